What follows belongs to an exercise in optimizing a design on an open flow for small area, a short achievable clock period and few clock cycles; a production flow would make more cautious choices.
At most, simulation tests tie the RTL to the original design; equivalence was not proved.
Runs are listed by start time; runs that overlapped did not see each other's results, and the first one shown may already differ from the original design.
Not every run is shown, and edits may drop behaviour that the tests do not exercise.
The RTL of runs 4 to 8, 11 to 18 and 24 was laid out without a check of its function.

==> design/flow/design.v <==
`timescale 1ns / 1ps
package plr_pkg;
   localparam int MAX_PER_SEGMENT_DEF = 63;
   localparam int COORD_BITS_DEF      = 10;
   localparam int POINT_W   = 10;
   localparam int SAMPLE_W  = 18;
   localparam int FRAC_BITS = 8;
   localparam int REQ_DATA_W = 24;
   localparam int RSP_DATA_W = 40;
   localparam int RSP_USER_W = 2;
   localparam int USER_PATH_END = 0;
   localparam int USER_CLIPPED  = 1;
   localparam int  CSR_ADDR_W = 3;
   localparam int  CSR_DATA_W = 32;
   localparam logic CSR_IDX_SAMPLE_INTERVAL = 1'b0;
   localparam logic [7:0] SAMPLE_INTERVAL_RESET = 8'd5;
endpackage
`timescale 1ns / 1ps
module plr_div #(
   parameter int DW = 18,
   parameter int NW = 6
) (
   input  logic          clock,
   input  logic          reset,
   input  logic          start,
   input  logic [DW-1:0] dividend,
   input  logic [NW-1:0] divisor,
   output logic          done,
   output logic [DW-1:0] quotient,
   output logic [NW-1:0] remainder
);
   localparam int CNT_W = $clog2(DW + 1);
   logic             busy_ff, busy_in;
   logic             done_ff, done_in;
   logic [CNT_W-1:0] cnt_ff, cnt_in;
   logic [DW-1:0]    quo_ff, quo_in;
   logic [NW-1:0]    rem_ff, rem_in;
   logic [NW-1:0]    dvs_ff, dvs_in;
   logic [NW:0]      shifted;
   logic             fits;
   always_comb begin
      shifted = {rem_ff, quo_ff[DW-1]};
      fits    = shifted >= {1'b0, dvs_ff};
      busy_in = busy_ff;
      done_in = 1'b0;
      cnt_in  = cnt_ff;
      quo_in  = quo_ff;
      rem_in  = rem_ff;
      dvs_in  = dvs_ff;
      if (start) begin
         busy_in = 1'b1;
         cnt_in  = CNT_W'(DW);
         quo_in  = dividend;
         rem_in  = '0;
         dvs_in  = divisor;
      end else if (busy_ff) begin
         rem_in = fits ? NW'(shifted - {1'b0, dvs_ff}) : NW'(shifted);
         quo_in = {quo_ff[DW-2:0], fits};
         cnt_in = cnt_ff - CNT_W'(1);
         if (cnt_ff == CNT_W'(1)) begin
            busy_in = 1'b0;
            done_in = 1'b1;
         end
      end
   end
   always_ff @(posedge clock) begin
      if (reset) begin
         busy_ff <= 1'b0;
         done_ff <= 1'b0;
         cnt_ff  <= '0;
      end else begin
         busy_ff <= busy_in;
         done_ff <= done_in;
         cnt_ff  <= cnt_in;
      end
      quo_ff <= quo_in;
      rem_ff <= rem_in;
      dvs_ff <= dvs_in;
   end
   assign done      = done_ff;
   assign quotient  = quo_ff;
   assign remainder = rem_ff;
endmodule
`timescale 1ns / 1ps
module polyline_uniform_resampler #(
   parameter int MAX_PER_SEGMENT = plr_pkg::MAX_PER_SEGMENT_DEF,
   parameter int COORD_BITS      = plr_pkg::COORD_BITS_DEF
) (
   input  logic                           clock,
   input  logic                           reset,
   input  logic                           req_tvalid,
   output logic                           req_tready,
   input  logic [plr_pkg::REQ_DATA_W-1:0] req_tdata,   
   input  logic                           req_tlast,   
   output logic                           rsp_tvalid,
   input  logic                           rsp_tready,
   output logic [plr_pkg::RSP_DATA_W-1:0] rsp_tdata,   
   output logic                           rsp_tlast,   
   output logic [plr_pkg::RSP_USER_W-1:0] rsp_tuser,   
   input  logic                           psel,
   input  logic                           penable,
   input  logic                           pwrite,
   input  logic [plr_pkg::CSR_ADDR_W-1:0] paddr,
   input  logic [plr_pkg::CSR_DATA_W-1:0] pwdata,
   output logic [plr_pkg::CSR_DATA_W-1:0] prdata,
   output logic                           pready
);
   localparam int CW    = COORD_BITS;
   localparam int NUM_W = $clog2(MAX_PER_SEGMENT + 2);
   localparam int T_W   = $clog2((MAX_PER_SEGMENT + 1) * 255 + 1);
   localparam int MW    = (CW > T_W) ? CW : T_W;
   localparam int PW    = 2 * MW;
   localparam int CMP_W = PW + 1;
   localparam int L_W   = 2 * CW + 1;
   localparam int DW    = CW + plr_pkg::FRAC_BITS;
   localparam int PTW   = plr_pkg::POINT_W;
   typedef enum logic [7:0] {
      ST_IDLE   = 8'b0000_0001,
      ST_LENX   = 8'b0000_0010,
      ST_LENY   = 8'b0000_0100,
      ST_SEARCH = 8'b0000_1000,
      ST_DIVX   = 8'b0001_0000,
      ST_DIVY   = 8'b0010_0000,
      ST_EMIT   = 8'b0100_0000,
      ST_FINAL  = 8'b1000_0000
   } state_type;
   state_type state_ff, state_in;
   logic [7:0]       interval_ff, interval_in;
   logic [T_W-1:0]   step_iv;
   logic [CW-1:0]    prev_x_ff, prev_x_in, prev_y_ff, prev_y_in;
   logic             have_prev_ff, have_prev_in;
   logic [CW-1:0]    cur_x_ff, cur_x_in, cur_y_ff, cur_y_in;
   logic             fin_ff, fin_in;
   logic [CW-1:0]    mag_x_ff, mag_x_in, mag_y_ff, mag_y_in;
   logic             neg_x_ff, neg_x_in, neg_y_ff, neg_y_in;
   logic [L_W-1:0]   len2_ff, len2_in;
   logic [T_W-1:0]   t_ff, t_in;
   logic [NUM_W-1:0] n_ff, n_in;
   logic [NUM_W-1:0] num_ff, num_in;
   logic             clip_ff, clip_in;
   logic [NUM_W-1:0] j_ff, j_in;
   logic [DW-1:0]    quo_x_ff, quo_x_in, quo_y_ff, quo_y_in;
   logic [NUM_W-1:0] rem_x_ff, rem_x_in, rem_y_ff, rem_y_in;
   logic [DW-1:0]    acc_qx_ff, acc_qx_in, acc_qy_ff, acc_qy_in;
   logic [NUM_W-1:0] acc_rx_ff, acc_rx_in, acc_ry_ff, acc_ry_in;
   logic             rsp_valid_ff, rsp_valid_in;
   logic [plr_pkg::SAMPLE_W-1:0] rsp_x_ff, rsp_x_in, rsp_y_ff, rsp_y_in;
   logic             rsp_last_ff, rsp_last_in;
   logic             rsp_end_ff, rsp_end_in;
   logic             rsp_clip_ff, rsp_clip_in;
   logic [MW-1:0]    mul_a;
   logic [PW-1:0]    prod;
   logic             too_far;
   logic             div_start;
   logic [DW-1:0]    div_dividend;
   logic [NUM_W-1:0] div_divisor;
   logic             div_done;
   logic [DW-1:0]    div_quo;
   logic [NUM_W-1:0] div_rem;
   logic             req_fire;
   logic             csr_write;
   logic             out_free;
   logic [CW-1:0]    in_x, in_y;
   logic [NUM_W-1:0] num_sel;
   logic             search_done;
   logic             last_sample;
   logic [NUM_W:0]   rx_sum, ry_sum;
   logic             rx_wrap, ry_wrap;
   logic [DW-1:0]    base_x, base_y, samp_x, samp_y;
   assign req_fire  = req_tvalid && req_tready;
   assign req_tready = (state_ff == ST_IDLE);
   assign csr_write = psel && penable && pwrite;
   assign pready    = 1'b1;
   assign out_free  = !rsp_valid_ff || rsp_tready;
   assign in_x = CW'(req_tdata[PTW-1:0]);
   assign in_y = CW'(req_tdata[2*PTW-1:PTW]);
   assign step_iv = (interval_ff == 8'd0) ? T_W'(1) : T_W'(interval_ff);
   always_comb begin
      unique case (state_ff)
         ST_LENX: mul_a = MW'(mag_x_ff);
         ST_LENY: mul_a = MW'(mag_y_ff);
         default: mul_a = MW'(t_ff);
      endcase
   end
   assign prod    = PW'(mul_a) * PW'(mul_a);
   assign too_far = CMP_W'(prod) > CMP_W'(len2_ff);
   assign search_done = too_far || (n_ff == NUM_W'(MAX_PER_SEGMENT));
   assign num_sel     = too_far ? n_ff : NUM_W'(MAX_PER_SEGMENT);
   assign div_start    = ((state_ff == ST_SEARCH) && search_done && (num_sel != '0))
                         || ((state_ff == ST_DIVX) && div_done);
   assign div_dividend = (state_ff == ST_SEARCH) ? {mag_x_ff, plr_pkg::FRAC_BITS'(0)}
                                                 : {mag_y_ff, plr_pkg::FRAC_BITS'(0)};
   assign div_divisor  = (state_ff == ST_SEARCH) ? num_sel : num_ff;
   plr_div #(
      .DW (DW),
      .NW (NUM_W)
   ) u_div (
      .clock     (clock),
      .reset     (reset),
      .start     (div_start),
      .dividend  (div_dividend),
      .divisor   (div_divisor),
      .done      (div_done),
      .quotient  (div_quo),
      .remainder (div_rem)
   );
   assign rx_sum  = (NUM_W+1)'(acc_rx_ff) + (NUM_W+1)'(rem_x_ff);
   assign ry_sum  = (NUM_W+1)'(acc_ry_ff) + (NUM_W+1)'(rem_y_ff);
   assign rx_wrap = rx_sum >= (NUM_W+1)'(num_ff);
   assign ry_wrap = ry_sum >= (NUM_W+1)'(num_ff);
   assign base_x = {prev_x_ff, plr_pkg::FRAC_BITS'(0)};
   assign base_y = {prev_y_ff, plr_pkg::FRAC_BITS'(0)};
   assign samp_x = neg_x_ff ? (base_x - acc_qx_ff) : (base_x + acc_qx_ff);
   assign samp_y = neg_y_ff ? (base_y - acc_qy_ff) : (base_y + acc_qy_ff);
   assign last_sample = ((NUM_W+1)'(j_ff) + (NUM_W+1)'(1)) == (NUM_W+1)'(num_ff);
   always_comb begin
      state_in     = state_ff;
      interval_in  = interval_ff;
      prev_x_in    = prev_x_ff;
      prev_y_in    = prev_y_ff;
      have_prev_in = have_prev_ff;
      cur_x_in     = cur_x_ff;
      cur_y_in     = cur_y_ff;
      fin_in       = fin_ff;
      mag_x_in     = mag_x_ff;
      mag_y_in     = mag_y_ff;
      neg_x_in     = neg_x_ff;
      neg_y_in     = neg_y_ff;
      len2_in      = len2_ff;
      t_in         = t_ff;
      n_in         = n_ff;
      num_in       = num_ff;
      clip_in      = clip_ff;
      j_in         = j_ff;
      quo_x_in     = quo_x_ff;
      quo_y_in     = quo_y_ff;
      rem_x_in     = rem_x_ff;
      rem_y_in     = rem_y_ff;
      acc_qx_in    = acc_qx_ff;
      acc_qy_in    = acc_qy_ff;
      acc_rx_in    = acc_rx_ff;
      acc_ry_in    = acc_ry_ff;
      rsp_valid_in = rsp_valid_ff && !rsp_tready;
      rsp_x_in     = rsp_x_ff;
      rsp_y_in     = rsp_y_ff;
      rsp_last_in  = rsp_last_ff;
      rsp_end_in   = rsp_end_ff;
      rsp_clip_in  = rsp_clip_ff;
      if (csr_write && (paddr[2] == plr_pkg::CSR_IDX_SAMPLE_INTERVAL)) begin
         interval_in = pwdata[7:0];
      end
      unique case (state_ff)
         ST_IDLE: begin
            if (req_fire) begin
               cur_x_in = in_x;
               cur_y_in = in_y;
               fin_in   = req_tlast;
               neg_x_in = in_x < prev_x_ff;
               neg_y_in = in_y < prev_y_ff;
               mag_x_in = (in_x < prev_x_ff) ? (prev_x_ff - in_x) : (in_x - prev_x_ff);
               mag_y_in = (in_y < prev_y_ff) ? (prev_y_ff - in_y) : (in_y - prev_y_ff);
               if (have_prev_ff) begin
                  state_in = ST_LENX;
               end else if (req_tlast) begin
                  state_in = ST_FINAL;
               end else begin
                  prev_x_in    = in_x;
                  prev_y_in    = in_y;
                  have_prev_in = 1'b1;
               end
            end
         end
         ST_LENX: begin
            len2_in  = L_W'(prod);
            state_in = ST_LENY;
         end
         ST_LENY: begin
            len2_in  = len2_ff + L_W'(prod);
            t_in     = step_iv;
            n_in     = '0;
            state_in = ST_SEARCH;
         end
         ST_SEARCH: begin
            if (search_done) begin
               num_in  = num_sel;
               clip_in = !too_far;
               if (num_sel != '0) begin
                  state_in = ST_DIVX;
               end else if (fin_ff) begin
                  state_in = ST_FINAL;
               end else begin
                  prev_x_in    = cur_x_ff;
                  prev_y_in    = cur_y_ff;
                  have_prev_in = 1'b1;
                  state_in     = ST_IDLE;
               end
            end else begin
               n_in = n_ff + NUM_W'(1);
               t_in = t_ff + step_iv;
            end
         end
         ST_DIVX: begin
            if (div_done) begin
               quo_x_in = div_quo;
               rem_x_in = div_rem;
               state_in = ST_DIVY;
            end
         end
         ST_DIVY: begin
            if (div_done) begin
               quo_y_in  = div_quo;
               rem_y_in  = div_rem;
               acc_qx_in = '0;
               acc_qy_in = '0;
               acc_rx_in = '0;
               acc_ry_in = '0;
               j_in      = '0;
               state_in  = ST_EMIT;
            end
         end
         ST_EMIT: begin
            if (out_free) begin
               rsp_valid_in = 1'b1;
               rsp_x_in     = plr_pkg::SAMPLE_W'(samp_x);
               rsp_y_in     = plr_pkg::SAMPLE_W'(samp_y);
               rsp_last_in  = last_sample && !fin_ff;
               rsp_end_in   = 1'b0;
               rsp_clip_in  = clip_ff;
               acc_qx_in    = acc_qx_ff + quo_x_ff + DW'(rx_wrap);
               acc_qy_in    = acc_qy_ff + quo_y_ff + DW'(ry_wrap);
               acc_rx_in    = rx_wrap ? NUM_W'(rx_sum - (NUM_W+1)'(num_ff)) : NUM_W'(rx_sum);
               acc_ry_in    = ry_wrap ? NUM_W'(ry_sum - (NUM_W+1)'(num_ff)) : NUM_W'(ry_sum);
               j_in         = j_ff + NUM_W'(1);
               if (last_sample) begin
                  if (fin_ff) begin
                     state_in = ST_FINAL;
                  end else begin
                     prev_x_in    = cur_x_ff;
                     prev_y_in    = cur_y_ff;
                     have_prev_in = 1'b1;
                     state_in     = ST_IDLE;
                  end
               end
            end
         end
         ST_FINAL: begin
            if (out_free) begin
               rsp_valid_in = 1'b1;
               rsp_x_in     = plr_pkg::SAMPLE_W'({cur_x_ff, plr_pkg::FRAC_BITS'(0)});
               rsp_y_in     = plr_pkg::SAMPLE_W'({cur_y_ff, plr_pkg::FRAC_BITS'(0)});
               rsp_last_in  = 1'b1;
               rsp_end_in   = 1'b1;
               rsp_clip_in  = 1'b0;
               prev_x_in    = '0;
               prev_y_in    = '0;
               have_prev_in = 1'b0;
               state_in     = ST_IDLE;
            end
         end
         default: begin
            state_in = ST_IDLE;
         end
      endcase
   end
   always_ff @(posedge clock) begin
      if (reset) begin
         state_ff     <= ST_IDLE;
         interval_ff  <= plr_pkg::SAMPLE_INTERVAL_RESET;
         prev_x_ff    <= '0;
         prev_y_ff    <= '0;
         have_prev_ff <= 1'b0;
         rsp_valid_ff <= 1'b0;
      end else begin
         state_ff     <= state_in;
         interval_ff  <= interval_in;
         prev_x_ff    <= prev_x_in;
         prev_y_ff    <= prev_y_in;
         have_prev_ff <= have_prev_in;
         rsp_valid_ff <= rsp_valid_in;
      end
      cur_x_ff    <= cur_x_in;
      cur_y_ff    <= cur_y_in;
      fin_ff      <= fin_in;
      mag_x_ff    <= mag_x_in;
      mag_y_ff    <= mag_y_in;
      neg_x_ff    <= neg_x_in;
      neg_y_ff    <= neg_y_in;
      len2_ff     <= len2_in;
      t_ff        <= t_in;
      n_ff        <= n_in;
      num_ff      <= num_in;
      clip_ff     <= clip_in;
      j_ff        <= j_in;
      quo_x_ff    <= quo_x_in;
      quo_y_ff    <= quo_y_in;
      rem_x_ff    <= rem_x_in;
      rem_y_ff    <= rem_y_in;
      acc_qx_ff   <= acc_qx_in;
      acc_qy_ff   <= acc_qy_in;
      acc_rx_ff   <= acc_rx_in;
      acc_ry_ff   <= acc_ry_in;
      rsp_x_ff    <= rsp_x_in;
      rsp_y_ff    <= rsp_y_in;
      rsp_last_ff <= rsp_last_in;
      rsp_end_ff  <= rsp_end_in;
      rsp_clip_ff <= rsp_clip_in;
   end
   assign rsp_tvalid = rsp_valid_ff;
   assign rsp_tdata  = plr_pkg::RSP_DATA_W'({rsp_y_ff, rsp_x_ff});
   assign rsp_tlast  = rsp_last_ff;
   assign rsp_tuser  = {rsp_clip_ff, rsp_end_ff};
   assign prdata = (paddr[2] == plr_pkg::CSR_IDX_SAMPLE_INTERVAL)
                   ? plr_pkg::CSR_DATA_W'(interval_ff) : '0;
endmodule
==> design/flow/run.sh <==
#!/bin/bash
# synth_recipe.tcl (not shown) runs the flow's synth.tcl, then flattens the netlist and writes it again
# the make line also repeats each setting of config.mk as NAME=value (left out here)
make -C /OpenROAD-flow-scripts/flow DESIGN_CONFIG=/design/flow/config.mk WORK_HOME=/design/flow/orfs CLKGATE_MAP_FILE= SYNTH_SCRIPT=/design/flow/synth_recipe.tcl finish
==> design/flow/config.mk <==
export PLATFORM = sky130hd
export DESIGN_NAME = polyline_uniform_resampler
export DESIGN_NICKNAME = polyline_uniform_resampler
export VERILOG_FILES = /design/flow/design.v
export SDC_FILE = /design/flow/constraint.sdc
export NUM_CORES = 4
export LEC_CHECK = 0
export CAP_MARGIN = 20
export CORE_MARGIN = 2
export CORE_UTILIZATION = 40
export SLEW_MARGIN = 20
==> design/flow/constraint.sdc <==
create_clock -name core_clock -period 11.0 [get_ports {clock}]
set_input_delay 2.2000 -clock core_clock [delete_from_list [all_inputs] [get_ports {clock}]]
set_output_delay 2.2000 -clock core_clock [all_outputs]
set_load 0.01 [all_outputs]
==> summary.txt, run 1 <==
cts hold-fix bufs -> 0
cell accounting for the most synthesized area -> edfxtp_1
clock tree sinks -> 316
MaxCap Viol Count -> 0
initial antenna violation count -> 0
Area contributors post-synth -> edfxtp_1 (31%), ha_1 (14%), fa_1 (10%), inv_1 (4.9%), a21oi_1 (4.0%)
status -> finished clean
FMAX -> 97.0 MHz
register area share after synthesis -> 0.345
fin. max-slew vios -> 0
Root Buffer -> clkbuf_16
setup_tns -> 0 ns
Setup Fix Bufs, Post-CTS -> 0
IO buf count -> 85
cts repair resizes -> 0
Core Area -> 64,300 um^2
Top FF cell, synth -> edfxtp_1
CTS tree -> built
proportion of layout cells with a drive suffix above 1 -> 0.0567
worst setup path class -> flop to flop
# IOs -> 145
die area -> 67,000 um^2
Starting DRT DRC Count -> 1,199
CP max-delay cell -> or4_4
Clock Pin Slew Worst Setup and Hold Paths -> 0.06 ns
Cell Rows -> 93
diode count -> 0
H-tree depth -> 2
Final min period -> 10.31 ns
WHS -> 0.477 ns
first-pass GRT wire length -> 103,000 um
grt ovf -> 0
hpwl dp -> 48,700 um
clock buffer count from CTS -> 40
Slew HR -> 0.298
synthesized area -> 26,000 um^2
Final setup violation count -> 0
max incr delay on CP -> 0.62 ns
Area Growth Syn to Fin -> 12.1%
vias per cell -> 5.23
EDFF count, synth -> 264
Nets -> 3,275
Avg Cell Area, Syn -> 9.61 um^2
share of the synthesized area in the top cell type -> 0.305
Worst EP arrival -> 10.63 ns
die height -> 259 um
Worst Max-Slew Pin Slew -> 1.05 ns
largest net degree at the start of global routing -> 57
Filler Cells Inserted -> 6,071
Hold Violations, Final -> 0
starting density of the core -> 0.404
Cells after Synth -> 2,704
vias in the first global route -> 19,600
pre-CTS setup slack -> 0.519 ns
clock latency on the worst-skew pair -> 0.57 ns
Max FO, Critical Path -> 29
Die W -> 259 um
Reg2Reg Depth -> 41
CP required -> 11.32 ns
drt first pass iters -> 5
Critical Path Source Type -> flop
Yosys warning total -> 2
worst hold path type -> flop to flop
Global Route Usage Sum -> 0.192
Yosys reg bits -> 316
post-route ant nets -> 0
clk buf depth -> 3
CP Capture Type -> flop
Routed WL per cell -> 17.4 um
# DRC -> 0
total number of vias -> 19,200
Tcrit/Tclk final -> 0.937
Detailed Route WL -> 63,900 um
most used cell, CP -> fa_1
GP Congestion -> 0.874
Post-synth ARST share -> 0
post-synth cell types -> 79
Setup WS post-layout -> 0.691 ns
Worst Hold Path Cells -> 0
unrepaired setup endpoints after global routing -> no
Max Clock Skew -> 0.0222 ns
layout make-up:
| type | count | area (um^2) | share of cell area |
|---|---|---|---|
| clock buffer | 46 | 1020 | 0.0351 |
| clock inverter | 27 | 260 | 0.00893 |
| inverter | 344 | 1290 | 0.0444 |
| sequential | 316 | 8970 | 0.308 |
| timing repair buffer | 124 | 1140 | 0.0392 |
| multi-input combinational | 1963 | 15400 | 0.528 |
| tap | 855 | 1070 | 0.0367 |
state kept, by name, indices dropped and copies added (netlist names), 14 cells and up:
name / flops
u_div.quo_ff: 18
rsp_x_ff: 18
acc_qx_ff: 18
len2_ff: 21
quo_x_ff: 18
rsp_y_ff: 18
acc_qy_ff: 18
quo_y_ff: 18
t_ff: 14
worst max-delay path: cells and delay by family, from the launching register on:
kind | cells | cell delay, ns
multiplexers | 2 | 0.67
buffers and inverters | 7 | 0.89
adder cells (fa/ha/maj) | 8 | 3.78
AO/OA/AOI/OAI | 10 | 1.64
AND/OR/NAND/NOR | 14 | 2.70
flip-flops | 1 | 0.38
cells in the mapped netlist (all sizes together) (5+ instances only):
| library cell | n |
|---|---|
| a211oi | 36 |
| a21o | 50 |
| a21oi | 208 |
| a221o | 7 |
| a221oi | 6 |
| a31oi | 11 |
| and2 | 23 |
| and3 | 29 |
| buf | 46 |
| clkbuf | 62 |
| dfxtp | 52 |
| edfxtp | 264 |
| fa | 135 |
| ha | 284 |
| inv | 340 |
| mux2 | 17 |
| mux2i | 27 |
| nand2 | 227 |
| nand2b | 27 |
| nand3 | 19 |
| nand3b | 7 |
| nand4 | 16 |
| nor2 | 256 |
| nor2b | 42 |
| nor3 | 51 |
| nor3b | 7 |
| nor4 | 9 |
| o211ai | 7 |
| o21a | 20 |
| o21ai | 104 |
| o21bai | 42 |
| o22ai | 5 |
| o31ai | 10 |
| o41ai | 9 |
| or2 | 9 |
| or3 | 11 |
| xnor2 | 113 |
| xor2 | 61 |
final timing paths:
check	start	end	slack, ns
setup reg to reg	state_ff[0]$_SDFFE_PP1P_	u_div.quo_ff[17]$_DFFE_PP_	0.69
hold / removal	u_div.quo_ff[5]$_SDFFCE_PN0P_	quo_x_ff[5]$_DFFE_PP_	0.48
setup / recovery	state_ff[0]$_SDFFE_PP1P_	u_div.quo_ff[17]$_DFFE_PP_	0.69
hold reg to reg	u_div.quo_ff[5]$_SDFFCE_PN0P_	quo_x_ff[5]$_DFFE_PP_	0.48
logic make-up (layout without fill, tap and decap cells):
| family | count (synthesis) | count (layout) | synth area share |
|---|---|---|---|
| xor+xnor | 174 | 174 | 0.0589 |
| compound gates | 551 | 551 | 0.133 |
| mux | 44 | 44 | 0.0188 |
| simple gates | 746 | 746 | 0.132 |
| buf+inv | 452 | 541 | 0.0704 |
| other cells | 2 | 29 | 0.000289 |
| flops | 316 | 316 | 0.345 |
| fa+ha+maj | 419 | 419 | 0.241 |
per-layer routing:
layer  vias up  part of all wire  global-route usage  routed length [um]
li1       9373                 -                   -                   -
met1      9352              0.45               0.253               29000
met2       394              0.47               0.324               30100
met3       111             0.043              0.0228                2720
met4         0             0.032              0.0679                2070
met5         -                 0                   0                   0
cell usage in the layout, fill, tap and decap left out, drive strengths merged, types with 36 or more instances in the layout:
cell type / Yosys / final
o21ai: 104 / 104
ha: 284 / 284
clkbuf: 62 / 46
a21o: 50 / 50
dfxtp: 52 / 52
buf: 46 / 40
edfxtp: 264 / 264
nor2: 256 / 256
a21oi: 208 / 208
xor2: 61 / 61
o21bai: 42 / 42
xnor2: 113 / 113
fa: 135 / 135
nor3: 51 / 51
clkdlybuf4s50: 0 / 84
inv: 340 / 343
a211oi: 36 / 36
nand2: 227 / 227
nor2b: 42 / 42
stage by stage:
stage	instances	area (um^2)	utilization
after floorplan	2731	26100	-
after global placement	3601	27800	0.432
after detailed placement	3601	27800	0.432
after CTS	3674	29100	0.452
after global routing	3675	29100	0.453
final	3675	29100	0.453
Testbench counts, summed over its fixed seeds: cycles 143,642.
Power of run 1 is not shown: the default activity estimate is doubtful for this run.
==> inputs of run 2 (changes only) <==
==> design/flow/design.v (replaced) <==
`timescale 1ns / 1ps
package plr_pkg;
   localparam int MAX_PER_SEGMENT_DEF = 63;
   localparam int COORD_BITS_DEF      = 10;
   localparam int POINT_W   = 10;
   localparam int SAMPLE_W  = 18;
   localparam int FRAC_BITS = 8;
   localparam int REQ_DATA_W = 24;
   localparam int RSP_DATA_W = 40;
   localparam int RSP_USER_W = 2;
   localparam int USER_PATH_END = 0;
   localparam int USER_CLIPPED  = 1;
   localparam int  CSR_ADDR_W = 3;
   localparam int  CSR_DATA_W = 32;
   localparam logic CSR_IDX_SAMPLE_INTERVAL = 1'b0;
   localparam logic [7:0] SAMPLE_INTERVAL_RESET = 8'd5;
endpackage
`timescale 1ns / 1ps
module plr_div #(
   parameter int DW = 18,
   parameter int NW = 6
) (
   input  logic [NW-1:0] divisor,
   input  logic [NW-1:0] rem_in,
   input  logic [DW-1:0] dq_in,
   output logic [NW-1:0] rem_out,
   output logic [DW-1:0] dq_out
);
   logic [NW:0]   s1, s2;
   logic [NW-1:0] r1;
   logic          b1, b2;
   always_comb begin
      s1      = {rem_in, dq_in[DW-1]};
      b1      = s1 >= {1'b0, divisor};
      r1      = b1 ? NW'(s1 - {1'b0, divisor}) : NW'(s1);
      s2      = {r1, dq_in[DW-2]};
      b2      = s2 >= {1'b0, divisor};
      rem_out = b2 ? NW'(s2 - {1'b0, divisor}) : NW'(s2);
      dq_out  = {dq_in[DW-3:0], b1, b2};
   end
endmodule
`timescale 1ns / 1ps
module polyline_uniform_resampler #(
   parameter int MAX_PER_SEGMENT = plr_pkg::MAX_PER_SEGMENT_DEF,
   parameter int COORD_BITS      = plr_pkg::COORD_BITS_DEF
) (
   input  logic                           clock,
   input  logic                           reset,
   input  logic                           req_tvalid,
   output logic                           req_tready,
   input  logic [plr_pkg::REQ_DATA_W-1:0] req_tdata,   
   input  logic                           req_tlast,   
   output logic                           rsp_tvalid,
   input  logic                           rsp_tready,
   output logic [plr_pkg::RSP_DATA_W-1:0] rsp_tdata,   
   output logic                           rsp_tlast,   
   output logic [plr_pkg::RSP_USER_W-1:0] rsp_tuser,   
   input  logic                           psel,
   input  logic                           penable,
   input  logic                           pwrite,
   input  logic [plr_pkg::CSR_ADDR_W-1:0] paddr,
   input  logic [plr_pkg::CSR_DATA_W-1:0] pwdata,
   output logic [plr_pkg::CSR_DATA_W-1:0] prdata,
   output logic                           pready
);
   localparam int CW = 10;    
   localparam int LW = 21;    
   localparam int DW = 18;    
   localparam int NW = 6;     
   logic [7:0]  iv_ff;        
   logic [15:0] w_ff;         
   logic [7:0]  rd_ff;        
   logic        csr_wr_iv;
   assign csr_wr_iv = psel && penable && pwrite && !paddr[2];
   assign pready    = 1'b1;
   assign prdata    = {24'd0, rd_ff};
   typedef enum logic [2:0] {
      N_IDLE = 3'd0,
      N_SQ   = 3'd1,
      N_SRCH = 3'd2,
      N_HAND = 3'd3
   } n_state_t;
   n_state_t    n_st_ff;
   logic        rdy_ff;                  
   logic        cur_v_ff;                
   logic [CW-1:0] cur_x_ff, cur_y_ff;
   logic        cur_fin_ff;
   logic [CW-1:0] prev_x_ff, prev_y_ff;
   logic        have_prev_ff;
   logic [CW-1:0] mag_x_ff, mag_y_ff;
   logic        neg_x_ff, neg_y_ff;
   logic        jfin_ff;                 
   logic        wmode_ff;                
   logic        wpend_ff;                
   n_state_t    n_st_nx;
   logic        wmode_nx, wpend_nx, have_prev_nx, cur_v_nx;
   logic [2:0]  k_ff;                    
   logic [LW-1:0] a_ff;                  
   logic [LW-1:0] c_ff;                  
   logic [6:0]  n_ff;                    
   logic        b_v_ff;                  
   logic        b_done_ff;               
   logic [3:0]  b_cnt_ff;                
   logic [CW-1:0] b_base_x_ff, b_base_y_ff;
   logic [DW-1:0] b_dq_x_ff, b_dq_y_ff;
   logic [NW-1:0] b_rem_x_ff, b_rem_y_ff;
   logic [NW-1:0] b_num_ff;
   logic        b_clip_ff, b_fin_ff, b_neg_x_ff, b_neg_y_ff;
   logic        o_v_ff;                  
   logic [DW-1:0] o_x_ff, o_y_ff;        
   logic        o_last_ff, o_end_ff, o_clip_ff;
   logic        c_fin_ff, c_clip_ff, c_neg_x_ff, c_neg_y_ff;
   logic [NW-1:0] c_left_ff;             
   logic [NW-1:0] c_num_ff;
   logic [DW-1:0] c_q_x_ff, c_q_y_ff;
   logic [NW-1:0] c_r_x_ff, c_r_y_ff;
   logic [NW-1:0] c_e_x_ff, c_e_y_ff;    
   logic        c_w_x_ff, c_w_y_ff;      
   logic req_fire;
   logic n_free;       
   logic n_hand;       
   logic c_take;       
   logic c_adv;        
   assign req_fire   = req_tvalid && rdy_ff;
   assign req_tready = rdy_ff;
   logic [CW:0]   dx_s, dy_s;
   logic [CW-1:0] dx_m, dy_m;
   logic          zero_len;
   logic [1:0]    dig_x, dig_y;
   logic [LW-1:0] sq_sum;
   logic [27:0]   wb;
   logic          wb_ovf;
   logic [LW+1:0] t_srch;
   logic          srch_ok;
   logic          n_zero;
   logic [NW-1:0] n_num;
   logic [CW-1:0] hand_bx, hand_by;
   assign dx_s     = {1'b0, cur_x_ff} - {1'b0, prev_x_ff};
   assign dy_s     = {1'b0, cur_y_ff} - {1'b0, prev_y_ff};
   assign dx_m     = dx_s[CW] ? CW'(-dx_s) : dx_s[CW-1:0];
   assign dy_m     = dy_s[CW] ? CW'(-dy_s) : dy_s[CW-1:0];
   assign zero_len = (cur_x_ff == prev_x_ff) && (cur_y_ff == prev_y_ff);
   always_comb begin
      unique case (k_ff)
         3'd0:    begin dig_x = mag_x_ff[9:8]; dig_y = mag_y_ff[9:8]; end
         3'd1:    begin dig_x = mag_x_ff[7:6]; dig_y = mag_y_ff[7:6]; end
         3'd2:    begin dig_x = mag_x_ff[5:4]; dig_y = mag_y_ff[5:4]; end
         3'd3:    begin dig_x = mag_x_ff[3:2]; dig_y = mag_y_ff[3:2]; end
         default: begin dig_x = mag_x_ff[1:0]; dig_y = mag_y_ff[1:0]; end
      endcase
   end
   assign sq_sum = LW'({a_ff, 2'b00})
                   + (dig_x[1] ? LW'({mag_x_ff, 1'b0}) : LW'(0)) + (dig_x[0] ? LW'(mag_x_ff) : LW'(0))
                   + (dig_y[1] ? LW'({mag_y_ff, 1'b0}) : LW'(0)) + (dig_y[0] ? LW'(mag_y_ff) : LW'(0));
   assign wb      = 28'(w_ff) << {k_ff, 1'b0};
   assign wb_ovf  = |wb[27:LW];
   assign t_srch  = {2'b00, a_ff} - {2'b00, c_ff} - {2'b00, wb[LW-1:0]};
   assign srch_ok = !t_srch[LW+1] && !wb_ovf;
   assign n_zero  = a_ff < LW'(w_ff);
   assign n_num   = n_ff[6] ? NW'(MAX_PER_SEGMENT) : n_ff[NW-1:0];
   assign hand_bx = (n_num == '0) ? prev_x_ff : (neg_x_ff ? prev_x_ff + mag_x_ff : prev_x_ff - mag_x_ff);
   assign hand_by = (n_num == '0) ? prev_y_ff : (neg_y_ff ? prev_y_ff + mag_y_ff : prev_y_ff - mag_y_ff);
   assign n_free = cur_v_ff && (n_st_ff == N_IDLE) && !wmode_ff && !wpend_ff;
   assign n_hand = (n_st_ff == N_HAND) && !b_v_ff && !((n_num == '0) && !jfin_ff);
   always_comb begin
      n_st_nx      = n_st_ff;
      wmode_nx     = wmode_ff;
      wpend_nx     = wpend_ff || csr_wr_iv;
      have_prev_nx = have_prev_ff;
      cur_v_nx     = req_fire || (cur_v_ff && !n_free);
      unique case (n_st_ff)
         N_IDLE: begin
            if (wpend_ff) begin
               wpend_nx = csr_wr_iv;
               wmode_nx = 1'b1;
               n_st_nx  = N_SQ;
            end else if (n_free) begin
               if (!have_prev_ff) begin
                  have_prev_nx = 1'b1;
                  if (cur_fin_ff) n_st_nx = N_HAND;
               end else if (zero_len) begin
                  if (cur_fin_ff) n_st_nx = N_HAND;
               end else begin
                  n_st_nx = N_SQ;
               end
            end
         end
         N_SQ: begin
            if (k_ff == 3'd4) begin
               wmode_nx = 1'b0;
               n_st_nx  = wmode_ff ? N_IDLE : N_SRCH;
            end
         end
         N_SRCH: begin
            if ((k_ff == 3'd0) || ((k_ff == 3'd6) && (srch_ok || n_zero))) n_st_nx = N_HAND;
         end
         N_HAND: begin
            if ((n_num == '0) && !jfin_ff) begin
               n_st_nx = N_IDLE;
            end else if (!b_v_ff) begin
               n_st_nx = N_IDLE;
               if (jfin_ff) have_prev_nx = 1'b0;
            end
         end
         default: n_st_nx = N_IDLE;
      endcase
   end
   logic [DW-1:0] b_dq_x_nx, b_dq_y_nx;
   logic [NW-1:0] b_rem_x_nx, b_rem_y_nx;
   plr_div #(.DW(DW), .NW(NW)) u_div_x (
      .divisor (b_num_ff),
      .rem_in  (b_rem_x_ff),
      .dq_in   (b_dq_x_ff),
      .rem_out (b_rem_x_nx),
      .dq_out  (b_dq_x_nx)
   );
   plr_div #(.DW(DW), .NW(NW)) u_div_y (
      .divisor (b_num_ff),
      .rem_in  (b_rem_y_ff),
      .dq_in   (b_dq_y_ff),
      .rem_out (b_rem_y_nx),
      .dq_out  (b_dq_y_nx)
   );
   logic short_div;
   assign short_div = (w_ff[15:10] == 6'd0);
   logic          c_last_now;
   logic [NW-1:0] c_left_nx;
   logic [NW:0]   ex_sum, ey_sum;
   logic          ex_wrap, ey_wrap;
   logic [DW-1:0] step_x, step_y;
   assign c_last_now = (c_left_ff == '0);
   assign c_take = b_v_ff && b_done_ff && (!o_v_ff || (rsp_tready && c_last_now));
   assign c_adv  = o_v_ff && rsp_tready && !c_last_now;
   assign c_left_nx = c_left_ff - NW'(1);
   assign ex_sum  = {1'b0, c_e_x_ff} + {1'b0, c_r_x_ff};
   assign ey_sum  = {1'b0, c_e_y_ff} + {1'b0, c_r_y_ff};
   assign ex_wrap = ex_sum >= {1'b0, c_num_ff};
   assign ey_wrap = ey_sum >= {1'b0, c_num_ff};
   assign step_x  = o_x_ff + (c_q_x_ff ^ {DW{c_neg_x_ff}}) + DW'(c_w_x_ff ^ c_neg_x_ff);
   assign step_y  = o_y_ff + (c_q_y_ff ^ {DW{c_neg_y_ff}}) + DW'(c_w_y_ff ^ c_neg_y_ff);
   always_ff @(posedge clock) begin
      rd_ff <= paddr[2] ? 8'd0 : iv_ff;
      if (reset) begin
         iv_ff <= plr_pkg::SAMPLE_INTERVAL_RESET;
         w_ff  <= 16'd25;
      end else begin
         if (csr_wr_iv) iv_ff <= pwdata[7:0];
         if (wmode_ff && (n_st_ff == N_SQ) && (k_ff == 3'd4)) w_ff <= sq_sum[15:0];
      end
      if (reset) begin
         n_st_ff      <= N_IDLE;
         rdy_ff       <= 1'b0;
         cur_v_ff     <= 1'b0;
         have_prev_ff <= 1'b0;
         wmode_ff     <= 1'b0;
         wpend_ff     <= 1'b0;
      end else begin
         n_st_ff      <= n_st_nx;
         rdy_ff       <= !cur_v_nx || ((n_st_nx == N_IDLE) && !wmode_nx && !wpend_nx);
         cur_v_ff     <= cur_v_nx;
         have_prev_ff <= have_prev_nx;
         wmode_ff     <= wmode_nx;
         wpend_ff     <= wpend_nx;
      end
      unique case (n_st_ff)
         N_IDLE: begin
            if (wpend_ff) begin
               k_ff     <= 3'd0;
               a_ff     <= '0;
               mag_x_ff <= (iv_ff == 8'd0) ? CW'(1) : CW'(iv_ff);
               mag_y_ff <= '0;
            end else if (n_free) begin
               prev_x_ff <= cur_x_ff;
               prev_y_ff <= cur_y_ff;
               jfin_ff   <= cur_fin_ff;
               mag_x_ff  <= dx_m;
               mag_y_ff  <= dy_m;
               neg_x_ff  <= dx_s[CW];
               neg_y_ff  <= dy_s[CW];
               k_ff      <= 3'd0;
               a_ff      <= '0;
               n_ff      <= '0;
            end
         end
         N_SQ: begin
            a_ff <= sq_sum;
            k_ff <= (k_ff == 3'd4) ? 3'd6 : k_ff + 3'd1;
            c_ff <= '0;
         end
         N_SRCH: begin
            k_ff <= k_ff - 3'd1;
            c_ff <= srch_ok ? LW'((c_ff >> 1) + wb[LW-1:0]) : (c_ff >> 1);
            if (srch_ok) a_ff <= t_srch[LW-1:0];
            n_ff[k_ff] <= srch_ok && !((k_ff == 3'd6) && n_zero);
         end
         default: begin
         end
      endcase
      if (req_fire) begin
         cur_x_ff   <= req_tdata[CW-1:0];
         cur_y_ff   <= req_tdata[2*CW-1:CW];
         cur_fin_ff <= req_tlast;
      end
      if (reset) begin
         b_v_ff <= 1'b0;
      end else if (n_hand) begin
         b_v_ff <= 1'b1;
      end else if (c_take) begin
         b_v_ff <= 1'b0;
      end
      if (n_hand) begin
         b_base_x_ff <= hand_bx;
         b_base_y_ff <= hand_by;
         b_num_ff    <= n_num;
         b_clip_ff   <= n_ff[6];
         b_fin_ff    <= jfin_ff;
         b_neg_x_ff  <= neg_x_ff;
         b_neg_y_ff  <= neg_y_ff;
         if (n_num == '0) begin
            b_done_ff <= 1'b1;
            b_cnt_ff  <= '0;
         end else if (short_div || n_ff[6]) begin
            b_done_ff  <= 1'b0;
            b_cnt_ff   <= 4'd7;
            b_rem_x_ff <= NW'(mag_x_ff[9:6]);
            b_rem_y_ff <= NW'(mag_y_ff[9:6]);
            b_dq_x_ff  <= {mag_x_ff[5:0], 12'd0};
            b_dq_y_ff  <= {mag_y_ff[5:0], 12'd0};
         end else begin
            b_done_ff  <= 1'b0;
            b_cnt_ff   <= 4'd9;
            b_rem_x_ff <= '0;
            b_rem_y_ff <= '0;
            b_dq_x_ff  <= {mag_x_ff, 8'd0};
            b_dq_y_ff  <= {mag_y_ff, 8'd0};
         end
      end else if (b_v_ff && !b_done_ff) begin
         b_rem_x_ff <= b_rem_x_nx;
         b_rem_y_ff <= b_rem_y_nx;
         b_dq_x_ff  <= b_dq_x_nx;
         b_dq_y_ff  <= b_dq_y_nx;
         b_cnt_ff   <= b_cnt_ff - 4'd1;
         if (b_cnt_ff == 4'd1) b_done_ff <= 1'b1;
      end
      if (reset) begin
         o_v_ff <= 1'b0;
      end else if (c_take) begin
         o_v_ff <= 1'b1;
      end else if (rsp_tready && c_last_now) begin
         o_v_ff <= 1'b0;
      end
      if (c_take) begin
         o_x_ff     <= {b_base_x_ff, 8'd0};
         o_y_ff     <= {b_base_y_ff, 8'd0};
         o_last_ff  <= (b_num_ff == '0) || ((b_num_ff == NW'(1)) && !b_fin_ff);
         o_end_ff   <= (b_num_ff == '0);
         o_clip_ff  <= b_clip_ff && (b_num_ff != '0);
         c_left_ff  <= b_num_ff + NW'(b_fin_ff) - NW'(1);
         c_num_ff   <= b_num_ff;
         c_fin_ff   <= b_fin_ff;
         c_clip_ff  <= b_clip_ff;
         c_neg_x_ff <= b_neg_x_ff;
         c_neg_y_ff <= b_neg_y_ff;
         c_q_x_ff   <= b_dq_x_ff;
         c_q_y_ff   <= b_dq_y_ff;
         c_r_x_ff   <= b_rem_x_ff;
         c_r_y_ff   <= b_rem_y_ff;
         c_e_x_ff   <= b_rem_x_ff;
         c_e_y_ff   <= b_rem_y_ff;
         c_w_x_ff   <= 1'b0;
         c_w_y_ff   <= 1'b0;
      end else if (c_adv) begin
         o_x_ff     <= step_x;
         o_y_ff     <= step_y;
         o_last_ff  <= (c_left_nx == '0);
         o_end_ff   <= c_fin_ff && (c_left_nx == '0);
         o_clip_ff  <= c_clip_ff && !(c_fin_ff && (c_left_nx == '0));
         c_left_ff  <= c_left_nx;
         c_w_x_ff   <= ex_wrap;
         c_w_y_ff   <= ey_wrap;
         c_e_x_ff   <= ex_wrap ? NW'(ex_sum - {1'b0, c_num_ff}) : NW'(ex_sum);
         c_e_y_ff   <= ey_wrap ? NW'(ey_sum - {1'b0, c_num_ff}) : NW'(ey_sum);
      end
   end
   assign rsp_tvalid = o_v_ff;
   assign rsp_tdata  = {4'd0, o_y_ff, o_x_ff};
   assign rsp_tlast  = o_last_ff;
   assign rsp_tuser  = {o_clip_ff, o_end_ff};
endmodule
--- a/design/flow/config.mk
+++ b/design/flow/config.mk
@@ -6,4 +6,5 @@
 export NUM_CORES = 4
 export LEC_CHECK = 0
+export ABC_CLOCK_PERIOD_IN_PS = 3000
 export CAP_MARGIN = 20
 export CORE_MARGIN = 2
==> run 2 against run 1 <==
Clock-buffer cell count rose by 10. Non-clock buffer count down 18. Synthesized area shrank 1.8%. Worst hold slack lost 0.057 ns. Core utilization grew 0.30 points. Synthesized cell count is 1.9% lower. Sequential share of layout area up 4.5 points. Still clean. First-iteration DRC count rose by 29%. Register-to-register slack better by 2.8 ns. Highest routed layer unchanged.
==> summary.txt, run 2 <==
top flop regs -> a_ff x21, c_ff x21
commonest non-fill, non-tap cells in the layout -> edfxtp_1 (298), nand2_1 (263), ha_1 (231), nor2_1 (218), inv_1 (204)
vias in the first global route -> 18,900
grt ovf -> 0
cell accounting for the most synthesized area -> edfxtp_1
Critical Path Source Type -> flop
clock latency on the worst-skew pair -> 0.60 ns
# IOs -> 145
CP Capture Type -> flop
Slew HR -> 0.294
Clock Pin Slew Worst Setup and Hold Paths -> 0.06 ns
clk buf depth -> 3
Final setup violation count -> 0
Avg Cell Area, Syn -> 9.63 um^2
count leader, synth -> edfxtp_1
synthesized area -> 25,500 um^2
clock tree sinks -> 358
cts hold-fix bufs -> 0
EDFF count, synth -> 298
Root Buffer -> clkbuf_16
Tcrit/Tclk final -> 0.683
cts repair resizes -> 0
Area contributors post-synth -> edfxtp_1 (35%), ha_1 (11%), dfxtp_1 (4.7%), xnor2_1 (4.1%), nand2_1 (3.9%)
Yosys warning total -> 2
unrepaired setup endpoints after global routing -> no
hpwl dp -> 48,200 um
vias per cell -> 5.41
Detailed Route WL -> 65,100 um
final core utilization -> 0.456
worst hold path type -> flop to flop
IO buf count -> 85
fin. max-slew vios -> 0
Nets -> 3,063
die height -> 257 um
Reg2Reg Depth -> 24
setup_tns -> 0 ns
Cells after Synth -> 2,652
Worst Max-Slew Pin Slew -> 1.06 ns
pre-CTS setup slack -> 3.59 ns
most common cell after layout, fill and taps aside -> edfxtp_1
Max FO, Critical Path -> 25
post-route ant nets -> 0
Area Growth Syn to Fin -> 12.6%
Hold Violations, Final -> 0
proportion of layout cells with a drive suffix above 1 -> 0.0560
clock buffer count from CTS -> 44
drt first pass iters -> 5
WHS -> 0.420 ns
starting density of the core -> 0.405
largest net degree at the start of global routing -> 78
Worst Hold Path Cells -> 0
diode count -> 0
Top FF cell, synth -> edfxtp_1
CP required -> 11.31 ns
status -> finished clean
Max Clock Skew -> 0.0246 ns
die area -> 65,900 um^2
Global Route Usage Sum -> 0.195
total number of vias -> 19,500
Post-synth ARST share -> 0
Routed WL per cell -> 18.1 um
MaxCap Viol Count -> 0
register area share after synthesis -> 0.398
Setup Fix Bufs, Post-CTS -> 0
# DRC -> 0
GP Congestion -> 0.902
Starting DRT DRC Count -> 1,544
Setup WS post-layout -> 3.49 ns
Worst EP arrival -> 7.83 ns
post-synth cell types -> 82
Yosys reg bits -> 358
FMAX -> 133 MHz
Core Area -> 63,100 um^2
Cell Rows -> 92
CTS tree -> built
initial antenna violation count -> 0
Final min period -> 7.51 ns
H-tree depth -> 2
worst setup path class -> flop to flop
share of the synthesized area in the top cell type -> 0.351
Die W -> 257 um
first-pass GRT wire length -> 103,000 um
top cells by count, synth -> edfxtp_1 (298), nand2_1 (265), ha_1 (231)
[run 2: cell count changes in the layout (fill, tap and decap cells not counted), sizes merged, moves of 38 or more]
cell   change
fa        -88
ha        -53
inv      -135
nand2     +38
nand3     +46
nor2      -38
o21ai     +56
xor2      +42
[run 2: cell families (layout without fill, tap and decap cells)]
group                      count (synthesis)  count (layout)  share of synthesized area
xor gates and xnor gates                 222             222                     0.0762
other                                      2              30                   0.000294
muxes                                     70              70                     0.0294
AOI/OAI and AO/OA                        629             629                      0.155
adders and majority gates                278             278                      0.150
and+or+nand+nor                          771             771                      0.139
buffers and inverters                    322             394                     0.0528
DFF                                      358             358                      0.398
[run 2: area by class of cell]
class / instances / area (um^2)
Fill cell: 5997 / 34300
Sequential cell: 358 / 10100
Inverter: 208 / 782
Clock buffer: 56 / 1280
Multi-Input combinational cell: 2000 / 14200
Clock inverter: 24 / 305
Tap cell: 846 / 1060
Timing Repair Buffer: 106 / 1020
[run 2: worst max-delay path, stage by stage (launching register included)]
cell and delay, ns:
edfxtp_1 1.05, inv_2 0.28, ha_1 0.31, ha_1 0.29, nor2_1 0.13, o21ai_1 0.17, o21ai_0 0.12, a221oi_1 0.08
nor2_1 0.50, nand2_1 0.17, fa_1 0.55, inv_1 0.05, fa_1 0.61, fa_1 0.44, ha_1 0.26, fa_1 0.42
a21o_1 0.18, a21oi_1 0.29, o21a_1 0.17, o21ai_0 0.12, a31o_2 0.28, a21oi_1 0.36, nor2b_1 0.11, xnor2_1 0.20
o22ai_1 0.10
[run 2: metal layers]
layer,up-vias,GRT usage,part of all wire
met2,553,0.309,0.45
met5,-,0,0
li1,9502,-,-
met1,9299,0.275,0.47
met3,103,0.0296,0.058
met4,0,0.0573,0.024
[run 2: final timing paths]
| kind | to | from | slack (ns) |
|---|---|---|---|
| hold / removal | c_neg_y_ff$_DFFE_PP_ | b_neg_y_ff$_DFFE_PP_ | 0.42 |
| setup reg to reg | a_ff[15]$_DFFE_PP_ | k_ff[1]$_DFFE_PP_ | 3.49 |
| setup / recovery | a_ff[15]$_DFFE_PP_ | k_ff[1]$_DFFE_PP_ | 3.49 |
| hold reg to reg | c_neg_y_ff$_DFFE_PP_ | b_neg_y_ff$_DFFE_PP_ | 0.42 |
[run 2: metrics by stage]
stage,instance area (um^2),cells
after floorplan,25600,2680
after global placement,27100,3517
after detailed placement,27200,3518
after CTS,28700,3598
after global routing,28800,3598
final,28800,3598
Testbench counts for the RTL of run 2, summed over its fixed seeds: cycles 42,000.
Power of run 2 is not shown: the default activity estimate is doubtful for this run.
==> inputs of run 3 (changes only) <==
--- a/design/flow/config.mk
+++ b/design/flow/config.mk
@@ -10,3 +10,5 @@
 export CORE_MARGIN = 2
 export CORE_UTILIZATION = 40
+export SETUP_SLACK_MARGIN = 5
 export SLEW_MARGIN = 20
+export TNS_END_PERCENT = 100
==> run 3 against run 2 <==
Register-to-register slack improved by 1.7 ns. Flip-flop and latch count did not move. Clock-buffer cell count did not move. Via count rose by 0.38%. Worst hold slack got worse by 0.0015 ns. Largest cell class unchanged.
==> summary.txt, run 3 <==
cell accounting for the most synthesized area -> edfxtp_1
Hold Violations, Final -> 0
Avg Cell Area, Syn -> 9.63 um^2
# IOs -> 145
Final setup violation count -> 0
Final min period -> 5.76 ns
GP Congestion -> 0.902
Nets -> 3,078
post-route ant nets -> 0
clk buf depth -> 3
post-synth cell types -> 82
most common cell after layout, fill and taps aside -> edfxtp_1
diode count -> 0
MaxCap Viol Count -> 0
worst hold path type -> flop to flop
register area share after synthesis -> 0.398
clock tree sinks -> 358
# DRC -> 0
proportion of layout cells with a drive suffix above 1 -> 0.0698
vias in the first global route -> 19,000
die height -> 257 um
Slew HR -> 0.332
commonest non-fill, non-tap cells in the layout -> edfxtp_1 (298), nand2_1 (263), ha_1 (224), nor2_1 (214), inv_1 (202)
Worst Max-Slew Pin Slew -> 1.00 ns
Detailed Route WL -> 65,500 um
clock buffer count from CTS -> 44
Die W -> 257 um
Area contributors post-synth -> edfxtp_1 (35%), ha_1 (11%), dfxtp_1 (4.7%), xnor2_1 (4.1%), nand2_1 (3.9%)
synthesized area -> 25,500 um^2
FMAX -> 173 MHz
largest net degree at the start of global routing -> 78
first-pass GRT wire length -> 104,000 um
Cells after Synth -> 2,652
status -> finished clean
Cell Rows -> 92
worst setup path class -> flop to flop
Yosys warning total -> 2
setup_tns -> 0 ns
Top FF cell, synth -> edfxtp_1
top cells by count, synth -> edfxtp_1 (298), nand2_1 (265), ha_1 (231)
Worst EP arrival -> 6.08 ns
Starting DRT DRC Count -> 1,489
count leader, synth -> edfxtp_1
CTS tree -> built
Global Route Usage Sum -> 0.196
starting density of the core -> 0.405
Root Buffer -> clkbuf_16
clock latency on the worst-skew pair -> 0.60 ns
unrepaired setup endpoints after global routing -> no
total number of vias -> 19,500
fin. max-slew vios -> 0
CP Capture Type -> flop
Clock Pin Slew Worst Setup and Hold Paths -> 0.06 ns
die area -> 65,900 um^2
initial antenna violation count -> 0
share of the synthesized area in the top cell type -> 0.351
Tcrit/Tclk final -> 0.524
Yosys reg bits -> 358
top flop regs -> a_ff x21, c_ff x21
grt ovf -> 0
Core Area -> 63,100 um^2
hpwl dp -> 48,200 um
EDFF count, synth -> 298
H-tree depth -> 2
Critical Path Source Type -> flop
Post-synth ARST share -> 0
CP required -> 11.31 ns
Max FO, Critical Path -> 29
vias per cell -> 5.41
drt first pass iters -> 5
Routed WL per cell -> 18.1 um
Area Growth Syn to Fin -> 13.7%
IO buf count -> 85
Max Clock Skew -> 0.0300 ns
[run 3: per-layer routing]
metal  GRT usage  wire length (um)  vias to the layer above  share of wire
li1            -                 -                     9538              -
met1       0.276             30500                     9325           0.47
met2       0.308             29300                      552           0.45
met3      0.0307              4000                      115          0.061
met4      0.0589              1730                        0          0.026
met5           0                 0                        -              0
[run 3: final cells by class]
class	instances	area, um^2
Clock buffer	56	1280
Fill cell	5965	34100
Sequential cell	358	10100
Inverter	208	790
Tap cell	846	1060
Multi-Input combinational cell	2000	14300
Clock inverter	24	305
Timing Repair Buffer	121	1150
[run 3: per-stage QoR]
stage	setup slack (ns)	instances	utilization	cell area (um^2)	hold WS, ns
after floorplan	5.01	2680	-	25600	0.400
after global placement	3.67	3517	0.430	27100	0.409
after detailed placement	3.59	3518	0.431	27200	0.409
after CTS	5.04	3609	0.458	28900	0.421
after global routing	4.98	3613	0.460	29000	0.428
final	5.24	3613	0.460	29000	0.418
[run 3: logic make-up (layout without fill, tap and decap cells)]
logic type	Yosys count	in the layout	share of synthesized area
buffers and inverters	322	409	0.0528
and+or+nand+nor	771	771	0.139
xor gates and xnor gates	222	222	0.0762
muxes	70	70	0.0294
other	2	30	0.000294
DFF	358	358	0.398
adders and majority gates	278	278	0.150
AOI/OAI and AO/OA	629	629	0.155
[run 3: worst max-delay path: stages, from the launching register on]
cell      delay [ns]
edfxtp_1        0.43
buf_12          0.20
ha_1            0.25
ha_4            0.21
nor2_2          0.11
o21ai_2         0.08
o21ai_0         0.11
a221oi_2        0.07
nor2_2          0.22
nand2_1         0.11
fa_1            0.55
inv_1           0.05
fa_1            0.59
fa_1            0.45
ha_2            0.23
fa_2            0.36
a21o_1          0.20
a21oi_4         0.16
o21a_1          0.15
o21ai_0         0.12
a31o_2          0.29
a21oi_4         0.19
nor2b_1         0.08
xnor2_1         0.20
o22ai_1         0.10
[run 3: timing repair]
item,4_1_cts,5_1_grt
resized for setup,16,18
cloned,0,0
pin swaps,3,9
hold buffers,0,0
setup buffers,11,4
setup endpoints to repair,25,14
[run 3: path summary, 6_finish.rpt]
path / startpoint / end / slack [ns] / cells past startpoint
min reg2reg: b_neg_y_ff$_DFFE_PP_ / c_neg_y_ff$_DFFE_PP_ / 0.42 / 0
max reg2reg: k_ff[0]$_DFFE_PP_ / a_ff[15]$_DFFE_PP_ / 5.24 / 24
min: b_neg_y_ff$_DFFE_PP_ / c_neg_y_ff$_DFFE_PP_ / 0.42 / 0
max: k_ff[0]$_DFFE_PP_ / a_ff[15]$_DFFE_PP_ / 5.24 / 24
Power of run 3 is not shown: the default activity estimate is doubtful for this run.
==> inputs of run 4 (changes only) <==
==> design/flow/design.v (replaced) <==
`timescale 1ns / 1ps
package plr_pkg;
   localparam int MAX_PER_SEGMENT_DEF = 63;
   localparam int COORD_BITS_DEF      = 10;
   localparam int POINT_W   = 10;
   localparam int SAMPLE_W  = 18;
   localparam int FRAC_BITS = 8;
   localparam int REQ_DATA_W = 24;
   localparam int RSP_DATA_W = 40;
   localparam int RSP_USER_W = 2;
   localparam int USER_PATH_END = 0;
   localparam int USER_CLIPPED  = 1;
   localparam int  CSR_ADDR_W = 3;
   localparam int  CSR_DATA_W = 32;
   localparam logic CSR_IDX_SAMPLE_INTERVAL = 1'b0;
   localparam logic [7:0] SAMPLE_INTERVAL_RESET = 8'd5;
endpackage
`timescale 1ns / 1ps
module plr_div #(
   parameter int DW = 18,
   parameter int NW = 6
) (
   input  logic [NW-1:0] divisor,
   input  logic [NW-1:0] rem_in,
   input  logic [DW-1:0] dq_in,
   output logic [NW-1:0] rem_out,
   output logic [DW-1:0] dq_out
);
   logic [NW:0]   s1, s2;
   logic [NW-1:0] r1;
   logic          b1, b2;
   always_comb begin
      s1      = {rem_in, dq_in[DW-1]};
      b1      = s1 >= {1'b0, divisor};
      r1      = b1 ? NW'(s1 - {1'b0, divisor}) : NW'(s1);
      s2      = {r1, dq_in[DW-2]};
      b2      = s2 >= {1'b0, divisor};
      rem_out = b2 ? NW'(s2 - {1'b0, divisor}) : NW'(s2);
      dq_out  = {dq_in[DW-3:0], b1, b2};
   end
endmodule
module plr_csa6 #(
   parameter int W = 21
) (
   input  logic [W-1:0] r0,
   input  logic [W-1:0] r1,
   input  logic [W-1:0] r2,
   input  logic [W-1:0] r3,
   input  logic [W-1:0] r4,
   input  logic [W-1:0] r5,
   output logic [W-1:0] s,
   output logic [W-1:0] c
);
   logic [W-1:0] s1, c1, s2, c2, s3, c3;
   always_comb begin
      s1 = r0 ^ r1 ^ r2;
      c1 = W'({(r0 & r1) | (r0 & r2) | (r1 & r2), 1'b0});
      s2 = r3 ^ r4 ^ r5;
      c2 = W'({(r3 & r4) | (r3 & r5) | (r4 & r5), 1'b0});
      s3 = s1 ^ c1 ^ s2;
      c3 = W'({(s1 & c1) | (s1 & s2) | (c1 & s2), 1'b0});
      s  = s3 ^ c3 ^ c2;
      c  = W'({(s3 & c3) | (s3 & c2) | (c3 & c2), 1'b0});
   end
endmodule
`timescale 1ns / 1ps
module polyline_uniform_resampler #(
   parameter int MAX_PER_SEGMENT = plr_pkg::MAX_PER_SEGMENT_DEF,
   parameter int COORD_BITS      = plr_pkg::COORD_BITS_DEF
) (
   input  logic                           clock,
   input  logic                           reset,
   input  logic                           req_tvalid,
   output logic                           req_tready,
   input  logic [plr_pkg::REQ_DATA_W-1:0] req_tdata,   
   input  logic                           req_tlast,   
   output logic                           rsp_tvalid,
   input  logic                           rsp_tready,
   output logic [plr_pkg::RSP_DATA_W-1:0] rsp_tdata,   
   output logic                           rsp_tlast,   
   output logic [plr_pkg::RSP_USER_W-1:0] rsp_tuser,   
   input  logic                           psel,
   input  logic                           penable,
   input  logic                           pwrite,
   input  logic [plr_pkg::CSR_ADDR_W-1:0] paddr,
   input  logic [plr_pkg::CSR_DATA_W-1:0] pwdata,
   output logic [plr_pkg::CSR_DATA_W-1:0] prdata,
   output logic                           pready
);
   localparam int CW = 10;    
   localparam int LW = 21;    
   localparam int DW = 18;    
   localparam int NW = 6;     
   logic [7:0]  iv_ff;        
   logic [15:0] w_ff;         
   logic [7:0]  rd_ff;        
   logic        wpend_ff;     
   logic        csr_wr_iv;
   assign csr_wr_iv = psel && penable && pwrite && !paddr[2];
   assign pready    = 1'b1;
   assign prdata    = {24'd0, rd_ff};
   typedef enum logic [1:0] {
      N1_IDLE = 2'd0,
      N1_SQ   = 2'd1,
      N1_DONE = 2'd2
   } n1_state_t;
   n1_state_t     n1_st_ff, n1_st_nx;
   logic          rdy_ff;                  
   logic          cur_v_ff, cur_v_nx;      
   logic [CW-1:0] cur_x_ff, cur_y_ff;
   logic          cur_fin_ff;
   logic [CW-1:0] prev_x_ff, prev_y_ff;
   logic          have_prev_ff, have_prev_nx;
   logic          wmode_ff, wmode_nx;      
   logic          wpend_nx;
   logic [2:0]    k1_ff;
   logic [CW-1:0] m1_x_ff, m1_y_ff;        
   logic          m1_nx_ff, m1_ny_ff;      
   logic          m1_fin_ff;
   logic          m1_zero_ff;              
   logic [CW-1:0] m1_bx_ff, m1_by_ff;      
   logic [LW-1:0] as_ff, ac_ff;            
   typedef enum logic [1:0] {
      N2_IDLE = 2'd0,
      N2_SRCH = 2'd1,
      N2_HAND = 2'd2
   } n2_state_t;
   n2_state_t     n2_st_ff;
   logic [2:0]    k2_ff;                   
   logic [LW-1:0] a_ff;                    
   logic [LW-1:0] c_ff;                    
   logic [6:0]    n_ff;                    
   logic [CW-1:0] m2_x_ff, m2_y_ff;
   logic          m2_nx_ff, m2_ny_ff, m2_fin_ff;
   logic [CW-1:0] m2_bx_ff, m2_by_ff;
   logic          b_v_ff;                  
   logic          b_done_ff;               
   logic [3:0]    b_cnt_ff;                
   logic [CW-1:0] b_bx_ff, b_by_ff;
   logic [DW-1:0] b_dq_x_ff, b_dq_y_ff;
   logic [NW-1:0] b_rem_x_ff, b_rem_y_ff;
   logic [NW-1:0] b_num_ff;
   logic          b_clip_ff, b_fin_ff, b_nx_ff, b_ny_ff;
   logic          o_v_ff;                  
   logic [DW-1:0] o_x_ff, o_y_ff;          
   logic          o_last_ff, o_end_ff, o_clip_ff;
   logic          c_fin_ff, c_clip_ff, c_nx_ff, c_ny_ff;
   logic [NW-1:0] c_left_ff;               
   logic [NW-1:0] c_num_ff;
   logic [DW-1:0] c_q_x_ff, c_q_y_ff;
   logic [NW-1:0] c_r_x_ff, c_r_y_ff;
   logic [NW-1:0] c_e_x_ff, c_e_y_ff;      
   logic          c_w_x_ff, c_w_y_ff;      
   logic req_fire;
   logic n1_free;      
   logic n2_load;      
   logic n2_hand;      
   logic c_take;       
   logic c_adv;        
   assign req_fire   = req_tvalid && rdy_ff;
   assign req_tready = rdy_ff;
   logic [CW:0]   dx_s, dy_s;
   logic          zero_len;
   logic [1:0]    dig_x, dig_y;
   logic [LW-1:0] sq_s, sq_c;
   assign dx_s     = {1'b0, cur_x_ff} - {1'b0, prev_x_ff};
   assign dy_s     = {1'b0, cur_y_ff} - {1'b0, prev_y_ff};
   assign zero_len = (cur_x_ff == prev_x_ff) && (cur_y_ff == prev_y_ff);
   always_comb begin
      unique case (k1_ff)
         3'd0:    begin dig_x = m1_x_ff[9:8]; dig_y = m1_y_ff[9:8]; end
         3'd1:    begin dig_x = m1_x_ff[7:6]; dig_y = m1_y_ff[7:6]; end
         3'd2:    begin dig_x = m1_x_ff[5:4]; dig_y = m1_y_ff[5:4]; end
         3'd3:    begin dig_x = m1_x_ff[3:2]; dig_y = m1_y_ff[3:2]; end
         default: begin dig_x = m1_x_ff[1:0]; dig_y = m1_y_ff[1:0]; end
      endcase
   end
   plr_csa6 #(.W(LW)) u_csa (
      .r0 ({as_ff[LW-3:0], 2'b00}),
      .r1 ({ac_ff[LW-3:0], 2'b00}),
      .r2 (dig_x[1] ? LW'({m1_x_ff, 1'b0}) : LW'(0)),
      .r3 (dig_x[0] ? LW'(m1_x_ff) : LW'(0)),
      .r4 (dig_y[1] ? LW'({m1_y_ff, 1'b0}) : LW'(0)),
      .r5 (dig_y[0] ? LW'(m1_y_ff) : LW'(0)),
      .s  (sq_s),
      .c  (sq_c)
   );
   assign n1_free = cur_v_ff && !wpend_ff && !wmode_ff
                    && ((n1_st_ff == N1_IDLE) || ((n1_st_ff == N1_DONE) && n2_load));
   always_comb begin
      n1_st_nx     = n1_st_ff;
      wmode_nx     = wmode_ff;
      wpend_nx     = wpend_ff || csr_wr_iv;
      have_prev_nx = have_prev_ff;
      cur_v_nx     = req_fire || (cur_v_ff && !n1_free);
      unique case (n1_st_ff)
         N1_IDLE: begin
            if (wpend_ff && (n2_st_ff == N2_IDLE)) begin
               wpend_nx = csr_wr_iv;
               wmode_nx = 1'b1;
               n1_st_nx = N1_SQ;
            end
         end
         N1_SQ: begin
            if (k1_ff == 3'd4) n1_st_nx = N1_DONE;
         end
         N1_DONE: begin
            if (wmode_ff) begin
               wmode_nx = 1'b0;
               n1_st_nx = N1_IDLE;
            end else if (n2_load) begin
               n1_st_nx = N1_IDLE;
            end
         end
         default: n1_st_nx = N1_IDLE;
      endcase
      if (n1_free) begin
         n1_st_nx = N1_IDLE;
         if (!have_prev_ff) begin
            have_prev_nx = !cur_fin_ff;
            if (cur_fin_ff) n1_st_nx = N1_DONE;
         end else begin
            if (cur_fin_ff) have_prev_nx = 1'b0;
            if (!zero_len) begin
               n1_st_nx = N1_SQ;
            end else if (cur_fin_ff) begin
               n1_st_nx = N1_DONE;
            end
         end
      end
   end
   logic [27:0]   wb;
   logic          wb_ovf;
   logic [LW+1:0] t_srch;
   logic          srch_ok;
   logic          n_zero;
   logic [NW-1:0] n_num;
   logic          n2_free;
   assign wb      = 28'(w_ff) << {k2_ff, 1'b0};
   assign wb_ovf  = |wb[27:LW];
   assign t_srch  = {2'b00, a_ff} - {2'b00, c_ff} - {2'b00, wb[LW-1:0]};
   assign srch_ok = !t_srch[LW+1] && !wb_ovf;
   assign n_zero  = a_ff < LW'(w_ff);
   assign n_num   = n_ff[6] ? NW'(MAX_PER_SEGMENT) : n_ff[NW-1:0];
   assign n2_hand = (n2_st_ff == N2_HAND) && !b_v_ff && ((n_num != '0) || m2_fin_ff);
   assign n2_free = (n2_st_ff == N2_IDLE)
                    || ((n2_st_ff == N2_HAND) && (!b_v_ff || ((n_num == '0) && !m2_fin_ff)));
   assign n2_load = (n1_st_ff == N1_DONE) && !wmode_ff && n2_free;
   logic [DW-1:0] b_dq_x_nx, b_dq_y_nx;
   logic [NW-1:0] b_rem_x_nx, b_rem_y_nx;
   logic          short_div;
   plr_div #(.DW(DW), .NW(NW)) u_div_x (
      .divisor (b_num_ff),
      .rem_in  (b_rem_x_ff),
      .dq_in   (b_dq_x_ff),
      .rem_out (b_rem_x_nx),
      .dq_out  (b_dq_x_nx)
   );
   plr_div #(.DW(DW), .NW(NW)) u_div_y (
      .divisor (b_num_ff),
      .rem_in  (b_rem_y_ff),
      .dq_in   (b_dq_y_ff),
      .rem_out (b_rem_y_nx),
      .dq_out  (b_dq_y_nx)
   );
   assign short_div = (w_ff[15:10] == 6'd0) || n_ff[6];
   logic          c_last_now;
   logic [NW-1:0] c_left_nx;
   logic [NW:0]   ex_sum, ey_sum;
   logic          ex_wrap, ey_wrap;
   logic [DW-1:0] step_x, step_y;
   assign c_last_now = (c_left_ff == '0);
   assign c_take     = b_v_ff && b_done_ff && (!o_v_ff || (rsp_tready && c_last_now));
   assign c_adv      = o_v_ff && rsp_tready && !c_last_now;
   assign c_left_nx  = c_left_ff - NW'(1);
   assign ex_sum  = {1'b0, c_e_x_ff} + {1'b0, c_r_x_ff};
   assign ey_sum  = {1'b0, c_e_y_ff} + {1'b0, c_r_y_ff};
   assign ex_wrap = ex_sum >= {1'b0, c_num_ff};
   assign ey_wrap = ey_sum >= {1'b0, c_num_ff};
   assign step_x  = o_x_ff + (c_q_x_ff ^ {DW{c_nx_ff}}) + DW'(c_w_x_ff ^ c_nx_ff);
   assign step_y  = o_y_ff + (c_q_y_ff ^ {DW{c_ny_ff}}) + DW'(c_w_y_ff ^ c_ny_ff);
   always_ff @(posedge clock) begin
      rd_ff <= paddr[2] ? 8'd0 : iv_ff;
      if (reset) begin
         iv_ff <= plr_pkg::SAMPLE_INTERVAL_RESET;
         w_ff  <= 16'd25;
      end else begin
         if (csr_wr_iv) iv_ff <= pwdata[7:0];
         if (wmode_ff && (n1_st_ff == N1_DONE)) w_ff <= 16'(as_ff + ac_ff);
      end
      if (reset) begin
         n1_st_ff     <= N1_IDLE;
         rdy_ff       <= 1'b0;
         cur_v_ff     <= 1'b0;
         have_prev_ff <= 1'b0;
         wmode_ff     <= 1'b0;
         wpend_ff     <= 1'b0;
      end else begin
         n1_st_ff     <= n1_st_nx;
         rdy_ff       <= !cur_v_nx || ((n1_st_nx == N1_IDLE) && !wpend_nx);
         cur_v_ff     <= cur_v_nx;
         have_prev_ff <= have_prev_nx;
         wmode_ff     <= wmode_nx;
         wpend_ff     <= wpend_nx;
      end
      if (req_fire) begin
         cur_x_ff   <= req_tdata[CW-1:0];
         cur_y_ff   <= req_tdata[2*CW-1:CW];
         cur_fin_ff <= req_tlast;
      end
      if (n1_free) begin
         prev_x_ff  <= cur_x_ff;
         prev_y_ff  <= cur_y_ff;
         m1_x_ff    <= dx_s[CW] ? CW'(-dx_s) : dx_s[CW-1:0];
         m1_y_ff    <= dy_s[CW] ? CW'(-dy_s) : dy_s[CW-1:0];
         m1_nx_ff   <= dx_s[CW];
         m1_ny_ff   <= dy_s[CW];
         m1_fin_ff  <= cur_fin_ff;
         m1_zero_ff <= !have_prev_ff || zero_len;
         m1_bx_ff   <= cur_x_ff;
         m1_by_ff   <= cur_y_ff;
         k1_ff      <= 3'd0;
         as_ff      <= '0;
         ac_ff      <= '0;
      end else if ((n1_st_ff == N1_IDLE) && wpend_ff && (n2_st_ff == N2_IDLE)) begin
         m1_x_ff    <= (iv_ff == 8'd0) ? CW'(1) : CW'(iv_ff);
         m1_y_ff    <= '0;
         k1_ff      <= 3'd0;
         as_ff      <= '0;
         ac_ff      <= '0;
      end else if (n1_st_ff == N1_SQ) begin
         k1_ff      <= k1_ff + 3'd1;
         as_ff      <= sq_s;
         ac_ff      <= sq_c;
      end
      if (reset) begin
         n2_st_ff <= N2_IDLE;
      end else if (n2_load) begin
         n2_st_ff <= m1_zero_ff ? N2_HAND : N2_SRCH;
      end else if (n2_free) begin
         n2_st_ff <= N2_IDLE;
      end else if (n2_st_ff == N2_SRCH) begin
         if ((k2_ff == 3'd0) || ((k2_ff == 3'd6) && (srch_ok || n_zero))) n2_st_ff <= N2_HAND;
      end
      if (n2_load) begin
         a_ff      <= as_ff + ac_ff;
         c_ff      <= '0;
         n_ff      <= '0;
         k2_ff     <= 3'd6;
         m2_x_ff   <= m1_x_ff;
         m2_y_ff   <= m1_y_ff;
         m2_nx_ff  <= m1_nx_ff;
         m2_ny_ff  <= m1_ny_ff;
         m2_fin_ff <= m1_fin_ff;
         m2_bx_ff  <= m1_bx_ff;
         m2_by_ff  <= m1_by_ff;
      end else if (n2_st_ff == N2_SRCH) begin
         k2_ff      <= k2_ff - 3'd1;
         c_ff       <= srch_ok ? LW'((c_ff >> 1) + wb[LW-1:0]) : (c_ff >> 1);
         if (srch_ok) a_ff <= t_srch[LW-1:0];
         n_ff[k2_ff] <= srch_ok;
      end
      if (reset) begin
         b_v_ff <= 1'b0;
      end else if (n2_hand) begin
         b_v_ff <= 1'b1;
      end else if (c_take) begin
         b_v_ff <= 1'b0;
      end
      if (n2_hand) begin
         b_bx_ff   <= (n_num == '0) ? m2_bx_ff : (m2_nx_ff ? m2_bx_ff + m2_x_ff : m2_bx_ff - m2_x_ff);
         b_by_ff   <= (n_num == '0) ? m2_by_ff : (m2_ny_ff ? m2_by_ff + m2_y_ff : m2_by_ff - m2_y_ff);
         b_num_ff  <= n_num;
         b_clip_ff <= n_ff[6];
         b_fin_ff  <= m2_fin_ff;
         b_nx_ff   <= m2_nx_ff;
         b_ny_ff   <= m2_ny_ff;
         if (n_num == '0) begin
            b_done_ff <= 1'b1;
            b_cnt_ff  <= '0;
         end else if (short_div) begin
            b_done_ff  <= 1'b0;
            b_cnt_ff   <= 4'd7;
            b_rem_x_ff <= NW'(m2_x_ff[9:6]);
            b_rem_y_ff <= NW'(m2_y_ff[9:6]);
            b_dq_x_ff  <= {m2_x_ff[5:0], 12'd0};
            b_dq_y_ff  <= {m2_y_ff[5:0], 12'd0};
         end else begin
            b_done_ff  <= 1'b0;
            b_cnt_ff   <= 4'd9;
            b_rem_x_ff <= '0;
            b_rem_y_ff <= '0;
            b_dq_x_ff  <= {m2_x_ff, 8'd0};
            b_dq_y_ff  <= {m2_y_ff, 8'd0};
         end
      end else if (b_v_ff && !b_done_ff) begin
         b_rem_x_ff <= b_rem_x_nx;
         b_rem_y_ff <= b_rem_y_nx;
         b_dq_x_ff  <= b_dq_x_nx;
         b_dq_y_ff  <= b_dq_y_nx;
         b_cnt_ff   <= b_cnt_ff - 4'd1;
         if (b_cnt_ff == 4'd1) b_done_ff <= 1'b1;
      end
      if (reset) begin
         o_v_ff <= 1'b0;
      end else if (c_take) begin
         o_v_ff <= 1'b1;
      end else if (rsp_tready && c_last_now) begin
         o_v_ff <= 1'b0;
      end
      if (c_take) begin
         o_x_ff    <= {b_bx_ff, 8'd0};
         o_y_ff    <= {b_by_ff, 8'd0};
         o_last_ff <= (b_num_ff == '0) || ((b_num_ff == NW'(1)) && !b_fin_ff);
         o_end_ff  <= (b_num_ff == '0);
         o_clip_ff <= b_clip_ff && (b_num_ff != '0);
         c_left_ff <= b_num_ff + NW'(b_fin_ff) - NW'(1);
         c_num_ff  <= b_num_ff;
         c_fin_ff  <= b_fin_ff;
         c_clip_ff <= b_clip_ff;
         c_nx_ff   <= b_nx_ff;
         c_ny_ff   <= b_ny_ff;
         c_q_x_ff  <= b_dq_x_ff;
         c_q_y_ff  <= b_dq_y_ff;
         c_r_x_ff  <= b_rem_x_ff;
         c_r_y_ff  <= b_rem_y_ff;
         c_e_x_ff  <= b_rem_x_ff;
         c_e_y_ff  <= b_rem_y_ff;
         c_w_x_ff  <= 1'b0;
         c_w_y_ff  <= 1'b0;
      end else if (c_adv) begin
         o_x_ff    <= step_x;
         o_y_ff    <= step_y;
         o_last_ff <= (c_left_nx == '0);
         o_end_ff  <= c_fin_ff && (c_left_nx == '0);
         o_clip_ff <= c_clip_ff && !(c_fin_ff && (c_left_nx == '0));
         c_left_ff <= c_left_nx;
         c_w_x_ff  <= ex_wrap;
         c_w_y_ff  <= ey_wrap;
         c_e_x_ff  <= ex_wrap ? NW'(ex_sum - {1'b0, c_num_ff}) : NW'(ex_sum);
         c_e_y_ff  <= ey_wrap ? NW'(ey_sum - {1'b0, c_num_ff}) : NW'(ey_sum);
      end
   end
   assign rsp_tvalid = o_v_ff;
   assign rsp_tdata  = {4'd0, o_y_ff, o_x_ff};
   assign rsp_tlast  = o_last_ff;
   assign rsp_tuser  = {o_clip_ff, o_end_ff};
endmodule
==> run 4 against run 3 <==
Die area grew 14%. Setup slack gained 0.29 ns. Critical endpoint is now a_ff[1]$_DFFE_PP_. Flip-flop and latch count grew 88. Critical path type unchanged. Wire length grew 7.4%.
==> summary.txt, run 4 <==
count leader, synth -> nand2_1
commonest non-fill, non-tap cells in the layout -> nand2_1 (321), edfxtp_1 (311), a21oi_1 (261), ha_1 (258), inv_1 (216)
clock tree sinks -> 446
Nets -> 3,435
synthesized area -> 29,000 um^2
Post-synth ARST share -> 0
Max Clock Skew -> 0.0298 ns
cts hold-fix bufs -> 0
Yosys reg bits -> 446
# IOs -> 145
XOR/XNOR share of the synthesized area -> 0.0676
WL met3 -> 2540 um
die height -> 273 um
Clock Pin Slew Worst Setup and Hold Paths -> 0.06 ns
post-route ant nets -> 0
post-synth cell types -> 80
EDFF count, synth -> 311
status -> finished clean
complex-gate fraction of the synthesized area -> 0.152
Setup Fix Bufs, Post-CTS -> 0
vias in the first global route -> 21,200
Placed Cells -> 3,945
Avg Cell Area, Syn -> 9.72 um^2
most common cell after layout, fill and taps aside -> nand2_1
proportion of layout cells with a drive suffix above 1 -> 0.0501
worst setup path class -> flop to flop
Area contributors post-synth -> edfxtp_1 (32%), ha_1 (11%), dfxtp_1 (9.3%), a21oi_1 (4.5%), fa_1 (4.3%)
grt ovf -> 0
largest net degree at the start of global routing -> 87
worst hold path type -> flop to flop
clk buf depth -> 3
MaxCap Viol Count -> 0
hpwl dp -> 52,200 um
Worst EP arrival -> 5.68 ns
drt first pass iters -> 6
top flop regs -> a_ff x21, as_ff x21, c_ff x21
total number of vias -> 21,500
initial antenna violation count -> 0
CP Capture Type -> flop
H-tree depth -> 2
Area Growth Syn to Fin -> 12.3%
Slew HR -> 0.281
# DRC -> 0
diode count -> 0
Cells after Synth -> 2,987
Critical Path Source Type -> flop
unrepaired setup endpoints after global routing -> no
Top FF cell, synth -> edfxtp_1
CTS tree -> built
first-pass GRT wire length -> 114,000 um
max incr delay on CP -> 0.39 ns
crit-path cells -> inv_1 -> ha_1 -> inv_1 -> fa_1 -> a21o_1 -> a21oi_1 -> o21bai_1 -> a21oi_1 -> o21bai_1 -> a211oi_1 -> nor2_1 -> ha_1 -> and3_1 -> a221o_1 -> a31o_2 -> a31o_1 -> o41ai_4 -> a211oi_4 -> buf_4 -> nand2_1 -> nand2_2
post-synthesis simple-gate area fraction -> 0.137
Starting DRT DRC Count -> 1,483
share of the synthesized area in the top cell type -> 0.322
IO buf count -> 85
Final setup violation count -> 0
top cells by count, synth -> nand2_1 (324), edfxtp_1 (311), a21oi_1 (262)
Final min period -> 5.48 ns
Tcrit/Tclk final -> 0.498
Core Area -> 71,700 um^2
wire length on met1 -> 33,800 um
Buf/Inv on CP -> 3
FMAX -> 183 MHz
CP max-delay cell -> fa_1
Global Route Usage Sum -> 0.188
Yosys warning total -> 3
clock latency on the worst-skew pair -> 0.61 ns
setup_tns -> 0 ns
fin. max-slew vios -> 0
adder-cell share of the synthesized area -> 0.154
CP required -> 11.20 ns
Routed WL per cell -> 17.4 um
Root Buffer -> clkbuf_16
vias per cell -> 5.31
Detailed Route WL -> 70,300 um
cell accounting for the most synthesized area -> edfxtp_1
Top Family by Delay on Critical Path -> compound AO/OA/AOI/OAI gates
Die W -> 273 um
Hold Violations, Final -> 0
Worst Max-Slew Pin Slew -> 1.08 ns
fin cells -> 4,041
final core utilization -> 0.455
Max FO, Critical Path -> 32
multiplexer share of the synthesized area -> 0.0240
clock buffer count from CTS -> 51
Top Metal Used -> met4
cts repair resizes -> 0
WHS -> 0.433 ns
main combinational cell family by area after synthesis -> adder cells
die area -> 74,800 um^2
Cell Rows -> 98
starting density of the core -> 0.405
register area share after synthesis -> 0.415
GP Congestion -> 0.883
metal2 WL -> 32,500 um
[run 4: path summary, 6_finish.rpt]
| path | cells past startpoint | end | startpoint | slack [ns] |
|---|---|---|---|---|
| worst max register to register | 21 | a_ff[1]$_DFFE_PP_ | a_ff[0]$_DFFE_PP_ | 5.52 |
| worst max-delay path | 21 | a_ff[1]$_DFFE_PP_ | a_ff[0]$_DFFE_PP_ | 5.52 |
| worst min register to register | 0 | m2_ny_ff$_DFFE_PP_ | m1_ny_ff$_DFFE_PP_ | 0.43 |
| worst min-delay path | 0 | m2_ny_ff$_DFFE_PP_ | m1_ny_ff$_DFFE_PP_ | 0.43 |
[run 4: layout make-up]
type / count / area [um^2]
timing repair buffer: 106 / 1010
fill: 6831 / 39100
clock buffer: 74 / 1480
sequential: 446 / 12000
inverter: 222 / 835
multi-input combinational: 2221 / 15700
clock inverter: 22 / 355
tap: 950 / 1190
[run 4: per-stage QoR]
step                      instance area (um^2)  setup slack [ns]
after floorplan                          29100              6.00
final                                    32600              5.52
after CTS                                32600              5.24
after global routing                     32600              5.06
after detailed placement                 30800              5.27
after global placement                   30800              5.35
[run 4: cells by family after synthesis]
family | count (synthesis)
flops | 446
buf+inv | 347
other cells | 2
mux | 67
fa+ha+maj | 320
compound gates | 716
xor+xnor | 224
simple gates | 865
[run 4: worst register-to-register path, cell delays in order (launching register included)]
cell and delay (ns):
edfxtp_1 0.35, inv_1 0.09, ha_1 0.17, inv_1 0.06, fa_1 0.39, a21o_1 0.17
a21oi_1 0.29, o21bai_1 0.11, a21oi_1 0.26, o21bai_1 0.11, a211oi_1 0.27, nor2_1 0.08
ha_1 0.35, and3_1 0.19, a221o_1 0.36, a31o_2 0.27, a31o_1 0.27, o41ai_4 0.35
a211oi_4 0.10, buf_4 0.28, nand2_1 0.22, nand2_2 0.35
[run 4: per-layer routing]
| layer | vias to the layer above | GRT usage |
|---|---|---|
| met4 | 0 | 0.0493 |
| met1 | 10300 | 0.264 |
| met3 | 97 | 0.0222 |
| met5 | - | 0 |
| li1 | 10600 | - |
| met2 | 405 | 0.309 |
Power of run 4 is not shown: the default activity estimate is doubtful for this run.
==> inputs of run 5 (changes only) <==
==> design/flow/flow/run.sh (new file) <==
#!/bin/bash
# The standard layout, with timing repair aiming below the clock period so that the
# achieved period is as short as the repair can make it. Constraints are unchanged.
set -euo pipefail
bash standard.sh SETUP_SLACK_MARGIN=7.5 finish > standard.log 2>&1
==> design/flow/standard.sh (new file) <==
#!/bin/bash
# synth_recipe.tcl (not shown) runs the flow's synth.tcl, then flattens the netlist and writes it again
# the make line also repeats each setting of config.mk as NAME=value (left out here)
make -C /OpenROAD-flow-scripts/flow DESIGN_CONFIG=/design/flow/config.mk WORK_HOME=/design/flow/orfs CLKGATE_MAP_FILE= SYNTH_SCRIPT=/design/flow/synth_recipe.tcl "${@:-finish}"
--- a/design/flow/config.mk
+++ b/design/flow/config.mk
@@ -10,5 +10,4 @@
 export CORE_MARGIN = 2
 export CORE_UTILIZATION = 40
-export SETUP_SLACK_MARGIN = 5
 export SLEW_MARGIN = 20
 export TNS_END_PERCENT = 100
removed: design/flow/run.sh
==> run 5 against run 4 <==
Global-route usage is 0.95 points higher. Synthesized cell count stayed put. Die area stayed put. Sequential share of layout area is 2.1 points lower. Via count is 4.0% higher. Core utilization is 2.8 points higher. Clock skew is 0.0083 ns lower. Design area is 6.2% higher. Fmax is 18% higher.
==> summary.txt, run 5 <==
status -> finished clean
GP Congestion -> 0.907
Core Area -> 71,700 um^2
Critical Path Source Type -> flop
Routed WL per cell -> 18.1 um
# IOs -> 145
synthesized area -> 29,000 um^2
grt ovf -> 0
FMAX -> 216 MHz
Top FF cell, synth -> edfxtp_1
max incr delay on CP -> 0.39 ns
initial antenna violation count -> 1
IO buf count -> 85
clock latency on the worst-skew pair -> 0.60 ns
Detailed Route WL -> 75,300 um
starting density of the core -> 0.405
Buf/Inv on CP -> 5
clock buffer count from CTS -> 50
CTS tree -> built
commonest non-fill, non-tap cells in the layout -> nand2_1 (314), edfxtp_1 (311), ha_1 (241), a21oi_1 (236), nor2_1 (200)
CP Capture Type -> flop
Max Clock Skew -> 0.0215 ns
Cell Rows -> 98
met2 GRT Util -> 0.327
GR Util met3 -> 0.0289
post-synth cell types -> 80
unrepaired setup endpoints after global routing -> yes
Critical Path Source -> a_ff[0]$_DFFE_PP_
Clock Pin Slew Worst Setup and Hold Paths -> 0.06 ns
Reg2Reg Depth -> 23
Worst Max-Slew Pin Slew -> 1.07 ns
die height -> 273 um
post-route ant nets -> 0
GRT busiest layer -> met2
largest net degree at the start of global routing -> 64
Yosys warning total -> 3
top flop regs -> a_ff x21, as_ff x21, c_ff x21
cts hold-fix bufs -> 0
CP required -> 11.55 ns
die area -> 74,800 um^2
Area Growth Syn to Fin -> 19.3%
Max FO, Critical Path -> 6
fin area -> 34,600 um^2
Tcrit/Tclk final -> 0.421
vias in the first global route -> 22,200
Filler Cells Inserted -> 6,620
diode count -> 0
Reg area -> 12,100 um^2
FF-to-FF setup slack -> 6.37 ns
capturing point of the worst reg2reg path -> c_ff[9]$_SDFFE_PP0P_
cell accounting for the most synthesized area -> edfxtp_1
top cells by count, synth -> nand2_1 (324), edfxtp_1 (311), a21oi_1 (262)
worst flop-to-flop path startpoint -> a_ff[0]$_DFFE_PP_
Die W -> 273 um
most common cell after layout, fill and taps aside -> nand2_1
first-pass GRT wire length -> 119,000 um
worst setup path class -> flop to flop
CP Depth -> 23
register area share after synthesis -> 0.415
Root Buffer -> clkbuf_16
Avg Cell Area, Syn -> 9.72 um^2
CP max-delay cell -> edfxtp_1
Post-synth ARST share -> 0
vias per cell -> 5.36
Nets -> 3,560
Worst EP arrival -> 5.17 ns
post-placement cell area -> 30,900 um^2
Global Route Usage Sum -> 0.198
MaxCap Viol Count -> 0
Final setup violation count -> 0
proportion of layout cells with a drive suffix above 1 -> 0.145
share of the synthesized area in the top cell type -> 0.322
multi-input logic area -> 16,700 um^2
# DRC -> 0
Area contributors post-synth -> edfxtp_1 (32%), ha_1 (11%), dfxtp_1 (9.3%), a21oi_1 (4.5%), fa_1 (4.3%)
drt first pass iters -> 5
total number of vias -> 22,300
met1 GRT Util -> 0.268
worst hold path type -> flop to flop
Final min period -> 4.63 ns
Slew HR -> 0.282
Top Family by Delay on Critical Path -> compound AO/OA/AOI/OAI gates
crit-path cells -> inv_2 -> ha_4 -> inv_2 -> fa_2 -> a21o_1 -> a21oi_2 -> o21bai_1 -> a21oi_2 -> o21bai_1 -> a211oi_2 -> nor2_1 -> ha_1 -> and3_4 -> a221o_1 -> a31o_4 -> a31o_4 -> o41ai_4 -> a211oi_4 -> buf_12 -> buf_16 -> buf_6 -> a31oi_1 -> o31a_1
H-tree depth -> 2
end point of the critical path -> c_ff[9]$_SDFFE_PP0P_
fin. max-slew vios -> 0
count leader, synth -> nand2_1
Cells after Synth -> 2,987
clock tree sinks -> 446
Starting DRT DRC Count -> 1,513
setup_tns -> 0 ns
Hold Violations, Final -> 0
hpwl dp -> 52,400 um
EDFF count, synth -> 311
clk buf depth -> 3
Yosys reg bits -> 446
run 5: cell counts after synthesis:
Identical to the previous run, type by type.
run 5: cell families after synthesis:
family,count (synthesis),synth area share
adders and majority gates,320,0.154
buffers and inverters,347,0.0499
other,2,0.000259
and+or+nand+nor,865,0.137
xor gates and xnor gates,224,0.0676
DFF,446,0.415
AOI/OAI and AO/OA,716,0.152
muxes,67,0.0240
run 5: stage by stage:
stage | cells | util | hold WS (ns) | setup slack (ns)
2_1_floorplan | 3014 | - | 0.400 | 6.67
3_3_place_gp | 3946 | 0.431 | 0.406 | 5.90
3_5_place_dp | 3946 | 0.431 | 0.405 | 5.88
4_1_cts | 4119 | 0.471 | 0.420 | 6.33
5_1_grt | 4163 | 0.483 | 0.430 | 6.16
6_report | 4163 | 0.483 | 0.416 | 6.37
run 5: area by class of cell:
type | count | share of cell area
Clock buffer | 58 | 0.0385
Clock inverter | 34 | 0.00961
Inverter | 222 | 0.0249
Multi-Input combinational cell | 2226 | 0.481
Sequential cell | 446 | 0.348
Tap cell | 950 | 0.0343
Timing Repair Buffer | 226 | 0.0628
Timing Repair inverter | 1 | 0.000253
run 5: worst min-delay path by stage:
stage,from,end,cells past startpoint,slack [ns]
after floorplan,b_nx_ff$_DFFE_PP_,c_nx_ff$_DFFE_PP_,0,0.40
after global placement,m1_fin_ff$_DFFE_PP_,m2_fin_ff$_DFFE_PP_,0,0.41
after detailed placement,b_ny_ff$_DFFE_PP_,c_ny_ff$_DFFE_PP_,0,0.40
after CTS,b_ny_ff$_DFFE_PP_,c_ny_ff$_DFFE_PP_,0,0.42
after global routing,m1_fin_ff$_DFFE_PP_,m2_fin_ff$_DFFE_PP_,0,0.43
final,b_ny_ff$_DFFE_PP_,c_ny_ff$_DFFE_PP_,0,0.42
run 5: timing repair:
item,4_1_cts,5_1_grt
setup buffers,72,39
pin swaps,50,96
gates resized for setup,224,139
setup endpoints to repair,314,309
cloned,9,5
run 5: routing by layer:
layer | wire [um] | part of all wire
met5 | 13 | 0.00017
met4 | 2030 | 0.027
met3 | 3170 | 0.042
met2 | 35600 | 0.47
met1 | 34500 | 0.46
Power of run 5 is not shown: the default activity estimate is doubtful for this run.
==> inputs of run 6 (changes only) <==
--- a/design/flow/design.v
+++ b/design/flow/design.v
@@ -27,15 +27,24 @@
    output logic [DW-1:0] dq_out
 );
-   logic [NW:0]   s1, s2;
-   logic [NW-1:0] r1;
-   logic          b1, b2;
+   logic [NW:0]   s1, s2a, s2b;
+   logic [NW+1:0] d1, d2a, d2b;
+   logic          b1, b2a, b2b;
    always_comb begin
       s1      = {rem_in, dq_in[DW-1]};
-      b1      = s1 >= {1'b0, divisor};
-      r1      = b1 ? NW'(s1 - {1'b0, divisor}) : NW'(s1);
-      s2      = {r1, dq_in[DW-2]};
-      b2      = s2 >= {1'b0, divisor};
-      rem_out = b2 ? NW'(s2 - {1'b0, divisor}) : NW'(s2);
-      dq_out  = {dq_in[DW-3:0], b1, b2};
+      d1      = {1'b0, s1} - {2'b00, divisor};
+      b1      = !d1[NW+1];
+      s2a     = {d1[NW-1:0], dq_in[DW-2]};
+      s2b     = {s1[NW-1:0], dq_in[DW-2]};
+      d2a     = {1'b0, s2a} - {2'b00, divisor};
+      d2b     = {1'b0, s2b} - {2'b00, divisor};
+      b2a     = !d2a[NW+1];
+      b2b     = !d2b[NW+1];
+      if (b1) begin
+         rem_out = b2a ? NW'(d2a) : NW'(s2a);
+         dq_out  = {dq_in[DW-3:0], 1'b1, b2a};
+      end else begin
+         rem_out = b2b ? NW'(d2b) : NW'(s2b);
+         dq_out  = {dq_in[DW-3:0], 1'b0, b2b};
+      end
    end
 endmodule
@@ -128,9 +137,9 @@
    n2_state_t     n2_st_ff;
    logic [2:0]    k2_ff;                   
-   logic [LW-1:0] a_ff;                    
+   logic [LW+1:0] x_ff;                    
    logic [LW-1:0] c_ff;                    
    logic [6:0]    n_ff;                    
    logic [CW-1:0] m2_x_ff, m2_y_ff;
-   logic          m2_nx_ff, m2_ny_ff, m2_fin_ff;
+   logic          m2_nx_ff, m2_ny_ff, m2_fin_ff, m2_zero_ff;
    logic [CW-1:0] m2_bx_ff, m2_by_ff;
    logic          b_v_ff;                  
@@ -141,5 +150,5 @@
    logic [NW-1:0] b_rem_x_ff, b_rem_y_ff;
    logic [NW-1:0] b_num_ff;
-   logic          b_clip_ff, b_fin_ff, b_nx_ff, b_ny_ff;
+   logic          b_clip_ff, b_fin_ff, b_nx_ff, b_ny_ff, b_skip_ff;
    logic          o_v_ff;                  
    logic [DW-1:0] o_x_ff, o_y_ff;          
@@ -152,4 +161,5 @@
    logic [NW-1:0] c_e_x_ff, c_e_y_ff;      
    logic          c_w_x_ff, c_w_y_ff;      
+   logic          c_skip_ff;               
    logic req_fire;
    logic n1_free;      
@@ -230,17 +240,30 @@
       end
    end
-   logic [27:0]   wb;
-   logic          wb_ovf;
-   logic [LW+1:0] t_srch;
    logic          srch_ok;
+   logic [LW+1:0] x_ok, x_no;
+   logic [LW-1:0] c_ok;
+   logic [LW-1:0] wb;                      
+   logic          first_ff;                
+   logic [2:0]    k_top;
    logic          n_zero;
    logic [NW-1:0] n_num;
    logic          n2_free;
-   assign wb      = 28'(w_ff) << {k2_ff, 1'b0};
-   assign wb_ovf  = |wb[27:LW];
-   assign t_srch  = {2'b00, a_ff} - {2'b00, c_ff} - {2'b00, wb[LW-1:0]};
-   assign srch_ok = !t_srch[LW+1] && !wb_ovf;
-   assign n_zero  = a_ff < LW'(w_ff);
+   logic [LW-1:0] l2_sum;
+   logic          n2_skip;
+   assign srch_ok = !x_ff[LW+1] && (x_ff[LW:0] >= {1'b0, wb});
+   assign x_ok    = x_ff - {2'b00, c_ff[LW-1:1]} - {wb, 1'b0};
+   assign x_no    = x_ff + {2'b00, c_ff[LW-1:1]};
+   assign c_ok    = {1'b0, c_ff[LW-1:1]} + wb;
+   assign n_zero  = x_ff[LW-1:0] < LW'(w_ff);    
+   assign wb      = LW'({w_ff, 12'd0} >> {3'd6 - k2_ff, 1'b0});
+   always_comb begin
+      if (w_ff[15:9] == '0)       k_top = 3'd6;
+      else if (w_ff[15:11] == '0) k_top = 3'd5;
+      else if (w_ff[15:13] == '0) k_top = 3'd4;
+      else if (w_ff[15] == 1'b0)  k_top = 3'd3;
+      else                        k_top = 3'd2;
+   end
    assign n_num   = n_ff[6] ? NW'(MAX_PER_SEGMENT) : n_ff[NW-1:0];
+   assign l2_sum  = as_ff + ac_ff;
    assign n2_hand = (n2_st_ff == N2_HAND) && !b_v_ff && ((n_num != '0) || m2_fin_ff);
    assign n2_free = (n2_st_ff == N2_IDLE)
@@ -265,17 +288,21 @@
    );
    assign short_div = (w_ff[15:10] == 6'd0) || n_ff[6];
+   assign n2_skip   = (n_num == '0) && !m2_zero_ff;
    logic          c_last_now;
    logic [NW-1:0] c_left_nx;
    logic [NW:0]   ex_sum, ey_sum;
    logic          ex_wrap, ey_wrap;
+   logic [NW+1:0] ex_dif, ey_dif;
    logic [DW-1:0] step_x, step_y;
    assign c_last_now = (c_left_ff == '0);
-   assign c_take     = b_v_ff && b_done_ff && (!o_v_ff || (rsp_tready && c_last_now));
-   assign c_adv      = o_v_ff && rsp_tready && !c_last_now;
+   assign c_take     = b_v_ff && b_done_ff && !c_skip_ff && (!o_v_ff || (rsp_tready && c_last_now));
+   assign c_adv      = (o_v_ff && rsp_tready && !c_last_now) || c_skip_ff;
    assign c_left_nx  = c_left_ff - NW'(1);
    assign ex_sum  = {1'b0, c_e_x_ff} + {1'b0, c_r_x_ff};
    assign ey_sum  = {1'b0, c_e_y_ff} + {1'b0, c_r_y_ff};
-   assign ex_wrap = ex_sum >= {1'b0, c_num_ff};
-   assign ey_wrap = ey_sum >= {1'b0, c_num_ff};
+   assign ex_dif  = {1'b0, ex_sum} - {2'b00, c_num_ff};
+   assign ey_dif  = {1'b0, ey_sum} - {2'b00, c_num_ff};
+   assign ex_wrap = !ex_dif[NW+1];
+   assign ey_wrap = !ey_dif[NW+1];
    assign step_x  = o_x_ff + (c_q_x_ff ^ {DW{c_nx_ff}}) + DW'(c_w_x_ff ^ c_nx_ff);
    assign step_y  = o_y_ff + (c_q_y_ff ^ {DW{c_ny_ff}}) + DW'(c_w_y_ff ^ c_ny_ff);
@@ -287,5 +314,5 @@
       end else begin
          if (csr_wr_iv) iv_ff <= pwdata[7:0];
-         if (wmode_ff && (n1_st_ff == N1_DONE)) w_ff <= 16'(as_ff + ac_ff);
+         if (wmode_ff && (n1_st_ff == N1_DONE)) w_ff <= l2_sum[15:0];
       end
       if (reset) begin
@@ -318,6 +345,6 @@
          m1_fin_ff  <= cur_fin_ff;
          m1_zero_ff <= !have_prev_ff || zero_len;
-         m1_bx_ff   <= cur_x_ff;
-         m1_by_ff   <= cur_y_ff;
+         m1_bx_ff   <= (!have_prev_ff || zero_len) ? cur_x_ff : prev_x_ff;
+         m1_by_ff   <= (!have_prev_ff || zero_len) ? cur_y_ff : prev_y_ff;
          k1_ff      <= 3'd0;
          as_ff      <= '0;
@@ -341,11 +368,12 @@
          n2_st_ff <= N2_IDLE;
       end else if (n2_st_ff == N2_SRCH) begin
-         if ((k2_ff == 3'd0) || ((k2_ff == 3'd6) && (srch_ok || n_zero))) n2_st_ff <= N2_HAND;
+         if ((k2_ff == 3'd0) || (first_ff && (((k2_ff == 3'd6) && srch_ok) || n_zero))) n2_st_ff <= N2_HAND;
       end
       if (n2_load) begin
-         a_ff      <= as_ff + ac_ff;
+         x_ff      <= {2'b00, l2_sum};
          c_ff      <= '0;
          n_ff      <= '0;
-         k2_ff     <= 3'd6;
+         k2_ff     <= k_top;
+         first_ff  <= 1'b1;
          m2_x_ff   <= m1_x_ff;
          m2_y_ff   <= m1_y_ff;
@@ -353,11 +381,13 @@
          m2_ny_ff  <= m1_ny_ff;
          m2_fin_ff <= m1_fin_ff;
+         m2_zero_ff <= m1_zero_ff;
          m2_bx_ff  <= m1_bx_ff;
          m2_by_ff  <= m1_by_ff;
       end else if (n2_st_ff == N2_SRCH) begin
          k2_ff      <= k2_ff - 3'd1;
-         c_ff       <= srch_ok ? LW'((c_ff >> 1) + wb[LW-1:0]) : (c_ff >> 1);
-         if (srch_ok) a_ff <= t_srch[LW-1:0];
-         n_ff[k2_ff] <= srch_ok;
+         first_ff   <= 1'b0;
+         c_ff       <= srch_ok ? c_ok : (c_ff >> 1);
+         x_ff       <= srch_ok ? x_ok : x_no;
+         n_ff[k2_ff] <= srch_ok && !(first_ff && n_zero);
       end
       if (reset) begin
@@ -369,15 +399,16 @@
       end
       if (n2_hand) begin
-         b_bx_ff   <= (n_num == '0) ? m2_bx_ff : (m2_nx_ff ? m2_bx_ff + m2_x_ff : m2_bx_ff - m2_x_ff);
-         b_by_ff   <= (n_num == '0) ? m2_by_ff : (m2_ny_ff ? m2_by_ff + m2_y_ff : m2_by_ff - m2_y_ff);
-         b_num_ff  <= n_num;
+         b_bx_ff   <= m2_bx_ff;
+         b_by_ff   <= m2_by_ff;
+         b_num_ff  <= n2_skip ? NW'(1) : n_num;
+         b_skip_ff <= n2_skip;
          b_clip_ff <= n_ff[6];
          b_fin_ff  <= m2_fin_ff;
          b_nx_ff   <= m2_nx_ff;
          b_ny_ff   <= m2_ny_ff;
-         if (n_num == '0) begin
+         if ((n_num == '0) && !n2_skip) begin
             b_done_ff <= 1'b1;
             b_cnt_ff  <= '0;
-         end else if (short_div) begin
+         end else if (short_div && !n2_skip) begin
             b_done_ff  <= 1'b0;
             b_cnt_ff   <= 4'd7;
@@ -403,9 +434,14 @@
       end
       if (reset) begin
-         o_v_ff <= 1'b0;
+         o_v_ff    <= 1'b0;
+         c_skip_ff <= 1'b0;
       end else if (c_take) begin
-         o_v_ff <= 1'b1;
+         o_v_ff    <= !b_skip_ff;
+         c_skip_ff <= b_skip_ff;
+      end else if (c_skip_ff) begin
+         o_v_ff    <= 1'b1;
+         c_skip_ff <= 1'b0;
       end else if (rsp_tready && c_last_now) begin
-         o_v_ff <= 1'b0;
+         o_v_ff    <= 1'b0;
       end
       if (c_take) begin
@@ -438,6 +474,6 @@
          c_w_x_ff  <= ex_wrap;
          c_w_y_ff  <= ey_wrap;
-         c_e_x_ff  <= ex_wrap ? NW'(ex_sum - {1'b0, c_num_ff}) : NW'(ex_sum);
-         c_e_y_ff  <= ey_wrap ? NW'(ey_sum - {1'b0, c_num_ff}) : NW'(ey_sum);
+         c_e_x_ff  <= ex_wrap ? NW'(ex_dif) : NW'(ex_sum);
+         c_e_y_ff  <= ey_wrap ? NW'(ey_dif) : NW'(ey_sum);
       end
    end
==> run 6 against run 5 <==
Via count grew 3.7%. Register-to-register slack improved by 0.48 ns. Clock skew up 0.0067 ns. Fmax rose by 12%.
==> summary.txt, run 6 <==
top flop regs -> x_ff x23, as_ff x21, c_ff x20
diode count -> 0
Post-synth ARST share -> 0
Worst Hold Path Cells -> 0
register area share after synthesis -> 0.422
GP Congestion -> 0.891
most common cell after layout, fill and taps aside -> nand2_1
hpwl dp -> 53,000 um
Die W -> 279 um
proportion of layout cells with a drive suffix above 1 -> 0.173
# DRC -> 0
setup_tns -> 0 ns
vias in the first global route -> 22,200
Final setup violation count -> 0
worst setup path class -> flop to flop
clock tree sinks -> 471
count leader, synth -> nand2_1
die height -> 279 um
# IOs -> 145
cts hold-fix bufs -> 0
Filler Cells Inserted -> 6,687
total number of vias -> 23,100
status -> finished clean
unrepaired setup endpoints after global routing -> yes
IO buf count -> 85
Clock Pin Slew Worst Setup and Hold Paths -> 0.06 ns
multi-input logic area -> 17,700 um^2
vias per cell -> 5.35
Cell Rows -> 100
Starting DRT DRC Count -> 1,654
Max FO, Critical Path -> 7
fin. max-slew vios -> 0
Yosys reg bits -> 471
Reg area -> 12,800 um^2
Area contributors post-synth -> edfxtp_1 (33%), ha_1 (11%), dfxtp_1 (8.9%), fa_1 (5.3%), a21oi_1 (4.5%)
H-tree depth -> 2
WHS -> 0.401 ns
Yosys warning total -> 3
CTS tree -> built
largest register by flop count -> x_ff
EDFF count, synth -> 336
cell accounting for the most synthesized area -> edfxtp_1
MaxCap Viol Count -> 0
FF-to-FF setup slack -> 6.86 ns
CP Capture Type -> flop
worst flop-to-flop path startpoint -> k2_ff[0]$_DFFE_PP_
die area -> 78,000 um^2
top cells by count, synth -> nand2_1 (354), edfxtp_1 (336), a21oi_1 (275)
clock latency on the worst-skew pair -> 0.63 ns
clock buffer count from CTS -> 52
Global Route Usage Sum -> 0.195
Nets -> 3,733
Core Area -> 74,700 um^2
Critical Path Source Type -> flop
Reg2Reg Depth -> 18
Slew HR -> 0.418
worst hold path type -> flop to flop
Hold Violations, Final -> 0
synthesized area -> 30,300 um^2
Area Growth Syn to Fin -> 22.7%
clk buf depth -> 3
Hold EP -> m2_by_ff[2]$_DFFE_PP_
commonest non-fill, non-tap cells in the layout -> nand2_1 (344), edfxtp_1 (336), ha_1 (245), a21oi_1 (231), inv_1 (223)
grt ovf -> 0
Max Clock Skew -> 0.0283 ns
capturing point of the worst reg2reg path -> x_ff[17]$_DFFE_PP_
Worst Max-Slew Pin Slew -> 0.872 ns
Final min period -> 4.14 ns
post-synth cell types -> 92
Cells after Synth -> 3,077
drt first pass iters -> 5
largest net degree at the start of global routing -> 78
Detailed Route WL -> 78,700 um
Min-Delay Startpoint -> m1_by_ff[2]$_DFFE_PP_
Avg Cell Area, Syn -> 9.86 um^2
Tcrit/Tclk final -> 0.377
Top FF cell, synth -> edfxtp_1
share of the synthesized area in the top cell type -> 0.333
Worst EP arrival -> 4.49 ns
starting density of the core -> 0.406
Root Buffer -> clkbuf_16
CP required -> 11.35 ns
FMAX -> 241 MHz
initial antenna violation count -> 1
Largest register FFs -> 23
Routed WL per cell -> 18.2 um
post-route ant nets -> 0
first-pass GRT wire length -> 122,000 um
run 6: worst max path at each step:
stage | from | to | slack (ns) | depth (start not counted)
global placement | k2_ff[0]$_DFFE_PP_ | x_ff[17]$_DFFE_PP_ | 5.94 | 15
finish | k2_ff[0]$_DFFE_PP_ | x_ff[17]$_DFFE_PP_ | 6.86 | 18
floorplan | k2_ff[0]$_DFFE_PP_ | x_ff[18]$_DFFE_PP_ | 7.00 | 18
global route | k2_ff[0]$_DFFE_PP_ | x_ff[20]$_DFFE_PP_ | 6.73 | 17
detailed placement | k2_ff[0]$_DFFE_PP_ | x_ff[17]$_DFFE_PP_ | 5.83 | 15
CTS | k2_ff[0]$_DFFE_PP_ | x_ff[17]$_DFFE_PP_ | 6.84 | 18
run 6: layer usage:
layer	track usage	vias to the layer above	wire length (um)
met5	0	-	0
met4	0.0611	0	2190
met2	0.318	542	36900
met1	0.270	11100	36000
li1	-	11300	-
met3	0.0244	150	3590
run 6: cell families after synthesis:
| group | Yosys count | synth area share |
|---|---|---|
| fa+ha+maj | 352 | 0.165 |
| buf+inv | 363 | 0.0492 |
| other cells | 2 | 0.000248 |
| simple gates | 892 | 0.136 |
| xor+xnor | 195 | 0.0568 |
| compound gates | 763 | 0.158 |
| mux | 39 | 0.0132 |
| flops | 471 | 0.422 |
run 6: cell type report:
| cell class | instances | share of cell area |
|---|---|---|
| clock buffer | 68 | 0.0379 |
| timing repair buffer | 278 | 0.0721 |
| tap | 969 | 0.0326 |
| inverter | 239 | 0.0251 |
| clock inverter | 29 | 0.0128 |
| multi-input combinational | 2272 | 0.475 |
| sequential | 471 | 0.344 |
run 6: critical path, cell delays in order, from the launching register on:
cell and delay (ns):
edfxtp_1 0.39, buf_12 0.16, inv_8 0.04, ha_4 0.33, buf_8 0.15, mux2i_4 0.25, nand2_1 0.10, o21a_2 0.17
fa_1 0.49, ha_4 0.30, a21oi_4 0.17, nand4_1 0.17, a311oi_2 0.33, a211oi_2 0.09, a21o_1 0.20, a21oi_2 0.12
xnor2_1 0.10, mux2i_1 0.21, a21oi_1 0.09
run 6: timing repair:
| item | CTS | global route |
|---|---|---|
| gates cloned | 8 | 6 |
| setup buffers | 101 | 56 |
| pin swaps | 77 | 127 |
| endpoints found under the setup margin | 357 | 168 |
| resized for setup | 320 | 207 |
run 6: through the flow:
stage	setup WS, ns	instances	utilization	instance area (um^2)
3_3_place_gp	5.94	4058	0.432	32300
3_5_place_dp	5.83	4058	0.432	32300
5_1_grt	6.73	4326	0.498	37200
6_report	6.86	4326	0.498	37200
2_1_floorplan	7.00	3104	-	30700
4_1_cts	6.84	4264	0.481	35900
Power of run 6 is not shown: the default activity estimate is doubtful for this run.
==> inputs of run 7 (changes only) <==
--- a/design/flow/design.v
+++ b/design/flow/design.v
@@ -244,4 +244,5 @@
    logic [LW-1:0] c_ok;
    logic [LW-1:0] wb;                      
+   logic [LW-1:0] wb_top;                  
    logic          first_ff;                
    logic [2:0]    k_top;
@@ -256,5 +257,5 @@
    assign c_ok    = {1'b0, c_ff[LW-1:1]} + wb;
    assign n_zero  = x_ff[LW-1:0] < LW'(w_ff);    
-   assign wb      = LW'({w_ff, 12'd0} >> {3'd6 - k2_ff, 1'b0});
+   assign wb_top  = LW'({w_ff, 12'd0} >> {3'd6 - k_top, 1'b0});
    always_comb begin
       if (w_ff[15:9] == '0)       k_top = 3'd6;
@@ -375,4 +376,5 @@
          n_ff      <= '0;
          k2_ff     <= k_top;
+         wb        <= wb_top;
          first_ff  <= 1'b1;
          m2_x_ff   <= m1_x_ff;
@@ -387,4 +389,5 @@
          k2_ff      <= k2_ff - 3'd1;
          first_ff   <= 1'b0;
+         wb         <= wb >> 2;
          c_ff       <= srch_ok ? c_ok : (c_ff >> 1);
          x_ff       <= srch_ok ? x_ok : x_no;
==> run 7 against run 6 <==
Register-to-register slack better by 0.70 ns. Design area is 3.6% lower. Via count is 0.15% lower.
==> summary.txt, run 7 <==
commonest non-fill, non-tap cells in the layout -> nand2_1 (377), edfxtp_1 (357), ha_1 (267), a21oi_1 (232), inv_1 (223)
Root Buffer -> clkbuf_16
first-pass GRT wire length -> 122,000 um
Yosys warning total -> 3
Tcrit/Tclk final -> 0.315
IO buf count -> 85
CP Capture Type -> primary output
count leader, synth -> nand2_1
most common cell after layout, fill and taps aside -> nand2_1
register area share after synthesis -> 0.427
Avg Cell Area, Syn -> 9.87 um^2
post-route ant nets -> 0
diode count -> 0
hpwl dp -> 55,200 um
status -> finished clean
cts hold-fix bufs -> 0
Cell Rows -> 102
largest register by flop count -> x_ff
Routed WL per cell -> 17.4 um
GP Congestion -> 0.883
pre-CTS setup slack -> 5.94 ns
top flop regs -> x_ff x23, as_ff x21, wb x21
worst hold path type -> flop to flop
proportion of layout cells with a drive suffix above 1 -> 0.0989
WL met3 -> 3410 um
CP max-delay cell -> dfxtp_2
CTS tree -> built
clock buffer count from CTS -> 54
# IOs -> 145
clock tree sinks -> 492
Setup WS post-layout -> 7.53 ns
top cells by count, synth -> nand2_1 (381), edfxtp_1 (357), ha_1 (273)
wire length on met1 -> 35,900 um
Clock Pin Slew Worst Setup and Hold Paths -> 0.06 ns
Area contributors post-synth -> edfxtp_1 (34%), ha_1 (11%), dfxtp_1 (8.6%), fa_1 (5.1%), nand2_1 (4.6%)
clock latency on the worst-skew pair -> 0.63 ns
starting density of the core -> 0.405
Max FO, Critical Path -> 2
die area -> 80,800 um^2
Starting DRT DRC Count -> 1,599
total number of vias -> 23,100
initial antenna violation count -> 0
Detailed Route WL -> 76,200 um
grt ovf -> 0
Core Area -> 77,600 um^2
FMAX -> 288 MHz
EDFF count, synth -> 357
Area Growth Syn to Fin -> 14.2%
unrepaired setup endpoints after global routing -> yes
Largest register FFs -> 23
Worst Max-Slew Pin Slew -> 0.975 ns
# DRC -> 0
drt first pass iters -> 6
largest net degree at the start of global routing -> 76
MaxCap Viol Count -> 0
Top FF cell, synth -> edfxtp_1
setup_tns -> 0 ns
share of the synthesized area in the top cell type -> 0.341
Top Metal Used -> met4
Global Route Usage Sum -> 0.186
Worst EP arrival -> 1.27 ns
Top Family by Delay on Critical Path -> flip-flops
Cells after Synth -> 3,181
CP required -> 8.80 ns
Yosys reg bits -> 492
crit-path cells -> clkdlybuf4s15_1
Max Clock Skew -> 0.0347 ns
H-tree depth -> 2
clk buf depth -> 3
metal2 WL -> 35,300 um
synthesized area -> 31,400 um^2
Final setup violation count -> 0
Buf/Inv on CP -> 1
worst setup path class -> flop to primary output
Critical Path Source Type -> flop
Filler Cells Inserted -> 7,466
Slew HR -> 0.349
post-synth cell types -> 94
cell accounting for the most synthesized area -> edfxtp_1
vias in the first global route -> 22,000
vias per cell -> 5.28
Nets -> 3,713
Final min period -> 3.47 ns
Die W -> 284 um
Post-synth ARST share -> 0
fin. max-slew vios -> 0
max incr delay on CP -> 0.40 ns
die height -> 284 um
Hold Violations, Final -> 0
## run 7: cell count changes after synthesis, moves of 13 or more
cell,before,now
a21o_1,58,44
a21oi_1,275,248
and2_1,54,29
edfxtp_1,336,357
mux2_2,3,27
nand2_1,354,381
nand3_1,72,93
nor2_1,203,222
nor2b_1,38,58
nor3_1,39,54
xnor2_1,91,104
xor2_1,103,84
## run 7: cells by family (layout without fill, tap and decap cells)
family	after synthesis	in the layout	share of synthesized area
XOR/XNOR	188	188	0.0524
other	2	29	0.000239
AND/OR/NAND/NOR	977	978	0.143
flip-flops	492	492	0.427
adder cells (fa/ha/maj)	353	353	0.160
AO/OA/AOI/OAI	738	740	0.147
buffers and inverters	371	498	0.0491
multiplexers	60	60	0.0203
## run 7: metal layers
metal | vias to the layer above | track usage
met5 | - | 0
met4 | 0 | 0.0449
met3 | 98 | 0.0241
met2 | 482 | 0.304
met1 | 11000 | 0.260
li1 | 11500 | -
## run 7: stage by stage
step                cells  hold WS (ns)  cell area [um^2]  utilization
CTS                  4365         0.409             35500        0.458
detailed placement   4226         0.405             33300        0.429
floorplan            3208         0.400             31600            -
finish               4378         0.412             35900        0.462
global placement     4226         0.404             33300        0.429
global route         4378         0.421             35900        0.462
## run 7: path summary, 6_finish.rpt
path                         start                    end  slack [ns]  cells past startpoint
max reg2reg  k1_ff[0]$_SDFFE_PP0P_  as_ff[4]$_SDFFE_PP0P_        7.56                     14
min          m1_bx_ff[1]$_DFFE_PP_  m2_bx_ff[1]$_DFFE_PN_        0.41                      0
min reg2reg  m1_bx_ff[1]$_DFFE_PP_  m2_bx_ff[1]$_DFFE_PN_        0.41                      0
max              rdy_ff$_SDFF_PP0_             req_tready        7.53                      1
## run 7: area by class of cell
cell class | instances | area [um^2] | share of cell area
timing repair inverter | 1 | 6.26 | 0.000174
tap | 1040 | 1300 | 0.0363
inverter | 242 | 932 | 0.0260
clock buffer | 61 | 1410 | 0.0392
multi-input combinational | 2348 | 17000 | 0.473
clock inverter | 40 | 500 | 0.0140
sequential | 492 | 13400 | 0.375
timing repair buffer | 154 | 1330 | 0.0371
## run 7: what timing repair did
action	4_1_cts	5_1_grt
setup buffers	35	11
gates resized for setup	181	80
pin swaps	9	38
cloned	3	2
setup endpoints to repair	255	189
hold endpoints to repair	0	0
Power of run 7 is not shown: the default activity estimate is doubtful for this run.
==> inputs of run 8 (changes only) <==
==> design/flow/flow/run.sh (replaced) <==
#!/bin/bash
# The standard layout, with timing repair aiming below the clock period so that the
# achieved period is as short as the repair can make it. Constraints are unchanged.
set -euo pipefail
bash standard.sh SETUP_SLACK_MARGIN=7.0 finish > standard.log 2>&1
==> run 8 against run 7 <==
Die area stayed put. Core utilization is 0.91 points lower. Critical path depth stayed put. Worst hold slack better by 0.00081 ns. Clock-buffer cell count is 7 higher. Still clean on timing, DRC and antenna. Fmax is 12% lower. Register-to-register slack worse by 0.31 ns. Via count is 0.74% lower. Design area is 2.0% lower.
==> summary.txt, run 8 <==
vias per cell -> 5.29
IO buf count -> 85
fin. max-slew vios -> 0
die area -> 80,800 um^2
Area Growth Syn to Fin -> 12.0%
Hold Violations, Final -> 0
clock latency on the worst-skew pair -> 0.64 ns
clock buffer count from CTS -> 54
Detailed Route WL -> 75,000 um
commonest non-fill, non-tap cells in the layout -> nand2_1 (378), edfxtp_1 (357), ha_1 (273), a21oi_1 (247), inv_1 (236)
hpwl dp -> 55,100 um
diode count -> 0
Nets -> 3,674
status -> finished clean
CP Capture Type -> primary output
Avg Cell Area, Syn -> 9.87 um^2
Cell Rows -> 102
grt ovf -> 0
Yosys reg bits -> 492
unrepaired setup endpoints after global routing -> no
Starting DRT DRC Count -> 1,684
post-synth cell types -> 94
met1 GRT Util -> 0.256
Worst EP arrival -> 1.73 ns
drt first pass iters -> 6
Tcrit/Tclk final -> 0.358
fin cells -> 4,335
FMAX -> 254 MHz
CTS tree -> built
cts hold-fix bufs -> 0
largest net degree at the start of global routing -> 81
Final min period -> 3.93 ns
post-placement cell area -> 33,300 um^2
largest register by flop count -> x_ff
Critical Path Source Type -> flop
starting density of the core -> 0.405
Post-synth ARST share -> 0
Worst Max-Slew Pin Slew -> 1.01 ns
proportion of layout cells with a drive suffix above 1 -> 0.0561
Filler Cells Inserted -> 7,480
Cells after Synth -> 3,181
share of the synthesized area in the top cell type -> 0.341
GP Congestion -> 0.874
Buf/Inv on CP -> 1
Slew HR -> 0.325
initial antenna violation count -> 1
count leader, synth -> nand2_1
total number of vias -> 22,900
Final setup violation count -> 0
GRT busiest layer -> met2
max incr delay on CP -> 0.61 ns
post-route ant nets -> 0
worst setup path class -> flop to primary output
Area contributors post-synth -> edfxtp_1 (34%), ha_1 (11%), dfxtp_1 (8.6%), fa_1 (5.1%), nand2_1 (4.6%)
Max FO, Critical Path -> 3
Yosys warning total -> 3
# IOs -> 145
crit-path cells -> clkdlybuf4s50_1
Placed Cells -> 4,229
clock tree sinks -> 492
EDFF count, synth -> 357
vias in the first global route -> 21,900
H-tree depth -> 2
met2 GRT Util -> 0.302
MaxCap Viol Count -> 0
Max Clock Skew -> 0.0324 ns
register area share after synthesis -> 0.427
top flop regs -> x_ff x23, as_ff x21, wb x21
Global Route Usage Sum -> 0.183
GR Util met3 -> 0.0226
Largest register FFs -> 23
fin area -> 35,200 um^2
CP max-delay cell -> clkdlybuf4s50_1
Routed WL per cell -> 17.3 um
Top Family by Delay on Critical Path -> buffers and inverters
setup_tns -> 0 ns
first-pass GRT wire length -> 120,000 um
Root Buffer -> clkbuf_16
clk buf depth -> 3
worst hold path type -> flop to flop
cell accounting for the most synthesized area -> edfxtp_1
Die W -> 284 um
CP required -> 8.80 ns
Core Area -> 77,600 um^2
Top FF cell, synth -> edfxtp_1
die height -> 284 um
synthesized area -> 31,400 um^2
most common cell after layout, fill and taps aside -> nand2_1
# DRC -> 0
Clock Pin Slew Worst Setup and Hold Paths -> 0.06 ns
top cells by count, synth -> nand2_1 (381), edfxtp_1 (357), ha_1 (273)
==> run 8: routing by layer <==
| layer | wire length (um) | part of all wire |
|---|---|---|
| met5 | 0 | 0 |
| met4 | 1420 | 0.019 |
| met2 | 35000 | 0.47 |
| met1 | 35200 | 0.47 |
| met3 | 3330 | 0.044 |
==> run 8: metrics by stage <==
stage | hold slack (ns) | setup WS (ns) | utilization
6_report | 0.413 | 7.07 | 0.453
3_3_place_gp | 0.404 | 5.84 | 0.429
2_1_floorplan | 0.400 | 7.17 | -
4_1_cts | 0.414 | 6.99 | 0.452
3_5_place_dp | 0.405 | 5.80 | 0.429
5_1_grt | 0.419 | 7.01 | 0.453
==> run 8: area by class of cell <==
type,count,area (um^2),share of cell area
clock buffers,68,1490,0.0422
clock inverters,29,260,0.00740
inverters,242,940,0.0267
multi-input cells,2345,16600,0.472
flip-flops and latches,492,13400,0.382
well taps,1040,1300,0.0370
repair buffers,119,1160,0.0330
==> run 8: worst paths after layout <==
path	startpoint	to	slack, ns	depth (start not counted)
max	o_v_ff$_SDFFE_PP0P_	rsp_tvalid	7.07	1
min	b_ny_ff$_DFFE_PP_	c_ny_ff$_DFFE_PP_	0.41	0
max reg2reg	b_num_ff[0]$_SDFFCE_PP1P_	b_rem_y_ff[1]$_DFFE_PP_	7.25	14
min reg2reg	b_ny_ff$_DFFE_PP_	c_ny_ff$_DFFE_PP_	0.41	0
==> run 8: cell families after synthesis <==
kind of cell,after synthesis,synth area share
XOR/XNOR,188,0.0524
flip-flops,492,0.427
buffers and inverters,371,0.0491
other,2,0.000239
AND/OR/NAND/NOR,977,0.143
AO/OA/AOI/OAI,738,0.147
adder cells (fa/ha/maj),353,0.160
multiplexers,60,0.0203
==> run 8: repair_timing <==
item | 4_1_cts | 5_1_grt
hold endpoints to repair | 0 | 0
setup buffers | 4 | 4
resized for setup | 9 | 9
endpoints found under the setup margin | 100 | 80
gates cloned | 0 | 1
pin swaps | 0 | 0
Power of run 8 is not shown: the default activity estimate is doubtful for this run.
==> inputs of run 9 (changes only) <==
--- a/design/flow/design.v
+++ b/design/flow/design.v
@@ -245,7 +245,5 @@
    logic [LW-1:0] wb;                      
    logic [LW-1:0] wb_top;                  
-   logic          first_ff;                
    logic [2:0]    k_top;
-   logic          n_zero;
    logic [NW-1:0] n_num;
    logic          n2_free;
@@ -256,5 +254,4 @@
    assign x_no    = x_ff + {2'b00, c_ff[LW-1:1]};
    assign c_ok    = {1'b0, c_ff[LW-1:1]} + wb;
-   assign n_zero  = x_ff[LW-1:0] < LW'(w_ff);    
    assign wb_top  = LW'({w_ff, 12'd0} >> {3'd6 - k_top, 1'b0});
    always_comb begin
@@ -369,5 +366,5 @@
          n2_st_ff <= N2_IDLE;
       end else if (n2_st_ff == N2_SRCH) begin
-         if ((k2_ff == 3'd0) || (first_ff && (((k2_ff == 3'd6) && srch_ok) || n_zero))) n2_st_ff <= N2_HAND;
+         if ((k2_ff == 3'd0) || ((k2_ff == 3'd6) && srch_ok)) n2_st_ff <= N2_HAND;
       end
       if (n2_load) begin
@@ -377,5 +374,4 @@
          k2_ff     <= k_top;
          wb        <= wb_top;
-         first_ff  <= 1'b1;
          m2_x_ff   <= m1_x_ff;
          m2_y_ff   <= m1_y_ff;
@@ -388,9 +384,8 @@
       end else if (n2_st_ff == N2_SRCH) begin
          k2_ff      <= k2_ff - 3'd1;
-         first_ff   <= 1'b0;
          wb         <= wb >> 2;
          c_ff       <= srch_ok ? c_ok : (c_ff >> 1);
          x_ff       <= srch_ok ? x_ok : x_no;
-         n_ff[k2_ff] <= srch_ok && !(first_ff && n_zero);
+         n_ff[k2_ff] <= srch_ok;
       end
       if (reset) begin
@@ -413,5 +408,12 @@
             b_done_ff <= 1'b1;
             b_cnt_ff  <= '0;
-         end else if (short_div && !n2_skip) begin
+         end else if ((n_num == NW'(1)) || n2_skip) begin
+            b_done_ff  <= 1'b1;
+            b_cnt_ff   <= '0;
+            b_rem_x_ff <= '0;
+            b_rem_y_ff <= '0;
+            b_dq_x_ff  <= {m2_x_ff, 8'd0};
+            b_dq_y_ff  <= {m2_y_ff, 8'd0};
+         end else if (short_div) begin
             b_done_ff  <= 1'b0;
             b_cnt_ff   <= 4'd7;
==> design/flow/flow/run.sh (replaced) <==
#!/bin/bash
# The standard layout, with timing repair aiming below the clock period so that the
# achieved period is as short as the repair can make it. Constraints are unchanged.
set -euo pipefail
bash standard.sh SETUP_SLACK_MARGIN=7.5 finish > standard.log 2>&1
==> run 9 against run 8 <==
Wire length about the same. Fmax rose by 13%. Still clean on timing, DRC and antenna. Flip-flop and latch count decreased by 1. Clock skew is 0.0023 ns lower. Clock-buffer cell count is 1 higher. Die area shrank 1.9%. Final cell count shrank 1.2%. Critical path depth did not move. Highest routed layer unchanged. Worst hold slack lost 0.024 ns. Register-to-register slack improved by 0.29 ns.
==> summary.txt, run 9 <==
status -> finished clean
EDFF count, synth -> 357
Cell Rows -> 101
grt ovf -> 0
post-placement cell area -> 32,700 um^2
CTS tree -> built
Critical Path Source Type -> flop
largest net degree at the start of global routing -> 96
Yosys warning total -> 3
Largest register FFs -> 23
Global Route Usage Sum -> 0.188
vias per cell -> 5.28
Hold Violations, Final -> 0
GRT busiest layer -> met2
starting density of the core -> 0.405
crit-path cells -> buf_2
clock tree sinks -> 491
post-synth cell types -> 87
met2 GRT Util -> 0.306
H-tree depth -> 2
Detailed Route WL -> 74,900 um
Clock Pin Slew Worst Setup and Hold Paths -> 0.06 ns
# IOs -> 145
Max FO, Critical Path -> 2
share of the synthesized area in the top cell type -> 0.348
most common cell after layout, fill and taps aside -> nand2_1
Top Family by Delay on Critical Path -> flip-flops
clk buf depth -> 3
fin area -> 35,400 um^2
total number of vias -> 22,600
IO buf count -> 85
Final setup violation count -> 0
drt first pass iters -> 5
Area Growth Syn to Fin -> 14.9%
Top FF cell, synth -> edfxtp_1
worst hold path type -> flop to flop
Root Buffer -> clkbuf_16
Max Clock Skew -> 0.0301 ns
max incr delay on CP -> 0.48 ns
commonest non-fill, non-tap cells in the layout -> nand2_1 (372), edfxtp_1 (357), a21oi_1 (257), ha_1 (252), inv_1 (213)
Area contributors post-synth -> edfxtp_1 (35%), ha_1 (10%), dfxtp_1 (8.7%), fa_1 (5.2%), nand2_1 (4.6%)
count leader, synth -> nand2_1
CP Capture Type -> primary output
CP required -> 8.80 ns
Starting DRT DRC Count -> 1,752
diode count -> 0
vias in the first global route -> 21,500
Routed WL per cell -> 17.5 um
top flop regs -> x_ff x23, as_ff x21, wb x21
Worst EP arrival -> 1.30 ns
Yosys reg bits -> 491
initial antenna violation count -> 1
Tcrit/Tclk final -> 0.318
cts hold-fix bufs -> 0
die area -> 79,200 um^2
die height -> 281 um
FMAX -> 286 MHz
Worst Max-Slew Pin Slew -> 1.03 ns
Slew HR -> 0.311
cell accounting for the most synthesized area -> edfxtp_1
synthesized area -> 30,800 um^2
Core Area -> 76,100 um^2
Cells after Synth -> 3,090
Buf/Inv on CP -> 1
Avg Cell Area, Syn -> 9.96 um^2
Die W -> 281 um
GP Congestion -> 0.891
register area share after synthesis -> 0.435
clock buffer count from CTS -> 55
largest register by flop count -> x_ff
post-route ant nets -> 0
clock latency on the worst-skew pair -> 0.63 ns
Nets -> 3,611
Post-synth ARST share -> 0
MaxCap Viol Count -> 0
# DRC -> 0
GR Util met3 -> 0.0224
worst setup path class -> flop to primary output
CP max-delay cell -> edfxtp_1
setup_tns -> 0 ns
hpwl dp -> 53,300 um
fin. max-slew vios -> 0
Final min period -> 3.50 ns
unrepaired setup endpoints after global routing -> yes
first-pass GRT wire length -> 119,000 um
top cells by count, synth -> nand2_1 (377), edfxtp_1 (357), a21oi_1 (275)
met1 GRT Util -> 0.271
proportion of layout cells with a drive suffix above 1 -> 0.0981
==> run 9: cell types whose count changed after synthesis, sizes merged, moves of 13 or more <==
cell / delta
nor2: -44
a21oi: +29
inv: -20
nor3: -19
mux2: -18
buf: -16
ha: -15
o21ai: +15
o21a: +14
a31oi: -13
==> run 9: area by class of cell <==
class | instances | area [um^2]
fill | 7253 | 40700
multi-input combinational | 2284 | 16600
sequential | 491 | 13400
clock buffer | 69 | 1500
tap | 1030 | 1290
timing repair buffer | 150 | 1260
inverter | 223 | 857
clock inverter | 35 | 484
timing repair inverter | 1 | 8.76
==> run 9: routing by layer <==
layer | vias up | share of wire | routed length [um]
met5 | - | 0 | 0
met4 | 0 | 0.015 | 1100
met3 | 70 | 0.047 | 3500
met2 | 480 | 0.46 | 34500
met1 | 10800 | 0.48 | 35900
li1 | 11300 | - | -
==> run 9: worst paths after layout <==
| path | from | endpoint | slack (ns) | cells past startpoint |
|---|---|---|---|---|
| setup / recovery | o_x_ff[15]$_DFFE_PP_ | rsp_tdata[15] | 7.50 | 1 |
| hold / removal | m2_nx_ff$_DFFE_PP_ | b_nx_ff$_DFFE_PP_ | 0.39 | 0 |
| setup reg to reg | wb[0]$_DFFE_PP_ | x_ff[7]$_DFFE_PP_ | 7.54 | 9 |
| hold reg to reg | m2_nx_ff$_DFFE_PP_ | b_nx_ff$_DFFE_PP_ | 0.39 | 0 |
==> run 9: kinds of logic (layout without fill, tap and decap cells) <==
logic type                 after synthesis  in the layout  share of synthesized area
adders and majority gates              338            338                      0.157
DFF                                    491            491                      0.435
xor gates and xnor gates               185            185                     0.0526
other                                    2             29                   0.000244
buffers and inverters                  345            478                     0.0467
AOI/OAI and AO/OA                      781            783                      0.157
muxes                                   51             51                     0.0171
and+or+nand+nor                        897            898                      0.134
==> run 9: per-stage QoR <==
stage	cells	util	hold slack (ns)	setup WS, ns
after floorplan	3117	-	0.400	7.51
after global placement	4135	0.430	0.401	5.79
after detailed placement	4135	0.430	0.405	5.77
after CTS	4269	0.461	0.390	7.49
after global routing	4283	0.465	0.391	7.42
final	4283	0.465	0.389	7.50
==> run 9: timing repair <==
item                       CTS  global route
setup endpoints to repair  328           119
resized for setup          177            78
cloned                       3             2
pin swaps                    4            22
setup buffers               27            12
Testbench counts for the RTL of run 9, summed over its fixed seeds: cycles 38,656.
Power of run 9 is not shown: the default activity estimate is doubtful for this run.
==> inputs of run 10 (changes only) <==
--- a/design/flow/config.mk
+++ b/design/flow/config.mk
@@ -9,5 +9,6 @@
 export CAP_MARGIN = 20
 export CORE_MARGIN = 2
-export CORE_UTILIZATION = 40
+export CORE_UTILIZATION = 60
+export CTS_BUF_LIST = sky130_fd_sc_hd__clkbuf_8
 export SLEW_MARGIN = 20
 export TNS_END_PERCENT = 100
==> run 10 against run 9 <==
Design area decreased by 1.5%. Critical path type unchanged. Final cell count down 6.8%. Global-route usage is 9.4 points higher. Highest routed layer unchanged. Sequential share of layout area is 0.65 points higher. Synthesized area is the same. Register-to-register slack better by 0.03 ns. Flip-flop and latch count did not move. Non-clock buffer count rose by 1. Still clean on timing, DRC and antenna.
==> summary.txt, run 10 <==
worst hold path type -> flop to flop
starting density of the core -> 0.604
share of the synthesized area in the top cell type -> 0.348
Max Clock Skew -> 0.0361 ns
status -> finished clean
largest register by flop count -> x_ff
Yosys warning total -> 3
vias per cell -> 5.90
worst setup path class -> flop to primary output
# IOs -> 145
Post-synth ARST share -> 0
worst flop-to-flop path startpoint -> x_ff[3]$_DFFE_PP_
vias in the first global route -> 23,100
H-tree depth -> 3
FF-to-FF setup slack -> 7.57 ns
Global Route Usage Sum -> 0.282
GP Congestion -> 0.929
Final min period -> 3.48 ns
CP max-delay cell -> edfxtp_1
first-pass GRT wire length -> 120,000 um
die area -> 53,100 um^2
clock buffer count from CTS -> 85
Reg area -> 13,400 um^2
Buf/Inv on CP -> 1
post-route ant nets -> 0
synthesized area -> 30,800 um^2
CP Capture Type -> primary output
Min-Delay Startpoint -> m1_by_ff[4]$_DFFE_PP_
Starting DRT DRC Count -> 1,970
top cells by count, synth -> nand2_1 (377), edfxtp_1 (357), a21oi_1 (275)
clock latency on the worst-skew pair -> 0.69 ns
commonest non-fill, non-tap cells in the layout -> nand2_1 (373), edfxtp_1 (357), a21oi_1 (254), ha_1 (250), inv_1 (244)
max incr delay on CP -> 0.45 ns
# DRC -> 0
count leader, synth -> nand2_1
drt first pass iters -> 9
most common cell after layout, fill and taps aside -> nand2_1
Max FO, Critical Path -> 2
Root Buffer -> clkbuf_8
Cells after Synth -> 3,090
cell accounting for the most synthesized area -> edfxtp_1
multi-input logic area -> 16,600 um^2
IO buf count -> 85
Cell Rows -> 83
Hold EP -> m2_by_ff[4]$_DFFE_PP_
Clock Pin Slew Worst Setup and Hold Paths -> 0.06 ns
Tcrit/Tclk final -> 0.317
Worst Hold Path Cells -> 0
Area Growth Syn to Fin -> 13.1%
Top Family by Delay on Critical Path -> flip-flops
Die W -> 231 um
Hold Violations, Final -> 0
Area contributors post-synth -> edfxtp_1 (35%), ha_1 (10%), dfxtp_1 (8.7%), fa_1 (5.2%), nand2_1 (4.6%)
fin. max-slew vios -> 0
crit-path cells -> buf_2
Largest register FFs -> 23
Yosys reg bits -> 491
CP required -> 8.80 ns
EDFF count, synth -> 357
Reg2Reg Depth -> 10
Core Area -> 51,000 um^2
Detailed Route WL -> 75,300 um
Nets -> 3,645
proportion of layout cells with a drive suffix above 1 -> 0.112
Critical Path Source Type -> flop
Worst Max-Slew Pin Slew -> 1.06 ns
Avg Cell Area, Syn -> 9.96 um^2
clk buf depth -> 3
CP Depth -> 1
Filler Cells Inserted -> 3,945
clock tree sinks -> 491
register area share after synthesis -> 0.435
post-synth cell types -> 87
largest net degree at the start of global routing -> 94
Final setup violation count -> 0
grt ovf -> 0
unrepaired setup endpoints after global routing -> yes
initial antenna violation count -> 1
FMAX -> 287 MHz
top flop regs -> x_ff x23, as_ff x21, wb x21
hpwl dp -> 53,400 um
Top FF cell, synth -> edfxtp_1
Worst EP arrival -> 1.28 ns
capturing point of the worst reg2reg path -> x_ff[20]$_DFFE_PP_
Routed WL per cell -> 18.9 um
setup_tns -> 0 ns
total number of vias -> 23,500
Slew HR -> 0.291
MaxCap Viol Count -> 0
die height -> 231 um
CTS tree -> built
run 10: cell counts after synthesis:
No cell type changed its count.
run 10: worst max path at each step:
stage	end	slack (ns)	startpoint
after CTS	rsp_tdata[17]	7.48	o_x_ff[17]$_DFFE_PP_
after floorplan	c_left_ff[4]$_DFFE_PP_	7.51	rsp_tready
after detailed placement	o_end_ff$_DFFE_PP_	6.12	rsp_tready
after global placement	o_last_ff$_DFFE_PP_	6.10	rsp_tready
final	rsp_tdata[13]	7.52	o_x_ff[13]$_DFFE_PP_
after global routing	x_ff[19]$_DFFE_PP_	7.36	c_ff[9]$_SDFFE_PP0P_
run 10: through the flow:
step           setup slack (ns)  area, um^2  hold WS, ns  cells   util
5_1_grt                    7.36       34800        0.404   3990  0.683
4_1_cts                    7.48       34300        0.392   3971  0.674
3_5_place_dp               6.12       32200        0.405   3783  0.632
3_3_place_gp               6.10       32200        0.407   3783  0.632
6_report                   7.52       34800        0.401   3990  0.683
2_1_floorplan              7.51       30900        0.400   3117      -
run 10: cell families (layout without fill, tap and decap cells):
| family | count (synthesis) | count (layout) | synth area share |
|---|---|---|---|
| and+or+nand+nor | 897 | 900 | 0.134 |
| AOI/OAI and AO/OA | 781 | 784 | 0.157 |
| buffers and inverters | 345 | 531 | 0.0467 |
| other | 2 | 30 | 0.000244 |
| muxes | 51 | 51 | 0.0171 |
| DFF | 491 | 491 | 0.435 |
| xor gates and xnor gates | 185 | 185 | 0.0526 |
| adders and majority gates | 338 | 338 | 0.157 |
run 10: layout make-up:
class	instances	area share
repair inverters	1	0.000251
clock buffers	94	0.0371
diodes	1	0.0000718
multi-input cells	2287	0.477
well taps	680	0.0244
flip-flops and latches	491	0.386
clock inverters	62	0.0119
inverters	223	0.0246
repair buffers	151	0.0381
run 10: what timing repair did:
action                                  4_1_cts  5_1_grt
hold buffers                                  0        0
endpoints found under the hold margin         0        0
setup buffers                                30       12
gates cloned                                  2        6
gates resized for setup                     217       85
endpoints found under the setup margin      256      204
pin swaps                                     3       23
run 10: layer usage:
metal	GRT usage	up-vias	wire (um)
met2	0.476	721	36200
met4	0.0873	0	2160
met3	0.0416	161	4310
li1	-	11300	-
met1	0.378	11300	32600
met5	0	-	0
Power of run 10 is not shown: the default activity estimate is doubtful for this run.
==> inputs of run 11 (changes only) <==
--- a/design/flow/design.v
+++ b/design/flow/design.v
@@ -151,4 +151,5 @@
    logic [NW-1:0] b_num_ff;
    logic          b_clip_ff, b_fin_ff, b_nx_ff, b_ny_ff, b_skip_ff;
+   logic          b_given_ff;              
    logic          o_v_ff;                  
    logic [DW-1:0] o_x_ff, o_y_ff;          
@@ -161,5 +162,6 @@
    logic [NW-1:0] c_e_x_ff, c_e_y_ff;      
    logic          c_w_x_ff, c_w_y_ff;      
-   logic          c_skip_ff;               
+   logic          c_pend_ff;               
+   logic          c_qv_ff;                 
    logic req_fire;
    logic n1_free;      
@@ -167,4 +169,7 @@
    logic n2_hand;      
    logic c_take;       
+   logic c_qt;         
+   logic c_qld;        
+   logic b_free;       
    logic c_adv;        
    assign req_fire   = req_tvalid && rdy_ff;
@@ -245,5 +250,10 @@
    logic [LW-1:0] wb;                      
    logic [LW-1:0] wb_top;                  
-   logic [2:0]    k_top;
+   logic [4:0]    bl_m, bl_w;              
+   logic [6:0]    ks_t;
+   logic [2:0]    ks;                      
+   logic          ks_none;                 
+   logic [2:0]    m1_ks_ff;
+   logic          m1_none_ff;
    logic [NW-1:0] n_num;
    logic          n2_free;
@@ -254,17 +264,19 @@
    assign x_no    = x_ff + {2'b00, c_ff[LW-1:1]};
    assign c_ok    = {1'b0, c_ff[LW-1:1]} + wb;
-   assign wb_top  = LW'({w_ff, 12'd0} >> {3'd6 - k_top, 1'b0});
+   assign wb_top  = LW'({w_ff, 12'd0} >> {3'd6 - m1_ks_ff, 1'b0});
    always_comb begin
-      if (w_ff[15:9] == '0)       k_top = 3'd6;
-      else if (w_ff[15:11] == '0) k_top = 3'd5;
-      else if (w_ff[15:13] == '0) k_top = 3'd4;
-      else if (w_ff[15] == 1'b0)  k_top = 3'd3;
-      else                        k_top = 3'd2;
+      bl_m = '0;
+      for (int i = 0; i < CW; i++) if (m1_x_ff[i] || m1_y_ff[i]) bl_m = 5'(i + 1);
+      bl_w = '0;
+      for (int i = 0; i < 16; i++) if (w_ff[i]) bl_w = 5'(i + 1);
+      ks_t    = 7'({bl_m, 1'b1}) - 7'(bl_w);
+      ks_none = ks_t[6];
+      ks      = (ks_t[5:1] >= 5'd6) ? 3'd6 : ks_t[3:1];
    end
    assign n_num   = n_ff[6] ? NW'(MAX_PER_SEGMENT) : n_ff[NW-1:0];
    assign l2_sum  = as_ff + ac_ff;
-   assign n2_hand = (n2_st_ff == N2_HAND) && !b_v_ff && ((n_num != '0) || m2_fin_ff);
+   assign n2_hand = (n2_st_ff == N2_HAND) && (!b_v_ff || c_qt) && ((n_num != '0) || m2_fin_ff);
    assign n2_free = (n2_st_ff == N2_IDLE)
-                    || ((n2_st_ff == N2_HAND) && (!b_v_ff || ((n_num == '0) && !m2_fin_ff)));
+                    || ((n2_st_ff == N2_HAND) && (!b_v_ff || c_qt || ((n_num == '0) && !m2_fin_ff)));
    assign n2_load = (n1_st_ff == N1_DONE) && !wmode_ff && n2_free;
    logic [DW-1:0] b_dq_x_nx, b_dq_y_nx;
@@ -294,6 +306,9 @@
    logic [DW-1:0] step_x, step_y;
    assign c_last_now = (c_left_ff == '0);
-   assign c_take     = b_v_ff && b_done_ff && !c_skip_ff && (!o_v_ff || (rsp_tready && c_last_now));
-   assign c_adv      = (o_v_ff && rsp_tready && !c_last_now) || c_skip_ff;
+   assign c_take     = b_v_ff && !b_given_ff && !c_pend_ff && (!o_v_ff || (rsp_tready && c_last_now));
+   assign c_qt       = b_v_ff && b_given_ff && b_done_ff && !c_qv_ff;
+   assign c_qld      = (c_take && b_done_ff) || c_qt;
+   assign b_free     = c_qld;
+   assign c_adv      = c_qv_ff && ((o_v_ff && rsp_tready && !c_last_now) || c_pend_ff);
    assign c_left_nx  = c_left_ff - NW'(1);
    assign ex_sum  = {1'b0, c_e_x_ff} + {1'b0, c_r_x_ff};
@@ -355,4 +370,6 @@
          ac_ff      <= '0;
       end else if (n1_st_ff == N1_SQ) begin
+         m1_ks_ff   <= ks;
+         m1_none_ff <= ks_none;
          k1_ff      <= k1_ff + 3'd1;
          as_ff      <= sq_s;
@@ -362,5 +379,5 @@
          n2_st_ff <= N2_IDLE;
       end else if (n2_load) begin
-         n2_st_ff <= m1_zero_ff ? N2_HAND : N2_SRCH;
+         n2_st_ff <= (m1_zero_ff || m1_none_ff) ? N2_HAND : N2_SRCH;
       end else if (n2_free) begin
          n2_st_ff <= N2_IDLE;
@@ -372,5 +389,5 @@
          c_ff      <= '0;
          n_ff      <= '0;
-         k2_ff     <= k_top;
+         k2_ff     <= m1_ks_ff;
          wb        <= wb_top;
          m2_x_ff   <= m1_x_ff;
@@ -393,8 +410,13 @@
       end else if (n2_hand) begin
          b_v_ff <= 1'b1;
-      end else if (c_take) begin
+      end else if (b_free) begin
          b_v_ff <= 1'b0;
       end
       if (n2_hand) begin
+         b_given_ff <= 1'b0;
+      end else if (c_take) begin
+         b_given_ff <= 1'b1;
+      end
+      if (n2_hand) begin
          b_bx_ff   <= m2_bx_ff;
          b_by_ff   <= m2_by_ff;
@@ -440,13 +462,34 @@
       if (reset) begin
          o_v_ff    <= 1'b0;
-         c_skip_ff <= 1'b0;
+         c_pend_ff <= 1'b0;
       end else if (c_take) begin
          o_v_ff    <= !b_skip_ff;
-         c_skip_ff <= b_skip_ff;
-      end else if (c_skip_ff) begin
+         c_pend_ff <= b_skip_ff;
+      end else if (c_adv) begin
          o_v_ff    <= 1'b1;
-         c_skip_ff <= 1'b0;
-      end else if (rsp_tready && c_last_now) begin
+         c_pend_ff <= 1'b0;
+      end else if (o_v_ff && rsp_tready) begin
          o_v_ff    <= 1'b0;
+         c_pend_ff <= !c_last_now;
+      end
+      if (c_take) begin
+         c_qv_ff <= b_done_ff;
+      end else if (c_qt) begin
+         c_qv_ff <= 1'b1;
+      end
+      if (c_qld) begin
+         c_q_x_ff  <= b_dq_x_ff;
+         c_q_y_ff  <= b_dq_y_ff;
+         c_r_x_ff  <= b_rem_x_ff;
+         c_r_y_ff  <= b_rem_y_ff;
+         c_e_x_ff  <= b_rem_x_ff;
+         c_e_y_ff  <= b_rem_y_ff;
+         c_w_x_ff  <= 1'b0;
+         c_w_y_ff  <= 1'b0;
+      end else if (c_adv) begin
+         c_w_x_ff  <= ex_wrap;
+         c_w_y_ff  <= ey_wrap;
+         c_e_x_ff  <= ex_wrap ? NW'(ex_dif) : NW'(ex_sum);
+         c_e_y_ff  <= ey_wrap ? NW'(ey_dif) : NW'(ey_sum);
       end
       if (c_take) begin
@@ -462,12 +505,4 @@
          c_nx_ff   <= b_nx_ff;
          c_ny_ff   <= b_ny_ff;
-         c_q_x_ff  <= b_dq_x_ff;
-         c_q_y_ff  <= b_dq_y_ff;
-         c_r_x_ff  <= b_rem_x_ff;
-         c_r_y_ff  <= b_rem_y_ff;
-         c_e_x_ff  <= b_rem_x_ff;
-         c_e_y_ff  <= b_rem_y_ff;
-         c_w_x_ff  <= 1'b0;
-         c_w_y_ff  <= 1'b0;
       end else if (c_adv) begin
          o_x_ff    <= step_x;
@@ -477,8 +512,4 @@
          o_clip_ff <= c_clip_ff && !(c_fin_ff && (c_left_nx == '0));
          c_left_ff <= c_left_nx;
-         c_w_x_ff  <= ex_wrap;
-         c_w_y_ff  <= ey_wrap;
-         c_e_x_ff  <= ex_wrap ? NW'(ex_dif) : NW'(ex_sum);
-         c_e_y_ff  <= ey_wrap ? NW'(ey_dif) : NW'(ey_sum);
       end
    end
--- a/design/flow/config.mk
+++ b/design/flow/config.mk
@@ -9,6 +9,5 @@
 export CAP_MARGIN = 20
 export CORE_MARGIN = 2
-export CORE_UTILIZATION = 60
-export CTS_BUF_LIST = sky130_fd_sc_hd__clkbuf_8
+export CORE_UTILIZATION = 40
 export SLEW_MARGIN = 20
 export TNS_END_PERCENT = 100
==> run 11 against run 10 <==
Global-route usage decreased by 9.8 points. Largest cell class unchanged. Clock-buffer cell count down 29. Highest routed layer unchanged. Synthesized area up 1.1%. Fmax shrank 3.0%. Still clean. Synthesized cell count increased by 1.3%. Register-to-register slack worse by 0.16 ns. Critical path depth increased by 14. Non-clock buffer count rose by 38.
==> summary.txt, run 11 <==
status -> finished clean
Largest register FFs -> 23
CP Capture Type -> flop
Worst EP arrival -> 4.14 ns
Post-synth ARST share -> 0
# DRC -> 0
setup_tns -> 0 ns
commonest non-fill, non-tap cells in the layout -> edfxtp_1 (362), nand2_1 (356), ha_1 (252), a21oi_1 (248), nor2_1 (203)
diode count -> 0
largest net degree at the start of global routing -> 76
post-synth cell types -> 85
wire length on met1 -> 35,900 um
WL met3 -> 3020 um
CP required -> 11.55 ns
post-route ant nets -> 0
worst hold path type -> flop to flop
Routed WL per cell -> 17.4 um
die area -> 80,100 um^2
CTS tree -> built
unrepaired setup endpoints after global routing -> yes
Yosys warning total -> 3
# IOs -> 145
Avg Cell Area, Syn -> 9.95 um^2
Top Metal Used -> met4
Clock Pin Slew Worst Setup and Hold Paths -> 0.07 ns
synthesized area -> 31,100 um^2
FMAX -> 278 MHz
initial antenna violation count -> 0
worst setup path class -> flop to flop
Die W -> 283 um
Max FO, Critical Path -> 6
Starting DRT DRC Count -> 1,647
vias per cell -> 5.25
Yosys reg bits -> 497
die height -> 283 um
top cells by count, synth -> edfxtp_1 (362), nand2_1 (362), ha_1 (264)
clock buffer count from CTS -> 54
proportion of layout cells with a drive suffix above 1 -> 0.119
vias in the first global route -> 22,100
drt first pass iters -> 6
grt ovf -> 0
metal2 WL -> 35,500 um
EDFF count, synth -> 362
MaxCap Viol Count -> 0
Global Route Usage Sum -> 0.184
clock tree sinks -> 497
IO buf count -> 85
Root Buffer -> clkbuf_16
share of the synthesized area in the top cell type -> 0.349
Final setup violation count -> 0
GP Congestion -> 0.835
fin. max-slew vios -> 0
Cells after Synth -> 3,130
Detailed Route WL -> 75,800 um
clock latency on the worst-skew pair -> 0.62 ns
multi-input logic area -> 16,800 um^2
cell accounting for the most synthesized area -> edfxtp_1
top flop regs -> x_ff x23, as_ff x21, wb x21
Core Area -> 77,200 um^2
Cell Rows -> 102
Area contributors post-synth -> edfxtp_1 (35%), ha_1 (11%), dfxtp_1 (8.7%), fa_1 (5.2%), nand2_1 (4.4%)
Max Clock Skew -> 0.0177 ns
Final min period -> 3.59 ns
Critical Path Source Type -> flop
Area Growth Syn to Fin -> 16.0%
H-tree depth -> 2
Filler Cells Inserted -> 7,213
clk buf depth -> 3
most common cell after layout, fill and taps aside -> edfxtp_1
register area share after synthesis -> 0.436
Hold Violations, Final -> 0
total number of vias -> 22,900
starting density of the core -> 0.403
Tcrit/Tclk final -> 0.327
cts hold-fix bufs -> 0
Nets -> 3,695
Slew HR -> 0.255
Worst Max-Slew Pin Slew -> 1.11 ns
largest register by flop count -> x_ff
hpwl dp -> 53,700 um
Top FF cell, synth -> edfxtp_1
Reg area -> 13,600 um^2
first-pass GRT wire length -> 120,000 um
==> run 11: cell count changes in the layout (fill, tap and decap cells not counted), moves of 16 or more <==
cell       previous run  this run
a21o_1               47        63
buf_4                58        91
clkbuf_16             0        56
clkbuf_8             94         5
inv_1               244       201
inv_2                 7        23
nand2_1             373       356
nand3_1              86        51
nor2_1              179       203
nor3_1               33        50
o21a_1               38        20
o21ai_0             116        75
o21ai_1              65       120
==> run 11: per-layer routing <==
| metal | vias up | track usage |
|---|---|---|
| met4 | 0 | 0.0469 |
| met1 | 11000 | 0.260 |
| li1 | 11400 | - |
| met2 | 448 | 0.300 |
| met5 | - | 0 |
| met3 | 94 | 0.0215 |
==> run 11: timing repair <==
action	4_1_cts	5_1_grt
setup endpoints to repair	289	182
pin swaps	11	65
cloned	6	2
setup buffers	51	30
gates resized for setup	197	115
==> run 11: cell families (layout without fill, tap and decap cells) <==
family,count (synthesis),in the layout,share of synthesized area
xor+xnor,202,202,0.0568
other cells,2,29,0.000241
compound gates,778,779,0.153
fa+ha+maj,345,345,0.158
simple gates,898,901,0.132
buf+inv,357,525,0.0474
flops,497,497,0.436
mux,51,51,0.0170
==> run 11: through the flow <==
step | util | std cells | hold slack [ns] | setup WS, ns | instance area, um^2
2_1_floorplan | - | 3157 | 0.400 | 7.42 | 31300
3_3_place_gp | 0.428 | 4178 | 0.404 | 5.67 | 33100
3_5_place_dp | 0.428 | 4178 | 0.405 | 5.64 | 33100
4_1_cts | 0.460 | 4337 | 0.400 | 7.50 | 35500
5_1_grt | 0.468 | 4369 | 0.421 | 7.28 | 36100
6_report | 0.468 | 4369 | 0.406 | 7.41 | 36100
==> run 11: final timing paths <==
check | slack (ns) | start | endpoint | depth (start not counted)
setup reg to reg | 7.41 | k1_ff[0]$_SDFFE_PP0P_ | as_ff[4]$_SDFFE_PP0P_ | 15
hold reg to reg | 0.41 | m1_by_ff[4]$_DFFE_PP_ | m2_by_ff[4]$_DFFE_PP_ | 0
setup / recovery | 7.41 | k1_ff[0]$_SDFFE_PP0P_ | as_ff[4]$_SDFFE_PP0P_ | 15
hold / removal | 0.41 | m1_by_ff[4]$_DFFE_PP_ | m2_by_ff[4]$_DFFE_PP_ | 0
==> run 11: cell type report <==
class                           instances  share of cell area
Timing Repair Buffer                  189              0.0446
Clock buffer                           65              0.0405
Tap cell                             1040              0.0360
Multi-Input combinational cell       2307               0.466
Clock inverter                         37              0.0107
Timing Repair inverter                  2            0.000658
Inverter                              232              0.0250
Sequential cell                       497               0.377
==> run 11: critical path: stages, from the launching register on <==
cell and delay [ns]:
dfxtp_4 0.38, inv_4 0.05, ha_4 0.17, buf_4 0.13
a222oi_1 0.33, o21ai_1 0.15, a21oi_2 0.23, nor2_4 0.08
and2_4 0.17, fa_1 0.52, inv_2 0.04, fa_1 0.49
inv_2 0.04, fa_1 0.51, nand2_1 0.07, a21oi_2 0.14
Power of run 11 is not shown: the default activity estimate is doubtful for this run.
==> inputs of run 12 (changes only) <==
--- a/design/flow/design.v
+++ b/design/flow/design.v
@@ -103,10 +103,10 @@
    logic [7:0]  iv_ff;        
    logic [15:0] w_ff;         
-   logic [7:0]  rd_ff;        
+   logic        rd_hi_ff;     
    logic        wpend_ff;     
    logic        csr_wr_iv;
    assign csr_wr_iv = psel && penable && pwrite && !paddr[2];
    assign pready    = 1'b1;
-   assign prdata    = {24'd0, rd_ff};
+   assign prdata    = {24'd0, rd_hi_ff ? 8'd0 : iv_ff};
    typedef enum logic [1:0] {
       N1_IDLE = 2'd0,
@@ -123,5 +123,5 @@
    logic          wmode_ff, wmode_nx;      
    logic          wpend_nx;
-   logic [2:0]    k1_ff;
+   logic [4:0]    k1_ff;                   
    logic [CW-1:0] m1_x_ff, m1_y_ff;        
    logic          m1_nx_ff, m1_ny_ff;      
@@ -183,11 +183,12 @@
    assign zero_len = (cur_x_ff == prev_x_ff) && (cur_y_ff == prev_y_ff);
    always_comb begin
-      unique case (k1_ff)
-         3'd0:    begin dig_x = m1_x_ff[9:8]; dig_y = m1_y_ff[9:8]; end
-         3'd1:    begin dig_x = m1_x_ff[7:6]; dig_y = m1_y_ff[7:6]; end
-         3'd2:    begin dig_x = m1_x_ff[5:4]; dig_y = m1_y_ff[5:4]; end
-         3'd3:    begin dig_x = m1_x_ff[3:2]; dig_y = m1_y_ff[3:2]; end
-         default: begin dig_x = m1_x_ff[1:0]; dig_y = m1_y_ff[1:0]; end
-      endcase
+      dig_x = '0;
+      dig_y = '0;
+      for (int i = 0; i < 5; i++) begin
+         if (k1_ff[i]) begin
+            dig_x = dig_x | m1_x_ff[9-2*i -: 2];
+            dig_y = dig_y | m1_y_ff[9-2*i -: 2];
+         end
+      end
    end
    plr_csa6 #(.W(LW)) u_csa (
@@ -218,5 +219,5 @@
          end
          N1_SQ: begin
-            if (k1_ff == 3'd4) n1_st_nx = N1_DONE;
+            if (k1_ff[4]) n1_st_nx = N1_DONE;
          end
          N1_DONE: begin
@@ -321,5 +322,5 @@
    assign step_y  = o_y_ff + (c_q_y_ff ^ {DW{c_ny_ff}}) + DW'(c_w_y_ff ^ c_ny_ff);
    always_ff @(posedge clock) begin
-      rd_ff <= paddr[2] ? 8'd0 : iv_ff;
+      rd_hi_ff <= paddr[2];
       if (reset) begin
          iv_ff <= plr_pkg::SAMPLE_INTERVAL_RESET;
@@ -360,5 +361,5 @@
          m1_bx_ff   <= (!have_prev_ff || zero_len) ? cur_x_ff : prev_x_ff;
          m1_by_ff   <= (!have_prev_ff || zero_len) ? cur_y_ff : prev_y_ff;
-         k1_ff      <= 3'd0;
+         k1_ff      <= 5'd1;
          as_ff      <= '0;
          ac_ff      <= '0;
@@ -366,5 +367,5 @@
          m1_x_ff    <= (iv_ff == 8'd0) ? CW'(1) : CW'(iv_ff);
          m1_y_ff    <= '0;
-         k1_ff      <= 3'd0;
+         k1_ff      <= 5'd1;
          as_ff      <= '0;
          ac_ff      <= '0;
@@ -372,5 +373,5 @@
          m1_ks_ff   <= ks;
          m1_none_ff <= ks_none;
-         k1_ff      <= k1_ff + 3'd1;
+         k1_ff      <= {k1_ff[3:0], 1'b0};
          as_ff      <= sq_s;
          ac_ff      <= sq_c;
==> run 12 against run 11 <==
Still clean. Fmax increased by 0.97%. Clock skew grew 0.055 ns. Non-clock buffer count shrank 27. Highest routed layer is now met5.
==> summary.txt, run 12 <==
Starting DRT DRC Count -> 1,626
clock tree sinks -> 492
grt ovf -> 0
post-route ant nets -> 0
Hold Violations, Final -> 0
FMAX -> 281 MHz
GP Congestion -> 0.889
MaxCap Viol Count -> 0
Root Buffer -> clkbuf_16
unrepaired setup endpoints after global routing -> yes
synthesized area -> 31,600 um^2
fin. max-slew vios -> 0
clk buf depth -> 3
EDFF count, synth -> 362
Cell Rows -> 102
WHS -> 0.409 ns
Worst EP arrival -> 1.36 ns
vias in the first global route -> 22,200
hpwl dp -> 56,800 um
worst hold path type -> flop to flop
Final setup violation count -> 0
status -> finished clean
Max FO, Critical Path -> 2
clock latency on the worst-skew pair -> 0.65 ns
Largest register FFs -> 23
share of the synthesized area in the top cell type -> 0.344
multiplexer share of the synthesized area -> 0.0270
proportion of layout cells with a drive suffix above 1 -> 0.108
Top FF cell, synth -> edfxtp_1
top cells by count, synth -> nand2_1 (371), edfxtp_1 (362), ha_1 (259)
pre-CTS setup slack -> 5.61 ns
Slew HR -> 0.252
top flop regs -> x_ff x23, as_ff x21, wb x21
Die W -> 285 um
register area share after synthesis -> 0.427
total number of vias -> 23,300
Nets -> 3,698
post-synthesis simple-gate area fraction -> 0.143
largest register by flop count -> x_ff
CP Capture Type -> primary output
# DRC -> 0
post-synth cell types -> 90
final core utilization -> 0.465
Post-synth ARST share -> 0
die area -> 81,200 um^2
Global Route Usage Sum -> 0.191
Setup WS post-layout -> 7.44 ns
drt first pass iters -> 7
Detailed Route WL -> 79,300 um
Area contributors post-synth -> edfxtp_1 (34%), ha_1 (10%), dfxtp_1 (8.2%), fa_1 (5.1%), nand2_1 (4.4%)
Critical Path Source -> o_y_ff[8]$_DFFE_PP_
diode count -> 0
worst flop-to-flop path startpoint -> m1_x_ff[6]$_DFFE_PP_
# IOs -> 145
adder-cell share of the synthesized area -> 0.154
Clock Pin Slew Worst Setup and Hold Paths -> 0.06 ns
initial antenna violation count -> 1
Min-Delay Startpoint -> m2_bx_ff[2]$_DFFE_PP_
count leader, synth -> nand2_1
first-pass GRT wire length -> 125,000 um
CP max-delay cell -> edfxtp_1
max incr delay on CP -> 0.51 ns
Critical Path Source Type -> flop
Yosys reg bits -> 492
Top Family by Delay on Critical Path -> flip-flops
Tcrit/Tclk final -> 0.323
H-tree depth -> 2
Cells after Synth -> 3,158
Max Clock Skew -> 0.0722 ns
main combinational cell family by area after synthesis -> adder cells
Yosys warning total -> 3
setup_tns -> 0 ns
cell accounting for the most synthesized area -> edfxtp_1
largest net degree at the start of global routing -> 102
CP required -> 8.80 ns
complex-gate fraction of the synthesized area -> 0.148
commonest non-fill, non-tap cells in the layout -> nand2_1 (365), edfxtp_1 (362), ha_1 (257), a21oi_1 (223), nor2_1 (212)
Area Growth Syn to Fin -> 14.5%
Routed WL per cell -> 18.1 um
most common cell after layout, fill and taps aside -> nand2_1
starting density of the core -> 0.406
clock buffer count from CTS -> 57
crit-path cells -> buf_2
Core Area -> 77,700 um^2
die height -> 285 um
Buf/Inv on CP -> 1
worst setup path class -> flop to primary output
vias per cell -> 5.32
CTS tree -> built
XOR/XNOR share of the synthesized area -> 0.0544
Avg Cell Area, Syn -> 9.99 um^2
IO buf count -> 85
Final min period -> 3.56 ns
Worst Max-Slew Pin Slew -> 1.12 ns
run 12: repair_timing:
action                     CTS  global route
setup endpoints to repair  274            81
gates cloned                 4             3
setup buffers               32            26
hold buffers                 0             0
resized for setup          219            61
pin swaps                    2            11
run 12: cell families after synthesis:
family	count (synthesis)
flops	492
fa+ha+maj	340
xor+xnor	196
simple gates	970
compound gates	734
buf+inv	343
mux	81
other cells	2
run 12: metrics by stage:
step	instance area [um^2]	std cells
2_1_floorplan	31700	3185
5_1_grt	36100	4379
6_report	36100	4379
4_1_cts	35700	4350
3_3_place_gp	33400	4207
3_5_place_dp	33400	4207
run 12: area by class of cell:
class | instances | area, um^2
fill | 7280 | 41600
multi-input combinational | 2352 | 17000
sequential | 492 | 13500
clock buffer | 71 | 1590
timing repair buffer | 162 | 1410
tap | 1040 | 1300
inverter | 222 | 882
clock inverter | 36 | 434
timing repair inverter | 4 | 41.3
run 12: final timing paths:
path	slack, ns	cells after the start	endpoint
worst max-delay path	7.44	1	rsp_tdata[26]
worst min-delay path	0.41	0	b_bx_ff[2]$_DFFE_PP_
worst max register to register	7.58	11	as_ff[6]$_SDFFE_PP0P_
worst min register to register	0.41	0	b_bx_ff[2]$_DFFE_PP_
run 12: routing by layer:
layer | global-route usage | routed length [um] | vias to the layer above
li1 | - | - | 11500
met1 | 0.280 | 39000 | 11100
met2 | 0.297 | 34800 | 544
met3 | 0.0271 | 3790 | 106
met4 | 0.0496 | 1740 | 2
met5 | 0 | 11 | -
Power of run 12 is not shown: the default activity estimate is doubtful for this run.
==> inputs of run 13 (changes only) <==
--- a/design/flow/config.mk
+++ b/design/flow/config.mk
@@ -10,4 +10,6 @@
 export CORE_MARGIN = 2
 export CORE_UTILIZATION = 40
+export CTS_CLUSTER_DIAMETER = 60
+export CTS_CLUSTER_SIZE = 30
 export SLEW_MARGIN = 20
 export TNS_END_PERCENT = 100
==> run 13 against run 12 <==
Synthesized cell count unchanged. Still clean on timing, DRC and antenna. Fmax hardly changed. Setup slack better by 0.0026 ns. Critical path type unchanged.
==> summary.txt, run 13 <==
Worst Max-Slew Pin Slew -> 1.14 ns
EDFF count, synth -> 362
# DRC -> 0
Filler Cells Inserted -> 7,289
grt ovf -> 0
Yosys reg bits -> 492
largest register by flop count -> x_ff
Buf/Inv on CP -> 1
Yosys warning total -> 3
drt first pass iters -> 5
Core Area -> 77,700 um^2
GRT busiest layer -> met2
Slew HR -> 0.238
CP Capture Type -> primary output
Area contributors post-synth -> edfxtp_1 (34%), ha_1 (10%), dfxtp_1 (8.2%), fa_1 (5.1%), nand2_1 (4.4%)
Critical Path Source Type -> flop
MaxCap Viol Count -> 0
starting density of the core -> 0.406
CP required -> 8.80 ns
Root Buffer -> clkbuf_16
# IOs -> 145
share of the synthesized area in the top cell type -> 0.344
proportion of layout cells with a drive suffix above 1 -> 0.106
most common cell after layout, fill and taps aside -> nand2_1
clock buffer count from CTS -> 48
clock latency on the worst-skew pair -> 0.64 ns
die area -> 81,200 um^2
Reg2Reg Depth -> 11
Top Family by Delay on Critical Path -> flip-flops
Worst EP arrival -> 1.36 ns
synthesized area -> 31,600 um^2
Avg Cell Area, Syn -> 9.99 um^2
Post-synth ARST share -> 0
clk buf depth -> 3
initial antenna violation count -> 2
Detailed Route WL -> 78,700 um
first-pass GRT wire length -> 124,000 um
Die W -> 285 um
Placed Cells -> 4,207
setup_tns -> 0 ns
met1 GRT Util -> 0.279
total number of vias -> 23,200
post-placement cell area -> 33,400 um^2
worst setup path class -> flop to primary output
Cell Rows -> 102
Top FF cell, synth -> edfxtp_1
CTS tree -> built
GR Util met3 -> 0.0254
clock tree sinks -> 492
post-route ant nets -> 0
CP Depth -> 1
post-synth cell types -> 90
FMAX -> 281 MHz
cell accounting for the most synthesized area -> edfxtp_1
crit-path cells -> buf_2
Max FO, Critical Path -> 3
fin. max-slew vios -> 0
Setup WS post-layout -> 7.44 ns
Max Clock Skew -> 0.0418 ns
CP max-delay cell -> edfxtp_1
Tcrit/Tclk final -> 0.323
GP Congestion -> 0.889
commonest non-fill, non-tap cells in the layout -> nand2_1 (364), edfxtp_1 (362), ha_1 (257), a21oi_1 (224), nor2_1 (212)
Cells after Synth -> 3,158
fin area -> 36,000 um^2
top flop regs -> x_ff x23, as_ff x21, wb x21
hpwl dp -> 56,800 um
Hold Violations, Final -> 0
Largest register FFs -> 23
IO buf count -> 85
Routed WL per cell -> 18.0 um
H-tree depth -> 2
Nets -> 3,687
worst hold path type -> flop to flop
Clock Pin Slew Worst Setup and Hold Paths -> 0.09 ns
vias in the first global route -> 22,000
register area share after synthesis -> 0.427
vias per cell -> 5.32
pre-CTS setup slack -> 5.61 ns
unrepaired setup endpoints after global routing -> yes
top cells by count, synth -> nand2_1 (371), edfxtp_1 (362), ha_1 (259)
Final setup violation count -> 0
status -> finished clean
Worst Hold Path Cells -> 0
die height -> 285 um
Starting DRT DRC Count -> 1,602
max incr delay on CP -> 0.52 ns
count leader, synth -> nand2_1
fin cells -> 4,362
met2 GRT Util -> 0.294
largest net degree at the start of global routing -> 102
Final min period -> 3.56 ns
Area Growth Syn to Fin -> 14.0%
Global Route Usage Sum -> 0.190
-- run 13: cell counts after synthesis --
No cell type changed its count.
-- run 13: cell families after synthesis --
kind of cell             after synthesis  share of synthesized area
AND/OR/NAND/NOR                      970                      0.143
AO/OA/AOI/OAI                        734                      0.148
flip-flops                           492                      0.427
buffers and inverters                343                     0.0469
adder cells (fa/ha/maj)              340                      0.154
XOR/XNOR                             196                     0.0544
multiplexers                          81                     0.0270
other                                  2                   0.000238
-- run 13: area by class of cell --
type | count | area, um^2 | share of cell area
multi-input cells | 2351 | 17000 | 0.471
flip-flops and latches | 492 | 13500 | 0.375
repair buffers | 163 | 1410 | 0.0391
well taps | 1040 | 1300 | 0.0362
clock buffers | 49 | 1200 | 0.0335
inverters | 222 | 882 | 0.0245
clock inverters | 41 | 688 | 0.0191
repair inverters | 2 | 23.8 | 0.000661
diodes | 2 | 5.00 | 0.000139
-- run 13: final timing paths --
kind / startpoint / end / slack, ns
min reg2reg: m2_by_ff[1]$_DFFE_PP_ / b_by_ff[1]$_DFFE_PP_ / 0.39
max reg2reg: x_ff[8]$_DFFE_PP_ / x_ff[17]$_DFFE_PP_ / 7.64
max: o_y_ff[8]$_DFFE_PP_ / rsp_tdata[26] / 7.44
min: m2_by_ff[1]$_DFFE_PP_ / b_by_ff[1]$_DFFE_PP_ / 0.39
-- run 13: routing by layer --
metal | up-vias | share of wire
met1 | 11000 | 0.49
met2 | 525 | 0.44
met3 | 109 | 0.050
met4 | 0 | 0.022
met5 | - | 0
li1 | 11500 | -
-- run 13: what timing repair did --
item / in CTS / in global routing
hold buffers: 0 / 0
gates cloned: 3 / 1
setup buffers: 34 / 25
gates resized for setup: 217 / 57
setup endpoints to repair: 271 / 103
pin swaps: 3 / 9
-- run 13: through the flow --
step                hold slack [ns]  utilization
finish                        0.394        0.463
CTS                           0.390        0.458
global route                  0.402        0.463
floorplan                     0.400            -
detailed placement            0.405        0.429
global placement              0.402        0.429
Power of run 13 is not shown: the default activity estimate is doubtful for this run.
==> inputs of run 14 (changes only) <==
==> design/flow/flow/run.sh (replaced) <==
#!/bin/bash
# The standard layout, with timing repair aiming below the clock period so that the
# achieved period is as short as the repair can make it. Constraints are unchanged.
set -euo pipefail
bash standard.sh SETUP_SLACK_MARGIN=8.0 finish > standard.log 2>&1
==> run 14 against run 13 <==
Still clean. Via count is 4.4% higher. Die area stayed put. Synthesized area unchanged. Fmax up 0.59%. Critical endpoint unchanged. Highest routed layer unchanged.
==> summary.txt, run 14 <==
proportion of layout cells with a drive suffix above 1 -> 0.219
CTS tree -> built
FMAX -> 283 MHz
multi-input logic area -> 18,200 um^2
register area share after synthesis -> 0.427
share of the synthesized area in the top cell type -> 0.344
Top FF cell, synth -> edfxtp_1
drt first pass iters -> 7
Core Area -> 77,700 um^2
grt ovf -> 0
initial antenna violation count -> 0
most common cell after layout, fill and taps aside -> edfxtp_1
top cells by count, synth -> nand2_1 (371), edfxtp_1 (362), ha_1 (259)
Critical Path Source Type -> flop
Final min period -> 3.53 ns
Top Family by Delay on Critical Path -> flip-flops
vias in the first global route -> 23,000
worst setup path class -> flop to primary output
Critical Path Source -> o_y_ff[8]$_DFFE_PP_
Max FO, Critical Path -> 2
# DRC -> 0
Buf/Inv on CP -> 1
total number of vias -> 24,200
worst hold path type -> flop to flop
Root Buffer -> clkbuf_16
GP Congestion -> 0.883
H-tree depth -> 2
post-route ant nets -> 0
Cells after Synth -> 3,158
Nets -> 3,845
Area Growth Syn to Fin -> 23.2%
die height -> 285 um
clock tree sinks -> 492
status -> finished clean
# IOs -> 145
count leader, synth -> nand2_1
Max Clock Skew -> 0.0313 ns
CP required -> 8.80 ns
unrepaired setup endpoints after global routing -> yes
cts hold-fix bufs -> 0
starting density of the core -> 0.406
first-pass GRT wire length -> 130,000 um
clock latency on the worst-skew pair -> 0.64 ns
crit-path cells -> buf_2
Final setup violation count -> 0
hpwl dp -> 56,600 um
Post-synth ARST share -> 0
Global Route Usage Sum -> 0.201
fin. max-slew vios -> 0
diode count -> 0
largest net degree at the start of global routing -> 66
max incr delay on CP -> 0.51 ns
IO buf count -> 85
top flop regs -> x_ff x23, as_ff x21, wb x21
Cell Rows -> 102
Slew HR -> 0.365
Filler Cells Inserted -> 6,962
Area contributors post-synth -> edfxtp_1 (34%), ha_1 (10%), dfxtp_1 (8.2%), fa_1 (5.1%), nand2_1 (4.4%)
Yosys reg bits -> 492
largest register by flop count -> x_ff
Largest register FFs -> 23
Detailed Route WL -> 84,900 um
setup_tns -> 0 ns
commonest non-fill, non-tap cells in the layout -> edfxtp_1 (362), nand2_1 (351), ha_1 (231), nor2_1 (209), a21oi_1 (195)
MaxCap Viol Count -> 0
CP max-delay cell -> edfxtp_1
die area -> 81,200 um^2
clk buf depth -> 3
Starting DRT DRC Count -> 1,874
clock buffer count from CTS -> 51
post-synth cell types -> 90
Min-Delay Startpoint -> m1_fin_ff$_DFFE_PP_
EDFF count, synth -> 362
cell accounting for the most synthesized area -> edfxtp_1
Routed WL per cell -> 18.8 um
Worst EP arrival -> 1.33 ns
Clock Pin Slew Worst Setup and Hold Paths -> 0.09 ns
synthesized area -> 31,600 um^2
Hold Violations, Final -> 0
CP Capture Type -> primary output
Die W -> 285 um
vias per cell -> 5.36
Avg Cell Area, Syn -> 9.99 um^2
Reg area -> 13,600 um^2
Yosys warning total -> 3
worst flop-to-flop path startpoint -> m1_x_ff[6]$_DFFE_PP_
Worst Max-Slew Pin Slew -> 0.953 ns
Tcrit/Tclk final -> 0.321
==> run 14: layout make-up <==
| class | count | share of cell area |
|---|---|---|
| multi-input combinational | 2357 | 0.468 |
| sequential | 492 | 0.349 |
| timing repair buffer | 310 | 0.0756 |
| tap | 1040 | 0.0335 |
| clock buffer | 51 | 0.0328 |
| inverter | 222 | 0.0229 |
| clock inverter | 45 | 0.0168 |
| timing repair inverter | 4 | 0.00145 |
==> run 14: repair_timing <==
item	4_1_cts	5_1_grt
endpoints found under the hold margin	0	0
cloned	12	7
gates resized for setup	482	231
endpoints found under the setup margin	489	276
setup buffers	132	67
pin swaps	126	139
==> run 14: cells by family after synthesis <==
family	after synthesis	synth area share
AOI/OAI and AO/OA	734	0.148
muxes	81	0.0270
other	2	0.000238
xor gates and xnor gates	196	0.0544
DFF	492	0.427
and+or+nand+nor	970	0.143
buffers and inverters	343	0.0469
adders and majority gates	340	0.154
==> run 14: layer usage <==
metal	global-route usage	up-vias	wire (um)
met5	0	-	0
met4	0.0532	0	1930
met3	0.0266	103	4560
met2	0.311	626	37900
met1	0.295	11600	40500
li1	-	11800	-
==> run 14: worst paths after layout <==
| check | end | slack (ns) | depth (start not counted) |
|---|---|---|---|
| setup / recovery | rsp_tdata[26] | 7.47 | 1 |
| hold / removal | m2_fin_ff$_DFFE_PP_ | 0.41 | 0 |
| setup reg to reg | as_ff[5]$_SDFFE_PP0P_ | 7.77 | 11 |
| hold reg to reg | m2_fin_ff$_DFFE_PP_ | 0.41 | 0 |
==> run 14: stage by stage <==
stage / utilization / cell area (um^2) / instances / setup slack [ns] / hold slack, ns
3_3_place_gp: 0.430 / 33500 / 4207 / 5.53 / 0.404
5_1_grt: 0.500 / 38900 / 4521 / 7.42 / 0.424
2_1_floorplan: - / 31900 / 3185 / 7.50 / 0.400
3_5_place_dp: 0.430 / 33500 / 4207 / 5.51 / 0.405
6_report: 0.500 / 38900 / 4521 / 7.47 / 0.411
4_1_cts: 0.479 / 37300 / 4447 / 7.40 / 0.416
Power of run 14 is not shown: the default activity estimate is doubtful for this run.
==> inputs of run 15 (changes only) <==
==> design/flow/flow/run.sh (replaced) <==
#!/bin/bash
# The standard layout, with timing repair aiming below the clock period so that the
# achieved period is as short as the repair can make it, and plain buffers on the ports.
# Constraints are unchanged.
set -euo pipefail
bash standard.sh SETUP_SLACK_MARGIN=8.0 "BUFFER_PORTS_ARGS=-buffer_cell sky130_fd_sc_hd__buf_4" finish > standard.log 2>&1
==> run 15 against run 14 <==
Still clean. Die area stayed put. Setup slack better by 0.025 ns. Core utilization is 0.073 points higher. Highest routed layer unchanged.
==> summary.txt, run 15 <==
status -> finished clean
share of the synthesized area in the top cell type -> 0.344
Tcrit/Tclk final -> 0.319
clock tree sinks -> 492
grt ovf -> 0
Hold Violations, Final -> 0
crit-path cells -> buf_6
most common cell after layout, fill and taps aside -> edfxtp_1
Placed Cells -> 4,204
MaxCap Viol Count -> 0
Die W -> 285 um
total number of vias -> 24,200
Buf/Inv on CP -> 1
Cell Rows -> 102
Max FO, Critical Path -> 2
setup_tns -> 0 ns
worst setup path class -> flop to primary output
clock latency on the worst-skew pair -> 0.63 ns
Global Route Usage Sum -> 0.202
Critical Path Source Type -> flop
cell accounting for the most synthesized area -> edfxtp_1
cts hold-fix bufs -> 0
CTS tree -> built
fin cells -> 4,515
post-placement cell area -> 33,200 um^2
fin. max-slew vios -> 0
drt first pass iters -> 5
Yosys warning total -> 3
# DRC -> 0
IO buf count -> 85
Max Clock Skew -> 0.0336 ns
WHS -> 0.418 ns
Largest register FFs -> 23
Core Area -> 77,700 um^2
first-pass GRT wire length -> 131,000 um
Cells after Synth -> 3,158
Root Buffer -> clkbuf_16
Top Family by Delay on Critical Path -> flip-flops
top cells by count, synth -> nand2_1 (371), edfxtp_1 (362), ha_1 (259)
die area -> 81,200 um^2
Top FF cell, synth -> edfxtp_1
max incr delay on CP -> 0.50 ns
CP required -> 8.80 ns
Reg2Reg Depth -> 11
vias per cell -> 5.35
Post-synth ARST share -> 0
EDFF count, synth -> 362
Avg Cell Area, Syn -> 9.99 um^2
clock buffer count from CTS -> 49
fin area -> 38,900 um^2
Worst Max-Slew Pin Slew -> 0.993 ns
CP max-delay cell -> edfxtp_1
worst hold path type -> flop to flop
unrepaired setup endpoints after global routing -> yes
synthesized area -> 31,600 um^2
post-route ant nets -> 0
hpwl dp -> 56,400 um
Area contributors post-synth -> edfxtp_1 (34%), ha_1 (10%), dfxtp_1 (8.2%), fa_1 (5.1%), nand2_1 (4.4%)
Worst Hold Path Cells -> 0
Yosys reg bits -> 492
diode count -> 0
Nets -> 3,842
vias in the first global route -> 23,100
register area share after synthesis -> 0.427
post-synth cell types -> 90
die height -> 285 um
starting density of the core -> 0.406
initial antenna violation count -> 0
Starting DRT DRC Count -> 1,662
CP Depth -> 1
Filler Cells Inserted -> 7,006
FMAX -> 285 MHz
GP Congestion -> 0.847
proportion of layout cells with a drive suffix above 1 -> 0.230
largest net degree at the start of global routing -> 66
Area Growth Syn to Fin -> 23.4%
CP Capture Type -> primary output
H-tree depth -> 2
# IOs -> 145
largest register by flop count -> x_ff
commonest non-fill, non-tap cells in the layout -> edfxtp_1 (362), nand2_1 (350), ha_1 (232), buf_4 (219), nor2_1 (209)
Routed WL per cell -> 18.8 um
Clock Pin Slew Worst Setup and Hold Paths -> 0.09 ns
Final min period -> 3.51 ns
Slew HR -> 0.338
top flop regs -> x_ff x23, as_ff x21, wb x21
clk buf depth -> 3
count leader, synth -> nand2_1
Final setup violation count -> 0
Detailed Route WL -> 85,100 um
Worst EP arrival -> 1.31 ns
-- run 15: cell counts after synthesis --
Identical to the previous run, type by type.
-- run 15: final timing paths --
check	slack [ns]	endpoint	from
max	7.49	rsp_tdata[34]	o_y_ff[16]$_DFFE_PP_
min	0.42	m2_bx_ff[2]$_DFFE_PP_	m1_bx_ff[2]$_DFFE_PP_
max reg2reg	7.73	as_ff[6]$_SDFFE_PP0P_	m1_y_ff[7]$_SDFFCE_PN0P_
min reg2reg	0.42	m2_bx_ff[2]$_DFFE_PP_	m1_bx_ff[2]$_DFFE_PP_
-- run 15: routing by layer --
layer,GRT usage,vias to the layer above,wire length [um]
met1,0.295,11600,40300
met2,0.312,626,37900
li1,-,11800,-
met5,0,-,0
met4,0.0559,0,2070
met3,0.0309,128,4810
-- run 15: layout make-up --
type | instances | area, um^2 | area share
repair inverters | 4 | 48.8 | 0.00125
clock inverters | 41 | 697 | 0.0179
clock buffers | 50 | 1230 | 0.0316
multi-input cells | 2355 | 18300 | 0.470
inverters | 222 | 886 | 0.0227
well taps | 1040 | 1300 | 0.0334
flip-flops and latches | 492 | 13600 | 0.348
repair buffers | 311 | 2930 | 0.0752
-- run 15: kinds of logic (layout without fill, tap and decap cells) --
family,after synthesis,in the layout,synth area share
AOI/OAI and AO/OA,734,734,0.148
xor gates and xnor gates,196,196,0.0544
adders and majority gates,340,340,0.154
buffers and inverters,343,628,0.0469
DFF,492,492,0.427
muxes,81,81,0.0270
other,2,29,0.000238
and+or+nand+nor,970,975,0.143
-- run 15: through the flow --
step	setup slack (ns)	util
global placement	6.07	0.427
floorplan	7.50	-
finish	7.49	0.501
CTS	7.45	0.483
detailed placement	6.09	0.427
global route	7.46	0.501
-- run 15: repair_timing --
item | CTS | global route
setup buffers | 145 | 61
resized for setup | 288 | 231
cloned | 13 | 1
endpoints found under the setup margin | 563 | 261
pin swaps | 130 | 146
Power of run 15 is not shown: the default activity estimate is doubtful for this run.
==> inputs of run 16 (changes only) <==
--- a/design/flow/design.v
+++ b/design/flow/design.v
@@ -137,6 +137,7 @@
    n2_state_t     n2_st_ff;
    logic [2:0]    k2_ff;                   
-   logic [LW+1:0] x_ff;                    
+   logic [LW+1:0] d_ff;                    
    logic [LW-1:0] c_ff;                    
+   logic          first_ff;                
    logic [6:0]    n_ff;                    
    logic [CW-1:0] m2_x_ff, m2_y_ff;
@@ -246,7 +247,8 @@
       end
    end
-   logic          srch_ok;
-   logic [LW+1:0] x_ok, x_no;
-   logic [LW-1:0] c_ok;
+   logic          d_pos;
+   logic [LW+1:0] d_nx;
+   logic [LW:0]   c_nx;
+   logic [6:0]    n_fin;                   
    logic [LW-1:0] wb;                      
    logic [LW-1:0] wb_top;                  
@@ -261,8 +263,8 @@
    logic [LW-1:0] l2_sum;
    logic          n2_skip;
-   assign srch_ok = !x_ff[LW+1] && (x_ff[LW:0] >= {1'b0, wb});
-   assign x_ok    = x_ff - {2'b00, c_ff[LW-1:1]} - {wb, 1'b0};
-   assign x_no    = x_ff + {2'b00, c_ff[LW-1:1]};
-   assign c_ok    = {1'b0, c_ff[LW-1:1]} + wb;
+   assign d_pos = !d_ff[LW+1];
+   assign d_nx  = d_ff + ({2'b00, c_ff} ^ {(LW+2){d_pos}}) + {2'b11, ~wb} + (LW+2)'(d_pos) + (LW+2)'(1);
+   assign c_nx  = {2'b00, c_ff[LW-1:1]} + ({1'b0, wb} ^ {(LW+1){!d_pos}}) + (LW+1)'(!d_pos);
+   assign n_fin = {n_ff[6:1], d_pos};
    assign wb_top  = LW'({w_ff, 12'd0} >> {3'd6 - m1_ks_ff, 1'b0});
    always_comb begin
@@ -275,5 +277,5 @@
       ks      = (ks_t[5:1] >= 5'd6) ? 3'd6 : ks_t[3:1];
    end
-   assign n_num   = n_ff[6] ? NW'(MAX_PER_SEGMENT) : n_ff[NW-1:0];
+   assign n_num   = n_fin[6] ? NW'(MAX_PER_SEGMENT) : n_fin[NW-1:0];
    assign l2_sum  = as_ff + ac_ff;
    assign n2_hand = (n2_st_ff == N2_HAND) && (!b_v_ff || c_qt) && ((n_num != '0) || m2_fin_ff);
@@ -384,8 +386,9 @@
          n2_st_ff <= N2_IDLE;
       end else if (n2_st_ff == N2_SRCH) begin
-         if ((k2_ff == 3'd0) || ((k2_ff == 3'd6) && srch_ok)) n2_st_ff <= N2_HAND;
+         if (k2_ff == 3'd0) n2_st_ff <= N2_HAND;
       end
       if (n2_load) begin
-         x_ff      <= {2'b00, l2_sum};
+         d_ff      <= (m1_zero_ff || m1_none_ff) ? '1 : {2'b00, l2_sum};
+         first_ff  <= 1'b1;
          c_ff      <= '0;
          n_ff      <= '0;
@@ -403,7 +406,8 @@
          k2_ff      <= k2_ff - 3'd1;
          wb         <= wb >> 2;
-         c_ff       <= srch_ok ? c_ok : (c_ff >> 1);
-         x_ff       <= srch_ok ? x_ok : x_no;
-         n_ff[k2_ff] <= srch_ok;
+         first_ff   <= 1'b0;
+         c_ff       <= LW'(c_nx);
+         d_ff       <= d_nx;
+         if (!first_ff) n_ff[k2_ff + 3'd1] <= d_pos;
       end
       if (reset) begin
==> design/flow/flow/run.sh (replaced) <==
#!/bin/bash
# The standard layout, with timing repair aiming below the clock period so that the
# achieved period is as short as the repair can make it. Constraints are unchanged.
set -euo pipefail
bash standard.sh SETUP_SLACK_MARGIN=7.5 finish > standard.log 2>&1
==> run 16 against run 15 <==
Still clean on timing, DRC and antenna. Synthesized cell count decreased by 7.2%. Core utilization decreased by 3.3 points. Wire length decreased by 15%. Synthesized area decreased by 5.9%.
==> summary.txt, run 16 <==
Detailed Route WL -> 72,100 um
grt ovf -> 0
Cell Rows -> 99
post-route ant nets -> 0
FF-to-FF setup slack -> 7.18 ns
largest register by flop count -> d_ff
Nets -> 3,440
setup_tns -> 0 ns
synthesized area -> 29,700 um^2
status -> finished clean
IO buf count -> 85
Top FF cell, synth -> edfxtp_1
die height -> 276 um
Min-Delay Startpoint -> m1_by_ff[4]$_DFFE_PP_
Hold Violations, Final -> 0
pre-CTS setup slack -> 5.82 ns
FMAX -> 262 MHz
count leader, synth -> nand2_1
Max FO, Critical Path -> 6
Die W -> 276 um
Tcrit/Tclk final -> 0.348
most common cell after layout, fill and taps aside -> nand2_1
vias in the first global route -> 21,500
fin. max-slew vios -> 0
top cells by count, synth -> nand2_1 (383), edfxtp_1 (364), a21oi_1 (241)
Area contributors post-synth -> edfxtp_1 (37%), ha_1 (8.9%), dfxtp_1 (8.7%), fa_1 (5.6%), nand2_1 (4.8%)
Area Growth Syn to Fin -> 15.4%
share of the synthesized area in the top cell type -> 0.368
Worst EP arrival -> 4.12 ns
Yosys reg bits -> 493
Slew HR -> 0.316
CP Capture Type -> flop
Hold EP -> m2_by_ff[4]$_DFFE_PN_
worst hold path type -> flop to flop
clk buf depth -> 3
total number of vias -> 21,600
Starting DRT DRC Count -> 1,673
diode count -> 0
initial antenna violation count -> 1
MaxCap Viol Count -> 0
hpwl dp -> 50,500 um
CTS tree -> built
Routed WL per cell -> 17.7 um
Post-synth ARST share -> 0
unrepaired setup endpoints after global routing -> yes
largest net degree at the start of global routing -> 74
post-synth cell types -> 80
Worst Hold Path Cells -> 0
cell accounting for the most synthesized area -> edfxtp_1
Critical Path Source Type -> flop
cts hold-fix bufs -> 0
clock buffer count from CTS -> 40
Clock Pin Slew Worst Setup and Hold Paths -> 0.09 ns
# IOs -> 145
first-pass GRT wire length -> 116,000 um
Max Clock Skew -> 0.0347 ns
clock tree sinks -> 493
vias per cell -> 5.30
EDFF count, synth -> 364
Avg Cell Area, Syn -> 10.1 um^2
starting density of the core -> 0.405
Largest register FFs -> 23
# DRC -> 0
Critical Path Source -> d_ff[22]$_DFFE_PP_
capturing point of the worst reg2reg path -> d_ff[20]$_DFFE_PP_
commonest non-fill, non-tap cells in the layout -> nand2_1 (368), edfxtp_1 (364), a21oi_1 (229), inv_1 (214), ha_1 (205)
Yosys warning total -> 3
worst flop-to-flop path startpoint -> d_ff[22]$_DFFE_PP_
drt first pass iters -> 6
die area -> 76,400 um^2
Worst Max-Slew Pin Slew -> 1.03 ns
clock latency on the worst-skew pair -> 0.61 ns
H-tree depth -> 2
Core Area -> 73,200 um^2
worst setup path class -> flop to flop
register area share after synthesis -> 0.455
Final setup violation count -> 0
Cells after Synth -> 2,931
Root Buffer -> clkbuf_16
Setup WS post-layout -> 7.18 ns
Final min period -> 3.82 ns
GP Congestion -> 0.877
CP required -> 11.29 ns
proportion of layout cells with a drive suffix above 1 -> 0.122
Reg2Reg Depth -> 17
Global Route Usage Sum -> 0.186
==> run 16: cell types whose count changed after synthesis, moves of 13 or more <==
| cell | previous run | this run |
|---|---|---|
| nor2_1 | 214 | 179 |
| a21oi_1 | 228 | 241 |
| mux2i_1 | 48 | 29 |
| xor2_1 | 107 | 135 |
| nor3_1 | 69 | 56 |
| a211oi_1 | 30 | 10 |
| mux2_2 | 33 | 16 |
| nand3_1 | 66 | 51 |
| buf_2 | 18 | 0 |
| ha_1 | 259 | 212 |
| clkbuf_1 | 57 | 83 |
==> run 16: layout make-up <==
cell class                 instances  area [um^2]
multi-input combinational       2115        15400
inverter                         226          881
fill                            6773        39000
tap                              959         1200
timing repair buffer             200         1770
clock inverter                    29          397
clock buffer                      45         1050
timing repair inverter             2         18.8
sequential                       493        13600
==> run 16: per-stage QoR <==
step,instance area [um^2],hold WS [ns],instances,util
finish,34200,0.420,4069,0.468
floorplan,29900,0.400,2958,-
detailed placement,31500,0.405,3896,0.431
CTS,33800,0.412,4035,0.462
global route,34200,0.433,4069,0.468
global placement,31500,0.406,3896,0.431
==> run 16: how the worst max path moves through the flow <==
stage | end | slack, ns | cells past startpoint
after floorplan | d_ff[18]$_DFFE_PP_ | 7.29 | 16
after global placement | o_clip_ff$_DFFE_PP_ | 5.84 | 6
after detailed placement | o_clip_ff$_DFFE_PP_ | 5.82 | 6
after CTS | d_ff[18]$_DFFE_PP_ | 7.17 | 14
after global routing | d_ff[18]$_DFFE_PP_ | 7.02 | 16
final | d_ff[20]$_DFFE_PP_ | 7.18 | 17
==> run 16: critical path, cell delays in order (launching register included) <==
cell and delay (ns):
edfxtp_1 0.43, buf_12 0.18, buf_12 0.14, buf_6 0.12, xor2_2 0.14, fa_1 0.52
inv_2 0.05, ha_4 0.23, a211oi_4 0.29, o21ai_2 0.12, a21oi_2 0.24, nor4_4 0.08
buf_4 0.15, o2111ai_2 0.20, nand2_1 0.08, o31a_1 0.29, xnor2_1 0.18, a22oi_1 0.09
==> run 16: cells by family (layout without fill, tap and decap cells) <==
family                   after synthesis  in the layout  synth area share
AO/OA/AOI/OAI                        648            648             0.134
XOR/XNOR                             227            227            0.0670
adder cells (fa/ha/maj)              295            295             0.145
buffers and inverters                350            502            0.0487
flip-flops                           493            493             0.455
multiplexers                          46             46            0.0162
other                                  2             29          0.000253
AND/OR/NAND/NOR                      870            870             0.133
==> run 16: timing repair <==
| item | 4_1_cts | 5_1_grt |
|---|---|---|
| setup endpoints to repair | 279 | 81 |
| pin swaps | 30 | 35 |
| cloned | 5 | 0 |
| setup buffers | 60 | 34 |
| gates resized for setup | 221 | 70 |
==> run 16: layer usage <==
layer,global-route usage,wire [um],vias to the layer above
met3,0.0237,3090,127
met4,0.0598,2140,0
met2,0.310,34200,491
li1,-,-,10500
met5,0,0,-
met1,0.251,32700,10400
Power of run 16 is not shown: the default activity estimate is doubtful for this run.
==> inputs of run 17 (changes only) <==
--- a/design/flow/design.v
+++ b/design/flow/design.v
@@ -140,4 +140,5 @@
    logic [LW-1:0] c_ff;                    
    logic          first_ff;                
+   logic          n2_w_ff;                 
    logic [6:0]    n_ff;                    
    logic [CW-1:0] m2_x_ff, m2_y_ff;
@@ -223,13 +224,9 @@
          end
          N1_DONE: begin
-            if (wmode_ff) begin
-               wmode_nx = 1'b0;
-               n1_st_nx = N1_IDLE;
-            end else if (n2_load) begin
-               n1_st_nx = N1_IDLE;
-            end
+            if (n2_load) n1_st_nx = N1_IDLE;
          end
          default: n1_st_nx = N1_IDLE;
       endcase
+      if ((n2_st_ff == N2_HAND) && n2_w_ff) wmode_nx = 1'b0;
       if (n1_free) begin
          n1_st_nx = N1_IDLE;
@@ -248,5 +245,6 @@
    end
    logic          d_pos;
-   logic [LW+1:0] d_nx;
+   logic          d_sub;
+   logic [LW+1:0] d_nx, d_dn, d_up;
    logic [LW:0]   c_nx;
    logic [6:0]    n_fin;                   
@@ -261,9 +259,12 @@
    logic [NW-1:0] n_num;
    logic          n2_free;
-   logic [LW-1:0] l2_sum;
    logic          n2_skip;
    assign d_pos = !d_ff[LW+1];
-   assign d_nx  = d_ff + ({2'b00, c_ff} ^ {(LW+2){d_pos}}) + {2'b11, ~wb} + (LW+2)'(d_pos) + (LW+2)'(1);
-   assign c_nx  = {2'b00, c_ff[LW-1:1]} + ({1'b0, wb} ^ {(LW+1){!d_pos}}) + (LW+1)'(!d_pos);
+   assign d_sub = d_pos && !first_ff;
+   assign d_dn  = d_ff - {2'b00, c_ff} - {2'b00, wb};
+   assign d_up  = d_ff + {2'b00, c_ff} - {2'b00, wb};
+   assign d_nx  = d_sub ? d_dn : d_up;
+   assign c_nx  = first_ff ? {1'b0, wb}
+                           : {2'b00, c_ff[LW-1:1]} + ({1'b0, wb} ^ {(LW+1){!d_pos}}) + (LW+1)'(!d_pos);
    assign n_fin = {n_ff[6:1], d_pos};
    assign wb_top  = LW'({w_ff, 12'd0} >> {3'd6 - m1_ks_ff, 1'b0});
@@ -278,9 +279,10 @@
    end
    assign n_num   = n_fin[6] ? NW'(MAX_PER_SEGMENT) : n_fin[NW-1:0];
-   assign l2_sum  = as_ff + ac_ff;
-   assign n2_hand = (n2_st_ff == N2_HAND) && (!b_v_ff || c_qt) && ((n_num != '0) || m2_fin_ff);
+   assign n2_hand = (n2_st_ff == N2_HAND) && !n2_w_ff && (!b_v_ff || c_qt)
+                    && ((n_num != '0) || m2_fin_ff);
    assign n2_free = (n2_st_ff == N2_IDLE)
-                    || ((n2_st_ff == N2_HAND) && (!b_v_ff || c_qt || ((n_num == '0) && !m2_fin_ff)));
-   assign n2_load = (n1_st_ff == N1_DONE) && !wmode_ff && n2_free;
+                    || ((n2_st_ff == N2_HAND)
+                        && (n2_w_ff || !b_v_ff || c_qt || ((n_num == '0) && !m2_fin_ff)));
+   assign n2_load = (n1_st_ff == N1_DONE) && n2_free;
    logic [DW-1:0] b_dq_x_nx, b_dq_y_nx;
    logic [NW-1:0] b_rem_x_nx, b_rem_y_nx;
@@ -330,5 +332,5 @@
       end else begin
          if (csr_wr_iv) iv_ff <= pwdata[7:0];
-         if (wmode_ff && (n1_st_ff == N1_DONE)) w_ff <= l2_sum[15:0];
+         if ((n2_st_ff == N2_HAND) && n2_w_ff) w_ff <= d_ff[15:0];
       end
       if (reset) begin
@@ -341,5 +343,5 @@
       end else begin
          n1_st_ff     <= n1_st_nx;
-         rdy_ff       <= !cur_v_nx || ((n1_st_nx == N1_IDLE) && !wpend_nx);
+         rdy_ff       <= !wpend_nx && !wmode_nx && (!cur_v_nx || (n1_st_nx == N1_IDLE));
          cur_v_ff     <= cur_v_nx;
          have_prev_ff <= have_prev_nx;
@@ -382,5 +384,5 @@
          n2_st_ff <= N2_IDLE;
       end else if (n2_load) begin
-         n2_st_ff <= (m1_zero_ff || m1_none_ff) ? N2_HAND : N2_SRCH;
+         n2_st_ff <= ((m1_zero_ff || m1_none_ff) && !wmode_ff) ? N2_HAND : N2_SRCH;
       end else if (n2_free) begin
          n2_st_ff <= N2_IDLE;
@@ -389,10 +391,11 @@
       end
       if (n2_load) begin
-         d_ff      <= (m1_zero_ff || m1_none_ff) ? '1 : {2'b00, l2_sum};
+         d_ff      <= ((m1_zero_ff || m1_none_ff) && !wmode_ff) ? '1 : {2'b00, as_ff};
          first_ff  <= 1'b1;
-         c_ff      <= '0;
+         c_ff      <= ac_ff;
          n_ff      <= '0;
-         k2_ff     <= m1_ks_ff;
-         wb        <= wb_top;
+         n2_w_ff   <= wmode_ff;
+         k2_ff     <= wmode_ff ? 3'd0 : m1_ks_ff;
+         wb        <= wmode_ff ? '0 : wb_top;
          m2_x_ff   <= m1_x_ff;
          m2_y_ff   <= m1_y_ff;
==> run 17 against run 16 <==
Still clean on timing, DRC and antenna. Critical path depth fell by 4. Via count grew 5.6%. Register-to-register slack better by 0.18 ns. Clock-buffer cell count rose by 1. Non-clock buffer count grew 53. Clock skew grew 0.013 ns. Die area is 4.2% higher. Design area up 6.1%. Final cell count rose by 7.1%. Worst hold slack improved by 0.0030 ns.
==> summary.txt, run 17 <==
Slew HR -> 0.267
Placed Cells -> 4,128
Yosys reg bits -> 494
Detailed Route WL -> 78,000 um
Core Area -> 76,300 um^2
CP required -> 11.33 ns
clock latency on the worst-skew pair -> 0.62 ns
Critical Path Source Type -> flop
setup_tns -> 0 ns
Final min period -> 3.64 ns
drt first pass iters -> 8
clock buffer count from CTS -> 44
die height -> 282 um
FMAX -> 274 MHz
synthesized area -> 30,900 um^2
die area -> 79,600 um^2
diode count -> 0
MaxCap Viol Count -> 0
CP Capture Type -> flop
initial antenna violation count -> 0
fin cells -> 4,359
fin. max-slew vios -> 0
starting density of the core -> 0.405
most common cell after layout, fill and taps aside -> edfxtp_1
Area contributors post-synth -> edfxtp_1 (37%), ha_1 (9.3%), dfxtp_1 (7.0%), fa_1 (6.0%), nand2_1 (4.5%)
post-route ant nets -> 0
Tcrit/Tclk final -> 0.331
Area Growth Syn to Fin -> 17.4%
max incr delay on CP -> 0.58 ns
cell accounting for the most synthesized area -> edfxtp_1
share of the synthesized area in the top cell type -> 0.375
Post-synth ARST share -> 0
post-placement cell area -> 32,900 um^2
Min-Delay Startpoint -> m2_bx_ff[5]$_DFFE_PP_
Nets -> 3,682
clock tree sinks -> 494
Global Route Usage Sum -> 0.194
Starting DRT DRC Count -> 1,651
CTS tree -> built
Clock Pin Slew Worst Setup and Hold Paths -> 0.10 ns
largest register by flop count -> d_ff
# IOs -> 145
Cell Rows -> 101
Yosys warning total -> 3
worst setup path class -> flop to flop
Top FF cell, synth -> edfxtp_1
# DRC -> 0
Max FO, Critical Path -> 5
status -> finished clean
GP Congestion -> 0.847
top cells by count, synth -> edfxtp_1 (386), nand2_1 (371), a21oi_1 (265)
fin area -> 36,300 um^2
Hold Violations, Final -> 0
Routed WL per cell -> 17.9 um
count leader, synth -> edfxtp_1
largest net degree at the start of global routing -> 69
worst hold path type -> flop to flop
Largest register FFs -> 23
Die W -> 282 um
H-tree depth -> 2
grt ovf -> 0
clk buf depth -> 3
commonest non-fill, non-tap cells in the layout -> edfxtp_1 (386), nand2_1 (359), a21oi_1 (250), inv_1 (247)
crit-path cells -> inv_1 -> fa_1 -> inv_1 -> ha_1 -> and2_1 -> and3_1 -> and3_1 -> a221o_1 -> o2bb2ai_4 -> nor3_4 -> nand2b_1 -> a21oi_1 -> o41a_1
IO buf count -> 85
FF-to-FF setup slack -> 7.36 ns
worst flop-to-flop path startpoint -> d_ff[12]$_DFFE_PP_
Final setup violation count -> 0
WHS -> 0.423 ns
Max Clock Skew -> 0.0478 ns
Cells after Synth -> 3,089
Root Buffer -> clkbuf_16
Worst EP arrival -> 3.97 ns
proportion of layout cells with a drive suffix above 1 -> 0.133
first-pass GRT wire length -> 122,000 um
Avg Cell Area, Syn -> 10.0 um^2
CP max-delay cell -> fa_1
vias in the first global route -> 21,900
vias per cell -> 5.23
hpwl dp -> 54,700 um
Critical Path Source -> d_ff[12]$_DFFE_PP_
EDFF count, synth -> 386
unrepaired setup endpoints after global routing -> yes
Worst Max-Slew Pin Slew -> 1.10 ns
total number of vias -> 22,800
post-synth cell types -> 78
register area share after synthesis -> 0.444
==> run 17: changes by cell type in the layout (fill, tap and decap cells not counted), sizes merged, moves of 19 or more <==
| cell | delta |
|---|---|
| dfxtp | -21 |
| a21oi | +25 |
| buf | +54 |
| edfxtp | +22 |
| nor3 | +19 |
| xor2 | -28 |
| inv | +36 |
| nor2 | +47 |
==> run 17: cell families (layout without fill, tap and decap cells) <==
kind of cell,after synthesis,after routing,share of synthesized area
AO/OA/AOI/OAI,703,704,0.141
buffers and inverters,390,600,0.0512
AND/OR/NAND/NOR,926,928,0.136
XOR/XNOR,200,200,0.0566
other,2,29,0.000243
multiplexers,52,52,0.0173
flip-flops,494,494,0.444
adder cells (fa/ha/maj),322,322,0.153
==> run 17: worst paths after layout <==
| kind | depth (start not counted) | endpoint |
|---|---|---|
| min reg2reg | 0 | b_bx_ff[5]$_DFFE_PP_ |
| max | 13 | d_ff[22]$_DFFE_PP_ |
| max reg2reg | 13 | d_ff[22]$_DFFE_PP_ |
| min | 0 | b_bx_ff[5]$_DFFE_PP_ |
==> run 17: cell type report <==
type                            instances  area [um^2]
Fill cell                            7227        40000
Multi-Input combinational cell       2235        16400
Sequential cell                       494        13800
Timing Repair Buffer                  253         2130
Tap cell                             1030         1290
Clock buffer                           46         1130
Inverter                              264         1010
Clock inverter                         36          571
Timing Repair inverter                  1         7.51
==> run 17: what timing repair did <==
item,4_1_cts,5_1_grt
endpoints found under the hold margin,0,0
setup endpoints to repair,299,102
hold buffers,0,0
setup buffers,84,58
pin swaps,41,51
cloned,4,3
resized for setup,237,80
==> run 17: worst max-delay path, delay by kind of cell (launching register included) <==
family,cells,cell delay [ns]
fa+ha+maj,2,0.91
compound gates,4,0.99
buf+inv,2,0.16
simple gates,5,0.93
flops,1,0.38
==> run 17: routing by layer <==
| layer | track usage | routed length (um) |
|---|---|---|
| met5 | 0 | 0 |
| met4 | 0.0446 | 1500 |
| met3 | 0.0215 | 3830 |
| met2 | 0.322 | 36700 |
| met1 | 0.272 | 35900 |
==> run 17: per-stage QoR <==
step	worst slack [ns]	utilization
after global routing	7.22	0.476
after global placement	5.34	0.430
after detailed placement	5.31	0.430
after CTS	7.39	0.466
final	7.36	0.476
after floorplan	7.37	-
Power of run 17 is not shown: the default activity estimate is doubtful for this run.
==> inputs of run 18 (changes only) <==
--- a/design/flow/design.v
+++ b/design/flow/design.v
@@ -141,4 +141,5 @@
    logic          first_ff;                
    logic          n2_w_ff;                 
+   logic          c_dn_ff;                 
    logic [6:0]    n_ff;                    
    logic [CW-1:0] m2_x_ff, m2_y_ff;
@@ -246,5 +247,5 @@
    logic          d_pos;
    logic          d_sub;
-   logic [LW+1:0] d_nx, d_dn, d_up;
+   logic [LW+1:0] d_nx;
    logic [LW:0]   c_nx;
    logic [6:0]    n_fin;                   
@@ -262,9 +263,7 @@
    assign d_pos = !d_ff[LW+1];
    assign d_sub = d_pos && !first_ff;
-   assign d_dn  = d_ff - {2'b00, c_ff} - {2'b00, wb};
-   assign d_up  = d_ff + {2'b00, c_ff} - {2'b00, wb};
-   assign d_nx  = d_sub ? d_dn : d_up;
+   assign d_nx  = d_ff + ({2'b00, c_ff} ^ {(LW+2){d_sub}}) + {2'b11, ~wb} + (LW+2)'(d_sub) + (LW+2)'(1);
    assign c_nx  = first_ff ? {1'b0, wb}
-                           : {2'b00, c_ff[LW-1:1]} + ({1'b0, wb} ^ {(LW+1){!d_pos}}) + (LW+1)'(!d_pos);
+                           : {2'b00, c_ff[LW-1:1]} + ({1'b0, wb} ^ {(LW+1){c_dn_ff}}) + (LW+1)'(c_dn_ff);
    assign n_fin = {n_ff[6:1], d_pos};
    assign wb_top  = LW'({w_ff, 12'd0} >> {3'd6 - m1_ks_ff, 1'b0});
@@ -412,4 +411,5 @@
          c_ff       <= LW'(c_nx);
          d_ff       <= d_nx;
+         c_dn_ff    <= d_nx[LW+1];
          if (!first_ff) n_ff[k2_ff + 3'd1] <= d_pos;
       end
==> run 18 against run 17 <==
Synthesized area decreased by 4.6%. Core utilization decreased by 0.58 points. Flip-flop and latch count increased by 1. Via count decreased by 5.6%. Final cell count decreased by 7.6%. Global-route usage decreased by 0.69 points. Setup slack got worse by 0.089 ns. Clock-buffer cell count decreased by 1. Register-to-register slack got worse by 0.09 ns. Non-clock buffer count decreased by 50. Clock skew increased by 0.020 ns. Critical endpoint is now d_ff[21]$_DFFE_PP_. Synthesized cell count decreased by 6.8%. Still clean.
==> summary.txt, run 18 <==
status -> finished clean
Worst EP arrival -> 4.09 ns
most common cell after layout, fill and taps aside -> edfxtp_1
Area contributors post-synth -> edfxtp_1 (39%), ha_1 (8.6%), dfxtp_1 (7.3%), fa_1 (5.0%), nand2_1 (4.5%)
total number of vias -> 21,500
count leader, synth -> edfxtp_1
clock buffer count from CTS -> 43
top cells by count, synth -> edfxtp_1 (387), nand2_1 (354), a21oi_1 (234)
end point of the critical path -> d_ff[21]$_DFFE_PP_
setup_tns -> 0 ns
post-route ant nets -> 0
cts hold-fix bufs -> 0
synthesized area -> 29,500 um^2
die height -> 276 um
Global Route Usage Sum -> 0.187
Hold Violations, Final -> 0
drt first pass iters -> 9
first-pass GRT wire length -> 114,000 um
MaxCap Viol Count -> 0
FF-to-FF setup slack -> 7.27 ns
proportion of layout cells with a drive suffix above 1 -> 0.132
vias per cell -> 5.34
Reg2Reg Depth -> 17
Cells after Synth -> 2,879
Clock Pin Slew Worst Setup and Hold Paths -> 0.10 ns
Starting DRT DRC Count -> 1,768
Detailed Route WL -> 72,300 um
H-tree depth -> 2
share of the synthesized area in the top cell type -> 0.394
Post-synth ARST share -> 0
commonest non-fill, non-tap cells in the layout -> edfxtp_1 (387), nand2_1 (346), a21oi_1 (219), inv_1 (202), ha_1 (194)
fin. max-slew vios -> 0
post-synth cell types -> 81
unrepaired setup endpoints after global routing -> yes
largest register by flop count -> d_ff
FMAX -> 268 MHz
hpwl dp -> 51,000 um
Critical Path Source Type -> flop
Avg Cell Area, Syn -> 10.2 um^2
Filler Cells Inserted -> 6,654
Root Buffer -> clkbuf_16
Cell Rows -> 99
vias in the first global route -> 20,900
Max Clock Skew -> 0.0677 ns
Critical Path Source -> d_ff[22]$_DFFE_PP_
initial antenna violation count -> 1
CP Capture Type -> flop
clk buf depth -> 3
Final setup violation count -> 0
GP Congestion -> 0.897
worst hold path type -> flop to flop
CTS tree -> built
Tcrit/Tclk final -> 0.339
post-placement cell area -> 31,400 um^2
Area Growth Syn to Fin -> 16.2%
capturing point of the worst reg2reg path -> d_ff[21]$_DFFE_PP_
register area share after synthesis -> 0.467
Largest register FFs -> 23
cell accounting for the most synthesized area -> edfxtp_1
Slew HR -> 0.395
die area -> 76,000 um^2
worst flop-to-flop path startpoint -> d_ff[22]$_DFFE_PP_
Die W -> 276 um
# DRC -> 0
Max FO, Critical Path -> 6
Top FF cell, synth -> edfxtp_1
Yosys reg bits -> 495
largest net degree at the start of global routing -> 67
EDFF count, synth -> 387
starting density of the core -> 0.404
clock latency on the worst-skew pair -> 0.62 ns
grt ovf -> 0
IO buf count -> 85
Final min period -> 3.73 ns
CP required -> 11.36 ns
Worst Max-Slew Pin Slew -> 0.908 ns
worst setup path class -> flop to flop
Core Area -> 73,000 um^2
Nets -> 3,373
Yosys warning total -> 3
fin area -> 34,300 um^2
clock tree sinks -> 495
# IOs -> 145
WHS -> 0.414 ns
Routed WL per cell -> 18.0 um
[run 18: kinds of logic (layout without fill, tap and decap cells)]
kind of cell             count (synthesis)  in the layout  share of synthesized area
AO/OA/AOI/OAI                          628            628                      0.129
XOR/XNOR                               210            210                     0.0623
adder cells (fa/ha/maj)                275            275                      0.135
buffers and inverters                  344            501                     0.0485
flip-flops                             495            495                      0.467
multiplexers                            60             60                     0.0217
other                                    2             30                   0.000254
AND/OR/NAND/NOR                        865            868                      0.136
[run 18: per-layer routing]
metal | part of all wire | global-route usage | vias to the layer above | wire [um]
li1 | - | - | 10400 | -
met1 | 0.46 | 0.264 | 10500 | 33400
met2 | 0.47 | 0.304 | 504 | 34000
met3 | 0.048 | 0.0229 | 83 | 3480
met4 | 0.019 | 0.0488 | 0 | 1380
met5 | 0 | 0 | - | 0
[run 18: layout make-up]
cell class	count	area (um^2)	area share
Antenna cell	1	2.50	0.0000730
Clock buffer	45	1100	0.0322
Clock inverter	35	546	0.0159
Inverter	216	851	0.0248
Multi-Input combinational cell	2070	15000	0.438
Sequential cell	495	13800	0.403
Tap cell	959	1200	0.0350
Timing Repair Buffer	203	1740	0.0507
Timing Repair inverter	2	18.8	0.000547
[run 18: repair_timing]
item,in CTS,in global routing
pin swaps,29,27
resized for setup,210,82
cloned,3,5
setup buffers,48,42
setup endpoints to repair,315,206
[run 18: how the worst min path moves through the flow]
| stage | from | to | slack [ns] | depth (start not counted) |
|---|---|---|---|---|
| finish | m2_bx_ff[1]$_DFFE_PP_ | b_bx_ff[1]$_DFFE_PP_ | 0.41 | 0 |
| global route | m1_ny_ff$_DFFE_PP_ | m2_ny_ff$_DFFE_PP_ | 0.43 | 0 |
| CTS | m1_bx_ff[0]$_DFFE_PP_ | m2_bx_ff[0]$_DFFE_PP_ | 0.41 | 0 |
| detailed placement | m2_bx_ff[1]$_DFFE_PP_ | b_bx_ff[1]$_DFFE_PP_ | 0.40 | 0 |
| global placement | m1_by_ff[9]$_DFFE_PP_ | m2_by_ff[9]$_DFFE_PP_ | 0.41 | 0 |
| floorplan | m2_bx_ff[0]$_DFFE_PP_ | b_bx_ff[0]$_DFFE_PP_ | 0.40 | 0 |
[run 18: stage by stage]
stage,setup slack [ns],util,cells
floorplan,7.46,-,2906
global placement,5.69,0.431,3847
detailed placement,5.62,0.431,3847
CTS,7.20,0.463,3978
global route,7.12,0.470,4025
finish,7.27,0.470,4026
[run 18: worst max-delay path: stages (launching register included)]
cell	delay, ns
edfxtp_1	0.44
nor2_4	0.14
buf_12	0.15
buf_12	0.13
xnor2_4	0.07
fa_1	0.52
inv_2	0.05
ha_4	0.26
a2111o_1	0.42
o2111ai_4	0.10
a211oi_4	0.07
nor3_2	0.19
buf_4	0.18
nor3_4	0.05
a211o_1	0.28
a21oi_2	0.16
xor2_1	0.17
o21ai_1	0.07
Power of run 18 is not shown: the default activity estimate is doubtful for this run.
==> inputs of run 19 (changes only) <==
--- a/design/flow/design.v
+++ b/design/flow/design.v
@@ -141,5 +141,4 @@
    logic          first_ff;                
    logic          n2_w_ff;                 
-   logic          c_dn_ff;                 
    logic [6:0]    n_ff;                    
    logic [CW-1:0] m2_x_ff, m2_y_ff;
@@ -265,5 +264,5 @@
    assign d_nx  = d_ff + ({2'b00, c_ff} ^ {(LW+2){d_sub}}) + {2'b11, ~wb} + (LW+2)'(d_sub) + (LW+2)'(1);
    assign c_nx  = first_ff ? {1'b0, wb}
-                           : {2'b00, c_ff[LW-1:1]} + ({1'b0, wb} ^ {(LW+1){c_dn_ff}}) + (LW+1)'(c_dn_ff);
+                           : {2'b00, c_ff[LW-1:1]} + ({1'b0, wb} ^ {(LW+1){!d_pos}}) + (LW+1)'(!d_pos);
    assign n_fin = {n_ff[6:1], d_pos};
    assign wb_top  = LW'({w_ff, 12'd0} >> {3'd6 - m1_ks_ff, 1'b0});
@@ -411,5 +410,4 @@
          c_ff       <= LW'(c_nx);
          d_ff       <= d_nx;
-         c_dn_ff    <= d_nx[LW+1];
          if (!first_ff) n_ff[k2_ff + 3'd1] <= d_pos;
       end
==> run 19 against run 18 <==
Flip-flop and latch count is 1 lower. Via count is 2.1% higher. Design area is 0.96% higher. Critical path depth is 1 lower. Fmax is 3.8% higher. Clock-buffer cell count stayed put. Setup slack better by 0.14 ns. Critical endpoint is now d_ff[20]$_DFFE_PP_.
==> summary.txt, run 19 <==
Global Route Usage Sum -> 0.195
Detailed Route WL -> 76,500 um
Cells after Synth -> 2,907
Nets -> 3,391
Starting DRT DRC Count -> 1,660
CTS tree -> built
Setup WS post-layout -> 7.41 ns
met1 GRT Util -> 0.262
Post-synth ARST share -> 0
Max FO, Critical Path -> 4
cell accounting for the most synthesized area -> edfxtp_1
# IOs -> 145
first-pass GRT wire length -> 121,000 um
Core Area -> 74,300 um^2
share of the synthesized area in the top cell type -> 0.387
Filler Cells Inserted -> 6,861
commonest non-fill, non-tap cells in the layout -> edfxtp_1 (386), nand2_1 (341), inv_1 (212), a21oi_1 (204), ha_1 (187)
Yosys warning total -> 3
Area Growth Syn to Fin -> 15.5%
Largest register FFs -> 23
post-synth cell types -> 89
grt ovf -> 0
CP required -> 11.32 ns
Clock Pin Slew Worst Setup and Hold Paths -> 0.10 ns
top cells by count, synth -> edfxtp_1 (386), nand2_1 (350), inv_1 (222)
Worst Max-Slew Pin Slew -> 0.973 ns
status -> finished clean
die height -> 278 um
clock buffer count from CTS -> 42
worst hold path type -> flop to flop
Hold Violations, Final -> 0
clk buf depth -> 3
GP Congestion -> 0.912
worst setup path class -> flop to flop
proportion of layout cells with a drive suffix above 1 -> 0.125
Reg area -> 13,800 um^2
Slew HR -> 0.351
IO buf count -> 85
Cell Rows -> 100
Max Clock Skew -> 0.0288 ns
max incr delay on CP -> 0.46 ns
cts hold-fix bufs -> 0
hpwl dp -> 54,200 um
Critical Path Source Type -> flop
FMAX -> 278 MHz
GR Util met3 -> 0.0265
unrepaired setup endpoints after global routing -> yes
Final setup violation count -> 0
Top FF cell, synth -> edfxtp_1
Top Family by Delay on Critical Path -> compound AO/OA/AOI/OAI gates
synthesized area -> 30,000 um^2
post-route ant nets -> 0
Root Buffer -> clkbuf_16
EDFF count, synth -> 386
register area share after synthesis -> 0.459
die area -> 77,100 um^2
most common cell after layout, fill and taps aside -> edfxtp_1
clock latency on the worst-skew pair -> 0.60 ns
fin. max-slew vios -> 0
# DRC -> 0
vias per cell -> 5.42
starting density of the core -> 0.403
Yosys reg bits -> 494
CP max-delay cell -> fa_1
drt first pass iters -> 7
GRT busiest layer -> met2
pre-CTS setup slack -> 5.72 ns
CP Capture Type -> flop
Worst EP arrival -> 3.91 ns
met2 GRT Util -> 0.324
vias in the first global route -> 21,800
crit-path cells -> buf_12 -> nor2_4 -> buf_6 -> buf_4 -> xnor2_1 -> fa_1 -> inv_2 -> ha_4 -> a21o_1 -> a21oi_4 -> o21ai_4 -> nand4_1 -> o2111ai_4 -> o32ai_2 -> xor2_1 -> a21oi_1
initial antenna violation count -> 2
H-tree depth -> 2
largest net degree at the start of global routing -> 89
MaxCap Viol Count -> 0
Final min period -> 3.59 ns
setup_tns -> 0 ns
count leader, synth -> edfxtp_1
total number of vias -> 21,900
WHS -> 0.419 ns
largest register by flop count -> d_ff
Routed WL per cell -> 18.9 um
clock tree sinks -> 494
Tcrit/Tclk final -> 0.327
Avg Cell Area, Syn -> 10.3 um^2
Buf/Inv on CP -> 4
multi-input logic area -> 15,500 um^2
Area contributors post-synth -> edfxtp_1 (39%), ha_1 (8.4%), dfxtp_1 (7.2%), fa_1 (4.9%), nand2_1 (4.4%)
Die W -> 278 um
run 19: cell count changes after synthesis, moves of 10 or more:
cell | previous run | this run
nor2_1 | 186 | 160
mux2i_1 | 29 | 56
a21boi_0 | 6 | 16
o21ai_0 | 154 | 135
inv_1 | 212 | 222
o21ai_1 | 1 | 15
a21oi_1 | 234 | 219
run 19: cells by family after synthesis:
group,Yosys count,synth area share
and+or+nand+nor,864,0.137
muxes,87,0.0311
DFF,494,0.459
adders and majority gates,275,0.133
xor gates and xnor gates,198,0.0581
buffers and inverters,351,0.0488
other,2,0.000251
AOI/OAI and AO/OA,636,0.133
run 19: through the flow:
stage / util / instance area, um^2 / instances
global placement: 0.428 / 31800 / 3884
floorplan: - / 30200 / 2934
global route: 0.466 / 34600 / 4051
finish: 0.466 / 34600 / 4052
detailed placement: 0.428 / 31800 / 3884
CTS: 0.458 / 34100 / 4020
run 19: path summary, 6_finish.rpt:
check / slack, ns / startpoint / cells after the start / end
worst min-delay path: 0.42 / m1_bx_ff[6]$_DFFE_PP_ / 0 / m2_bx_ff[6]$_DFFE_PP_
worst min register to register: 0.42 / m1_bx_ff[6]$_DFFE_PP_ / 0 / m2_bx_ff[6]$_DFFE_PP_
worst max-delay path: 7.41 / d_ff[22]$_DFFE_PP_ / 16 / d_ff[20]$_DFFE_PP_
worst max register to register: 7.41 / d_ff[22]$_DFFE_PP_ / 16 / d_ff[20]$_DFFE_PP_
run 19: timing repair:
action / in CTS / in global routing
resized for setup: 206 / 80
setup buffers: 54 / 31
pin swaps: 26 / 46
endpoints found under the hold margin: 0 / 0
gates cloned: 5 / 0
endpoints found under the setup margin: 284 / 111
run 19: routing by layer:
| layer | wire, um | share of wire |
|---|---|---|
| met1 | 33800 | 0.44 |
| met2 | 36400 | 0.48 |
| met3 | 3770 | 0.049 |
| met4 | 2540 | 0.033 |
| met5 | 0 | 0 |
run 19: final cells by class:
type,instances,area share
antenna,1,0.0000723
sequential,494,0.398
clock inverter,32,0.0127
tap,969,0.0350
timing repair buffer,193,0.0489
clock buffer,45,0.0313
timing repair inverter,2,0.000470
inverter,226,0.0251
multi-input combinational,2090,0.448
Testbench counts for the RTL of run 19, summed over its fixed seeds: cycles 37,858.
Power of run 19 is not shown: the default activity estimate is doubtful for this run.
==> inputs of run 20 (changes only) <==
==> design/flow/flow/run.sh (replaced) <==
#!/bin/bash
# The standard layout, with timing repair aiming below the clock period so that the
# achieved period is as short as the repair can make it, and plain buffers on the ports.
# Constraints are unchanged.
set -euo pipefail
bash standard.sh SETUP_SLACK_MARGIN=7.35 "BUFFER_PORTS_ARGS=-buffer_cell sky130_fd_sc_hd__buf_2" finish > standard.log 2>&1
==> run 20 against run 19 <==
Still clean on timing, DRC and antenna. Via count shrank 1.1%. Die area is the same. Worst hold slack lost 0.011 ns. Clock-buffer cell count grew 1. Fmax shrank 2.2%. Sequential share of layout area grew 1.1 points. Critical path depth shrank 1. Global-route usage shrank 0.51 points. Critical endpoint is now d_ff[15]$_DFFE_PP_. Largest cell class unchanged.
==> summary.txt, run 20 <==
status -> finished clean
IO buf count -> 85
Cell Rows -> 100
Area Growth Syn to Fin -> 12.3%
Root Buffer -> clkbuf_16
top cells by count, synth -> edfxtp_1 (386), nand2_1 (350), inv_1 (222)
MaxCap Viol Count -> 0
clock buffer count from CTS -> 42
worst setup path class -> flop to flop
Placed Cells -> 3,885
EDFF count, synth -> 386
Cells after Synth -> 2,907
Avg Cell Area, Syn -> 10.3 um^2
largest register by flop count -> d_ff
# DRC -> 0
hpwl dp -> 53,100 um
Critical Path Source Type -> flop
Final setup violation count -> 0
starting density of the core -> 0.403
CP Capture Type -> flop
Max FO, Critical Path -> 5
initial antenna violation count -> 1
fin cells -> 3,996
post-route ant nets -> 0
Clock Pin Slew Worst Setup and Hold Paths -> 0.11 ns
Nets -> 3,336
clk buf depth -> 3
Tcrit/Tclk final -> 0.334
fin. max-slew vios -> 0
clock tree sinks -> 494
drt first pass iters -> 5
Yosys reg bits -> 494
Max Clock Skew -> 0.0501 ns
post-synth cell types -> 89
share of the synthesized area in the top cell type -> 0.387
Slew HR -> 0.305
Setup WS post-layout -> 7.32 ns
cell accounting for the most synthesized area -> edfxtp_1
first-pass GRT wire length -> 118,000 um
diode count -> 0
commonest non-fill, non-tap cells in the layout -> edfxtp_1 (386), nand2_1 (343), inv_1 (216), a21oi_1 (209), ha_1 (192)
unrepaired setup endpoints after global routing -> yes
die area -> 77,100 um^2
multiplexer share of the synthesized area -> 0.0311
Top FF cell, synth -> edfxtp_1
Global Route Usage Sum -> 0.190
fin area -> 33,600 um^2
Yosys warning total -> 3
worst hold path type -> flop to flop
vias per cell -> 5.43
largest net degree at the start of global routing -> 67
H-tree depth -> 2
Hold Violations, Final -> 0
adder-cell share of the synthesized area -> 0.133
register area share after synthesis -> 0.459
Core Area -> 74,300 um^2
FMAX -> 272 MHz
main combinational cell family by area after synthesis -> simple AND/OR/NAND/NOR gates
proportion of layout cells with a drive suffix above 1 -> 0.115
Worst EP arrival -> 3.97 ns
Detailed Route WL -> 74,600 um
GP Congestion -> 0.882
count leader, synth -> edfxtp_1
post-synthesis simple-gate area fraction -> 0.137
Die W -> 278 um
CTS tree -> built
most common cell after layout, fill and taps aside -> edfxtp_1
Starting DRT DRC Count -> 1,673
# IOs -> 145
vias in the first global route -> 21,200
total number of vias -> 21,700
Largest register FFs -> 23
Area contributors post-synth -> edfxtp_1 (39%), ha_1 (8.4%), dfxtp_1 (7.2%), fa_1 (4.9%), nand2_1 (4.4%)
XOR/XNOR share of the synthesized area -> 0.0581
setup_tns -> 0 ns
CP required -> 11.29 ns
Final min period -> 3.68 ns
Worst Max-Slew Pin Slew -> 1.04 ns
die height -> 278 um
Routed WL per cell -> 18.7 um
grt ovf -> 0
Post-synth ARST share -> 0
post-placement cell area -> 31,300 um^2
clock latency on the worst-skew pair -> 0.61 ns
pre-CTS setup slack -> 5.92 ns
synthesized area -> 30,000 um^2
complex-gate fraction of the synthesized area -> 0.133
==> run 20: cell counts after synthesis <==
Identical to the previous run, type by type.
==> run 20: per-layer routing <==
metal  GRT usage  vias up  wire [um]
li1            -    10500          -
met1       0.270    10600      34600
met2       0.307      526      34700
met3      0.0235       85       3630
met4      0.0493        0       1700
met5           0        -          0
==> run 20: metrics by stage <==
step / utilization / hold WS (ns)
2_1_floorplan: - / 0.400
3_3_place_gp: 0.421 / 0.406
3_5_place_dp: 0.421 / 0.405
4_1_cts: 0.448 / 0.413
5_1_grt: 0.453 / 0.426
6_report: 0.453 / 0.408
==> run 20: layout make-up <==
class / instances / area [um^2]
Fill cell: 7027 / 40700
Multi-Input combinational cell: 2091 / 15300
Sequential cell: 494 / 13800
Tap cell: 969 / 1210
Clock buffer: 46 / 1110
Timing Repair Buffer: 138 / 952
Inverter: 226 / 871
Clock inverter: 31 / 400
Timing Repair inverter: 1 / 7.51
==> run 20: kinds of logic after synthesis <==
| family | after synthesis |
|---|---|
| AOI/OAI and AO/OA | 636 |
| muxes | 87 |
| xor gates and xnor gates | 198 |
| other | 2 |
| DFF | 494 |
| adders and majority gates | 275 |
| buffers and inverters | 351 |
| and+or+nand+nor | 864 |
==> run 20: path summary, 6_finish.rpt <==
path | to | slack (ns) | cells past startpoint | startpoint
worst max-delay path | d_ff[15]$_DFFE_PP_ | 7.32 | 15 | d_ff[22]$_DFFE_PP_
worst min-delay path | m2_fin_ff$_DFFE_PP_ | 0.41 | 0 | m1_fin_ff$_DFFE_PP_
worst max register to register | d_ff[15]$_DFFE_PP_ | 7.32 | 15 | d_ff[22]$_DFFE_PP_
worst min register to register | m2_fin_ff$_DFFE_PP_ | 0.41 | 0 | m1_fin_ff$_DFFE_PP_
==> run 20: repair_timing <==
action                     in CTS  in global routing
resized for setup              40                 65
pin swaps                      13                 29
setup endpoints to repair     158                 62
hold buffers                    0                  0
cloned                          5                  1
setup buffers                  16                 12
==> run 20: worst max-delay path, stage by stage, from the launching register on <==
cell and delay (ns):
edfxtp_1 0.42, buf_12 0.15, nor2_4 0.16, buf_12 0.17
xnor2_2 0.08, fa_1 0.54, inv_2 0.05, ha_1 0.28
nor2b_1 0.13, o21a_1 0.21, o21ai_4 0.19, a31oi_4 0.16
a41o_4 0.34, a31oi_2 0.25, xor2_1 0.17, a21oi_1 0.08
Power of run 20 is not shown: the default activity estimate is doubtful for this run.
==> inputs of run 21 (changes only) <==
==> design/flow/flow/run.sh (replaced) <==
#!/bin/bash
# The standard layout, with timing repair aiming below the clock period so that the
# achieved period is as short as the repair can make it, and plain buffers on the ports.
# Constraints are unchanged.
set -euo pipefail
bash standard.sh SETUP_SLACK_MARGIN=7.5 "BUFFER_PORTS_ARGS=-buffer_cell sky130_fd_sc_hd__buf_2" finish > standard.log 2>&1
==> run 21 against run 20 <==
Clock-buffer cell count grew 1. Largest cell class unchanged. Die area unchanged. Flip-flop and latch count unchanged. Still clean. Setup slack improved by 0.092 ns. Synthesized area unchanged. Worst hold slack better by 0.021 ns. Critical path depth rose by 1. Via count up 0.42%. Register-to-register slack improved by 0.09 ns.
==> summary.txt, run 21 <==
CTS tree -> built
FMAX -> 279 MHz
proportion of layout cells with a drive suffix above 1 -> 0.141
vias per cell -> 5.41
Nets -> 3,372
Largest register FFs -> 23
Slew HR -> 0.318
share of the synthesized area in the top cell type -> 0.387
Top FF cell, synth -> edfxtp_1
first-pass GRT wire length -> 119,000 um
clock latency on the worst-skew pair -> 0.61 ns
Final min period -> 3.58 ns
clk buf depth -> 3
Post-synth ARST share -> 0
Detailed Route WL -> 75,100 um
initial antenna violation count -> 2
Worst Max-Slew Pin Slew -> 1.02 ns
EDFF count, synth -> 386
top cells by count, synth -> edfxtp_1 (386), nand2_1 (350), inv_1 (222)
crit-path cells -> buf_12 -> nor2_4 -> buf_8 -> buf_4 -> xnor2_2 -> fa_1 -> inv_2 -> ha_4 -> o21ai_1 -> nand2b_1 -> a21oi_2 -> a31oi_4 -> a41o_4 -> a2bb2oi_4 -> mux2i_1 -> o21ai_1
Cells after Synth -> 2,907
Max FO, Critical Path -> 5
max incr delay on CP -> 0.52 ns
post-placement cell area -> 31,400 um^2
GP Congestion -> 0.893
fin. max-slew vios -> 0
Yosys warning total -> 3
vias in the first global route -> 21,600
Die W -> 278 um
fin area -> 34,200 um^2
Avg Cell Area, Syn -> 10.3 um^2
Area Growth Syn to Fin -> 14.2%
largest net degree at the start of global routing -> 83
count leader, synth -> edfxtp_1
total number of vias -> 21,800
# IOs -> 145
largest register by flop count -> d_ff
setup_tns -> 0 ns
Core Area -> 74,300 um^2
drt first pass iters -> 6
Critical Path Source Type -> flop
WHS -> 0.428 ns
Clock Pin Slew Worst Setup and Hold Paths -> 0.10 ns
clock buffer count from CTS -> 39
most used cell, CP -> o21ai_1
Tcrit/Tclk final -> 0.326
cell accounting for the most synthesized area -> edfxtp_1
IO buf count -> 85
post-synth cell types -> 89
CP Capture Type -> flop
FF-to-FF setup slack -> 7.42 ns
Worst EP arrival -> 3.91 ns
Setup WS post-layout -> 7.42 ns
worst hold path type -> flop to flop
MaxCap Viol Count -> 0
Critical Path Source -> d_ff[22]$_DFFE_PP_
cts hold-fix bufs -> 0
die height -> 278 um
Yosys reg bits -> 494
commonest non-fill, non-tap cells in the layout -> edfxtp_1 (386), nand2_1 (339), inv_1 (211), a21oi_1 (203), ha_1 (186)
Final setup violation count -> 0
# DRC -> 0
H-tree depth -> 2
synthesized area -> 30,000 um^2
Global Route Usage Sum -> 0.192
Max Clock Skew -> 0.0465 ns
Filler Cells Inserted -> 6,891
status -> finished clean
Reg2Reg Depth -> 16
CP required -> 11.33 ns
worst setup path class -> flop to flop
Cell Rows -> 100
pre-CTS setup slack -> 6.24 ns
die area -> 77,100 um^2
CP max-delay cell -> fa_1
worst flop-to-flop path startpoint -> d_ff[22]$_DFFE_PP_
Hold Violations, Final -> 0
Area contributors post-synth -> edfxtp_1 (39%), ha_1 (8.4%), dfxtp_1 (7.2%), fa_1 (4.9%), nand2_1 (4.4%)
unrepaired setup endpoints after global routing -> yes
post-route ant nets -> 0
capturing point of the worst reg2reg path -> d_ff[19]$_DFFE_PP_
end point of the critical path -> d_ff[19]$_DFFE_PP_
starting density of the core -> 0.403
Root Buffer -> clkbuf_16
clock tree sinks -> 494
hpwl dp -> 53,500 um
register area share after synthesis -> 0.459
Starting DRT DRC Count -> 1,641
Routed WL per cell -> 18.6 um
most common cell after layout, fill and taps aside -> edfxtp_1
grt ovf -> 0
==> run 21: cell counts after synthesis <==
Identical to the previous run, type by type.
==> run 21: area by class of cell <==
class                      count  area (um^2)  share of cell area
clock inverter                24          348              0.0102
sequential                   494        13800               0.402
antenna                        1         2.50           0.0000731
inverter                     226          877              0.0256
tap                          969         1210              0.0354
timing repair buffer         177         1260              0.0368
timing repair inverter         1         7.51            0.000219
multi-input combinational   2091        15600               0.456
clock buffer                  47         1130              0.0331
==> run 21: what timing repair did <==
action / CTS / global route
cloned: 3 / 1
setup buffers: 26 / 41
endpoints found under the hold margin: 0 / 0
endpoints found under the setup margin: 149 / 172
gates resized for setup: 72 / 95
pin swaps: 18 / 43
==> run 21: worst min-delay path by stage <==
| stage | start | end | slack [ns] | depth (start not counted) |
|---|---|---|---|---|
| finish | m2_nx_ff$_DFFE_PP_ | b_nx_ff$_DFFE_PP_ | 0.43 | 0 |
| global route | m2_bx_ff[9]$_DFFE_PP_ | b_bx_ff[9]$_DFFE_PP_ | 0.44 | 0 |
| CTS | b_ny_ff$_DFFE_PP_ | c_ny_ff$_DFFE_PP_ | 0.43 | 0 |
| detailed placement | m1_bx_ff[2]$_DFFE_PP_ | m2_bx_ff[2]$_DFFE_PP_ | 0.40 | 0 |
| global placement | m2_bx_ff[9]$_DFFE_PP_ | b_bx_ff[9]$_DFFE_PP_ | 0.41 | 0 |
| floorplan | m2_bx_ff[0]$_DFFE_PP_ | b_bx_ff[0]$_DFFE_PP_ | 0.40 | 0 |
==> run 21: worst max-delay path: cells and delay by family, from the launching register on <==
kind | cells | cell delay, ns
AOI/OAI and AO/OA | 6 | 0.99
adders and majority gates | 2 | 0.80
buffers and inverters | 4 | 0.51
DFF | 1 | 0.43
and+or+nand+nor | 2 | 0.32
muxes | 1 | 0.20
xor gates and xnor gates | 1 | 0.06
==> run 21: stage by stage <==
stage,util,cells
floorplan,-,2934
global placement,0.422,3887
detailed placement,0.422,3887
CTS,0.450,3987
global route,0.460,4029
finish,0.460,4030
==> run 21: logic make-up (layout without fill, tap and decap cells) <==
logic type	after synthesis	after routing	synth area share
simple gates	864	865	0.137
compound gates	636	637	0.133
flops	494	494	0.459
buf+inv	351	475	0.0488
fa+ha+maj	275	275	0.133
xor+xnor	198	198	0.0581
mux	87	87	0.0311
other cells	2	30	0.000251
==> run 21: per-layer routing <==
metal,up-vias,track usage,share of wire
met5,-,0,0
met4,0,0.0604,0.027
met3,108,0.0250,0.049
met2,550,0.321,0.48
met1,10600,0.257,0.44
li1,10500,-,-
Power of run 21 is not shown: the default activity estimate is doubtful for this run.
==> inputs of run 22 (changes only) <==
--- a/design/flow/config.mk
+++ b/design/flow/config.mk
@@ -12,4 +12,5 @@
 export CTS_CLUSTER_DIAMETER = 60
 export CTS_CLUSTER_SIZE = 30
+export PLACE_DENSITY = 0.8
 export SLEW_MARGIN = 20
 export TNS_END_PERCENT = 100
==> run 22 against run 21 <==
Die area unchanged. Design area down 0.97%. Wire length down 2.3%. Non-clock buffer count down 15. Fmax down 0.58%. Synthesized area unchanged. Worst hold slack worse by 0.032 ns. Setup slack worse by 0.021 ns. Global-route usage down 0.90 points. Clock skew down 0.0052 ns. Final cell count down 0.52%. Largest cell class unchanged. Highest routed layer unchanged.
==> summary.txt, run 22 <==
status -> finished clean
XOR/XNOR share of the synthesized area -> 0.0581
die area -> 77,100 um^2
Global Route Usage Sum -> 0.183
CTS tree -> built
Area contributors post-synth -> edfxtp_1 (39%), ha_1 (8.4%), dfxtp_1 (7.2%), fa_1 (4.9%), nand2_1 (4.4%)
Starting DRT DRC Count -> 2,192
cts hold-fix bufs -> 0
CP Capture Type -> flop
fin cells -> 4,009
Post-synth ARST share -> 0
Hold Violations, Final -> 0
top cells by count, synth -> edfxtp_1 (386), nand2_1 (350), inv_1 (222)
Placed Cells -> 3,884
EDFF count, synth -> 386
Avg Cell Area, Syn -> 10.3 um^2
IO buf count -> 85
Yosys reg bits -> 494
complex-gate fraction of the synthesized area -> 0.133
largest register by flop count -> d_ff
Routed WL per cell -> 18.3 um
Max Clock Skew -> 0.0413 ns
first-pass GRT wire length -> 114,000 um
count leader, synth -> edfxtp_1
CP required -> 11.33 ns
unrepaired setup endpoints after global routing -> yes
Tcrit/Tclk final -> 0.328
Final setup violation count -> 0
# DRC -> 0
post-placement cell area -> 31,400 um^2
die height -> 278 um
Max FO, Critical Path -> 8
Nets -> 3,355
most common cell after layout, fill and taps aside -> edfxtp_1
cell accounting for the most synthesized area -> edfxtp_1
clock tree sinks -> 494
Cell Rows -> 100
FMAX -> 277 MHz
Clock Pin Slew Worst Setup and Hold Paths -> 0.10 ns
post-route ant nets -> 0
vias per cell -> 5.57
GP Congestion -> 0.881
Largest register FFs -> 23
register area share after synthesis -> 0.459
vias in the first global route -> 21,200
post-synth cell types -> 89
Yosys warning total -> 3
MaxCap Viol Count -> 0
Final min period -> 3.61 ns
Area Growth Syn to Fin -> 13.0%
proportion of layout cells with a drive suffix above 1 -> 0.132
H-tree depth -> 2
setup_tns -> 0 ns
adder-cell share of the synthesized area -> 0.133
Detailed Route WL -> 73,500 um
Worst Max-Slew Pin Slew -> 1.07 ns
fin area -> 33,900 um^2
multiplexer share of the synthesized area -> 0.0311
Cells after Synth -> 2,907
clk buf depth -> 3
clock latency on the worst-skew pair -> 0.60 ns
clock buffer count from CTS -> 36
synthesized area -> 30,000 um^2
Die W -> 278 um
# IOs -> 145
main combinational cell family by area after synthesis -> simple AND/OR/NAND/NOR gates
largest net degree at the start of global routing -> 75
Slew HR -> 0.283
grt ovf -> 0
Top FF cell, synth -> edfxtp_1
initial antenna violation count -> 0
drt first pass iters -> 9
worst hold path type -> flop to flop
Root Buffer -> clkbuf_16
hpwl dp -> 50,100 um
pre-CTS setup slack -> 5.90 ns
Critical Path Source Type -> flop
starting density of the core -> 0.403
fin. max-slew vios -> 0
Worst EP arrival -> 3.94 ns
share of the synthesized area in the top cell type -> 0.387
Core Area -> 74,300 um^2
Setup WS post-layout -> 7.39 ns
total number of vias -> 22,300
worst setup path class -> flop to flop
commonest non-fill, non-tap cells in the layout -> edfxtp_1 (386), nand2_1 (338), inv_1 (212), a21oi_1 (205), ha_1 (187)
post-synthesis simple-gate area fraction -> 0.137
-- run 22: logic make-up after synthesis --
logic type,count (synthesis)
AOI/OAI and AO/OA,636
xor gates and xnor gates,198
adders and majority gates,275
DFF,494
and+or+nand+nor,864
buffers and inverters,351
muxes,87
other,2
-- run 22: critical path: stages, from the launching register on --
cell       delay (ns)
edfxtp_1         0.45
buf_12           0.16
nor2_4           0.09
buf_12           0.16
buf_4            0.13
xnor2_1          0.07
fa_1             0.51
inv_1            0.07
ha_4             0.28
o21a_1           0.18
o21ai_4          0.09
a31oi_4          0.26
a41o_4           0.32
a2bb2oi_4        0.21
mux2i_1          0.25
o21ai_1          0.09
-- run 22: final timing paths --
kind | start | to | slack, ns | depth (start not counted)
worst max-delay path | d_ff[22]$_DFFE_PP_ | d_ff[19]$_DFFE_PP_ | 7.39 | 15
worst min-delay path | m1_bx_ff[1]$_DFFE_PP_ | m2_bx_ff[1]$_DFFE_PP_ | 0.40 | 0
worst max register to register | d_ff[22]$_DFFE_PP_ | d_ff[19]$_DFFE_PP_ | 7.39 | 15
worst min register to register | m1_bx_ff[1]$_DFFE_PP_ | m2_bx_ff[1]$_DFFE_PP_ | 0.40 | 0
-- run 22: routing by layer --
layer	vias up	global-route usage	share of wire	routed length (um)
met2	993	0.305	0.48	35100
met3	203	0.0275	0.077	5680
li1	10500	-	-	-
met5	-	0	0	0
met1	10700	0.239	0.41	29800
met4	0	0.0703	0.039	2890
-- run 22: stage by stage --
step,utilization,hold slack [ns]
after detailed placement,0.422,0.405
after CTS,0.448,0.400
after global placement,0.422,0.403
after floorplan,-,0.400
final,0.456,0.396
after global routing,0.456,0.394
-- run 22: area by class of cell --
class | instances | area (um^2)
clock inverter | 28 | 395
sequential | 494 | 13800
antenna | 1 | 2.50
clock buffer | 36 | 901
tap | 969 | 1210
timing repair buffer | 162 | 1190
inverter | 226 | 873
multi-input combinational | 2091 | 15500
timing repair inverter | 2 | 16.3
fill | 6603 | 40400
-- run 22: what timing repair did --
action                                  CTS  global route
endpoints found under the hold margin     0             0
setup buffers                            27            26
endpoints found under the setup margin  199            75
cloned                                    6             1
resized for setup                        71            84
pin swaps                                25            46
Power of run 22 is not shown: the default activity estimate is doubtful for this run.
==> inputs of run 23 (changes only) <==
--- a/design/flow/config.mk
+++ b/design/flow/config.mk
@@ -9,8 +9,8 @@
 export CAP_MARGIN = 20
 export CORE_MARGIN = 2
-export CORE_UTILIZATION = 40
+export CORE_UTILIZATION = 65
 export CTS_CLUSTER_DIAMETER = 60
 export CTS_CLUSTER_SIZE = 30
-export PLACE_DENSITY = 0.8
+export PLACE_DENSITY = 0.75
 export SLEW_MARGIN = 20
 export TNS_END_PERCENT = 100
==> run 23 against run 22 <==
Still clean. Final cell count decreased by 9.2%. Flip-flop and latch count stayed put. Wire length shrank 1.9%.
==> summary.txt, run 23 <==
max incr delay on CP -> 0.52 ns
Final setup violation count -> 0
most common cell after layout, fill and taps aside -> edfxtp_1
Routed WL per cell -> 19.8 um
FMAX -> 275 MHz
post-synth cell types -> 89
Hold Violations, Final -> 0
Root Buffer -> clkbuf_16
Slew HR -> 0.267
FF-to-FF setup slack -> 7.37 ns
total number of vias -> 22,100
share of the synthesized area in the top cell type -> 0.387
largest net degree at the start of global routing -> 92
clk buf depth -> 3
worst setup path class -> flop to flop
Yosys reg bits -> 494
XOR/XNOR share of the synthesized area -> 0.0581
Nets -> 3,353
diode count -> 0
proportion of layout cells with a drive suffix above 1 -> 0.135
Die W -> 219 um
initial antenna violation count -> 0
Worst EP arrival -> 3.95 ns
Detailed Route WL -> 72,000 um
post-route ant nets -> 0
# DRC -> 0
synthesized area -> 30,000 um^2
Cell Rows -> 78
Tcrit/Tclk final -> 0.330
most used cell, CP -> buf_12
adder-cell share of the synthesized area -> 0.133
top cells by count, synth -> edfxtp_1 (386), nand2_1 (350), inv_1 (222)
count leader, synth -> edfxtp_1
starting density of the core -> 0.659
largest register by flop count -> d_ff
crit-path cells -> buf_12 -> nor2_4 -> buf_12 -> buf_12 -> xnor2_2 -> fa_1 -> inv_2 -> ha_4 -> o21a_1 -> o21ai_4 -> a31oi_4 -> a41o_1 -> buf_6 -> a2bb2oi_4 -> mux2i_1 -> o21ai_1
Final min period -> 3.63 ns
Max Clock Skew -> 0.0283 ns
Area Growth Syn to Fin -> 11.5%
Largest register FFs -> 23
cell accounting for the most synthesized area -> edfxtp_1
commonest non-fill, non-tap cells in the layout -> edfxtp_1 (386), nand2_1 (342), inv_1 (214), a21oi_1 (204), ha_1 (185)
register area share after synthesis -> 0.459
clock latency on the worst-skew pair -> 0.59 ns
unrepaired setup endpoints after global routing -> yes
CP max-delay cell -> fa_1
post-synthesis simple-gate area fraction -> 0.137
Clock Pin Slew Worst Setup and Hold Paths -> 0.09 ns
Critical Path Source Type -> flop
Core Area -> 45,500 um^2
fin. max-slew vios -> 0
multiplexer share of the synthesized area -> 0.0311
status -> finished clean
main combinational cell family by area after synthesis -> simple AND/OR/NAND/NOR gates
CP Capture Type -> flop
Top Family by Delay on Critical Path -> compound AO/OA/AOI/OAI gates
H-tree depth -> 2
CP required -> 11.32 ns
# IOs -> 145
Global Route Usage Sum -> 0.303
GP Congestion -> 0.924
CTS tree -> built
clock tree sinks -> 494
IO buf count -> 85
vias per cell -> 6.07
Buf/Inv on CP -> 5
Worst Max-Slew Pin Slew -> 1.10 ns
die height -> 219 um
die area -> 47,800 um^2
hpwl dp -> 50,300 um
complex-gate fraction of the synthesized area -> 0.133
Yosys warning total -> 3
MaxCap Viol Count -> 0
clock buffer count from CTS -> 38
EDFF count, synth -> 386
Max FO, Critical Path -> 7
grt ovf -> 0
Avg Cell Area, Syn -> 10.3 um^2
Starting DRT DRC Count -> 1,850
Area contributors post-synth -> edfxtp_1 (39%), ha_1 (8.4%), dfxtp_1 (7.2%), fa_1 (4.9%), nand2_1 (4.4%)
setup_tns -> 0 ns
Top FF cell, synth -> edfxtp_1
first-pass GRT wire length -> 114,000 um
Cells after Synth -> 2,907
vias in the first global route -> 21,500
worst hold path type -> flop to flop
drt first pass iters -> 6
Post-synth ARST share -> 0
## run 23: cell counts after synthesis
Identical to the previous run, type by type.
## run 23: what timing repair did
item,in CTS,in global routing
gates cloned,4,0
gates resized for setup,56,104
hold buffers,0,0
pin swaps,22,26
setup buffers,28,24
setup endpoints to repair,137,103
## run 23: worst paths after layout
path / start / endpoint / cells after the start
setup / recovery: d_ff[22]$_DFFE_PP_ / d_ff[19]$_DFFE_PP_ / 16
hold / removal: m2_bx_ff[9]$_DFFE_PP_ / b_bx_ff[9]$_DFFE_PP_ / 0
setup reg to reg: d_ff[22]$_DFFE_PP_ / d_ff[19]$_DFFE_PP_ / 16
hold reg to reg: m2_bx_ff[9]$_DFFE_PP_ / b_bx_ff[9]$_DFFE_PP_ / 0
## run 23: per-layer routing
layer,vias up,track usage,wire length [um]
li1,10500,-,-
met1,10700,0.410,30500
met2,709,0.501,34500
met3,142,0.0370,4170
met4,0,0.117,2840
met5,-,0,0
## run 23: worst register-to-register path: stages, from the launching register on
cell	delay (ns)
edfxtp_1	0.45
buf_12	0.16
nor2_4	0.11
buf_12	0.16
buf_12	0.15
xnor2_2	0.08
fa_1	0.52
inv_2	0.05
ha_4	0.27
o21a_1	0.18
o21ai_4	0.09
a31oi_4	0.25
a41o_1	0.32
buf_6	0.13
a2bb2oi_4	0.16
mux2i_1	0.21
o21ai_1	0.09
## run 23: cells by family after synthesis
logic type | after synthesis
simple gates | 864
compound gates | 636
flops | 494
buf+inv | 351
fa+ha+maj | 275
xor+xnor | 198
mux | 87
other cells | 2
## run 23: cell type report
class,instances,area [um^2]
Fill cell,3199,12100
Timing Repair inverter,1,7.51
Timing Repair Buffer,160,1110
Clock buffer,42,1030
Inverter,226,871
Sequential cell,494,13800
Clock inverter,28,310
Tap cell,600,751
Multi-Input combinational cell,2090,15600
## run 23: through the flow
| step | hold WS (ns) | area, um^2 | cells | setup slack (ns) | util |
|---|---|---|---|---|---|
| floorplan | 0.400 | 30200 | 2934 | 7.37 | - |
| global placement | 0.406 | 30900 | 3515 | 6.29 | 0.679 |
| detailed placement | 0.405 | 30900 | 3515 | 6.25 | 0.679 |
| CTS | 0.413 | 32800 | 3617 | 7.23 | 0.721 |
| global route | 0.425 | 33400 | 3641 | 7.25 | 0.735 |
| finish | 0.412 | 33400 | 3641 | 7.37 | 0.735 |
Power of run 23 is not shown: the default activity estimate is doubtful for this run.
==> inputs of run 24 (changes only) <==
--- a/design/flow/design.v
+++ b/design/flow/design.v
@@ -245,5 +245,4 @@
    end
    logic          d_pos;
-   logic          d_sub;
    logic [LW+1:0] d_nx;
    logic [LW:0]   c_nx;
@@ -261,6 +260,5 @@
    logic          n2_skip;
    assign d_pos = !d_ff[LW+1];
-   assign d_sub = d_pos && !first_ff;
-   assign d_nx  = d_ff + ({2'b00, c_ff} ^ {(LW+2){d_sub}}) + {2'b11, ~wb} + (LW+2)'(d_sub) + (LW+2)'(1);
+   assign d_nx  = d_ff + ({2'b00, c_ff} ^ {(LW+2){d_pos}}) + {2'b11, ~wb} + (LW+2)'(d_pos) + (LW+2)'(1);
    assign c_nx  = first_ff ? {1'b0, wb}
                            : {2'b00, c_ff[LW-1:1]} + ({1'b0, wb} ^ {(LW+1){!d_pos}}) + (LW+1)'(!d_pos);
@@ -389,5 +387,5 @@
       end
       if (n2_load) begin
-         d_ff      <= ((m1_zero_ff || m1_none_ff) && !wmode_ff) ? '1 : {2'b00, as_ff};
+         d_ff      <= ((m1_zero_ff || m1_none_ff) && !wmode_ff) ? '1 : {2'b10, as_ff};
          first_ff  <= 1'b1;
          c_ff      <= ac_ff;
@@ -409,5 +407,5 @@
          first_ff   <= 1'b0;
          c_ff       <= LW'(c_nx);
-         d_ff       <= d_nx;
+         d_ff       <= {d_nx[LW+1] ^ first_ff, d_nx[LW:0]};
          if (!first_ff) n_ff[k2_ff + 3'd1] <= d_pos;
       end
--- a/design/flow/config.mk
+++ b/design/flow/config.mk
@@ -9,8 +9,7 @@
 export CAP_MARGIN = 20
 export CORE_MARGIN = 2
-export CORE_UTILIZATION = 65
+export CORE_UTILIZATION = 40
 export CTS_CLUSTER_DIAMETER = 60
 export CTS_CLUSTER_SIZE = 30
-export PLACE_DENSITY = 0.75
 export SLEW_MARGIN = 20
 export TNS_END_PERCENT = 100
==> run 24 against run 23 <==
Critical path depth decreased by 3. Die area increased by 60%. Global-route usage decreased by 12 points. Sequential share of layout area decreased by 0.29 points. Largest cell class unchanged. Core utilization decreased by 28 points. Design area increased by 0.70%. Via count decreased by 2.3%. Worst hold slack improved by 0.0052 ns. Setup slack got worse by 0.070 ns. Final cell count increased by 9.6%.
==> summary.txt, run 24 <==
vias per cell -> 5.41
die height -> 276 um
Area Growth Syn to Fin -> 13.4%
share of the synthesized area in the top cell type -> 0.391
IO buf count -> 85
MaxCap Viol Count -> 0
Hold Violations, Final -> 0
# IOs -> 145
Final min period -> 3.70 ns
clock buffer count from CTS -> 40
Detailed Route WL -> 73,500 um
Root Buffer -> clkbuf_16
Final setup violation count -> 0
top cells by count, synth -> edfxtp_1 (386), nand2_1 (331), a21oi_1 (252)
capturing point of the worst reg2reg path -> d_ff[17]$_DFFE_PP_
Clock Pin Slew Worst Setup and Hold Paths -> 0.11 ns
EDFF count, synth -> 386
first-pass GRT wire length -> 116,000 um
max incr delay on CP -> 0.53 ns
cell accounting for the most synthesized area -> edfxtp_1
fin. max-slew vios -> 0
setup_tns -> 0 ns
crit-path cells -> buf_12 -> xor2_2 -> fa_1 -> inv_2 -> ha_4 -> a21o_1 -> or3_4 -> o211ai_1 -> a21oi_2 -> a221o_1 -> a21oi_2 -> xor2_1 -> o21ai_1
Starting DRT DRC Count -> 1,781
most common cell after layout, fill and taps aside -> edfxtp_1
worst flop-to-flop path startpoint -> d_ff[22]$_SDFFCE_PP1P_
count leader, synth -> edfxtp_1
post-route ant nets -> 0
Post-synth ARST share -> 0
CP max-delay cell -> fa_1
Critical Path Source Type -> flop
drt first pass iters -> 8
status -> finished clean
Tcrit/Tclk final -> 0.336
Largest register FFs -> 23
largest register by flop count -> d_ff
unrepaired setup endpoints after global routing -> yes
Nets -> 3,340
proportion of layout cells with a drive suffix above 1 -> 0.136
Global Route Usage Sum -> 0.186
Max Clock Skew -> 0.0405 ns
H-tree depth -> 2
Cells after Synth -> 2,892
initial antenna violation count -> 0
die area -> 76,400 um^2
Filler Cells Inserted -> 6,711
cts hold-fix bufs -> 0
Avg Cell Area, Syn -> 10.3 um^2
post-synth cell types -> 86
Yosys reg bits -> 494
Min-Delay Startpoint -> m2_bx_ff[8]$_DFFE_PP_
clk buf depth -> 3
Worst Hold Path Cells -> 0
Worst EP arrival -> 4.01 ns
worst hold path type -> flop to flop
Reg area -> 13,800 um^2
Slew HR -> 0.292
vias in the first global route -> 21,100
CP Capture Type -> flop
register area share after synthesis -> 0.464
Cell Rows -> 99
worst setup path class -> flop to flop
Routed WL per cell -> 18.4 um
CP required -> 11.31 ns
Core Area -> 73,200 um^2
synthesized area -> 29,700 um^2
clock tree sinks -> 494
Max FO, Critical Path -> 6
FMAX -> 270 MHz
grt ovf -> 0
FF-to-FF setup slack -> 7.30 ns
largest net degree at the start of global routing -> 75
CTS tree -> built
starting density of the core -> 0.405
hpwl dp -> 52,200 um
multi-input logic area -> 15,200 um^2
total number of vias -> 21,600
Die W -> 276 um
Yosys warning total -> 3
Top FF cell, synth -> edfxtp_1
clock latency on the worst-skew pair -> 0.60 ns
Area contributors post-synth -> edfxtp_1 (39%), ha_1 (8.6%), dfxtp_1 (7.3%), fa_1 (4.9%), a21oi_1 (4.3%)
Worst Max-Slew Pin Slew -> 1.05 ns
GP Congestion -> 0.882
commonest non-fill, non-tap cells in the layout -> edfxtp_1 (386), nand2_1 (323), a21oi_1 (237), inv_1 (206), nor2_1 (203)
# DRC -> 0
Reg2Reg Depth -> 13
Hold EP -> b_bx_ff[8]$_DFFE_PP_
most used cell, CP -> a21oi_2
## run 24: per-stage QoR
step	worst slack (ns)	cells	hold slack [ns]	utilization	area, um^2
floorplan	7.27	2919	0.400	-	29900
global placement	6.23	3856	0.406	0.424	31000
detailed placement	6.03	3856	0.405	0.424	31000
CTS	7.31	3956	0.423	0.452	33100
global route	7.18	3988	0.427	0.460	33600
finish	7.30	3989	0.418	0.460	33700
## run 24: what timing repair did
action                                  4_1_cts  5_1_grt
cloned                                        3        2
endpoints found under the setup margin      337      103
pin swaps                                    23       42
setup buffers                                23       30
resized for setup                            69       75
## run 24: critical path: cells and delay by family, from the launching register on
kind                       cells  cell delay (ns)
DFF                            1             0.48
AOI/OAI and AO/OA              6             1.25
xor gates and xnor gates       2             0.35
buffers and inverters          2             0.25
adders and majority gates      2             0.77
and+or+nand+nor                1             0.33
## run 24: cell families (layout without fill, tap and decap cells)
group | count (synthesis) | count (layout) | synth area share
mux | 56 | 56 | 0.0201
simple gates | 861 | 862 | 0.134
flops | 494 | 494 | 0.464
compound gates | 641 | 641 | 0.134
xor+xnor | 218 | 218 | 0.0644
fa+ha+maj | 276 | 276 | 0.135
other cells | 2 | 30 | 0.000253
buf+inv | 344 | 453 | 0.0490
## run 24: worst max-delay path by stage
stage	cells after the start	endpoint	start	slack [ns]
global route	14	d_ff[19]$_DFFE_PP_	d_ff[22]$_SDFFCE_PP1P_	7.18
CTS	15	d_ff[22]$_SDFFCE_PP1P_	d_ff[22]$_SDFFCE_PP1P_	7.31
floorplan	9	c_pend_ff$_SDFFE_PP0P_	rsp_tready	7.27
detailed placement	9	c_pend_ff$_SDFFE_PP0P_	rsp_tready	6.03
global placement	9	c_pend_ff$_SDFFE_PP0P_	rsp_tready	6.23
finish	13	d_ff[17]$_DFFE_PP_	d_ff[22]$_SDFFCE_PP1P_	7.30
## run 24: cell type report
cell class / count / share of cell area
multi-input combinational: 2082 / 0.451
sequential: 494 / 0.409
tap: 959 / 0.0357
timing repair buffer: 163 / 0.0338
clock buffer: 44 / 0.0315
inverter: 215 / 0.0247
clock inverter: 30 / 0.0137
timing repair inverter: 1 / 0.000223
antenna: 1 / 0.0000744
## run 24: per-layer routing
layer | wire length [um] | vias up | share of wire | track usage
met5 | 0 | - | 0 | 0
met4 | 2180 | 0 | 0.030 | 0.0607
met3 | 3320 | 117 | 0.045 | 0.0199
met2 | 35400 | 525 | 0.48 | 0.315
met1 | 32600 | 10600 | 0.44 | 0.250
li1 | - | 10300 | - | -
Power of run 24 is not shown: the default activity estimate is doubtful for this run.

afterwards: timing with drivers on the ports:
The flow's constraints put no driver on any port. The routed layouts listed below were extracted and timed again, unchanged, in two steps.
Step 1: set_driving_cell puts a clkbuf_16 on clock and a buf_2 on each other input, an assumption about the parent block.
Step 2 adds t to the input delays and takes it off the output delays; t is the mean of the earliest and latest rising clock arrival at the registers after step 1. Input paths then give back, and output paths get back, about the clock's delay inside the block.
Three values: ideal ports, drivers, drivers and shift; two values: the first two.
run	t, ns	setup WS [ns]	cell pins on the clock port's net
run 1	0.620	0.691 / 0.691 / 0.691	1
run 2	0.643	3.487 / 3.487 / 3.487	1
run 3	0.643	5.235 / 5.235 / 5.235	1
run 4	0.647	5.523 / 5.523 / 5.523	1
run 5	0.645	6.374 / 6.374 / 6.374	1
run 6	0.683	6.857 / 6.857 / 6.854	1
run 7	0.667	7.531 / 7.474 / 6.948	1
run 8	0.681	7.065 / 7.006 / 6.464	1
run 9	0.677	7.503 / 7.445 / 6.890	1
run 10	0.731	7.516 / 7.455 / 6.823	1
run 11	0.676	7.408 / 7.408 / 6.978	1
run 12	0.680	7.442 / 7.373 / 6.919	1
run 13	0.684	7.445 / 7.379 / 7.016	1
run 14	0.688	7.466 / 7.401 / 7.263	1
run 15	0.675	7.491 / 7.427 / 7.231	1
run 16	0.649	7.177 / 7.177 / 6.971	1
run 17	0.661	7.357 / 7.357 / 6.885	1
run 18	0.656	7.268 / 7.268 / 6.993	1
run 19	0.640	7.405 / 7.405 / 6.915	1
run 20	0.642	7.324 / 7.324 / 6.846	1
run 21	0.649	7.416 / 7.416 / 6.924	1
run 22	0.646	7.395 / 7.395 / 6.916	1
run 23	0.639	7.369 / 7.369 / 6.923	1
run 24	0.641	7.299 / 7.299 / 7.008	1
After both steps setup and hold are still met in every run listed. For run 10, which loses most, drivers alone change the setup slack by -0.061 ns; drivers and shift together by -0.693 ns.
